Background: an optimization exercise with open tools, aiming at small area and a short achievable clock period. Do not read the settings as production practice. RTL that was checked went through simulation tests only; none was proved equivalent to the original. Runs are listed by start time; runs that overlapped did not see each other's results, and the first one shown may already differ from the original design. Some runs may be left out. An edit can pass the tests and still lose a function that they never use. No functional check of the RTL was part of runs 2 and 3. Power figures rest on the tool's default switching activity, not on a simulated workload.

==> run.sh <==
#!/bin/bash
# synth_recipe.tcl (not shown) runs the flow's synth.tcl, then flattens the netlist and writes it again
# the make line also repeats each setting of config.mk as NAME=value (left out here)
make -C /OpenROAD-flow-scripts/flow DESIGN_CONFIG=/design/flow/config.mk WORK_HOME=/design/flow/orfs CLKGATE_MAP_FILE= SYNTH_SCRIPT=/design/flow/synth_recipe.tcl finish
==> constraint.sdc <==
create_clock -name core_clock -period 15.0 [get_ports {clk_i}]
set_input_delay 3.0000 -clock core_clock [delete_from_list [all_inputs] [get_ports {clk_i}]]
set_output_delay 3.0000 -clock core_clock [all_outputs]
set_load 0.01 [all_outputs]
==> config.mk <==
export PLATFORM = sky130hd
export DESIGN_NAME = branch_target_cache
export DESIGN_NICKNAME = branch_target_cache
export VERILOG_FILES = /design/flow/design.v
export SDC_FILE = /design/flow/constraint.sdc
export NUM_CORES = 4
export LEC_CHECK = 0
export CAP_MARGIN = 20
export CORE_MARGIN = 2
export CORE_UTILIZATION = 35
export SETUP_SLACK_MARGIN = 0.5
export SLEW_MARGIN = 20
==> design.v <==
package branch_target_cache_pkg;
    localparam int DEF_ADDR_W    = 64;
    localparam int DEF_NUM_ENTRY = 16;
    typedef logic [DEF_ADDR_W-3:0] red_addr_t;
endpackage
module priority_encoder #(
    parameter int N = 4
) (
    input  logic [N-1:0]         req,
    output logic [$clog2(N)-1:0] idx,
    output logic                 valid
);
    localparam int IW = $clog2(N);
    always_comb begin
        idx   = '0;
        valid = 1'b0;
        for (int i = N - 1; i >= 0; i--) begin
            if (req[i]) begin
                idx   = IW'(i);
                valid = 1'b1;
            end
        end
    end
endmodule
module branch_target_cache #(
    parameter int ADDR_W    = branch_target_cache_pkg::DEF_ADDR_W,
    parameter int NUM_ENTRY = branch_target_cache_pkg::DEF_NUM_ENTRY
) (
    input  logic                           clk_i,
    input  logic                           arst_i,
    input  logic                           flush_i,
    input  logic [ADDR_W-1:0]              pc_i,
    input  logic                           upd_valid_i,
    input  logic [ADDR_W-1:0]              upd_current_i,
    input  logic [ADDR_W-1:0]              upd_next_i,
    output logic                           hit_o,
    output logic [ADDR_W-1:0]              target_o,
    output logic                           alloc_o,
    output logic                           evict_o,
    output logic [$clog2(NUM_ENTRY+1)-1:0] count_o
);
    localparam int TW = ADDR_W - 2;
    localparam int IW = $clog2(NUM_ENTRY);
    localparam int CW = $clog2(NUM_ENTRY + 1);
    logic [TW-1:0]        tags    [NUM_ENTRY];
    logic [TW-1:0]        targets [NUM_ENTRY];
    logic [NUM_ENTRY-1:0] valid;
    logic [NUM_ENTRY-1:0] pc_match;
    logic [NUM_ENTRY-1:0] upd_match;
    logic [IW-1:0]        victim;
    logic [IW-1:0]        match_idx;
    logic [IW-1:0]        free_idx;
    logic [IW-1:0]        wr_idx;
    logic [CW-1:0]        count;
    logic                 match_any;
    logic                 free_any;
    logic                 redirect;
    logic                 sequential;
    logic [TW-1:0]        pc_tag;
    logic [TW-1:0]        upd_tag;
    logic [TW-1:0]        hit_tgt;
    logic [ADDR_W-1:0]    pc_p4;
    assign pc_tag     = pc_i[ADDR_W-1:2];
    assign upd_tag    = upd_current_i[ADDR_W-1:2];
    assign pc_p4      = pc_i + ADDR_W'(4);
    assign redirect   = upd_valid_i && (upd_next_i != upd_current_i + ADDR_W'(4));
    assign sequential = upd_valid_i && !redirect;
    assign count_o    = count;
    assign alloc_o = !arst_i && redirect;
    assign evict_o = alloc_o && !match_any && !free_any;
    assign wr_idx  = match_any ? match_idx : (free_any ? free_idx : victim);
    priority_encoder #(.N(NUM_ENTRY)) u_match (
        .req   (upd_match),
        .idx   (match_idx),
        .valid (match_any)
    );
    priority_encoder #(.N(NUM_ENTRY)) u_free (
        .req   (~valid),
        .idx   (free_idx),
        .valid (free_any)
    );
    always_comb begin
        pc_match  = '0;
        upd_match = '0;
        hit_tgt   = '0;
        for (int i = 0; i < NUM_ENTRY; i++) begin
            pc_match[i]  = valid[i] && (tags[i] == pc_tag);
            upd_match[i] = valid[i] && (tags[i] == upd_tag);
            hit_tgt      = hit_tgt | (pc_match[i] ? targets[i] : '0);
        end
    end
    always_comb begin
        hit_o    = 1'b0;
        target_o = pc_p4;
        if (!arst_i) begin
            if (upd_valid_i && upd_tag == pc_tag) begin
                hit_o    = redirect;
                target_o = redirect ? {upd_next_i[ADDR_W-1:2], 2'b00} : pc_p4;
            end else if ($onehot(pc_match)) begin
                hit_o    = 1'b1;
                target_o = {hit_tgt, 2'b00};
            end
        end
    end
    always_ff @(posedge clk_i or posedge arst_i) begin
        if (arst_i) begin
            valid  <= '0;
            count  <= '0;
            victim <= '0;
        end else if (flush_i) begin
            valid  <= '0;
            count  <= '0;
            victim <= '0;
        end else begin
            if (alloc_o)
                valid[wr_idx] <= 1'b1;
            if (alloc_o && !match_any && free_any)
                count <= count + CW'(1);
            if (evict_o)
                victim <= victim + IW'(1);
            if (sequential && match_any) begin
                valid[match_idx] <= 1'b0;
                count            <= count - CW'(1);
            end
        end
    end
    always_ff @(posedge clk_i) begin
        if (alloc_o) begin
            tags[wr_idx]    <= upd_tag;
            targets[wr_idx] <= upd_next_i[ADDR_W-1:2];
        end
    end
endmodule
==> results.cfg, run 1 <==
[outcome]
status = finished clean

[floorplan]
start_util = 0.351
fp-row-count = 194
chipHeight_um = 533
pin_count = 268
die_width_um = 533
dieArea_mm2 = 0.284
core_mm2 = 0.279

[placed_design]
hpwlAfterDp_mm = 400
io_buffers = 267
pre_cts_ws_ns = 0.339
gp_congestion = 1.07
detailed_place.area_mm2 = 0.108

[sta]
fin_tns_setup_ns = 0
worstMarginPinSlew_ns = 1.37
fin_worst_skew_ns = 0.0741
finalSetupViolations = 0
relSlewSlack = 0.0892
max_freq_ghz = 0.0694
fin_crit_sh = 0.960
post-route-min-period_ns = 14.40
holdWs_ns = 0.574
fin_ws_ns = 0.598
rsz0062_at_grt = no
final-hold-violation-count = 0
maxSlewViolCount = 0

[critical_path]
cp_top_family = adder cells
r2r_end = tags[11][29]$_DFFE_PP_
worstSetupEndpointType = primary output
ff2ff_path_depth = 15
crit_required_ns = 12.00
cp.arrival_ns = 11.40
path_max_fanout = 12
cp_num_buf_inv = 6
ff2ff_setup_slack_ns = 7.50
slowest_delay_ns = 0.82
r2r-start = tags[15][34]$_DFFE_PP_
cp_common_cell = fa_1
critical_path_class = in2out
crit_slowest_cell = fa_1
critPathLaunchType = primary input

[clocking]
htree_levels = 4
cts_sinks = 2009
clk_pin_slew_worst_paths_ns = 0.05
insertion_delay_ns = 0.96
cts_tree = done
cts-root-buf = clkbuf_16
cts_buffers = 227
ctsHoldBuffers = 0
cts_buffer_depth = 4

[route]
vias = 78800
drtIter0Drc = 15500
drt_wl_total_mm = 573
drt_pass1_iterations = 6
wl_per_cell_um = 48.1
vias_per_cell = 6.62
drc_errors = 0
final_antenna_net_count = 0

[hold_path]
hold_start = count[4]$_DFFE_PP0P_
min_path_cells = 2
min_path_type = reg2reg
whs_endpoint = count[4]$_DFFE_PP0P_

[cells_and_area]
layout_commonest_cell = edfxtp_1
layout-drive-gt1-share = 0.133
stdcell_area_mm2 = 0.115
synthToLayoutAreaGrowth_pct = 17.7
final_nets = 8182
final_cell_mix = edfxtp_1 (1,984), xnor2_1 (848), xor2_1 (833)

[power]
power.leakage_nw = 37.1
finalPower_mw = 13.5
ir_drop_v = 0.000100
p_per_area_mw_per_mm2 = 117

[logic_synthesis]
synth_top_area_cell = edfxtp_1
synth_seq_area_share = 0.614
async_reset_ff_frac = 0.0124
ys_warn_count = 2
syn_nets = 7615
postSynthAreaPerCell_um2 = 13.3
synth_ff_type = edfxtp_1
synth_top_area_frac = 0.608
syn-instance-count = 7389
ys_ff_latch = 2009
synth_cell_types = 92
synth_area_leaders = edfxtp_1 (61%), xnor2_1 (7.6%), xor2_1 (7.4%)
synthesis.area_mm2 = 0.0980
synth_enable_flop_cells = 1984

[global_route]
grt_usage = 0.389
grt_pass1_wl_mm = 732
grt_overflow = 0
grt_pass1_vias = 72700
grt_max_degree = 100
antenna_found_initial = 76

[run]
maxCapViolCount = 0
==> cells by family (layout without fill, tap and decap cells) <==
kind of cell / count (synthesis) / count (layout) / synth area share
flip-flops: 2009 / 2009 / 0.614
AND/OR/NAND/NOR: 1784 / 1784 / 0.106
XOR/XNOR: 1686 / 1686 / 0.151
AO/OA/AOI/OAI: 1191 / 1191 / 0.0953
buffers and inverters: 678 / 1435 / 0.0280
adder cells (fa/ha/maj): 30 / 30 / 0.00467
multiplexers: 11 / 11 / 0.00117
other: 0 / 46 / 0
==> layout make-up <==
type | count | area (µm²)
Tap cell | 3724 | 4660
Timing Repair Buffer | 788 | 6560
Sequential cell | 2009 | 60200
Clock buffer | 271 | 5920
Clock inverter | 148 | 1770
Antenna cell | 46 | 115
Inverter | 228 | 856
Multi-Input combinational cell | 4702 | 35300
Fill cell | 25900 | 163000
==> repair_timing <==
action | CTS | global route
endpoints found under the setup margin | 17 | 63
setup buffers | 0 | 1
gates resized for setup | 2 | 12
==> sequential cells by signal (all words and copies together) (netlist names) <==
signal,count
targets,992
valid,16
count,5
victim,4
tags,992
==> worst min-delay path: stages (launching register included) <==
cell and delay (ns):
dfrtp_1 0.37, xor2_1 0.08, nor2_1 0.08
==> stage by stage <==
step | utilization | std cells
6_report | 0.414 | 11900
5_1_grt | 0.413 | 11900
4_1_cts | 0.413 | 11900
3_3_place_gp | 0.386 | 11400
2_1_floorplan | - | 7389
3_5_place_dp | 0.386 | 11400
==> synthesized netlist by cell type, drive strengths merged, types with 172 or more instances <==
library cell,n
edfxtp,1984
buf,220
nand4,322
a22oi,172
xnor2,853
nor4,294
a221oi,179
nor2b,233
nand2,205
inv,219
nand2b,205
xor2,833
clkbuf,230
==> per-layer routing <==
layer  global-route usage  wire, µm  vias to the layer above
li1                     -         -                    29500
met1                0.500    213000                    40500
met2                0.551    235000                     7106
met3                0.128     76500                     1757
met4                0.275     48500                       38
met5                    0       258                        -
==> worst max path at each step <==
stage	from	to	slack [ns]	depth (start not counted)
after CTS	pc_i[33]	target_o[43]	0.50	29
final	pc_i[14]	target_o[41]	0.60	27
after global routing	pc_i[14]	target_o[41]	0.51	28
after detailed placement	pc_i[9]	target_o[43]	0.34	28
after global placement	pc_i[9]	target_o[43]	0.20	28
after floorplan	upd_current_i[36]	tags[12][0]$_DFFE_PP_	-0.03	15
==> where the power goes <==
group	switching [mW]	internal, mW	total, mW	leakage [nW]
sequential	0.0161	6.19	6.21	18.2
clock	2.50	3.41	5.91	3.71
combinational	1.05	0.342	1.39	15.2
==> inputs of run 2 (changes only) <==
==> design.v (replaced) <==
package branch_target_cache_pkg;
    localparam int DEF_ADDR_W    = 64;
    localparam int DEF_NUM_ENTRY = 16;
    typedef logic [DEF_ADDR_W-3:0] red_addr_t;
endpackage
module branch_target_cache #(
    parameter int ADDR_W    = branch_target_cache_pkg::DEF_ADDR_W,
    parameter int NUM_ENTRY = branch_target_cache_pkg::DEF_NUM_ENTRY
) (
    input  logic                           clk_i,
    input  logic                           arst_i,
    input  logic                           flush_i,
    input  logic [ADDR_W-1:0]              pc_i,
    input  logic                           upd_valid_i,
    input  logic [ADDR_W-1:0]              upd_current_i,
    input  logic [ADDR_W-1:0]              upd_next_i,
    output logic                           hit_o,
    output logic [ADDR_W-1:0]              target_o,
    output logic                           alloc_o,
    output logic                           evict_o,
    output logic [$clog2(NUM_ENTRY+1)-1:0] count_o
);
    localparam int TW = ADDR_W - 2;
    localparam int N  = NUM_ENTRY;
    localparam int IW = $clog2(NUM_ENTRY);
    localparam int CW = $clog2(NUM_ENTRY + 1);
    logic [TW-1:0] tags    [N];
    logic [TW-1:0] targets [N];
    logic [N-1:0]  valid;
    logic [IW-1:0] victim;
    logic [CW-1:0] count;
    logic [TW-1:0] pc_tag, upd_tag, nxt_tag;
    logic [N-1:0]  pc_match, upd_match, free_oh, victim_oh, wsel;
    logic          match_any, all_valid, bypass, seq_ok, redirect, sequential;
    logic          hit_any, hit_sel, bp_sel;
    logic [TW-1:0] hit_tgt;
    logic [ADDR_W-1:0] pc_p4;
    logic [TW-1:0] cin;
    assign pc_tag  = pc_i[ADDR_W-1:2];
    assign upd_tag = upd_current_i[ADDR_W-1:2];
    assign nxt_tag = upd_next_i[ADDR_W-1:2];
    assign pc_p4   = pc_i + ADDR_W'(4);
    assign cin = nxt_tag ^ upd_tag;
    always_comb begin
        seq_ok = (upd_next_i[1:0] == upd_current_i[1:0]) && cin[0];
        for (int i = 1; i < TW; i++)
            seq_ok = seq_ok && (cin[i] == (upd_tag[i-1] && cin[i-1]));
    end
    assign redirect   = upd_valid_i && !seq_ok;
    assign sequential = upd_valid_i && seq_ok;
    assign bypass     = upd_valid_i && (upd_tag == pc_tag);
    always_comb begin
        for (int i = 0; i < N; i++) begin
            pc_match[i]  = valid[i] && (tags[i] == pc_tag);
            upd_match[i] = valid[i] && (tags[i] == upd_tag);
        end
    end
    assign match_any = |upd_match;
    assign all_valid = &valid;
    assign hit_any   = |pc_match;
    always_comb begin
        for (int i = 0; i < N; i++) begin
            free_oh[i]   = !valid[i] && ((valid & ((N'(1) << i) - N'(1))) == ((N'(1) << i) - N'(1)));
            victim_oh[i] = (victim == IW'(i));
        end
    end
    assign wsel = match_any ? upd_match : (all_valid ? victim_oh : free_oh);
    always_comb begin
        hit_tgt = '0;
        for (int i = 0; i < N; i++)
            hit_tgt = hit_tgt | (pc_match[i] ? targets[i] : '0);
    end
    assign bp_sel  = !arst_i && bypass && redirect;
    assign hit_sel = !arst_i && !bypass && hit_any;
    assign hit_o    = bp_sel || hit_sel;
    assign target_o = bp_sel  ? {nxt_tag, 2'b00} :
                      hit_sel ? {hit_tgt, 2'b00} : pc_p4;
    assign alloc_o  = !arst_i && redirect;
    assign evict_o  = alloc_o && !match_any && all_valid;
    assign count_o  = count;
    always_ff @(posedge clk_i or posedge arst_i) begin
        if (arst_i) begin
            valid  <= '0;
            count  <= '0;
            victim <= '0;
        end else if (flush_i) begin
            valid  <= '0;
            count  <= '0;
            victim <= '0;
        end else begin
            valid <= (valid & ~(sequential ? upd_match : '0)) | (redirect ? wsel : '0);
            if (redirect && !match_any && !all_valid)
                count <= count + CW'(1);
            else if (sequential && match_any)
                count <= count - CW'(1);
            if (redirect && !match_any && all_valid)
                victim <= victim + IW'(1);
        end
    end
    always_ff @(posedge clk_i) begin
        for (int i = 0; i < N; i++) begin
            if (redirect && wsel[i]) begin
                tags[i]    <= upd_tag;
                targets[i] <= nxt_tag;
            end
        end
    end
endmodule
--- a/config.mk
+++ b/config.mk
@@ -9,4 +9,4 @@
 export CORE_MARGIN = 2
 export CORE_UTILIZATION = 35
-export SETUP_SLACK_MARGIN = 0.5
+export SETUP_SLACK_MARGIN = 5
 export SLEW_MARGIN = 20
==> run 2 against run 1 <==
Compared with the run above:
- non-clock buffer count is 105 higher
- setup slack improved by 4.1 ns
- area after synthesis is 2.5% lower
- synthesized cell count down 5.5%
- wire length shrank 3.6%
- highest routed layer unchanged
==> results.cfg, run 2 <==
[critical_path]
cp_num_buf_inv = 5
critPathLaunchType = primary input
worstSetupEndpointType = primary output
crit_slowest_cell = or4b_4
path_max_fanout = 14
ff2ff_path_depth = 15
path_cells = buf_6, buf_8, clkinv_1, buf_4, o221ai_1, nor4_1, nand4_1, nand4_1, or4b_4, nor4_4, clkdlybuf4s50_1
slowest_delay_ns = 0.73
cp_top_family = simple AND/OR/NAND/NOR gates
cp.arrival_ns = 7.27
critical_path_class = in2out
cp.depth = 11
crit_required_ns = 12.00
cp_common_cell = nand4_1

[logic_synthesis]
syn-instance-count = 6984
synth_compound_area_frac = 0.0850
synth_cell_types = 77
postSynthAreaPerCell_um2 = 13.7
synth_enable_flop_cells = 1984
muxShareOfSynthArea = 0.00144
synth-adder-area-share = 0.00937
ys_ff_latch = 2009
ys_warn_count = 3
synth_seq_area_share = 0.630
synth_top_area_frac = 0.623
async_reset_ff_frac = 0.0124
synth_area_leaders = edfxtp_1 (62%), xnor2_1 (8.2%), xor2_1 (7.1%)
synth_comb_area_leader = XOR/XNOR gates
synth_common_cells = edfxtp_1 (1,984), xnor2_1 (893), xor2_1 (779), nand4_1 (334), nor4_1 (279)
synth-simple-area-share = 0.0917
synth_ff_type = edfxtp_1
synth_most_common_cell = edfxtp_1
synth_top_area_cell = edfxtp_1
synth-xor-area-share = 0.153
syn_nets = 7251
synthesis.area_mm2 = 0.0956

[clocking]
cts_sinks = 2009
insertion_delay_ns = 0.94
cts_tree = done
cts-root-buf = clkbuf_16
cts_buffer_depth = 4
clk_pin_slew_worst_paths_ns = 0.06
cts_buffers = 217
htree_levels = 4

[route]
wl_per_cell_um = 48.0
drc_errors = 0
drtIter0Drc = 17300
vias = 78100
final_antenna_net_count = 0
vias_per_cell = 6.79
drt_pass1_iterations = 9
drt_wl_total_mm = 552

[cells_and_area]
synthToLayoutAreaGrowth_pct = 22.3
final_nets = 7968
num-fill-cells = 24600
top_regs = tags (992), targets (992), valid (16)
layout.cells.non_filler = 11500
final_cell_mix = edfxtp_1 (1,984), xnor2_1 (887), xor2_1 (777)
post-route-util = 0.431
layout-drive-gt1-share = 0.187
regArea_mm2 = 0.0602
layout_commonest_cell = edfxtp_1
multiInputGateArea_mm2 = 0.0345

[sta]
finalSetupViolations = 0
post-route-min-period_ns = 10.27
fin_worst_skew_ns = 0.0869
maxSlewViolCount = 0
final-hold-violation-count = 0
fin_ws_ns = 4.73
relSlewSlack = 0.156
fin_tns_setup_ns = 0
fin_crit_sh = 0.685
max_freq_ghz = 0.0973
rsz0062_at_grt = yes
worstMarginPinSlew_ns = 1.26

[floorplan]
dieArea_mm2 = 0.277
chipHeight_um = 527
start_util = 0.352
die_width_um = 527
fp-row-count = 191
core_mm2 = 0.271
pin_count = 268

[hold_path]
min_path_cells = 2
min_path_type = reg2reg

[global_route]
antenna_found_initial = 83
grt_pass1_wl_mm = 699
grt_overflow = 0
grt_usage = 0.381
grt_max_degree = 125
grt_pass1_vias = 70600

[power]
power.leakage_nw = 38.5
ir_drop_v = 0.000115
p_per_area_mw_per_mm2 = 114
finalPower_mw = 13.3

[run]
maxCapViolCount = 0

[placed_design]
hpwlAfterDp_mm = 338
pre_cts_ws_ns = 1.83
dpl.cell_count = 10700
io_buffers = 267
gp_congestion = 1.05

[outcome]
status = finished clean
[run 2: worst paths after layout]
check                                 startpoint                   end  slack [ns]
setup / recovery               upd_current_i[31]               evict_o        4.73
hold / removal              count[4]$_DFFE_PP0P_  count[4]$_DFFE_PP0P_        0.58
setup reg to reg           tags[11][1]$_DFFE_PP_  count[4]$_DFFE_PP0P_        8.38
hold reg to reg             count[4]$_DFFE_PP0P_  count[4]$_DFFE_PP0P_        0.58
max in group asynchronous                 arst_i    valid[7]$_DFF_PP0_       11.29
min in group asynchronous                 arst_i    valid[1]$_DFF_PP0_        3.31
[run 2: repair_timing]
item                                    CTS  global route
setup buffers                           173           100
endpoints found under the setup margin   67            67
pin swaps                                60            39
gates resized for setup                 958           390
hold buffers                              0             0
cloned                                   33             5
[run 2: report_power, final]
group	switching, mW	internal [mW]	total (mW)
registers	0.0294	6.21	6.24
logic	1.06	0.399	1.46
clock network	2.41	3.18	5.59
total	3.50	9.79	13.3
[run 2: per-stage QoR]
| stage | cell area (µm²) | hold WS (ns) |
|---|---|---|
| 2_1_floorplan | 95600 | 0.552 |
| 6_report | 117000 | 0.581 |
| 4_1_cts | 115000 | 0.569 |
| 3_3_place_gp | 103000 | 0.549 |
| 3_5_place_dp | 103000 | 0.560 |
| 5_1_grt | 117000 | 0.633 |
[run 2: worst min-delay path, stage by stage (launching register included)]
cell and delay (ns):
dfrtp_1 0.40, o21ai_0 0.08, a21oi_1 0.06
[run 2: cells by family after synthesis]
logic type,Yosys count
compound gates,1037
xor+xnor,1672
fa+ha+maj,71
buf+inv,670
flops,2009
mux,13
simple gates,1512
[run 2: cell type report]
class	count	share of cell area
Inverter	255	0.00989
Clock inverter	129	0.0125
Multi-Input combinational cell	4324	0.295
Timing Repair inverter	1	0.000139
Antenna cell	56	0.00120
Clock buffer	260	0.0484
Sequential cell	2009	0.515
Timing Repair Buffer	893	0.0797
Tap cell	3570	0.0382
[run 2: per-layer routing]
layer	share of wire	GRT usage
met1	0.35	0.482
met2	0.39	0.516
met3	0.17	0.176
met4	0.079	0.249
met5	0.0012	0.0102
==> inputs of run 3 (changes only) <==
--- a/design.v
+++ b/design.v
@@ -4,4 +4,27 @@
     typedef logic [DEF_ADDR_W-3:0] red_addr_t;
 endpackage
+module btc_eq #(
+    parameter int W = 62
+) (
+    input  logic [W-1:0] a,
+    input  logic [W-1:0] b,
+    output logic         eq
+);
+    assign eq = (a == b);
+endmodule
+module btc_sel #(
+    parameter int N = 16,
+    parameter int W = 62
+) (
+    input  logic [N-1:0]   sel,
+    input  logic [N*W-1:0] data,
+    output logic [W-1:0]   out
+);
+    always_comb begin
+        out = '0;
+        for (int i = 0; i < N; i++)
+            out = out | (sel[i] ? data[i*W +: W] : '0);
+    end
+endmodule
 module branch_target_cache #(
     parameter int ADDR_W    = branch_target_cache_pkg::DEF_ADDR_W,
@@ -50,10 +73,11 @@
     assign sequential = upd_valid_i && seq_ok;
     assign bypass     = upd_valid_i && (upd_tag == pc_tag);
-    always_comb begin
-        for (int i = 0; i < N; i++) begin
-            pc_match[i]  = valid[i] && (tags[i] == pc_tag);
-            upd_match[i] = valid[i] && (tags[i] == upd_tag);
-        end
+    logic [N-1:0] pc_eq, upd_eq;
+    for (genvar i = 0; i < N; i++) begin : g_cmp
+        btc_eq #(.W(TW)) u_pc  (.a(tags[i]), .b(pc_tag),  .eq(pc_eq[i]));
+        btc_eq #(.W(TW)) u_upd (.a(tags[i]), .b(upd_tag), .eq(upd_eq[i]));
     end
+    assign pc_match  = valid & pc_eq;
+    assign upd_match = valid & upd_eq;
     assign match_any = |upd_match;
     assign all_valid = &valid;
@@ -66,9 +90,9 @@
     end
     assign wsel = match_any ? upd_match : (all_valid ? victim_oh : free_oh);
-    always_comb begin
-        hit_tgt = '0;
-        for (int i = 0; i < N; i++)
-            hit_tgt = hit_tgt | (pc_match[i] ? targets[i] : '0);
+    logic [N*TW-1:0] tgt_flat;
+    for (genvar i = 0; i < N; i++) begin : g_flat
+        assign tgt_flat[i*TW +: TW] = targets[i];
     end
+    btc_sel #(.N(N), .W(TW)) u_sel (.sel(pc_match), .data(tgt_flat), .out(hit_tgt));
     assign bp_sel  = !arst_i && bypass && redirect;
     assign hit_sel = !arst_i && !bypass && hit_any;
--- a/config.mk
+++ b/config.mk
@@ -11,2 +11,3 @@
 export SETUP_SLACK_MARGIN = 5
 export SLEW_MARGIN = 20
+export SYNTH_HIERARCHICAL = 1
==> run 3 against run 2 <==
Compared with the run above:
- power down 6.8%
- setup slack improved by 0.0041 ns
- flip-flop and latch count did not move
- clock-buffer cell count is 9 higher
- critical endpoint is now target_o[63]
- largest cell class unchanged
- largest power group unchanged
==> results.cfg, run 3 <==
[logic_synthesis]
synth_top_area_frac = 0.631
postSynthAreaPerCell_um2 = 15.0
synth_cell_types = 62
synth_common_cells = xor2_1 (2,020), edfxtp_1 (1,984), nor4_1 (521), a221oi_1 (251), a22o_1 (249)
async_reset_ff_frac = 0.0124
ys_ff_latch = 2009
syn-instance-count = 6318
ys_warn_count = 12
synth_seq_area_share = 0.637
syn_nets = 6585
synth_top_area_cell = edfxtp_1
synth_enable_flop_cells = 1984
synth_ff_type = edfxtp_1
synthesis.area_mm2 = 0.0945
synth_most_common_cell = xor2_1
synth_area_leaders = edfxtp_1 (63%), xor2_1 (19%), nor4_1 (3.4%)

[sta]
fin_tns_setup_ns = 0
fin_crit_sh = 0.685
max_freq_ghz = 0.0974
maxSlewViolCount = 0
final-hold-violation-count = 0
finalSetupViolations = 0
worstMarginPinSlew_ns = 1.33
holdWs_ns = 0.645
post-route-min-period_ns = 10.27
rsz0062_at_grt = yes
fin_worst_skew_ns = 0.123
relSlewSlack = 0.113

[outcome]
status = finished clean

[power]
switchingPower_mw = 2.97
pwr-share-seq = 0.504
ir_drop_v = 0.000123
switching_share = 0.240
p_int_mw = 9.42
power.leakage_nw = 38.4
power.share.clock = 0.419
p_per_area_mw_per_mm2 = 112
comb_power_share = 0.077

[placed_design]
io_buffers = 267
hpwlAfterDp_mm = 217
gp_congestion = 0.980
detailed_place.area_mm2 = 0.102

[critical_path]
slowest_delay_ns = 0.63
cp_top_family = simple AND/OR/NAND/NOR gates
r2r-start = valid[0]$_DFF_PP0_
crit_slowest_cell = nand4_1
worstSetupEndpointType = primary output
crit_start = pc_i[40]
crit_required_ns = 12.00
critical_path_class = in2out
path_max_fanout = 20
cp_num_buf_inv = 5
cp.arrival_ns = 7.27
path_cells = buf_4, xor2_1, nor4_1, nand4_1, nor4_4, and2_4, or4_4, nor4_4, a41oi_2, o21ai_4, buf_4, buf_12, buf_16, mux2_2, mux2_1, dlygate4sd2_1
critPathLaunchType = primary input

[cells_and_area]
layout-drive-gt1-share = 0.125
final_cell_mix = xor2_1 (2,020), edfxtp_1 (1,984), nor4_1 (501)
stdcell_area_mm2 = 0.111
layout_commonest_cell = xor2_1
top_regs = tags (992), targets (992), valid (16)
final_nets = 7170
synthToLayoutAreaGrowth_pct = 17.1

[global_route]
grt_usage = 0.254
antenna_found_initial = 47
grt_overflow = 0
grt_pass1_wl_mm = 486
grt_pass1_vias = 60000
grt_max_degree = 125

[floorplan]
dieArea_mm2 = 0.274
fp-row-count = 190
core_mm2 = 0.268
pin_count = 268
chipHeight_um = 524
die_width_um = 524
start_util = 0.352

[clocking]
cts_buffers = 212
cts-root-buf = clkbuf_16
cts_sinks = 2009
clk_pin_slew_worst_paths_ns = 0.06
cts_buffer_depth = 3
insertion_delay_ns = 0.93
ctsHoldBuffers = 0
htree_levels = 4
cts_tree = done

[hold_path]
min_path_type = reg2reg
hold_start = count[1]$_DFFE_PP0P_

[route]
drt_pass1_iterations = 5
drtIter0Drc = 7821
final_antenna_net_count = 0
drc_errors = 0
wl_per_cell_um = 33.7
drt_wl_total_mm = 358
vias_per_cell = 5.85
vias = 62200

[run]
maxCapViolCount = 0
run 3: cell count changes after synthesis, sizes merged, moves of 96 or more:
cell    previous run  this run
nand3            151        38
xnor2            893       117
nor2b            185        21
xor2             779      2020
buf              277        81
nand2b           118        22
mux2i              7       126
a221oi            87       252
a22oi            244         8
nor4             282       555
inv              234        87
a22o             103       249
nand4            334       237
run 3: what timing repair did:
item                                    CTS  global route
cloned                                   22             0
pin swaps                                65            26
resized for setup                       522           123
endpoints found under the setup margin   67            53
setup buffers                            52             8
endpoints found under the hold margin     0             0
run 3: power by group through the flow:
stage	sequential (mW)	clock [mW]	combinational, mW
floorplan	6.37	0	0.348
global placement	6.36	0	0.891
detailed placement	6.37	0	0.906
CTS	6.25	5.26	0.926
global route	6.25	5.48	0.988
finish	6.25	5.20	0.951
run 3: per-layer routing:
metal  share of wire  global-route usage  vias up
met4           0.063               0.143       46
met1            0.39               0.334    32200
met2            0.44               0.381     3572
met3            0.10              0.0665      835
li1                -                   -    25600
met5         0.00087                   0        -
run 3: metrics by stage:
step | std cells | utilization | setup WS (ns) | power [mW]
after floorplan | 6318 | - | 3.77 | 6.71
after global placement | 10200 | 0.378 | 3.34 | 7.25
after detailed placement | 10200 | 0.379 | 3.32 | 7.27
after CTS | 10600 | 0.411 | 4.89 | 12.4
after global routing | 10600 | 0.412 | 4.77 | 12.7
final | 10600 | 0.413 | 4.73 | 12.4
run 3: cell type report:
type                    instances  area (µm²)
inverters                      87         334
flip-flops and latches       2009       60200
multi-input cells            4086       33800
diodes                         21        52.6
fillers                     24200      158000
repair buffers                507        4980
well taps                    3552        4440
clock buffers                 269        5520
clock inverters               116        1290
run 3: worst paths after layout:
kind,to,slack [ns],cells after the start
max,target_o[63],4.73,16
min,count[1]$_DFFE_PP0P_,0.64,2
max reg2reg,targets[11][24]$_DFFE_PP_,9.32,8
min reg2reg,count[1]$_DFFE_PP0P_,0.64,2
max in group asynchronous,valid[7]$_DFF_PP0_,11.29,3
min in group asynchronous,valid[1]$_DFF_PP0_,3.35,3
run 3: worst min-delay path, cell delays in order (launching register included):
cell	delay, ns
dfrtp_1	0.44
nand2b_1	0.10
mux2i_1	0.06
run 3: cell families (layout without fill, tap and decap cells):
family          Yosys count  count (layout)  share of synthesized area
simple gates           1132            1148                     0.0726
mux                     132             132                     0.0141
compound gates          598             598                     0.0537
other cells               0              21                          0
fa+ha+maj                71              71                    0.00948
flops                  2009            2009                      0.637
buf+inv                 239             979                     0.0148
xor+xnor               2137            2137                      0.198
==> inputs of run 4 (changes only) <==
--- a/design.v
+++ b/design.v
@@ -12,4 +12,19 @@
 );
     assign eq = (a == b);
+endmodule
+module btc_inc_eq #(
+    parameter int W = 62
+) (
+    input  logic [W-1:0] c,
+    input  logic [W-1:0] n,
+    output logic         eq
+);
+    logic [W-1:0] cin;
+    assign cin = n ^ c;
+    always_comb begin
+        eq = cin[0];
+        for (int i = 1; i < W; i++)
+            eq = eq && (cin[i] == (c[i-1] && cin[i-1]));
+    end
 endmodule
 module btc_sel #(
@@ -54,33 +69,40 @@
     logic [CW-1:0] count;
     logic [TW-1:0] pc_tag, upd_tag, nxt_tag;
-    logic [N-1:0]  pc_match, upd_match, free_oh, victim_oh, wsel;
-    logic          match_any, all_valid, bypass, seq_ok, redirect, sequential;
-    logic          hit_any, hit_sel, bp_sel;
+    logic [N-1:0]  pc_eq, upd_eq, pc_match, upd_match, free_oh, victim_oh, wsel;
+    logic          match_any, all_valid, bp_eq, seq_ok, redirect, sequential;
+    logic          lookup_ok, hit_any, bp_sel, p4_sel;
     logic [TW-1:0] hit_tgt;
     logic [ADDR_W-1:0] pc_p4;
-    logic [TW-1:0] cin;
+    logic [N*TW-1:0]   tgt_flat;
     assign pc_tag  = pc_i[ADDR_W-1:2];
     assign upd_tag = upd_current_i[ADDR_W-1:2];
     assign nxt_tag = upd_next_i[ADDR_W-1:2];
     assign pc_p4   = pc_i + ADDR_W'(4);
-    assign cin = nxt_tag ^ upd_tag;
-    always_comb begin
-        seq_ok = (upd_next_i[1:0] == upd_current_i[1:0]) && cin[0];
-        for (int i = 1; i < TW; i++)
-            seq_ok = seq_ok && (cin[i] == (upd_tag[i-1] && cin[i-1]));
-    end
+    logic tag_inc;
+    btc_inc_eq #(.W(TW)) u_seq (.c(upd_tag), .n(nxt_tag), .eq(tag_inc));
+    assign seq_ok     = tag_inc && (upd_next_i[1:0] == upd_current_i[1:0]);
     assign redirect   = upd_valid_i && !seq_ok;
     assign sequential = upd_valid_i && seq_ok;
-    assign bypass     = upd_valid_i && (upd_tag == pc_tag);
-    logic [N-1:0] pc_eq, upd_eq;
     for (genvar i = 0; i < N; i++) begin : g_cmp
         btc_eq #(.W(TW)) u_pc  (.a(tags[i]), .b(pc_tag),  .eq(pc_eq[i]));
         btc_eq #(.W(TW)) u_upd (.a(tags[i]), .b(upd_tag), .eq(upd_eq[i]));
+        assign tgt_flat[i*TW +: TW] = targets[i];
     end
-    assign pc_match  = valid & pc_eq;
+    btc_eq #(.W(TW)) u_bp (.a(upd_tag), .b(pc_tag), .eq(bp_eq));
+    assign lookup_ok = !arst_i && !(upd_valid_i && bp_eq);
+    assign pc_match  = valid & pc_eq & {N{lookup_ok}};
     assign upd_match = valid & upd_eq;
     assign match_any = |upd_match;
     assign all_valid = &valid;
     assign hit_any   = |pc_match;
+    btc_sel #(.N(N), .W(TW)) u_sel (.sel(pc_match), .data(tgt_flat), .out(hit_tgt));
+    assign bp_sel = !arst_i && upd_valid_i && bp_eq && redirect;
+    assign p4_sel = !hit_any && !bp_sel;
+    assign hit_o    = hit_any || bp_sel;
+    assign target_o = {hit_tgt | (bp_sel ? nxt_tag : '0) | (p4_sel ? pc_p4[ADDR_W-1:2] : '0),
+                       p4_sel ? pc_i[1:0] : 2'b00};
+    assign alloc_o  = !arst_i && redirect;
+    assign evict_o  = alloc_o && !match_any && all_valid;
+    assign count_o  = count;
     always_comb begin
         for (int i = 0; i < N; i++) begin
@@ -90,17 +112,4 @@
     end
     assign wsel = match_any ? upd_match : (all_valid ? victim_oh : free_oh);
-    logic [N*TW-1:0] tgt_flat;
-    for (genvar i = 0; i < N; i++) begin : g_flat
-        assign tgt_flat[i*TW +: TW] = targets[i];
-    end
-    btc_sel #(.N(N), .W(TW)) u_sel (.sel(pc_match), .data(tgt_flat), .out(hit_tgt));
-    assign bp_sel  = !arst_i && bypass && redirect;
-    assign hit_sel = !arst_i && !bypass && hit_any;
-    assign hit_o    = bp_sel || hit_sel;
-    assign target_o = bp_sel  ? {nxt_tag, 2'b00} :
-                      hit_sel ? {hit_tgt, 2'b00} : pc_p4;
-    assign alloc_o  = !arst_i && redirect;
-    assign evict_o  = alloc_o && !match_any && all_valid;
-    assign count_o  = count;
     always_ff @(posedge clk_i or posedge arst_i) begin
         if (arst_i) begin
--- a/config.mk
+++ b/config.mk
@@ -8,5 +8,8 @@
 export CAP_MARGIN = 20
 export CORE_MARGIN = 2
-export CORE_UTILIZATION = 35
+export CORE_UTILIZATION = 60
+export CTS_BUF_LIST = sky130_fd_sc_hd__clkbuf_16
+export CTS_CLUSTER_DIAMETER = 70
+export CTS_CLUSTER_SIZE = 20
 export SETUP_SLACK_MARGIN = 5
 export SLEW_MARGIN = 20
==> run 4 against run 3 <==
Compared with the run above:
- sequential power is essentially flat
- flip-flop and latch count did not move
- clock power decreased by 25%
- critical path depth fell by 2
- power is 11% lower
- via count fell by 1.9%
- synthesized cell count decreased by 1.5%
- sequential share of layout area is 1.9 points higher
- combinational power fell by 5.3%
- maximum frequency grew 1.7%
- die area decreased by 42%
- setup slack better by 0.18 ns
- critical path type unchanged
- largest cell class unchanged
==> results.cfg, run 4 <==
[logic_synthesis]
synth_enable_flop_cells = 1984
synth_ff_type = edfxtp_1
postSynthAreaPerCell_um2 = 15.0
ys_warn_count = 13
synth_area_leaders = edfxtp_1 (64%), xor2_1 (20%), nor4_1 (3.4%)
synth_top_area_frac = 0.638
async_reset_ff_frac = 0.0124
syn-instance-count = 6226
synthesis.area_mm2 = 0.0933
synth_top_area_cell = edfxtp_1
synth_cell_types = 57
synth_most_common_cell = xor2_1
syn_nets = 6493
synth_common_cells = xor2_1 (2,110), edfxtp_1 (1,984), nor4_1 (507), a221oi_1 (248), a22o_1 (248)
ys_ff_latch = 2009
synth_seq_area_share = 0.645

[cells_and_area]
layout_commonest_cell = xor2_1
top_regs = tags (992), targets (992), valid (16)
layout-drive-gt1-share = 0.152
final_cell_mix = xor2_1 (2,103), edfxtp_1 (1,984), nor4_1 (464)
synthToLayoutAreaGrowth_pct = 14.6
num-fill-cells = 10500
final_nets = 7072

[clocking]
cts-root-buf = clkbuf_16
cts_tree = done
insertion_delay_ns = 0.82
ctsHoldBuffers = 0
htree_levels = 4
cts_buffers = 139
clk_pin_slew_worst_paths_ns = 0.08
cts_buffer_depth = 3
cts_sinks = 2009

[global_route]
grt_usage = 0.393
grt_max_degree = 125
grt_overflow = 0
antenna_found_initial = 17
grt_pass1_vias = 57700
grt_pass1_wl_mm = 437

[outcome]
status = finished clean

[power]
finalPower_mw = 11.1
switchingPower_mw = 2.69
power.leakage_nw = 36.8
p_int_mw = 8.36
switching_share = 0.244
pwr-share-seq = 0.563
p_per_area_mw_per_mm2 = 103
ir_drop_v = 0.000123
comb_power_share = 0.082
power.share.clock = 0.355

[critical_path]
cp.arrival_ns = 7.09
cp_num_buf_inv = 4
crit_required_ns = 12.00
path_cells = buf_2, xor2_1, nor4_1, nand4_1, nor4_2, nand2_2, nand4_1, nor4_1, nor2_2, nor2_4, buf_12, buf_6, and2_1, clkdlybuf4s50_1
critical_path_class = in2out
ff2ff_setup_slack_ns = 9.54
path_max_fanout = 11
worstSetupEndpointType = primary output
critPathLaunchType = primary input
cp_top_family = simple AND/OR/NAND/NOR gates
slowest_delay_ns = 0.67
crit_slowest_cell = nor4_1

[floorplan]
pin_count = 268
start_util = 0.605
die_width_um = 398
fp-row-count = 144
chipHeight_um = 398
core_mm2 = 0.154
dieArea_mm2 = 0.159

[route]
drt_wl_total_mm = 320
vias_per_cell = 6.84
final_antenna_net_count = 0
drc_errors = 0
drtIter0Drc = 8276
wl_per_cell_um = 35.8
drt_pass1_iterations = 5
vias = 61000

[sta]
holdWs_ns = 0.610
max_freq_ghz = 0.0991
post-route-min-period_ns = 10.09
rsz0062_at_grt = yes
fin_tns_setup_ns = 0
fin_ws_ns = 4.91
relSlewSlack = 0.0776
finalSetupViolations = 0
worstMarginPinSlew_ns = 1.38
fin_worst_skew_ns = 0.0399
maxSlewViolCount = 0
fin_crit_sh = 0.673
final-hold-violation-count = 0

[placed_design]
hpwlAfterDp_mm = 192
io_buffers = 267
pre_cts_ws_ns = 2.30
gp_congestion = 0.986

[run]
maxCapViolCount = 0

[hold_path]
min_path_type = reg2reg
[run 4: changes by cell type after synthesis, moves of 12 or more]
cell	delta
xnor2_1	-60
and2_1	-19
inv_1	-12
mux2i_1	-124
xor2_1	+90
nor2_1	+26
nor4_1	-14
a21oi_1	+63
nor2b_1	-16
o21ai_1	+24
nand4_1	-12
nand2b_1	-18
o21ai_0	+13
nor3_1	-13
[run 4: kinds of logic (layout without fill, tap and decap cells)]
kind of cell               Yosys count  count (layout)  share of synthesized area
muxes                                4               4                   0.000456
DFF                               2009            2009                      0.645
adders and majority gates           71              71                    0.00960
AOI/OAI and AO/OA                  689             689                     0.0590
other                                0               6                          0
buffers and inverters              219             874                     0.0135
xor gates and xnor gates          2167            2167                      0.203
and+or+nand+nor                   1067            1067                     0.0689
[run 4: final timing paths]
check / depth (start not counted) / start / endpoint
setup / recovery: 14 / pc_i[15] / target_o[0]
hold / removal: 2 / victim[1]$_DFFE_PP0P_ / victim[1]$_DFFE_PP0P_
setup reg to reg: 12 / tags[12][9]$_DFFE_PP_ / targets[15][45]$_DFFE_PN_
hold reg to reg: 2 / victim[1]$_DFFE_PP0P_ / victim[1]$_DFFE_PP0P_
max in group asynchronous: 3 / arst_i / valid[10]$_DFF_PP0_
min in group asynchronous: 3 / arst_i / victim[1]$_DFFE_PP0P_
[run 4: metal layers]
layer / up-vias / track usage / wire length, µm
li1: 25100 / - / -
met3: 778 / 0.0922 / 37600
met4: 20 / 0.205 / 19700
met2: 4036 / 0.584 / 141000
met5: - / 0 / 128
met1: 31100 / 0.544 / 121000
[run 4: worst min-delay path: stages, from the launching register on]
cell     delay, ns
dfrtp_1       0.43
nand2_1       0.08
a21oi_1       0.06
[run 4: area by class of cell]
cell class / instances / area, µm² / area share
clock inverter: 78 / 955 / 0.00893
timing repair buffer: 581 / 5870 / 0.0549
timing repair inverter: 1 / 30.0 / 0.000281
sequential: 2009 / 60200 / 0.563
tap: 2044 / 2560 / 0.0239
antenna: 6 / 15.0 / 0.000140
clock buffer: 139 / 3480 / 0.0325
inverter: 75 / 294 / 0.00275
multi-input combinational: 3998 / 33500 / 0.314
[run 4: metrics by stage]
stage | cell area, µm² | util | cells
after global routing | 107000 | 0.693 | 8927
after global placement | 98800 | 0.641 | 8579
final | 107000 | 0.693 | 8931
after detailed placement | 98800 | 0.641 | 8579
after floorplan | 93300 | - | 6226
after CTS | 106000 | 0.686 | 8869
[run 4: power groups by stage]
| stage | Clock (mW) | Combinational, mW | Sequential, mW |
|---|---|---|---|
| floorplan | 0 | 0.314 | 6.36 |
| global placement | 0 | 0.808 | 6.35 |
| detailed placement | 0 | 0.822 | 6.36 |
| CTS | 3.94 | 0.861 | 6.23 |
| global route | 4.13 | 0.938 | 6.23 |
| finish | 3.92 | 0.901 | 6.23 |
[run 4: what timing repair did]
action,CTS,global route
pin swaps,70,58
setup buffers,57,44
setup endpoints to repair,67,66
cloned,16,11
resized for setup,702,362
==> inputs of run 5 (changes only) <==
--- a/design.v
+++ b/design.v
@@ -28,17 +28,50 @@
     end
 endmodule
-module btc_sel #(
+module btc_lookup #(
     parameter int N = 16,
     parameter int W = 62
 ) (
-    input  logic [N-1:0]   sel,
-    input  logic [N*W-1:0] data,
-    output logic [W-1:0]   out
+    input  logic [N-1:0]   match,      
+    input  logic [N*W-1:0] data,       
+    input  logic           lookup_ok,  
+    input  logic           bp_sel,     
+    input  logic [W-1:0]   bp_tgt,
+    input  logic [W+1:0]   pc_p4,
+    input  logic [1:0]     pc_lo,
+    output logic           hit,
+    output logic [W+1:0]   target
 );
+    logic [W-1:0] hit_tgt;
+    logic         hit_any, p4_sel;
     always_comb begin
-        out = '0;
+        hit_tgt = '0;
         for (int i = 0; i < N; i++)
-            out = out | (sel[i] ? data[i*W +: W] : '0);
+            hit_tgt = hit_tgt | (match[i] ? data[i*W +: W] : '0);
     end
+    assign hit_any = (|match) && lookup_ok;
+    assign p4_sel  = !hit_any && !bp_sel;
+    assign hit     = hit_any || bp_sel;
+    assign target  = {(lookup_ok ? hit_tgt : '0) | (bp_sel ? bp_tgt : '0) |
+                      (p4_sel ? pc_p4[W+1:2] : '0),
+                      p4_sel ? pc_lo : 2'b00};
+endmodule
+module btc_update #(
+    parameter int N = 16
+) (
+    input  logic [N-1:0] eq,         
+    input  logic [N-1:0] valid,
+    input  logic         redirect,
+    input  logic         arst,
+    output logic [N-1:0] match,
+    output logic         match_any,
+    output logic         all_valid,
+    output logic         alloc,
+    output logic         evict
+);
+    assign match     = valid & eq;
+    assign match_any = |match;
+    assign all_valid = &valid;
+    assign alloc     = !arst && redirect;
+    assign evict     = alloc && !match_any && all_valid;
 endmodule
 module branch_target_cache #(
@@ -69,8 +102,7 @@
     logic [CW-1:0] count;
     logic [TW-1:0] pc_tag, upd_tag, nxt_tag;
-    logic [N-1:0]  pc_eq, upd_eq, pc_match, upd_match, free_oh, victim_oh, wsel;
-    logic          match_any, all_valid, bp_eq, seq_ok, redirect, sequential;
-    logic          lookup_ok, hit_any, bp_sel, p4_sel;
-    logic [TW-1:0] hit_tgt;
+    logic [N-1:0]  pc_eq, upd_eq, upd_match, free_oh, victim_oh, wsel;
+    logic          match_any, all_valid, bp_eq, tag_inc, seq_ok, redirect, sequential;
+    logic          lookup_ok, bp_sel;
     logic [ADDR_W-1:0] pc_p4;
     logic [N*TW-1:0]   tgt_flat;
@@ -79,5 +111,4 @@
     assign nxt_tag = upd_next_i[ADDR_W-1:2];
     assign pc_p4   = pc_i + ADDR_W'(4);
-    logic tag_inc;
     btc_inc_eq #(.W(TW)) u_seq (.c(upd_tag), .n(nxt_tag), .eq(tag_inc));
     assign seq_ok     = tag_inc && (upd_next_i[1:0] == upd_current_i[1:0]);
@@ -91,18 +122,28 @@
     btc_eq #(.W(TW)) u_bp (.a(upd_tag), .b(pc_tag), .eq(bp_eq));
     assign lookup_ok = !arst_i && !(upd_valid_i && bp_eq);
-    assign pc_match  = valid & pc_eq & {N{lookup_ok}};
-    assign upd_match = valid & upd_eq;
-    assign match_any = |upd_match;
-    assign all_valid = &valid;
-    assign hit_any   = |pc_match;
-    btc_sel #(.N(N), .W(TW)) u_sel (.sel(pc_match), .data(tgt_flat), .out(hit_tgt));
-    assign bp_sel = !arst_i && upd_valid_i && bp_eq && redirect;
-    assign p4_sel = !hit_any && !bp_sel;
-    assign hit_o    = hit_any || bp_sel;
-    assign target_o = {hit_tgt | (bp_sel ? nxt_tag : '0) | (p4_sel ? pc_p4[ADDR_W-1:2] : '0),
-                       p4_sel ? pc_i[1:0] : 2'b00};
-    assign alloc_o  = !arst_i && redirect;
-    assign evict_o  = alloc_o && !match_any && all_valid;
-    assign count_o  = count;
+    assign bp_sel    = !arst_i && upd_valid_i && bp_eq && redirect;
+    btc_lookup #(.N(N), .W(TW)) u_lookup (
+        .match     (valid & pc_eq),
+        .data      (tgt_flat),
+        .lookup_ok (lookup_ok),
+        .bp_sel    (bp_sel),
+        .bp_tgt    (nxt_tag),
+        .pc_p4     (pc_p4),
+        .pc_lo     (pc_i[1:0]),
+        .hit       (hit_o),
+        .target    (target_o)
+    );
+    btc_update #(.N(N)) u_update (
+        .eq        (upd_eq),
+        .valid     (valid),
+        .redirect  (redirect),
+        .arst      (arst_i),
+        .match     (upd_match),
+        .match_any (match_any),
+        .all_valid (all_valid),
+        .alloc     (alloc_o),
+        .evict     (evict_o)
+    );
+    assign count_o = count;
     always_comb begin
         for (int i = 0; i < N; i++) begin
==> flow/run.sh (new file) <==
#!/bin/bash
set -euo pipefail
bash standard.sh SETUP_SLACK_MARGIN=6 finish > make_finish.log 2>&1
==> standard.sh (new file) <==
#!/bin/bash
# synth_recipe.tcl (not shown) runs the flow's synth.tcl, then flattens the netlist and writes it again
# the make line also repeats each setting of config.mk as NAME=value (left out here)
make -C /OpenROAD-flow-scripts/flow DESIGN_CONFIG=/design/flow/config.mk WORK_HOME=/design/flow/orfs CLKGATE_MAP_FILE= SYNTH_SCRIPT=/design/flow/synth_recipe.tcl "${@:-finish}"
--- a/config.mk
+++ b/config.mk
@@ -10,7 +10,7 @@
 export CORE_UTILIZATION = 60
 export CTS_BUF_LIST = sky130_fd_sc_hd__clkbuf_16
-export CTS_CLUSTER_DIAMETER = 70
-export CTS_CLUSTER_SIZE = 20
-export SETUP_SLACK_MARGIN = 5
+export CTS_CLUSTER_DIAMETER = 80
+export CTS_CLUSTER_SIZE = 25
+export PLACE_DENSITY = 0.8
 export SLEW_MARGIN = 20
 export SYNTH_HIERARCHICAL = 1
removed: run.sh
==> run 5 against run 4 <==
Compared with the run above:
- sequential share of layout area down 2.8 points
- via count is 11% higher
- combinational power up about 30%
- clock power down 18%
- core utilization rose by 2.8 points
- clock skew up 0.043 ns
- die area increased by 0.77%
- cell area increased by 5.3%
- hold slack improved by 0.0021 ns
- maximum frequency is 1.3% higher
- synthesized cell count hardly changed
- cell count up 2.6%
- critical path type unchanged
- largest cell class unchanged
==> results.cfg, run 5 <==
[sta]
fin_crit_sh = 0.664
finalSetupViolations = 0
rsz0062_at_grt = yes
final-hold-violation-count = 0
fin_tns_setup_ns = 0
max_freq_ghz = 0.100
relSlewSlack = 0.0864
worstMarginPinSlew_ns = 1.37
maxSlewViolCount = 0
fin_ws_ns = 5.04
fin_worst_skew_ns = 0.0826
post-route-min-period_ns = 9.96

[outcome]
status = finished clean

[logic_synthesis]
synth_top_area_frac = 0.634
synth_enable_flop_cells = 1984
synth_most_common_cell = xor2_1
synth_cell_types = 70
ys_ff_latch = 2009
synth_top_area_cell = edfxtp_1
synth_ff_type = edfxtp_1
synth_seq_area_share = 0.640
syn-instance-count = 6225
syn_nets = 6492
synthesis.area_mm2 = 0.0940
ys_warn_count = 13
synth_area_leaders = edfxtp_1 (63%), xor2_1 (20%), nor4_1 (3.3%)
synth_common_cells = xor2_1 (2,122), edfxtp_1 (1,984), nor4_1 (503), a221oi_1 (249), a22o_1 (248)
postSynthAreaPerCell_um2 = 15.1
async_reset_ff_frac = 0.0124

[global_route]
grt_usage = 0.450
grt_overflow = 0
grt_pass1_vias = 63400
antenna_found_initial = 44
grt_pass1_wl_mm = 494
grt_max_degree = 125

[clocking]
htree_levels = 3
clk_pin_slew_worst_paths_ns = 0.08
cts_sinks = 2009
cts_tree = done
cts_buffers = 102
cts-root-buf = clkbuf_16
insertion_delay_ns = 0.84
cts_buffer_depth = 3

[critical_path]
path_max_fanout = 17
cp_num_buf_inv = 7
path_cells = clkbuf_4, buf_12, xor2_1, nor4_2, nand4_1, nor4_4, buf_4, and4_4, buf_12, buf_4, buf_16, mux2i_1, o2bb2ai_2, buf_2
crit_slowest_cell = nand4_1
cp_top_family = simple AND/OR/NAND/NOR gates
slowest_delay_ns = 0.67
r2r-start = tags[13][44]$_DFFE_PP_
worstSetupEndpointType = primary output
crit_start = upd_current_i[35]
crit_required_ns = 12.00
critical_path_class = in2out
critPathLaunchType = primary input
r2r_end = targets[11][38]$_DFFE_PP_
ff2ff_setup_slack_ns = 9.06
cp.arrival_ns = 6.96
ff2ff_path_depth = 14

[placed_design]
gp_congestion = 1.02
hpwlAfterDp_mm = 191
io_buffers = 267
pre_cts_ws_ns = 3.28
dpl.cell_count = 8603

[power]
ir_drop_v = 0.000135
power.leakage_nw = 39.3
p_per_area_mw_per_mm2 = 94.4

[cells_and_area]
final_nets = 7300
layout.cells.non_filler = 9161
top_regs = tags (992), targets (992), valid (16)
post-route-util = 0.722
layout_commonest_cell = xor2_1
synthToLayoutAreaGrowth_pct = 19.7
layout-drive-gt1-share = 0.182
num-fill-cells = 9155
final_cell_mix = xor2_1 (2,095), edfxtp_1 (1,984), nor4_1 (447)

[floorplan]
start_util = 0.603
dieArea_mm2 = 0.160
fp-row-count = 145
chipHeight_um = 400
die_width_um = 400
core_mm2 = 0.156
pin_count = 268

[route]
vias_per_cell = 7.43
drt_wl_total_mm = 378
drtIter0Drc = 12600
drc_errors = 0
wl_per_cell_um = 41.2
drt_pass1_iterations = 9
vias = 68000
final_antenna_net_count = 0

[hold_path]
hold_start = count[3]$_DFFE_PP0P_
min_path_cells = 2
whs_endpoint = count[3]$_DFFE_PP0P_
min_path_type = reg2reg

[run]
maxCapViolCount = 0
-- run 5: cell types whose count changed in the layout (fill, tap and decap cells not counted), moves of 44 or more --
cell       delta
a221oi_2    -100
bufbuf_16    +44
buf_12       +89
a221oi_1    +100
buf_6        +77
buf_4        +81
-- run 5: cell families (layout without fill, tap and decap cells) --
family / Yosys count / in the layout / share of synthesized area
AND/OR/NAND/NOR: 1046 / 1055 / 0.0699
other: 0 / 22 / 0
buffers and inverters: 230 / 1077 / 0.0102
XOR/XNOR: 2169 / 2169 / 0.202
flip-flops: 2009 / 2009 / 0.640
adder cells (fa/ha/maj): 71 / 71 / 0.00953
AO/OA/AOI/OAI: 634 / 634 / 0.0612
multiplexers: 66 / 66 / 0.00702
-- run 5: final cells by class --
class,count,area (µm²),share of cell area
diodes,22,55.1,0.000489
repair buffers,844,11300,0.100
clock buffers,103,2580,0.0229
well taps,2058,2570,0.0229
inverters,81,353,0.00313
clock inverters,49,559,0.00497
flip-flops and latches,2009,60200,0.535
multi-input cells,3995,35000,0.311
-- run 5: per-stage QoR --
stage	area, µm²	power, mW	hold WS, ns
6_report	113000	10.6	0.612
3_3_place_gp	100000	7.19	0.558
3_5_place_dp	100000	7.22	0.593
5_1_grt	113000	10.8	0.649
4_1_cts	110000	10.4	0.612
2_1_floorplan	94100	6.69	0.533
-- run 5: layer usage --
metal	wire length (µm)	track usage	up-vias
met5	687	0.00363	-
met2	152000	0.623	7308
met1	115000	0.543	33000
met4	42100	0.380	52
li1	-	-	25600
met3	67300	0.189	2077
-- run 5: tightest hold or removal path, delay by kind of cell (launching register included) --
family	cells	cell delay [ns]
DFF	1	0.40
and+or+nand+nor	1	0.09
muxes	1	0.08
-- run 5: repair_timing --
action                                  in CTS  in global routing
hold buffers                                 0                  0
endpoints found under the setup margin      67                 67
setup buffers                              204                 75
pin swaps                                  184                 87
cloned                                      93                 12
gates resized for setup                   1338                280
-- run 5: power breakdown --
group,switching [mW],internal (mW)
logic,0.755,0.413
registers,0.0279,6.21
clock network,1.92,1.31
-- run 5: how the worst max path moves through the flow --
stage | endpoint | depth (start not counted)
6_report | target_o[29] | 14
5_1_grt | target_o[14] | 18
2_1_floorplan | valid[5]$_DFF_PP0_ | 13
3_5_place_dp | target_o[47] | 15
4_1_cts | target_o[33] | 17
3_3_place_gp | target_o[61] | 12
==> inputs of run 6 (changes only) <==
--- a/design.v
+++ b/design.v
@@ -28,50 +28,17 @@
     end
 endmodule
-module btc_lookup #(
+module btc_sel #(
     parameter int N = 16,
     parameter int W = 62
 ) (
-    input  logic [N-1:0]   match,      
-    input  logic [N*W-1:0] data,       
-    input  logic           lookup_ok,  
-    input  logic           bp_sel,     
-    input  logic [W-1:0]   bp_tgt,
-    input  logic [W+1:0]   pc_p4,
-    input  logic [1:0]     pc_lo,
-    output logic           hit,
-    output logic [W+1:0]   target
+    input  logic [N-1:0]   sel,
+    input  logic [N*W-1:0] data,
+    output logic [W-1:0]   out
 );
-    logic [W-1:0] hit_tgt;
-    logic         hit_any, p4_sel;
     always_comb begin
-        hit_tgt = '0;
+        out = '0;
         for (int i = 0; i < N; i++)
-            hit_tgt = hit_tgt | (match[i] ? data[i*W +: W] : '0);
+            out = out | (sel[i] ? data[i*W +: W] : '0);
     end
-    assign hit_any = (|match) && lookup_ok;
-    assign p4_sel  = !hit_any && !bp_sel;
-    assign hit     = hit_any || bp_sel;
-    assign target  = {(lookup_ok ? hit_tgt : '0) | (bp_sel ? bp_tgt : '0) |
-                      (p4_sel ? pc_p4[W+1:2] : '0),
-                      p4_sel ? pc_lo : 2'b00};
-endmodule
-module btc_update #(
-    parameter int N = 16
-) (
-    input  logic [N-1:0] eq,         
-    input  logic [N-1:0] valid,
-    input  logic         redirect,
-    input  logic         arst,
-    output logic [N-1:0] match,
-    output logic         match_any,
-    output logic         all_valid,
-    output logic         alloc,
-    output logic         evict
-);
-    assign match     = valid & eq;
-    assign match_any = |match;
-    assign all_valid = &valid;
-    assign alloc     = !arst && redirect;
-    assign evict     = alloc && !match_any && all_valid;
 endmodule
 module branch_target_cache #(
@@ -102,7 +69,8 @@
     logic [CW-1:0] count;
     logic [TW-1:0] pc_tag, upd_tag, nxt_tag;
-    logic [N-1:0]  pc_eq, upd_eq, upd_match, free_oh, victim_oh, wsel;
-    logic          match_any, all_valid, bp_eq, tag_inc, seq_ok, redirect, sequential;
-    logic          lookup_ok, bp_sel;
+    logic [N-1:0]  pc_eq, upd_eq, pc_match, upd_match, free_oh, victim_oh, wsel;
+    logic          match_any, all_valid, bp_eq, seq_ok, redirect, sequential;
+    logic          lookup_ok, hit_any, bp_sel, p4_sel;
+    logic [TW-1:0] hit_tgt;
     logic [ADDR_W-1:0] pc_p4;
     logic [N*TW-1:0]   tgt_flat;
@@ -111,4 +79,5 @@
     assign nxt_tag = upd_next_i[ADDR_W-1:2];
     assign pc_p4   = pc_i + ADDR_W'(4);
+    logic tag_inc;
     btc_inc_eq #(.W(TW)) u_seq (.c(upd_tag), .n(nxt_tag), .eq(tag_inc));
     assign seq_ok     = tag_inc && (upd_next_i[1:0] == upd_current_i[1:0]);
@@ -122,28 +91,18 @@
     btc_eq #(.W(TW)) u_bp (.a(upd_tag), .b(pc_tag), .eq(bp_eq));
     assign lookup_ok = !arst_i && !(upd_valid_i && bp_eq);
-    assign bp_sel    = !arst_i && upd_valid_i && bp_eq && redirect;
-    btc_lookup #(.N(N), .W(TW)) u_lookup (
-        .match     (valid & pc_eq),
-        .data      (tgt_flat),
-        .lookup_ok (lookup_ok),
-        .bp_sel    (bp_sel),
-        .bp_tgt    (nxt_tag),
-        .pc_p4     (pc_p4),
-        .pc_lo     (pc_i[1:0]),
-        .hit       (hit_o),
-        .target    (target_o)
-    );
-    btc_update #(.N(N)) u_update (
-        .eq        (upd_eq),
-        .valid     (valid),
-        .redirect  (redirect),
-        .arst      (arst_i),
-        .match     (upd_match),
-        .match_any (match_any),
-        .all_valid (all_valid),
-        .alloc     (alloc_o),
-        .evict     (evict_o)
-    );
-    assign count_o = count;
+    assign pc_match  = valid & pc_eq;
+    assign upd_match = valid & upd_eq;
+    assign match_any = |upd_match;
+    assign all_valid = &valid;
+    assign hit_any   = (|pc_match) && lookup_ok;
+    btc_sel #(.N(N), .W(TW)) u_sel (.sel(pc_match), .data(tgt_flat), .out(hit_tgt));
+    assign bp_sel = !arst_i && upd_valid_i && bp_eq && redirect;
+    assign p4_sel = !hit_any && !bp_sel;
+    assign hit_o    = hit_any || bp_sel;
+    assign target_o = {(lookup_ok ? hit_tgt : '0) | (bp_sel ? nxt_tag : '0) | (p4_sel ? pc_p4[ADDR_W-1:2] : '0),
+                       p4_sel ? pc_i[1:0] : 2'b00};
+    assign alloc_o  = !arst_i && redirect;
+    assign evict_o  = alloc_o && !match_any && all_valid;
+    assign count_o  = count;
     always_comb begin
         for (int i = 0; i < N; i++) begin
--- a/config.mk
+++ b/config.mk
@@ -12,5 +12,4 @@
 export CTS_CLUSTER_DIAMETER = 80
 export CTS_CLUSTER_SIZE = 25
-export PLACE_DENSITY = 0.8
 export SLEW_MARGIN = 20
 export SYNTH_HIERARCHICAL = 1
==> run 6 against run 5 <==
Compared with the run above:
- sequential share of layout area grew 2.0 points
- wire length down 8.2%
- critical endpoint is now target_o[26]
- clock power up 3%
- maximum frequency up 2.7%
- hold slack got worse by 0.029 ns
- critical path type unchanged
==> results.cfg, run 6 <==
[critical_path]
path_max_fanout = 6
path_cells = buf_12, buf_12, buf_4, xor2_1, nor4_1, nand4_1, nor4_4, buf_4, and2_4, buf_12, buf_6, buf_16, a22o_1, a221oi_1, nand4_1, a22oi_2, o21ai_1, buf_2
critPathLaunchType = primary input
crit_slowest_cell = nand4_1
cp_top_family = simple AND/OR/NAND/NOR gates
worstSetupEndpointType = primary output
cp.arrival_ns = 6.70
cp_common_cell = buf_12
slowest_delay_ns = 0.61
cp_num_buf_inv = 8
critical_path_class = in2out
crit_required_ns = 12.00

[cells_and_area]
final_cell_mix = xor2_1 (2,093), edfxtp_1 (1,984), nor4_1 (478)
post-route-util = 0.703
num-fill-cells = 10200
layout-drive-gt1-share = 0.155
top_regs = tags (992), targets (992), valid (16)
synthToLayoutAreaGrowth_pct = 16.1
layout_commonest_cell = xor2_1
final_nets = 7159

[sta]
finalSetupViolations = 0
worstMarginPinSlew_ns = 1.36
relSlewSlack = 0.0966
final-hold-violation-count = 0
fin_crit_sh = 0.647
post-route-min-period_ns = 9.70
max_freq_ghz = 0.103
rsz0062_at_grt = yes
fin_worst_skew_ns = 0.0517
maxSlewViolCount = 0
fin_tns_setup_ns = 0

[power]
ir_drop_v = 0.000132
power.leakage_nw = 37.6
p_int_mw = 7.92
switching_share = 0.248
comb_power_share = 0.095
switchingPower_mw = 2.62
power.share.clock = 0.314
p_per_area_mw_per_mm2 = 97.2
pwr-share-seq = 0.591

[run]
maxCapViolCount = 0

[clocking]
htree_levels = 3
cts-root-buf = clkbuf_16
cts_buffer_depth = 3
insertion_delay_ns = 0.81
cts_tree = done
cts_sinks = 2009
cts_buffers = 105
ctsHoldBuffers = 0
clk_pin_slew_worst_paths_ns = 0.09

[placed_design]
io_buffers = 267
hpwlAfterDp_mm = 190
gp_congestion = 0.959

[logic_synthesis]
synth_common_cells = xor2_1 (2,117), edfxtp_1 (1,984), nor4_1 (512), a221oi_1 (248), a22o_1 (248)
synth_most_common_cell = xor2_1
synth_area_leaders = edfxtp_1 (64%), xor2_1 (20%), nor4_1 (3.4%)
ys_ff_latch = 2009
synth_top_area_frac = 0.638
synth_top_area_cell = edfxtp_1
synth_cell_types = 58
synthesis.area_mm2 = 0.0934
syn_nets = 6488
syn-instance-count = 6221
synth_ff_type = edfxtp_1
ys_warn_count = 13
async_reset_ff_frac = 0.0124
synth_enable_flop_cells = 1984
synth_seq_area_share = 0.644
postSynthAreaPerCell_um2 = 15.0

[outcome]
status = finished clean

[route]
vias = 62600
drtIter0Drc = 8847
final_antenna_net_count = 0
drt_pass1_iterations = 6
vias_per_cell = 6.95
drc_errors = 0
wl_per_cell_um = 38.5
drt_wl_total_mm = 347

[floorplan]
chipHeight_um = 399
dieArea_mm2 = 0.159
pin_count = 268
core_mm2 = 0.154
start_util = 0.605
fp-row-count = 144
die_width_um = 399

[global_route]
grt_pass1_vias = 58900
grt_max_degree = 125
grt_overflow = 0
antenna_found_initial = 13
grt_pass1_wl_mm = 470
grt_usage = 0.431

[hold_path]
min_path_type = reg2reg
-- run 6: cell count changes after synthesis, moves of 10 or more --
cell,before,now
nand2b_1,12,2
a22oi_1,0,95
o2bb2ai_2,60,0
buf_1,13,2
and3_1,13,3
o21ai_1,0,46
buf_6,10,63
and2_1,34,16
a21oi_1,27,12
nand2_1,54,68
nor2_1,71,105
mux2i_1,66,4
clkbuf_1,115,73
-- run 6: worst min-delay path, cell delays in order (launching register included) --
cell,delay (ns)
dfrtp_1,0.39
mux2i_1,0.08
nor2_1,0.08
-- run 6: power groups by stage --
stage | Clock, mW | Sequential, mW | Combinational (mW)
6_report | 3.31 | 6.23 | 1.00
3_3_place_gp | 0 | 6.36 | 0.838
5_1_grt | 3.50 | 6.23 | 1.03
4_1_cts | 3.31 | 6.23 | 0.959
3_5_place_dp | 0 | 6.36 | 0.851
2_1_floorplan | 0 | 6.36 | 0.319
-- run 6: cell type report --
| type | instances | area [µm²] | share of cell area |
|---|---|---|---|
| diodes | 5 | 12.5 | 0.000115 |
| clock buffers | 105 | 2630 | 0.0242 |
| inverters | 81 | 307 | 0.00282 |
| flip-flops and latches | 2009 | 60200 | 0.555 |
| clock inverters | 65 | 709 | 0.00654 |
| repair buffers | 695 | 8400 | 0.0774 |
| multi-input cells | 4000 | 33700 | 0.311 |
| well taps | 2044 | 2560 | 0.0236 |
-- run 6: through the flow --
stage,cell area [µm²],std cells,hold slack [ns],setup WS (ns),total power [mW]
after global routing,109000,9002,0.619,5.33,10.8
after detailed placement,98600,8555,0.564,3.08,7.21
after CTS,108000,8962,0.585,5.54,10.5
final,109000,9004,0.584,5.30,10.5
after floorplan,93500,6221,0.551,4.75,6.68
after global placement,98600,8555,0.560,3.07,7.20
-- run 6: worst paths after layout --
check	startpoint	to	slack (ns)	depth (start not counted)
worst max-delay path	pc_i[46]	target_o[26]	5.30	18
worst min-delay path	count[3]$_DFFE_PP0P_	count[3]$_DFFE_PP0P_	0.58	2
worst min register to register	count[3]$_DFFE_PP0P_	count[3]$_DFFE_PP0P_	0.58	2
worst max register to register	tags[0][42]$_DFFE_PP_	targets[9][27]$_DFFE_PP_	9.38	13
max in group asynchronous	arst_i	victim[2]$_DFFE_PP0P_	11.15	3
min in group asynchronous	arst_i	valid[14]$_DFF_PP0_	3.53	3
-- run 6: kinds of logic after synthesis --
group | after synthesis | share of synthesized area
buffers and inverters | 230 | 0.0144
adders and majority gates | 71 | 0.00959
AOI/OAI and AO/OA | 694 | 0.0605
xor gates and xnor gates | 2168 | 0.203
DFF | 2009 | 0.644
and+or+nand+nor | 1045 | 0.0675
muxes | 4 | 0.000429
-- run 6: per-layer routing --
metal	global-route usage	up-vias	routed length, µm
li1	-	25300	-
met1	0.577	31900	125000
met2	0.629	4488	149000
met3	0.115	932	45400
met4	0.268	10	26500
met5	0	-	69
-- run 6: repair_timing --
| action | 4_1_cts | 5_1_grt |
|---|---|---|
| pin swaps | 211 | 61 |
| setup buffers | 176 | 30 |
| cloned | 61 | 7 |
| setup endpoints to repair | 67 | 67 |
| gates resized for setup | 1219 | 96 |
==> inputs of run 7 (changes only) <==
--- a/design.v
+++ b/design.v
@@ -28,17 +28,51 @@
     end
 endmodule
-module btc_sel #(
+module btc_lookup #(
     parameter int N = 16,
     parameter int W = 62
 ) (
-    input  logic [N-1:0]   sel,
-    input  logic [N*W-1:0] data,
-    output logic [W-1:0]   out
+    input  logic [N-1:0]   match,      
+    input  logic [N*W-1:0] data,       
+    input  logic           lookup_ok,  
+    input  logic           bp,         
+    input  logic           bp_hit,     
+    input  logic [W-1:0]   bp_tgt,
+    input  logic [W+1:0]   pc_p4,
+    input  logic [1:0]     pc_lo,
+    output logic           hit,
+    output logic [W+1:0]   target
 );
+    logic [W-1:0] hit_tgt;
+    logic         hit_any, p4_sel;
     always_comb begin
-        out = '0;
+        hit_tgt = '0;
         for (int i = 0; i < N; i++)
-            out = out | (sel[i] ? data[i*W +: W] : '0);
+            hit_tgt = hit_tgt | (match[i] ? data[i*W +: W] : '0);
     end
+    assign hit_any = (|match) && lookup_ok;
+    assign p4_sel  = !hit_any && !bp;
+    assign hit     = hit_any || bp_hit;
+    assign target  = {(lookup_ok ? hit_tgt : '0) | (bp ? bp_tgt : '0) |
+                      (p4_sel ? pc_p4[W+1:2] : '0),
+                      hit ? 2'b00 : pc_lo};
+endmodule
+module btc_update #(
+    parameter int N = 16
+) (
+    input  logic [N-1:0] eq,         
+    input  logic [N-1:0] valid,
+    input  logic         redirect,
+    input  logic         arst,
+    output logic [N-1:0] match,
+    output logic         match_any,
+    output logic         all_valid,
+    output logic         alloc,
+    output logic         evict
+);
+    assign match     = valid & eq;
+    assign match_any = |match;
+    assign all_valid = &valid;
+    assign alloc     = !arst && redirect;
+    assign evict     = alloc && !match_any && all_valid;
 endmodule
 module branch_target_cache #(
@@ -69,8 +103,7 @@
     logic [CW-1:0] count;
     logic [TW-1:0] pc_tag, upd_tag, nxt_tag;
-    logic [N-1:0]  pc_eq, upd_eq, pc_match, upd_match, free_oh, victim_oh, wsel;
-    logic          match_any, all_valid, bp_eq, seq_ok, redirect, sequential;
-    logic          lookup_ok, hit_any, bp_sel, p4_sel;
-    logic [TW-1:0] hit_tgt;
+    logic [N-1:0]  pc_eq, upd_eq, upd_match, free_oh, victim_oh, wsel;
+    logic          match_any, all_valid, bp_eq, tag_inc, seq_ok, redirect, sequential;
+    logic          lookup_ok, bp;
     logic [ADDR_W-1:0] pc_p4;
     logic [N*TW-1:0]   tgt_flat;
@@ -79,5 +112,4 @@
     assign nxt_tag = upd_next_i[ADDR_W-1:2];
     assign pc_p4   = pc_i + ADDR_W'(4);
-    logic tag_inc;
     btc_inc_eq #(.W(TW)) u_seq (.c(upd_tag), .n(nxt_tag), .eq(tag_inc));
     assign seq_ok     = tag_inc && (upd_next_i[1:0] == upd_current_i[1:0]);
@@ -90,19 +122,30 @@
     end
     btc_eq #(.W(TW)) u_bp (.a(upd_tag), .b(pc_tag), .eq(bp_eq));
+    assign bp        = !arst_i && upd_valid_i && bp_eq;
     assign lookup_ok = !arst_i && !(upd_valid_i && bp_eq);
-    assign pc_match  = valid & pc_eq;
-    assign upd_match = valid & upd_eq;
-    assign match_any = |upd_match;
-    assign all_valid = &valid;
-    assign hit_any   = (|pc_match) && lookup_ok;
-    btc_sel #(.N(N), .W(TW)) u_sel (.sel(pc_match), .data(tgt_flat), .out(hit_tgt));
-    assign bp_sel = !arst_i && upd_valid_i && bp_eq && redirect;
-    assign p4_sel = !hit_any && !bp_sel;
-    assign hit_o    = hit_any || bp_sel;
-    assign target_o = {(lookup_ok ? hit_tgt : '0) | (bp_sel ? nxt_tag : '0) | (p4_sel ? pc_p4[ADDR_W-1:2] : '0),
-                       p4_sel ? pc_i[1:0] : 2'b00};
-    assign alloc_o  = !arst_i && redirect;
-    assign evict_o  = alloc_o && !match_any && all_valid;
-    assign count_o  = count;
+    btc_lookup #(.N(N), .W(TW)) u_lookup (
+        .match     (valid & pc_eq),
+        .data      (tgt_flat),
+        .lookup_ok (lookup_ok),
+        .bp        (bp),
+        .bp_hit    (bp && redirect),
+        .bp_tgt    (nxt_tag),
+        .pc_p4     (pc_p4),
+        .pc_lo     (pc_i[1:0]),
+        .hit       (hit_o),
+        .target    (target_o)
+    );
+    btc_update #(.N(N)) u_update (
+        .eq        (upd_eq),
+        .valid     (valid),
+        .redirect  (redirect),
+        .arst      (arst_i),
+        .match     (upd_match),
+        .match_any (match_any),
+        .all_valid (all_valid),
+        .alloc     (alloc_o),
+        .evict     (evict_o)
+    );
+    assign count_o = count;
     always_comb begin
         for (int i = 0; i < N; i++) begin
==> flow/run.sh (replaced) <==
#!/bin/bash
set -euo pipefail
PB="BUFFER_PORTS_ARGS=-buffer_cell sky130_fd_sc_hd__buf_4"
bash standard.sh SETUP_SLACK_MARGIN=6 "$PB" cts > make_cts.log 2>&1
bash standard.sh SETUP_SLACK_MARGIN=4 "$PB" finish > make_finish.log 2>&1
--- a/config.mk
+++ b/config.mk
@@ -12,4 +12,5 @@
 export CTS_CLUSTER_DIAMETER = 80
 export CTS_CLUSTER_SIZE = 25
+export PLACE_DENSITY = 0.8
 export SLEW_MARGIN = 20
 export SYNTH_HIERARCHICAL = 1
==> run 7 against run 6 <==
Compared with the run above:
- non-clock buffer count decreased by 250
- power shrank 2.0%
- highest routed layer unchanged
- wire length fell by 11%
- setup slack improved by 0.24 ns
- area after synthesis rose by 0.57%
- critical endpoint is now target_o[48]
- via count fell by 2.9%
- cell count fell by 3.0%
- register-to-register slack got worse by 0.32 ns
- global-route usage is 5.1 points lower
- synthesized cell count is 0.21% lower
- flip-flop and latch count is the same
- die area up 0.57%
- still clean
==> results.cfg, run 7 <==
[sta]
finalSetupViolations = 0
final-hold-violation-count = 0
maxSlewViolCount = 0
max_freq_ghz = 0.106
fin_worst_skew_ns = 0.0515
fin_crit_sh = 0.631
rsz0062_at_grt = no
post-route-min-period_ns = 9.46
relSlewSlack = 0.196
fin_tns_setup_ns = 0
fin_ws_ns = 5.54
holdWs_ns = 0.590
worstMarginPinSlew_ns = 1.20

[logic_synthesis]
synthesis.area_mm2 = 0.0940
ys_ff_latch = 2009
synth_top_area_frac = 0.634
synth_most_common_cell = xor2_1
synth_ff_type = edfxtp_1
synth_top_area_cell = edfxtp_1
syn-instance-count = 6208
synth_enable_flop_cells = 1984
syn_nets = 6475
synth_common_cells = xor2_1 (2,125), edfxtp_1 (1,984), nor4_1 (509), a221oi_1 (249), a22o_1 (248)
synth_area_leaders = edfxtp_1 (63%), xor2_1 (20%), nor4_1 (3.4%)
synth_seq_area_share = 0.641
postSynthAreaPerCell_um2 = 15.1
ys_warn_count = 13
async_reset_ff_frac = 0.0124
synth_cell_types = 63

[clocking]
cts_buffer_depth = 3
ctsHoldBuffers = 0
cts_tree = done
clk_pin_slew_worst_paths_ns = 0.09
htree_levels = 3
cts_sinks = 2009
cts_buffers = 104
insertion_delay_ns = 0.80
cts-root-buf = clkbuf_16

[cells_and_area]
layout-drive-gt1-share = 0.123
final_cell_mix = xor2_1 (2,119), edfxtp_1 (1,984), nor4_1 (470)
num-fill-cells = 10000
synthToLayoutAreaGrowth_pct = 12.2
final_nets = 6888
top_regs = tags (992), targets (992), valid (16)
layout_commonest_cell = xor2_1

[route]
drt_pass1_iterations = 7
final_antenna_net_count = 0
vias_per_cell = 6.96
wl_per_cell_um = 35.2
drc_errors = 0
drtIter0Drc = 8832
vias = 60700
drt_wl_total_mm = 307

[critical_path]
crit_slowest_cell = nand4_1
path_max_fanout = 19
cp.arrival_ns = 6.46
slowest_delay_ns = 0.69
cp_num_buf_inv = 6
path_cells = buf_8, xor2_1, nor4_2, nand4_1, nor4_4, and2_4, buf_6, buf_12, buf_4, buf_16, a221oi_1, nand4_1, o2bb2ai_2, buf_4
critical_path_class = in2out
worstSetupEndpointType = primary output
critPathLaunchType = primary input
cp_top_family = simple AND/OR/NAND/NOR gates
crit_required_ns = 12.00

[global_route]
grt_usage = 0.379
grt_max_degree = 111
grt_overflow = 0
grt_pass1_vias = 58800
grt_pass1_wl_mm = 428
antenna_found_initial = 15

[placed_design]
io_buffers = 267
gp_congestion = 0.974
pre_cts_ws_ns = 3.99
hpwlAfterDp_mm = 181

[floorplan]
core_mm2 = 0.156
pin_count = 268
start_util = 0.603
fp-row-count = 145
chipHeight_um = 400
die_width_um = 400
dieArea_mm2 = 0.160

[run]
maxCapViolCount = 0

[power]
p_per_area_mw_per_mm2 = 98.0
power.leakage_nw = 35.9
ir_drop_v = 0.000101

[hold_path]
min_path_type = reg2reg

[outcome]
status = finished clean
==> run 7: cell type report <==
| type | instances | area (µm²) | share of cell area |
|---|---|---|---|
| antenna | 6 | 15.0 | 0.000142 |
| inverter | 85 | 333 | 0.00316 |
| tap | 2058 | 2570 | 0.0244 |
| clock buffer | 106 | 2650 | 0.0252 |
| multi-input combinational | 3975 | 33800 | 0.320 |
| timing repair buffer | 445 | 5260 | 0.0499 |
| sequential | 2009 | 60200 | 0.571 |
| timing repair inverter | 1 | 5.00 | 0.0000475 |
| clock inverter | 47 | 603 | 0.00572 |
==> run 7: final timing paths <==
check	startpoint	to	slack, ns	cells past startpoint
worst max-delay path	pc_i[54]	target_o[48]	5.54	14
worst min-delay path	count[3]$_DFFE_PP0P_	count[3]$_DFFE_PP0P_	0.59	2
worst max register to register	tags[4][46]$_DFFE_PP_	targets[9][23]$_DFFE_PP_	9.06	12
worst min register to register	count[3]$_DFFE_PP0P_	count[3]$_DFFE_PP0P_	0.59	2
max in group asynchronous	arst_i	count[2]$_DFFE_PP0P_	12.16	2
min in group asynchronous	arst_i	valid[13]$_DFF_PP0_	2.41	2
==> run 7: where the power goes <==
group | internal, mW | total [mW] | leakage [nW] | switching (mW)
Clock | 1.36 | 3.23 | 1.60 | 1.87
Combinational | 0.279 | 0.875 | 16.0 | 0.596
Sequential | 6.21 | 6.23 | 18.3 | 0.0241
==> run 7: kinds of logic after synthesis <==
logic type / share of synthesized area
buffers and inverters: 0.0103
AOI/OAI and AO/OA: 0.0615
DFF: 0.641
muxes: 0.00714
adders and majority gates: 0.00953
xor gates and xnor gates: 0.202
and+or+nand+nor: 0.0686
==> run 7: per-stage QoR <==
step	total power [mW]	std cells	instance area, µm²	util
2_1_floorplan	6.69	6208	94000	-
3_3_place_gp	7.13	8466	98700	0.633
3_5_place_dp	7.16	8466	98700	0.633
4_1_cts	10.3	8726	105000	0.676
5_1_grt	10.6	8726	105000	0.676
6_report	10.3	8732	105000	0.676
==> run 7: per-layer routing <==
metal | wire length [µm] | GRT usage | part of all wire | vias to the layer above
met5 | 95 | 0 | 0.00031 | -
met4 | 23900 | 0.243 | 0.078 | 16
met3 | 40700 | 0.108 | 0.13 | 1005
met2 | 136000 | 0.570 | 0.44 | 4707
met1 | 107000 | 0.485 | 0.35 | 30300
li1 | - | - | - | 24700
==> run 7: timing repair <==
item / CTS / global route
endpoints found under the setup margin: 67 / 0
resized for setup: 357 / 0
hold endpoints to repair: 0 / 0
setup buffers: 68 / 0
==> run 7: worst register-to-register path: stages (launching register included) <==
cell and delay, ns:
edfxtp_1 0.44, xor2_1 0.22, nor4_1 0.14, nand4_1 0.40, nor4_2 0.11, and2_1 0.19
or4_1 0.51, or4_4 0.74, inv_1 0.59, o21ai_0 0.33, nor2_4 0.13, buf_4 0.74
buf_4 0.93
==> inputs of run 8 (changes only) <==
--- a/design.v
+++ b/design.v
@@ -62,17 +62,24 @@
     input  logic [N-1:0] eq,         
     input  logic [N-1:0] valid,
-    input  logic         redirect,
-    input  logic         arst,
     output logic [N-1:0] match,
     output logic         match_any,
-    output logic         all_valid,
-    output logic         alloc,
-    output logic         evict
+    output logic         all_valid
 );
     assign match     = valid & eq;
     assign match_any = |match;
     assign all_valid = &valid;
-    assign alloc     = !arst && redirect;
-    assign evict     = alloc && !match_any && all_valid;
+endmodule
+module btc_evict #(
+    parameter int N = 16
+) (
+    input  logic [N-1:0] eq,         
+    input  logic [N-1:0] valid,
+    input  logic         redirect,
+    input  logic         arst,
+    output logic         alloc,
+    output logic         evict
+);
+    assign alloc = !arst && redirect;
+    assign evict = alloc && !(|(valid & eq)) && (&valid);
 endmodule
 module branch_target_cache #(
@@ -139,9 +146,13 @@
         .eq        (upd_eq),
         .valid     (valid),
+        .match     (upd_match),
+        .match_any (match_any),
+        .all_valid (all_valid)
+    );
+    btc_evict #(.N(N)) u_evict (
+        .eq        (upd_eq),
+        .valid     (valid),
         .redirect  (redirect),
         .arst      (arst_i),
-        .match     (upd_match),
-        .match_any (match_any),
-        .all_valid (all_valid),
         .alloc     (alloc_o),
         .evict     (evict_o)
==> flow/run.sh (replaced) <==
#!/bin/bash
set -euo pipefail
PB="BUFFER_PORTS_ARGS=-buffer_cell sky130_fd_sc_hd__buf_4"
bash standard.sh SETUP_SLACK_MARGIN=6.5 "$PB" cts > make_cts.log 2>&1
bash standard.sh SETUP_SLACK_MARGIN=4 "$PB" finish > make_finish.log 2>&1
==> run 8 against run 7 <==
Compared with the run above:
- largest cell class unchanged
- wire length up 5.4%
- cell area up 1.3%
- sequential share of layout area down 0.72 points
- hold slack better by 0.024 ns
- first-iteration DRC count up 13%
- synthesized cell count up 0.24%
- die area up 0.12%
- non-clock buffer count up 61
==> results.cfg, run 8 <==
[global_route]
antenna_found_initial = 21
grt_pass1_vias = 59600
grt_max_degree = 72
grt_usage = 0.400
grt_overflow = 0
grt_pass1_wl_mm = 446

[cells_and_area]
num-fill-cells = 9964
multiInputGateArea_mm2 = 0.0341
regArea_mm2 = 0.0602
synthToLayoutAreaGrowth_pct = 13.5
post-route-util = 0.684
layout-drive-gt1-share = 0.138
final_nets = 6963
layout.cells.non_filler = 8818
final_cell_mix = xor2_1 (2,104), edfxtp_1 (1,984), nor4_1 (475)
layout_commonest_cell = xor2_1
stdcell_area_mm2 = 0.107
top_regs = tags (992), targets (992), valid (16)

[critical_path]
r2r_end = targets[0][0]$_DFFE_PP_
cp.depth = 15
cp.arrival_ns = 6.49
critical_path_class = in2out
cp_num_buf_inv = 6
worstSetupEndpointType = primary output
crit_required_ns = 12.00
slowest_delay_ns = 0.59
crit_start = pc_i[19]
crit_slowest_cell = nand4_1
ff2ff_setup_slack_ns = 8.82
critPathLaunchType = primary input
cp_top_family = simple AND/OR/NAND/NOR gates
path_cells = buf_16, buf_4, xor2_1, nor4_1, nand4_1, nor4_4, and2_4, nor4_2, nand4_1, buf_12, and3b_4, buf_12, buf_16, o2bb2ai_2, buf_4
r2r-start = tags[14][33]$_DFFE_PP_
crit_end = target_o[12]
path_max_fanout = 16
ff2ff_path_depth = 11

[power]
p_per_area_mw_per_mm2 = 97.9
comb_power_share = 0.092
switching_share = 0.242
p_int_mw = 7.92
finalPower_mw = 10.5
power.leakage_nw = 36.6
pwr-share-seq = 0.596
power.share.clock = 0.312
ir_drop_v = 0.000127
switchingPower_mw = 2.53

[logic_synthesis]
synth_top_area_frac = 0.633
syn-instance-count = 6223
synth_area_leaders = edfxtp_1 (63%), xor2_1 (20%), nor4_1 (3.4%)
syn_nets = 6490
synth_top_area_cell = edfxtp_1
synthesis.area_mm2 = 0.0941
synth_common_cells = xor2_1 (2,125), edfxtp_1 (1,984), nor4_1 (509), a221oi_1 (249), a22o_1 (248)
synth_most_common_cell = xor2_1
ys_warn_count = 13
async_reset_ff_frac = 0.0124
synth_enable_flop_cells = 1984
synth_ff_type = edfxtp_1
synth_seq_area_share = 0.640
synth_cell_types = 63
postSynthAreaPerCell_um2 = 15.1
ys_ff_latch = 2009

[floorplan]
die_width_um = 400
pin_count = 268
start_util = 0.603
dieArea_mm2 = 0.160
core_mm2 = 0.156
chipHeight_um = 400
fp-row-count = 145

[sta]
worstMarginPinSlew_ns = 1.23
max_freq_ghz = 0.105
finalSetupViolations = 0
maxSlewViolCount = 0
relSlewSlack = 0.172
final-hold-violation-count = 0
fin_crit_sh = 0.633
fin_ws_ns = 5.51
fin_worst_skew_ns = 0.0503
holdWs_ns = 0.613
rsz0062_at_grt = no
fin_tns_setup_ns = 0
post-route-min-period_ns = 9.49

[clocking]
cts_buffer_depth = 3
ctsHoldBuffers = 0
clk_pin_slew_worst_paths_ns = 0.08
cts_tree = done
insertion_delay_ns = 0.80
cts-root-buf = clkbuf_16
htree_levels = 3
cts_sinks = 2009
cts_buffers = 105

[route]
drt_pass1_iterations = 6
final_antenna_net_count = 0
drt_wl_total_mm = 324
drtIter0Drc = 9982
drc_errors = 0
vias_per_cell = 7.10
vias = 62600
wl_per_cell_um = 36.7

[placed_design]
gp_congestion = 1.05
hpwlAfterDp_mm = 192
dpl.cell_count = 8510
detailed_place.area_mm2 = 0.0991
io_buffers = 267
pre_cts_ws_ns = 4.17

[hold_path]
min_path_type = reg2reg

[outcome]
status = finished clean

[run]
maxCapViolCount = 0
-- run 8: layout make-up --
type	instances	share of cell area
antenna	12	0.000281
clock buffer	107	0.0251
clock inverter	52	0.00575
inverter	85	0.00334
multi-input combinational	3988	0.319
sequential	2009	0.564
tap	2058	0.0241
timing repair buffer	506	0.0582
timing repair inverter	1	0.0000586
-- run 8: worst reg2reg max path, cell delays in order (launching register included) --
cell and delay (ns):
edfxtp_1 0.45, xor2_1 0.17, nor4_1 0.37, nand4_1 0.63, nor4_2 0.66, and2_1 0.26, or4_1 0.15, or4_4 0.31
inv_2 0.26, a211oi_4 0.89, buf_4 0.80, buf_6 0.62
-- run 8: worst min path at each step --
stage                               start               endpoint  slack [ns]  cells past startpoint
floorplan           victim[3]$_DFFE_PP0P_  victim[3]$_DFFE_PP0P_        0.55                      2
global placement     count[3]$_DFFE_PP0P_   count[3]$_DFFE_PP0P_        0.57                      2
detailed placement   count[3]$_DFFE_PP0P_   count[3]$_DFFE_PP0P_        0.59                      2
CTS                  count[3]$_DFFE_PP0P_   count[3]$_DFFE_PP0P_        0.61                      2
global route         count[3]$_DFFE_PP0P_   count[3]$_DFFE_PP0P_        0.62                      2
finish               count[3]$_DFFE_PP0P_   count[3]$_DFFE_PP0P_        0.61                      2
-- run 8: power by group through the flow --
stage | logic, mW | registers, mW | clock network [mW]
after global routing | 0.987 | 6.23 | 3.43
after CTS | 0.927 | 6.23 | 3.26
after global placement | 0.814 | 6.35 | 0
final | 0.964 | 6.23 | 3.26
after detailed placement | 0.836 | 6.36 | 0
after floorplan | 0.331 | 6.36 | 0
-- run 8: logic make-up after synthesis --
| group | after synthesis | synth area share |
|---|---|---|
| xor+xnor | 2170 | 0.202 |
| flops | 2009 | 0.640 |
| simple gates | 1035 | 0.0692 |
| compound gates | 639 | 0.0620 |
| buf+inv | 232 | 0.0103 |
| fa+ha+maj | 71 | 0.00952 |
| mux | 67 | 0.00713 |
-- run 8: layer usage --
layer | global-route usage | part of all wire | up-vias
li1 | - | - | 24900
met1 | 0.512 | 0.34 | 31200
met2 | 0.583 | 0.43 | 5316
met3 | 0.124 | 0.15 | 1196
met4 | 0.281 | 0.087 | 20
met5 | 0 | 0.00040 | -
-- run 8: what timing repair did --
item / 4_1_cts / 5_1_grt
resized for setup: 448 / 0
setup buffers: 95 / 0
setup endpoints to repair: 164 / 0
==> inputs of run 9 (changes only) <==
--- a/design.v
+++ b/design.v
@@ -62,24 +62,17 @@
     input  logic [N-1:0] eq,         
     input  logic [N-1:0] valid,
+    input  logic         redirect,
+    input  logic         arst,
     output logic [N-1:0] match,
     output logic         match_any,
-    output logic         all_valid
+    output logic         all_valid,
+    output logic         alloc,
+    output logic         evict
 );
     assign match     = valid & eq;
     assign match_any = |match;
     assign all_valid = &valid;
-endmodule
-module btc_evict #(
-    parameter int N = 16
-) (
-    input  logic [N-1:0] eq,         
-    input  logic [N-1:0] valid,
-    input  logic         redirect,
-    input  logic         arst,
-    output logic         alloc,
-    output logic         evict
-);
-    assign alloc = !arst && redirect;
-    assign evict = alloc && !(|(valid & eq)) && (&valid);
+    assign alloc     = !arst && redirect;
+    assign evict     = alloc && !match_any && all_valid;
 endmodule
 module branch_target_cache #(
@@ -146,13 +139,9 @@
         .eq        (upd_eq),
         .valid     (valid),
+        .redirect  (redirect),
+        .arst      (arst_i),
         .match     (upd_match),
         .match_any (match_any),
-        .all_valid (all_valid)
-    );
-    btc_evict #(.N(N)) u_evict (
-        .eq        (upd_eq),
-        .valid     (valid),
-        .redirect  (redirect),
-        .arst      (arst_i),
+        .all_valid (all_valid),
         .alloc     (alloc_o),
         .evict     (evict_o)
==> flow/run.sh (replaced) <==
#!/bin/bash
set -euo pipefail
PB="BUFFER_PORTS_ARGS=-buffer_cell sky130_fd_sc_hd__buf_4"
bash standard.sh SETUP_SLACK_MARGIN=6 "$PB" cts > make_cts.log 2>&1
bash standard.sh SETUP_SLACK_MARGIN=4 "$PB" finish > make_finish.log 2>&1
--- a/config.mk
+++ b/config.mk
@@ -8,9 +8,9 @@
 export CAP_MARGIN = 20
 export CORE_MARGIN = 2
-export CORE_UTILIZATION = 60
+export CORE_UTILIZATION = 70
 export CTS_BUF_LIST = sky130_fd_sc_hd__clkbuf_16
 export CTS_CLUSTER_DIAMETER = 80
 export CTS_CLUSTER_SIZE = 25
-export PLACE_DENSITY = 0.8
+export PLACE_DENSITY = 0.85
 export SLEW_MARGIN = 20
 export SYNTH_HIERARCHICAL = 1
==> run 9 against run 8 <==
Compared with the run above:
- first-iteration DRC count rose by 2.4%
- clock skew increased by 0.017 ns
- power shrank 2.6%
- flip-flop and latch count is the same
- non-clock buffer count decreased by 51
- clock power decreased by 6%
- sequential power about the same
- core utilization is 10 points higher
- still clean
- register-to-register slack lost 0.24 ns
- highest routed layer unchanged
- maximum frequency fell by 2.2%
- setup slack got worse by 0.21 ns
==> results.cfg, run 9 <==
[outcome]
status = finished clean

[power]
p_per_area_mw_per_mm2 = 96.9
pwr-share-seq = 0.612
power.leakage_nw = 35.9
switchingPower_mw = 2.42
ir_drop_v = 0.000129
switching_share = 0.238
p_int_mw = 7.75
comb_power_share = 0.086
finalPower_mw = 10.2
power.share.clock = 0.301

[hold_path]
min_path_cells = 2
hold_start = count[3]$_DFFE_PP0P_
min_path_type = reg2reg
whs_endpoint = count[3]$_DFFE_PP0P_

[logic_synthesis]
synth_seq_area_share = 0.641
synth_top_area_cell = edfxtp_1
synth_top_area_frac = 0.634
async_reset_ff_frac = 0.0124
synthesis.area_mm2 = 0.0940
ys_ff_latch = 2009
synth_enable_flop_cells = 1984
syn-instance-count = 6208
synth_ff_type = edfxtp_1
synth_common_cells = xor2_1 (2,125), edfxtp_1 (1,984), nor4_1 (509), a221oi_1 (249), a22o_1 (248)
postSynthAreaPerCell_um2 = 15.1
synth_most_common_cell = xor2_1
synth_area_leaders = edfxtp_1 (63%), xor2_1 (20%), nor4_1 (3.4%)
ys_warn_count = 13
syn_nets = 6475
synth_cell_types = 63

[sta]
fin_crit_sh = 0.647
finalSetupViolations = 0
post-route-min-period_ns = 9.71
final-hold-violation-count = 0
worstMarginPinSlew_ns = 1.31
max_freq_ghz = 0.103
maxSlewViolCount = 0
fin_worst_skew_ns = 0.0672
rsz0062_at_grt = no
fin_tns_setup_ns = 0
relSlewSlack = 0.123
fin_ws_ns = 5.29

[route]
drc_errors = 0
vias = 62400
drt_wl_total_mm = 308
drtIter0Drc = 10200
wl_per_cell_um = 36.6
drt_pass1_iterations = 9
vias_per_cell = 7.40
final_antenna_net_count = 0

[clocking]
cts_buffers = 98
cts_buffer_depth = 3
cts-root-buf = clkbuf_16
cts_sinks = 2009
htree_levels = 3
insertion_delay_ns = 0.82
cts_tree = done
clk_pin_slew_worst_paths_ns = 0.08

[critical_path]
cp.arrival_ns = 6.71
r2r_end = targets[9][31]$_DFFE_PP_
r2r-start = tags[2][43]$_DFFE_PP_
ff2ff_path_depth = 12
path_max_fanout = 51
path_cells = buf_8, xor2_1, nor4_2, nand4_1, nor4_2, and2_4, buf_16, a221oi_1, nand4_1, o2bb2ai_4, buf_6
crit_start = pc_i[41]
crit_required_ns = 12.00
critical_path_class = in2out
slowest_delay_ns = 0.60
crit_slowest_cell = nand4_1
worstSetupEndpointType = primary output
ff2ff_setup_slack_ns = 8.58
critPathLaunchType = primary input

[global_route]
grt_pass1_vias = 60900
grt_max_degree = 126
grt_pass1_wl_mm = 433
grt_overflow = 0
grt_usage = 0.448
antenna_found_initial = 18

[cells_and_area]
post-route-util = 0.788
layout_commonest_cell = xor2_1
num-fill-cells = 6965
synthToLayoutAreaGrowth_pct = 11.8
final_cell_mix = xor2_1 (2,111), edfxtp_1 (1,984), nor4_1 (466)
layout-drive-gt1-share = 0.127
stdcell_area_mm2 = 0.105
final_nets = 6892
top_regs = tags (992), targets (992), valid (16)

[floorplan]
die_width_um = 370
pin_count = 268
core_mm2 = 0.133
start_util = 0.705
dieArea_mm2 = 0.137
fp-row-count = 134
chipHeight_um = 370

[run]
maxCapViolCount = 0

[placed_design]
hpwlAfterDp_mm = 178
io_buffers = 267
detailed_place.area_mm2 = 0.0983
gp_congestion = 0.972
pre_cts_ws_ns = 4.10
[run 9: what timing repair did]
item | in CTS | in global routing
hold buffers | 0 | 0
gates resized for setup | 419 | 0
setup buffers | 91 | 0
endpoints found under the setup margin | 67 | 0
[run 9: critical path: cells and delay by family]
family          cells  cell delay, ns
buf+inv             3            0.59
compound gates      2            0.43
simple gates        5            2.29
xor+xnor            1            0.21
[run 9: cells by family after synthesis]
logic type      Yosys count  share of synthesized area
fa+ha+maj                71                    0.00953
xor+xnor               2170                      0.202
compound gates          632                     0.0615
buf+inv                 232                     0.0103
flops                  2009                      0.641
mux                      67                    0.00714
simple gates           1027                     0.0686
[run 9: layout make-up]
type	instances	area, µm²	share of cell area
clock inverter	31	448	0.00426
multi-input combinational	3975	33900	0.323
timing repair buffer	455	5480	0.0521
timing repair inverter	1	5.00	0.0000476
inverter	85	333	0.00317
sequential	2009	60200	0.573
clock buffer	98	2450	0.0233
antenna	11	27.5	0.000262
tap	1768	2210	0.0211
[run 9: through the flow]
stage               hold WS, ns  std cells
detailed placement        0.556       8166
global placement          0.539       8166
finish                    0.575       8433
floorplan                 0.525       6208
CTS                       0.580       8419
global route              0.635       8423
[run 9: power groups by stage]
| stage | Combinational, mW | Sequential, mW | Clock, mW |
|---|---|---|---|
| after global routing | 0.913 | 6.23 | 3.23 |
| final | 0.879 | 6.23 | 3.07 |
| after floorplan | 0.329 | 6.36 | 0 |
| after global placement | 0.757 | 6.35 | 0 |
| after detailed placement | 0.780 | 6.36 | 0 |
| after CTS | 0.845 | 6.23 | 3.02 |
[run 9: how the worst max path moves through the flow]
| stage | to |
|---|---|
| 2_1_floorplan | tags[0][0]$_DFFE_PP_ |
| 3_3_place_gp | evict_o |
| 3_5_place_dp | evict_o |
| 4_1_cts | target_o[12] |
| 5_1_grt | target_o[12] |
| 6_report | target_o[12] |
[run 9: per-layer routing]
layer	part of all wire	track usage
met1	0.32	0.553
met2	0.43	0.646
met3	0.16	0.169
met4	0.089	0.330
met5	0.00025	0
==> inputs of run 10 (changes only) <==
--- a/design.v
+++ b/design.v
@@ -12,19 +12,4 @@
 );
     assign eq = (a == b);
-endmodule
-module btc_inc_eq #(
-    parameter int W = 62
-) (
-    input  logic [W-1:0] c,
-    input  logic [W-1:0] n,
-    output logic         eq
-);
-    logic [W-1:0] cin;
-    assign cin = n ^ c;
-    always_comb begin
-        eq = cin[0];
-        for (int i = 1; i < W; i++)
-            eq = eq && (cin[i] == (c[i-1] && cin[i-1]));
-    end
 endmodule
 module btc_lookup #(
@@ -75,4 +60,99 @@
     assign alloc     = !arst && redirect;
     assign evict     = alloc && !match_any && all_valid;
+endmodule
+module btc_xor2 (input logic a, input logic b, output logic y);
+    assign y = a ^ b;
+endmodule
+module btc_nor2 (input logic a, input logic b, output logic y);
+    assign y = !(a || b);
+endmodule
+module btc_nand2 (input logic a, input logic b, output logic y);
+    assign y = !(a && b);
+endmodule
+module btc_inv (input logic a, output logic y);
+    assign y = !a;
+endmodule
+module btc_ne_tree #(
+    parameter int W = 62
+) (
+    input  logic [W-1:0] a,
+    input  logic [W-1:0] b,
+    output logic         ne
+);
+    localparam int L = $clog2(W);    
+    logic [W-1:0] node [L+1];
+    for (genvar j = 0; j < W; j++) begin : g_x
+        btc_xor2 u_x (.a(a[j]), .b(b[j]), .y(node[0][j]));
+    end
+    for (genvar lv = 1; lv <= L; lv++) begin : g_lv
+        localparam int NI = (W + (1 << (lv - 1)) - 1) >> (lv - 1);   
+        localparam int NO = (NI + 1) / 2;                             
+        for (genvar j = 0; j < NO; j++) begin : g_n
+            if (2 * j + 1 < NI) begin : g_pair
+                if (lv % 2 == 1) begin : g_or
+                    btc_nor2 u_g (.a(node[lv-1][2*j]), .b(node[lv-1][2*j+1]), .y(node[lv][j]));
+                end else begin : g_and
+                    btc_nand2 u_g (.a(node[lv-1][2*j]), .b(node[lv-1][2*j+1]), .y(node[lv][j]));
+                end
+            end else begin : g_odd
+                btc_inv u_g (.a(node[lv-1][2*j]), .y(node[lv][j]));
+            end
+        end
+        if (NO < W) begin : g_pad
+            assign node[lv][W-1:NO] = '0;
+        end
+    end
+    if (L % 2 == 1) begin : g_root_eq
+        btc_inv u_root (.a(node[L][0]), .y(ne));
+    end else begin : g_root_ne
+        assign ne = node[L][0];
+    end
+endmodule
+module btc_all_tree #(
+    parameter int W = 64
+) (
+    input  logic [W-1:0] x,
+    output logic         all
+);
+    localparam int L = $clog2(W);
+    logic [W-1:0] node [L+1];
+    assign node[0] = x;
+    for (genvar lv = 1; lv <= L; lv++) begin : g_lv
+        localparam int NI = (W + (1 << (lv - 1)) - 1) >> (lv - 1);
+        localparam int NO = (NI + 1) / 2;
+        for (genvar j = 0; j < NO; j++) begin : g_n
+            if (2 * j + 1 < NI) begin : g_pair
+                if (lv % 2 == 1) begin : g_nand
+                    btc_nand2 u_g (.a(node[lv-1][2*j]), .b(node[lv-1][2*j+1]), .y(node[lv][j]));
+                end else begin : g_nor
+                    btc_nor2 u_g (.a(node[lv-1][2*j]), .b(node[lv-1][2*j+1]), .y(node[lv][j]));
+                end
+            end else begin : g_odd
+                btc_inv u_g (.a(node[lv-1][2*j]), .y(node[lv][j]));
+            end
+        end
+        if (NO < W) begin : g_pad
+            assign node[lv][W-1:NO] = '0;
+        end
+    end
+    if (L % 2 == 1) begin : g_root_odd
+        btc_inv u_root (.a(node[L][0]), .y(all));
+    end else begin : g_root_even
+        assign all = node[L][0];
+    end
+endmodule
+module btc_seq_bits #(
+    parameter int A = 64
+) (
+    input  logic [A-1:0] cur,
+    input  logic [A-1:0] nxt,
+    output logic [A-1:0] ok
+);
+    assign ok[0] = nxt[0] == cur[0];
+    assign ok[1] = nxt[1] == cur[1];
+    assign ok[2] = nxt[2] ^ cur[2];
+    for (genvar i = 3; i < A; i++) begin : g_bit
+        assign ok[i] = (nxt[i] ^ cur[i]) == (cur[i-1] && !nxt[i-1]);
+    end
 endmodule
 module branch_target_cache #(
@@ -104,5 +184,5 @@
     logic [TW-1:0] pc_tag, upd_tag, nxt_tag;
     logic [N-1:0]  pc_eq, upd_eq, upd_match, free_oh, victim_oh, wsel;
-    logic          match_any, all_valid, bp_eq, tag_inc, seq_ok, redirect, sequential;
+    logic          match_any, all_valid, bp_eq, seq_ok, redirect, sequential;
     logic          lookup_ok, bp;
     logic [ADDR_W-1:0] pc_p4;
@@ -112,14 +192,19 @@
     assign nxt_tag = upd_next_i[ADDR_W-1:2];
     assign pc_p4   = pc_i + ADDR_W'(4);
-    btc_inc_eq #(.W(TW)) u_seq (.c(upd_tag), .n(nxt_tag), .eq(tag_inc));
-    assign seq_ok     = tag_inc && (upd_next_i[1:0] == upd_current_i[1:0]);
+    logic [ADDR_W-1:0] seq_bits;
+    btc_seq_bits #(.A(ADDR_W)) u_seq_bits (.cur(upd_current_i), .nxt(upd_next_i), .ok(seq_bits));
+    btc_all_tree #(.W(ADDR_W)) u_seq (.x(seq_bits), .all(seq_ok));
     assign redirect   = upd_valid_i && !seq_ok;
     assign sequential = upd_valid_i && seq_ok;
     for (genvar i = 0; i < N; i++) begin : g_cmp
-        btc_eq #(.W(TW)) u_pc  (.a(tags[i]), .b(pc_tag),  .eq(pc_eq[i]));
+        logic pc_ne;
+        btc_ne_tree #(.W(TW)) u_pc (.a(tags[i]), .b(pc_tag), .ne(pc_ne));
+        assign pc_eq[i] = !pc_ne;
         btc_eq #(.W(TW)) u_upd (.a(tags[i]), .b(upd_tag), .eq(upd_eq[i]));
         assign tgt_flat[i*TW +: TW] = targets[i];
     end
-    btc_eq #(.W(TW)) u_bp (.a(upd_tag), .b(pc_tag), .eq(bp_eq));
+    logic bp_ne;
+    btc_ne_tree #(.W(TW)) u_bp (.a(upd_tag), .b(pc_tag), .ne(bp_ne));
+    assign bp_eq = !bp_ne;
     assign bp        = !arst_i && upd_valid_i && bp_eq;
     assign lookup_ok = !arst_i && !(upd_valid_i && bp_eq);
--- a/config.mk
+++ b/config.mk
@@ -8,9 +8,9 @@
 export CAP_MARGIN = 20
 export CORE_MARGIN = 2
-export CORE_UTILIZATION = 70
+export CORE_UTILIZATION = 60
 export CTS_BUF_LIST = sky130_fd_sc_hd__clkbuf_16
 export CTS_CLUSTER_DIAMETER = 80
 export CTS_CLUSTER_SIZE = 25
-export PLACE_DENSITY = 0.85
+export PLACE_DENSITY = 0.8
 export SLEW_MARGIN = 20
 export SYNTH_HIERARCHICAL = 1
==> run 10 against run 9 <==
Compared with the run above:
- critical path type unchanged
- maximum frequency up 4.6%
- via count is 2.0% higher
- clock-buffer cell count up 5
==> results.cfg, run 10 <==
[logic_synthesis]
synth_cell_types = 65
ys_ff_latch = 2009
ys_warn_count = 18
synthesis.area_mm2 = 0.0959
muxShareOfSynthArea = 0.00679
synth-xor-area-share = 0.199
synth_top_area_frac = 0.621
synth_comb_area_leader = XOR/XNOR gates
synth-adder-area-share = 0.00935
synth_common_cells = xor2_1 (2,135), edfxtp_1 (1,984), nor2_1 (772), nand2_1 (431), a221oi_1 (256)
syn_nets = 7229
async_reset_ff_frac = 0.0124
synth_most_common_cell = xor2_1
synth-simple-area-share = 0.0865
syn-instance-count = 6962
synth_top_area_cell = edfxtp_1
synth_compound_area_frac = 0.0596
postSynthAreaPerCell_um2 = 13.8
synth_ff_type = edfxtp_1
synth_enable_flop_cells = 1984
synth_area_leaders = edfxtp_1 (62%), xor2_1 (20%), nor2_1 (3.0%)
synth_seq_area_share = 0.628

[power]
pwr-share-seq = 0.595
switchingPower_mw = 2.60
power.share.clock = 0.315
ir_drop_v = 0.000135
switching_share = 0.248
power.leakage_nw = 36.7
comb_power_share = 0.090
p_per_area_mw_per_mm2 = 98.6
p_int_mw = 7.88

[hold_path]
min_path_type = reg2reg

[cells_and_area]
synthToLayoutAreaGrowth_pct = 10.8
stdcell_area_mm2 = 0.106
top_regs = tags (992), targets (992), valid (16)
final_nets = 7603
regArea_mm2 = 0.0602
final_cell_mix = xor2_1 (2,112), edfxtp_1 (1,984), nor2_1 (745)
layout-drive-gt1-share = 0.108
layout.cells.non_filler = 9472
num-fill-cells = 11000
layout_commonest_cell = xor2_1
multiInputGateArea_mm2 = 0.0356

[sta]
fin_tns_setup_ns = 0
fin_worst_skew_ns = 0.0791
fin_ws_ns = 5.72
final-hold-violation-count = 0
relSlewSlack = 0.229
worstMarginPinSlew_ns = 1.15
max_freq_ghz = 0.108
maxSlewViolCount = 0
fin_crit_sh = 0.619
rsz0062_at_grt = no
post-route-min-period_ns = 9.28
finalSetupViolations = 0
holdWs_ns = 0.568

[placed_design]
hpwlAfterDp_mm = 225
gp_congestion = 1.09
pre_cts_ws_ns = 4.52
io_buffers = 267
detailed_place.area_mm2 = 0.101
dpl.cell_count = 9254

[run]
maxCapViolCount = 0

[global_route]
grt_pass1_vias = 62000
grt_max_degree = 117
grt_pass1_wl_mm = 461
grt_usage = 0.404
antenna_found_initial = 10
grt_overflow = 0

[floorplan]
start_util = 0.605
chipHeight_um = 404
die_width_um = 404
dieArea_mm2 = 0.163
pin_count = 268
fp-row-count = 146
core_mm2 = 0.159

[critical_path]
crit_required_ns = 12.00
worstSetupEndpointType = primary output
path_max_fanout = 34
cp_num_buf_inv = 2
critPathLaunchType = primary input
critical_path_class = in2out
slowest_delay_ns = 0.58
path_cells = buf_8, xor2_1, nor4_2, nand4_1, nor4_2, and2_1, or4_1, or4_4, nor2_4, buf_4
cp_top_family = simple AND/OR/NAND/NOR gates
crit_slowest_cell = or4_4
cp_common_cell = nor4_2
cp.arrival_ns = 6.28

[clocking]
cts_buffer_depth = 3
cts_tree = done
clk_pin_slew_worst_paths_ns = 0.09
ctsHoldBuffers = 0
cts_buffers = 103
cts_sinks = 2009
cts-root-buf = clkbuf_16
htree_levels = 3
insertion_delay_ns = 0.81

[route]
drt_pass1_iterations = 8
drtIter0Drc = 9159
wl_per_cell_um = 35.3
vias = 63600
drc_errors = 0
vias_per_cell = 6.72
drt_wl_total_mm = 334
final_antenna_net_count = 0

[outcome]
status = finished clean
[run 10: cell count changes after synthesis, moves of 12 or more]
cell | previous run | this run
and2_1 | 34 | 22
nor4_1 | 509 | 252
nor2b_1 | 1 | 19
nor2_1 | 74 | 772
nand2_1 | 44 | 431
nor4_2 | 39 | 20
nand4_1 | 228 | 149
[run 10: area by class of cell]
type                            instances  share of cell area
Antenna cell                            9            0.000212
Clock buffer                          103              0.0243
Clock inverter                         57             0.00663
Inverter                               94             0.00336
Multi-Input combinational cell       4717               0.335
Sequential cell                      2009               0.567
Tap cell                             2072              0.0244
Timing Repair Buffer                  411              0.0395
[run 10: worst paths after layout]
path | end | slack [ns] | cells after the start | from
worst min-delay path | count[4]$_DFFE_PP0P_ | 0.57 | 2 | count[4]$_DFFE_PP0P_
max in group asynchronous | valid[3]$_DFF_PP0_ | 12.13 | 3 | arst_i
min in group asynchronous | valid[12]$_DFF_PP0_ | 2.58 | 3 | arst_i
worst max-delay path | evict_o | 5.72 | 10 | upd_current_i[57]
worst min register to register | count[4]$_DFFE_PP0P_ | 0.57 | 2 | count[4]$_DFFE_PP0P_
worst max register to register | targets[10][60]$_DFFE_PP_ | 8.17 | 14 | tags[0][55]$_DFFE_PP_
[run 10: worst register-to-register path, stage by stage (launching register included)]
cell and delay (ns):
edfxtp_1 0.43, xor2_1 0.54, nor4_2 0.21, nand4_1 0.34
nor4_2 0.15, and2_1 0.24, or4_1 0.54, or4_4 0.58
buf_4 0.21, inv_1 0.46, o21ai_0 0.32, a21oi_4 0.16
buf_4 0.68, buf_4 0.73, buf_4 0.80
[run 10: metrics by stage]
step / total power, mW / utilization
floorplan: 6.72 / -
global placement: 7.22 / 0.636
detailed placement: 7.24 / 0.636
CTS: 10.4 / 0.670
global route: 10.7 / 0.670
finish: 10.5 / 0.670
[run 10: kinds of logic (layout without fill, tap and decap cells)]
family | after synthesis | count (layout)
xor+xnor | 2176 | 2176
flops | 2009 | 2009
simple gates | 1769 | 1778
compound gates | 627 | 627
buf+inv | 245 | 665
fa+ha+maj | 71 | 71
mux | 65 | 65
other cells | 0 | 9
[run 10: modules after synthesis (local to each module, per instance), excerpt]
module / times used / cells inside / cell area [µm²] / flops+latches
btc_inv: 17 / 1 / 3.75 / 0
btc_xor2: 1054 / 1 / 8.76 / 0
btc_nand2: 382 / 1 / 3.75 / 0
btc_nor2: 718 / 1 / 3.75 / 0
branch_target_cache: 1 / 2423 / 62900 / 2009
[run 10: power groups by stage]
stage | Sequential [mW] | Clock (mW) | Combinational, mW
floorplan | 6.36 | 0 | 0.364
global placement | 6.36 | 0 | 0.863
detailed placement | 6.36 | 0 | 0.879
CTS | 6.23 | 3.30 | 0.913
global route | 6.24 | 3.47 | 0.979
finish | 6.23 | 3.30 | 0.944
[run 10: timing repair]
action | 4_1_cts | 5_1_grt
setup buffers | 36 | 0
resized for setup | 325 | 0
endpoints found under the hold margin | 0 | 0
endpoints found under the setup margin | 67 | 0
[run 10: routing by layer]
layer  up-vias  GRT usage  part of all wire
met3      1081     0.0745              0.11
met4         0      0.318             0.096
li1      26100          -                 -
met2      4809      0.625              0.45
met1     31600      0.504              0.34
met5         -          0                 0
==> inputs of run 11 (changes only) <==
--- a/design.v
+++ b/design.v
@@ -47,17 +47,24 @@
     input  logic [N-1:0] eq,         
     input  logic [N-1:0] valid,
-    input  logic         redirect,
-    input  logic         arst,
     output logic [N-1:0] match,
     output logic         match_any,
-    output logic         all_valid,
-    output logic         alloc,
-    output logic         evict
+    output logic         all_valid
 );
     assign match     = valid & eq;
     assign match_any = |match;
     assign all_valid = &valid;
-    assign alloc     = !arst && redirect;
-    assign evict     = alloc && !match_any && all_valid;
+endmodule
+module btc_evict #(
+    parameter int N = 16
+) (
+    input  logic [N-1:0] eq,         
+    input  logic [N-1:0] valid,
+    input  logic         redirect,
+    input  logic         arst,
+    output logic         alloc,
+    output logic         evict
+);
+    assign alloc = !arst && redirect;
+    assign evict = alloc && !(|(valid & eq)) && (&valid);
 endmodule
 module btc_xor2 (input logic a, input logic b, output logic y);
@@ -201,5 +208,7 @@
         btc_ne_tree #(.W(TW)) u_pc (.a(tags[i]), .b(pc_tag), .ne(pc_ne));
         assign pc_eq[i] = !pc_ne;
-        btc_eq #(.W(TW)) u_upd (.a(tags[i]), .b(upd_tag), .eq(upd_eq[i]));
+        logic upd_ne;
+        btc_ne_tree #(.W(TW)) u_upd (.a(tags[i]), .b(upd_tag), .ne(upd_ne));
+        assign upd_eq[i] = !upd_ne;
         assign tgt_flat[i*TW +: TW] = targets[i];
     end
@@ -224,9 +233,13 @@
         .eq        (upd_eq),
         .valid     (valid),
+        .match     (upd_match),
+        .match_any (match_any),
+        .all_valid (all_valid)
+    );
+    btc_evict #(.N(N)) u_evict (
+        .eq        (upd_eq),
+        .valid     (valid),
         .redirect  (redirect),
         .arst      (arst_i),
-        .match     (upd_match),
-        .match_any (match_any),
-        .all_valid (all_valid),
         .alloc     (alloc_o),
         .evict     (evict_o)
==> flow/run.sh (replaced) <==
#!/bin/bash
set -euo pipefail
PB="BUFFER_PORTS_ARGS=-buffer_cell sky130_fd_sc_hd__buf_4"
bash standard.sh SETUP_SLACK_MARGIN=6.5 "$PB" cts > make_cts.log 2>&1
bash standard.sh SETUP_SLACK_MARGIN=4 "$PB" finish > make_finish.log 2>&1
==> run 11 against run 10 <==
Compared with the run above:
- hold slack improved by 0.0065 ns
- cell area increased by 5.4%
- core utilization up 2.6 points
- critical path depth grew 6
- highest routed layer is now met5
==> results.cfg, run 11 <==
[critical_path]
r2r-start = tags[3][57]$_DFFE_PP_
critical_path_class = in2out
path_cells = bufbuf_16, xor2_1, nor2_1, nand2_1, nor2_2, nand2_2, nor2_4, nand2_2, nor2b_4, buf_12, buf_16, a22o_1, a221oi_1, nand4_1, o2bb2ai_2, buf_4
crit_slowest_cell = nand4_1
cp_top_family = simple AND/OR/NAND/NOR gates
crit_required_ns = 12.00
r2r_end = targets[1][16]$_DFFE_PP_
ff2ff_setup_slack_ns = 8.54
cp_num_buf_inv = 4
critPathLaunchType = primary input
path_max_fanout = 16
worstSetupEndpointType = primary output
slowest_delay_ns = 0.50
cp.arrival_ns = 5.92
ff2ff_path_depth = 16
cp_common_cell = nand2_2

[sta]
worstMarginPinSlew_ns = 1.19
fin_tns_setup_ns = 0
final-hold-violation-count = 0
rsz0062_at_grt = no
finalSetupViolations = 0
fin_crit_sh = 0.595
maxSlewViolCount = 0
relSlewSlack = 0.207
fin_worst_skew_ns = 0.0821
post-route-min-period_ns = 8.92
max_freq_ghz = 0.112

[cells_and_area]
final_nets = 8350
layout-drive-gt1-share = 0.118
final_cell_mix = xor2_1 (2,133), edfxtp_1 (1,984), nor2_1 (1,334)
layout.cells.non_filler = 10300
layout_commonest_cell = xor2_1
regArea_mm2 = 0.0602
post-route-util = 0.696
top_regs = tags (992), targets (992), valid (16)
stdcell_area_mm2 = 0.112
num-fill-cells = 10300
synthToLayoutAreaGrowth_pct = 14.8
multiInputGateArea_mm2 = 0.0383

[clocking]
clk_pin_slew_worst_paths_ns = 0.09
ctsHoldBuffers = 0
cts_buffer_depth = 3
htree_levels = 3
cts_sinks = 2009
insertion_delay_ns = 0.79
cts-root-buf = clkbuf_16
cts_buffers = 102
cts_tree = done

[outcome]
status = finished clean

[logic_synthesis]
synth-adder-area-share = 0.00919
synth_top_area_frac = 0.611
synth_compound_area_frac = 0.0592
synth_enable_flop_cells = 1984
synth-xor-area-share = 0.196
synth_seq_area_share = 0.617
synth_cell_types = 61
synth_ff_type = edfxtp_1
ys_ff_latch = 2009
synth_top_area_cell = edfxtp_1
synth_common_cells = xor2_1 (2,148), edfxtp_1 (1,984), nor2_1 (1,423), nand2_1 (760), a221oi_1 (251)
syn_nets = 7930
synth_area_leaders = edfxtp_1 (61%), xor2_1 (19%), nor2_1 (5.5%)
syn-instance-count = 7663
synth_most_common_cell = xor2_1
postSynthAreaPerCell_um2 = 12.7
synth_comb_area_leader = XOR/XNOR gates
synthesis.area_mm2 = 0.0975
synth-simple-area-share = 0.100
async_reset_ff_frac = 0.0124
muxShareOfSynthArea = 0.00667
ys_warn_count = 18

[route]
drt_wl_total_mm = 313
drtIter0Drc = 9783
final_antenna_net_count = 0
wl_per_cell_um = 30.3
vias = 66300
vias_per_cell = 6.43
drt_pass1_iterations = 6
drc_errors = 0

[placed_design]
dpl.cell_count = 10000
gp_congestion = 0.946
detailed_place.area_mm2 = 0.102
hpwlAfterDp_mm = 172
io_buffers = 267

[global_route]
antenna_found_initial = 18
grt_max_degree = 126
grt_pass1_vias = 64400
grt_pass1_wl_mm = 445
grt_overflow = 0
grt_usage = 0.369

[power]
power.leakage_nw = 39.6
p_per_area_mw_per_mm2 = 93.0
ir_drop_v = 0.000130

[hold_path]
min_path_type = reg2reg
min_path_cells = 2
whs_endpoint = count[4]$_DFFE_PP0P_
hold_start = count[4]$_DFFE_PP0P_

[floorplan]
fp-row-count = 147
dieArea_mm2 = 0.166
chipHeight_um = 407
pin_count = 268
core_mm2 = 0.161
start_util = 0.606
die_width_um = 407

[run]
maxCapViolCount = 0
## run 11: cell types whose count changed after synthesis, sizes merged, moves of 39 or more
cell   before   now
inv        94   133
nand2     431   760
nand4     151    93
nor2      773  1423
nor4      274    24
## run 11: routing by layer
layer,wire (µm),up-vias,track usage
met4,23200,8,0.231
li1,-,27700,-
met3,40500,1128,0.0903
met2,141000,5077,0.569
met1,108000,32400,0.471
met5,49,-,0
## run 11: power by group
group / internal, mW / total [mW] / leakage [nW] / switching, mW
combinational: 0.338 / 0.934 / 19.7 / 0.596
sequential: 6.20 / 6.23 / 18.3 / 0.0257
clock: 1.37 / 3.25 / 1.61 / 1.88
total: 7.91 / 10.4 / 39.6 / 2.50
## run 11: worst max-delay path by stage
stage                     slack (ns)  cells past startpoint         startpoint              endpoint
after global placement          4.06                     15            pc_i[9]          target_o[63]
after CTS                       6.37                     15            pc_i[3]          target_o[31]
after detailed placement        3.96                     15            pc_i[5]          target_o[63]
after global routing            6.05                     16           pc_i[61]          target_o[63]
final                           6.08                     16            pc_i[7]          target_o[31]
after floorplan                 6.64                     14  upd_current_i[23]  tags[4][0]$_DFFE_PP_
## run 11: Yosys stat by module, one instance, submodules excluded, excerpt
module / flip-flops and latches / times used
branch_target_cache: 2009 / 1
btc_nand2: 0 / 702
btc_nor2: 0 / 1374
btc_inv: 0 / 33
btc_xor2: 0 / 2046
## run 11: tightest hold or removal path, cell delays in order (launching register included)
cell and delay [ns]:
dfrtp_1 0.37, or3_1 0.12, a21oi_1 0.06
## run 11: per-stage QoR
stage	worst slack (ns)	power, mW	hold slack [ns]
2_1_floorplan	6.64	6.75	0.559
4_1_cts	6.37	10.4	0.577
3_5_place_dp	3.96	7.18	0.559
6_report	6.08	10.4	0.574
5_1_grt	6.05	10.6	0.600
3_3_place_gp	4.06	7.15	0.546
## run 11: cell type report
| type | count | area share |
|---|---|---|
| clock buffer | 103 | 0.0230 |
| antenna | 19 | 0.000425 |
| clock inverter | 57 | 0.00567 |
| sequential | 2009 | 0.538 |
| multi-input combinational | 5378 | 0.342 |
| inverter | 133 | 0.00448 |
| timing repair buffer | 459 | 0.0629 |
| tap | 2160 | 0.0241 |
## run 11: repair_timing
action,CTS,global route
setup buffers,73,0
gates resized for setup,835,0
setup endpoints to repair,162,0
## run 11: logic make-up after synthesis
| group | Yosys count |
|---|---|
| AOI/OAI and AO/OA | 632 |
| xor gates and xnor gates | 2176 |
| DFF | 2009 |
| buffers and inverters | 282 |
| muxes | 65 |
| and+or+nand+nor | 2428 |
| adders and majority gates | 71 |
==> inputs of run 12 (changes only) <==
--- a/design.v
+++ b/design.v
@@ -208,7 +208,5 @@
         btc_ne_tree #(.W(TW)) u_pc (.a(tags[i]), .b(pc_tag), .ne(pc_ne));
         assign pc_eq[i] = !pc_ne;
-        logic upd_ne;
-        btc_ne_tree #(.W(TW)) u_upd (.a(tags[i]), .b(upd_tag), .ne(upd_ne));
-        assign upd_eq[i] = !upd_ne;
+        btc_eq #(.W(TW)) u_upd (.a(tags[i]), .b(upd_tag), .eq(upd_eq[i]));
         assign tgt_flat[i*TW +: TW] = targets[i];
     end
==> flow/run.sh (replaced) <==
#!/bin/bash
set -euo pipefail
PB="BUFFER_PORTS_ARGS=-buffer_cell sky130_fd_sc_hd__buf_4"
bash standard.sh SETUP_SLACK_MARGIN=6 "$PB" cts > make_cts.log 2>&1
bash standard.sh SETUP_SLACK_MARGIN=4 "$PB" finish > make_finish.log 2>&1
==> run 12 against run 11 <==
Compared with the run above:
- still clean on timing, DRC and antenna
- synthesized cell count down 9.0%
- setup slack worse by 0.62 ns
- area after synthesis shrank 1.6%
- power rose by 2.7%
- sequential share of layout area is 2.7 points higher
- register-to-register slack lost 0.60 ns
- critical path depth fell by 7
- maximum frequency fell by 6.5%
- largest power group unchanged
==> results.cfg, run 12 <==
[outcome]
status = finished clean

[sta]
maxSlewViolCount = 0
relSlewSlack = 0.199
post-route-min-period_ns = 9.54
fin_crit_sh = 0.636
fin_worst_skew_ns = 0.0566
max_freq_ghz = 0.105
rsz0062_at_grt = no
final-hold-violation-count = 0
fin_ws_ns = 5.46
finalSetupViolations = 0
worstMarginPinSlew_ns = 1.20
fin_tns_setup_ns = 0

[route]
drc_errors = 0
wl_per_cell_um = 36.4
drt_pass1_iterations = 6
drtIter0Drc = 8434
final_antenna_net_count = 0
drt_wl_total_mm = 346
vias = 63400
vias_per_cell = 6.68

[logic_synthesis]
ys_ff_latch = 2009
synthesis.area_mm2 = 0.0960
synth_ff_type = edfxtp_1
async_reset_ff_frac = 0.0124
synth_common_cells = xor2_1 (2,135), edfxtp_1 (1,984), nor2_1 (772), nand2_1 (432), a221oi_1 (256)
syn-instance-count = 6977
synth_enable_flop_cells = 1984
syn_nets = 7244
synth_most_common_cell = xor2_1
synth_area_leaders = edfxtp_1 (62%), xor2_1 (19%), nor2_1 (3.0%)
ys_warn_count = 18
postSynthAreaPerCell_um2 = 13.8
synth_top_area_frac = 0.621
synth_seq_area_share = 0.627
synth_top_area_cell = edfxtp_1
synth_cell_types = 64

[critical_path]
critPathLaunchType = primary input
cp.arrival_ns = 6.54
critical_path_class = in2out
worstSetupEndpointType = primary output
crit_required_ns = 12.00
path_max_fanout = 34

[placed_design]
io_buffers = 267
hpwlAfterDp_mm = 235
pre_cts_ws_ns = 4.59
gp_congestion = 1.01

[power]
ir_drop_v = 0.000122
switchingPower_mw = 2.70
power.leakage_nw = 36.9
power.share.clock = 0.328
p_per_area_mw_per_mm2 = 100
p_int_mw = 7.99
finalPower_mw = 10.7
pwr-share-seq = 0.583
switching_share = 0.253
comb_power_share = 0.089

[global_route]
grt_overflow = 0
grt_pass1_wl_mm = 473
grt_pass1_vias = 61400
grt_max_degree = 116
grt_usage = 0.418
antenna_found_initial = 7

[cells_and_area]
layout_commonest_cell = xor2_1
layout-drive-gt1-share = 0.111
top_regs = tags (992), targets (992), valid (16)
final_nets = 7617
final_cell_mix = xor2_1 (2,122), edfxtp_1 (1,984), nor2_1 (725)
synthToLayoutAreaGrowth_pct = 11.1

[hold_path]
min_path_type = reg2reg

[floorplan]
chipHeight_um = 404
dieArea_mm2 = 0.163
fp-row-count = 146
pin_count = 268
core_mm2 = 0.159
die_width_um = 404
start_util = 0.605

[clocking]
cts_buffers = 111
ctsHoldBuffers = 0
insertion_delay_ns = 0.81
cts-root-buf = clkbuf_16
clk_pin_slew_worst_paths_ns = 0.09
cts_tree = done
cts_buffer_depth = 3
cts_sinks = 2009
htree_levels = 3

[run]
maxCapViolCount = 0
==> run 12: worst paths after layout <==
kind / depth (start not counted) / slack, ns / startpoint / to
min reg2reg: 2 / 0.58 / count[4]$_DFFE_PP0P_ / count[4]$_DFFE_PP0P_
min in group asynchronous: 3 / 2.39 / arst_i / valid[8]$_DFF_PP0_
max in group asynchronous: 3 / 12.30 / arst_i / valid[12]$_DFF_PP0_
max: 9 / 5.46 / upd_current_i[57] / evict_o
max reg2reg: 12 / 7.94 / tags[4][55]$_DFFE_PP_ / tags[8][43]$_DFFE_PP_
min: 2 / 0.58 / count[4]$_DFFE_PP0P_ / count[4]$_DFFE_PP0P_
==> run 12: metal layers <==
layer / track usage / wire [µm] / vias up
met1: 0.517 / 118000 / 31800
met2: 0.666 / 161000 / 4527
met4: 0.293 / 30000 / 2
li1: - / - / 26200
met5: 0 / 13 / -
met3: 0.0792 / 36000 / 904
==> run 12: cell families after synthesis <==
group / share of synthesized area
AOI/OAI and AO/OA: 0.0601
xor gates and xnor gates: 0.199
adders and majority gates: 0.00933
buffers and inverters: 0.0107
DFF: 0.627
muxes: 0.00678
and+or+nand+nor: 0.0871
==> run 12: per-stage QoR <==
step | hold WS (ns) | util | instance area (µm²) | instances
6_report | 0.580 | 0.673 | 107000 | 9490
5_1_grt | 0.627 | 0.672 | 107000 | 9487
4_1_cts | 0.573 | 0.672 | 107000 | 9487
3_5_place_dp | 0.558 | 0.637 | 101000 | 9268
3_3_place_gp | 0.541 | 0.637 | 101000 | 9267
2_1_floorplan | 0.559 | - | 96100 | 6977
==> run 12: layout make-up <==
class / count / area (µm²)
timing repair buffer: 405 / 4080
antenna: 3 / 7.51
fill: 11200 / 51900
tap: 2072 / 2590
clock buffer: 113 / 2830
sequential: 2009 / 60200
multi-input combinational: 4729 / 35700
inverter: 94 / 357
clock inverter: 65 / 860
==> run 12: what timing repair did <==
item / in CTS / in global routing
gates resized for setup: 328 / 0
endpoints found under the setup margin: 67 / 0
setup buffers: 31 / 0
==> run 12: worst max-delay path: stages <==
cell and delay (ns):
buf_4 0.41, xor2_1 0.36, nor4_2 0.60, nand4_1 0.80
nor4_4 0.76, a22oi_1 0.14, nand4_1 0.21, nor4_4 0.09
buf_4 0.15
==> run 12: modules after synthesis, one instance, submodules excluded, a selection <==
module,cell area [µm²],copies in the design
btc_nand2,3.75,382
btc_nor2,3.75,718
branch_target_cache,62900,1
btc_xor2,8.76,1054
btc_inv,3.75,17
==> run 12: power groups by stage <==
stage	Clock, mW	Sequential (mW)	Combinational, mW
6_report	3.51	6.23	0.950
3_3_place_gp	0	6.36	0.884
3_5_place_dp	0	6.36	0.896
4_1_cts	3.51	6.23	0.926
5_1_grt	3.68	6.24	0.985
2_1_floorplan	0	6.36	0.364
==> inputs of run 13 (changes only) <==
--- a/design.v
+++ b/design.v
@@ -54,4 +54,28 @@
     assign match_any = |match;
     assign all_valid = &valid;
+endmodule
+module btc_wsel #(
+    parameter int N  = 16,
+    parameter int IW = 4
+) (
+    input  logic [N-1:0]  match,      
+    input  logic          match_any,
+    input  logic [N-1:0]  valid,
+    input  logic          all_valid,
+    input  logic [IW-1:0] victim,
+    input  logic          redirect,
+    output logic [N-1:0]  wsel,
+    output logic [N-1:0]  we
+);
+    logic [N-1:0] free_oh, victim_oh, new_oh;
+    always_comb begin
+        for (int i = 0; i < N; i++) begin
+            free_oh[i]   = !valid[i] && ((valid & ((N'(1) << i) - N'(1))) == ((N'(1) << i) - N'(1)));
+            victim_oh[i] = (victim == IW'(i));
+        end
+    end
+    assign new_oh = all_valid ? victim_oh : free_oh;
+    assign wsel   = match | (match_any ? '0 : new_oh);
+    assign we     = redirect ? wsel : '0;
 endmodule
 module btc_evict #(
@@ -190,5 +214,5 @@
     logic [CW-1:0] count;
     logic [TW-1:0] pc_tag, upd_tag, nxt_tag;
-    logic [N-1:0]  pc_eq, upd_eq, upd_match, free_oh, victim_oh, wsel;
+    logic [N-1:0]  pc_eq, upd_eq, upd_match, wsel;
     logic          match_any, all_valid, bp_eq, seq_ok, redirect, sequential;
     logic          lookup_ok, bp;
@@ -208,5 +232,7 @@
         btc_ne_tree #(.W(TW)) u_pc (.a(tags[i]), .b(pc_tag), .ne(pc_ne));
         assign pc_eq[i] = !pc_ne;
-        btc_eq #(.W(TW)) u_upd (.a(tags[i]), .b(upd_tag), .eq(upd_eq[i]));
+        logic upd_ne;
+        btc_ne_tree #(.W(TW)) u_upd (.a(tags[i]), .b(upd_tag), .ne(upd_ne));
+        assign upd_eq[i] = !upd_ne;
         assign tgt_flat[i*TW +: TW] = targets[i];
     end
@@ -244,11 +270,15 @@
     );
     assign count_o = count;
-    always_comb begin
-        for (int i = 0; i < N; i++) begin
-            free_oh[i]   = !valid[i] && ((valid & ((N'(1) << i) - N'(1))) == ((N'(1) << i) - N'(1)));
-            victim_oh[i] = (victim == IW'(i));
-        end
-    end
-    assign wsel = match_any ? upd_match : (all_valid ? victim_oh : free_oh);
+    logic [N-1:0] we;
+    btc_wsel #(.N(N), .IW(IW)) u_wsel (
+        .match     (upd_match),
+        .match_any (match_any),
+        .valid     (valid),
+        .all_valid (all_valid),
+        .victim    (victim),
+        .redirect  (redirect),
+        .wsel      (wsel),
+        .we        (we)
+    );
     always_ff @(posedge clk_i or posedge arst_i) begin
         if (arst_i) begin
@@ -272,5 +302,5 @@
     always_ff @(posedge clk_i) begin
         for (int i = 0; i < N; i++) begin
-            if (redirect && wsel[i]) begin
+            if (we[i]) begin
                 tags[i]    <= upd_tag;
                 targets[i] <= nxt_tag;
==> flow/run.sh (replaced) <==
#!/bin/bash
set -euo pipefail
PB="BUFFER_PORTS_ARGS=-buffer_cell sky130_fd_sc_hd__buf_4"
bash standard.sh SETUP_SLACK_MARGIN=6.5 "$PB" cts > make_cts.log 2>&1
bash standard.sh SETUP_SLACK_MARGIN=4 "$PB" finish > make_finish.log 2>&1
==> run 13 against run 12 <==
Compared with the run above:
- the layout now fails its checks (max-slew violations)
- cell count grew 9.1%
- critical endpoint is now target_o[60]
- setup slack gained 0.72 ns
- sequential power is essentially flat
- critical path type unchanged
- register-to-register slack gained 0.71 ns
- area after synthesis grew 1.7%
- combinational power shrank 2.4%
- die area grew 1.7%
==> results.cfg, run 13 <==
[route]
vias = 65400
vias_per_cell = 6.32
drt_wl_total_mm = 303
drt_pass1_iterations = 6
drc_errors = 0
wl_per_cell_um = 29.3
final_antenna_net_count = 0
drtIter0Drc = 8531

[logic_synthesis]
synth_ff_type = edfxtp_1
synth_most_common_cell = xor2_1
syn_nets = 7941
synth_area_leaders = edfxtp_1 (61%), xor2_1 (19%), nor2_1 (5.5%)
ys_ff_latch = 2009
synth_cell_types = 62
syn-instance-count = 7677
postSynthAreaPerCell_um2 = 12.7
ys_warn_count = 19
synth_top_area_frac = 0.610
synthesis.area_mm2 = 0.0976
synth_common_cells = xor2_1 (2,130), edfxtp_1 (1,984), nor2_1 (1,435), nand2_1 (756)
synth_seq_area_share = 0.617
synth_enable_flop_cells = 1984
synth_top_area_cell = edfxtp_1
async_reset_ff_frac = 0.0124

[sta]
worstMarginPinSlew_ns = 1.54
fin_worst_skew_ns = 0.0527
relSlewSlack = -0.0250
finalSetupViolations = 0
rsz0062_at_grt = no
post-route-min-period_ns = 8.82
max_freq_ghz = 0.113
fin_crit_sh = 0.588
fin_tns_setup_ns = 0
fin_ws_ns = 6.18
maxSlewViolCount = 21
final-hold-violation-count = 0

[placed_design]
pre_cts_ws_ns = 4.50
io_buffers = 267
hpwlAfterDp_mm = 170
gp_congestion = 0.952

[cells_and_area]
final_nets = 8363
num-fill-cells = 10700
final_cell_mix = xor2_1 (2,126), edfxtp_1 (1,984), nor2_1 (1,369)
top_regs = tags (992), targets (992), valid (16)
layout_commonest_cell = xor2_1
regArea_mm2 = 0.0602
layout-drive-gt1-share = 0.118
synthToLayoutAreaGrowth_pct = 14.4
multiInputGateArea_mm2 = 0.0380

[critical_path]
critPathLaunchType = primary input
cp.depth = 17
r2r_end = targets[6][53]$_DFFE_PP_
cp.arrival_ns = 5.82
path_cells = buf_12, xor2_1, nor2_1, nand2_1, nor2_1, nand2_1, nor2_1, nand2_1, nor2b_4, buf_12, nor4_2, nand4_1, and3b_4, buf_4, buf_16, o2bb2ai_2, buf_4
r2r-start = tags[15][31]$_DFFE_PP_
cp_top_family = simple AND/OR/NAND/NOR gates
crit_start = pc_i[25]
cp_num_buf_inv = 5
ff2ff_setup_slack_ns = 8.65
crit_end = target_o[60]
critical_path_class = in2out
path_max_fanout = 20
worstSetupEndpointType = primary output
ff2ff_path_depth = 16
crit_required_ns = 12.00
slowest_delay_ns = 0.33
crit_slowest_cell = and3b_4

[run]
maxCapViolCount = 0

[hold_path]
min_path_type = reg2reg

[floorplan]
die_width_um = 407
dieArea_mm2 = 0.166
start_util = 0.602
pin_count = 268
core_mm2 = 0.162
chipHeight_um = 407
fp-row-count = 148

[clocking]
cts_buffers = 107
insertion_delay_ns = 0.79
cts_tree = done
cts_sinks = 2009
htree_levels = 3
ctsHoldBuffers = 0
clk_pin_slew_worst_paths_ns = 0.09
cts_buffer_depth = 3
cts-root-buf = clkbuf_16

[power]
power.share.clock = 0.318
p_int_mw = 8.01
pwr-share-seq = 0.594
switching_share = 0.240
p_per_area_mw_per_mm2 = 94.3
power.leakage_nw = 39.6
switchingPower_mw = 2.53
ir_drop_v = 0.000109
comb_power_share = 0.088

[global_route]
grt_overflow = 0
grt_pass1_wl_mm = 436
grt_pass1_vias = 64400
grt_max_degree = 125
grt_usage = 0.359
antenna_found_initial = 17

[outcome]
violations = max-slew violations
status = failed layout checks
## run 13: cell count changes in the layout (fill, tap and decap cells not counted), sizes merged, moves of 9 or more
cell | previous run | this run
a21oi | 21 | 51
buf | 401 | 437
bufbuf | 4 | 26
inv | 126 | 163
nand2 | 432 | 756
nand3 | 33 | 24
nand4 | 156 | 101
nor2 | 772 | 1435
nor4 | 275 | 14
## run 13: cell type report
type	count	share of cell area
Inverter	126	0.00423
Timing Repair Buffer	463	0.0613
Tap cell	2175	0.0244
Clock buffer	108	0.0242
Sequential cell	2009	0.539
Clock inverter	67	0.00674
Antenna cell	11	0.000246
Multi-Input combinational cell	5392	0.340
## run 13: per-layer routing
layer,routed length [µm],GRT usage
met1,107000,0.460
met2,139000,0.563
met3,34500,0.0762
met4,22500,0.221
met5,73,0
## run 13: worst register-to-register path, stage by stage (launching register included)
cell,delay (ns)
edfxtp_1,0.44
xor2_1,0.18
nor2_1,0.08
nand2_1,0.14
nor2_1,0.07
nand2_1,0.32
nor2_1,0.14
nand2_1,0.09
inv_1,0.06
and2_1,0.20
or4_1,0.42
or4_4,0.66
and4b_1,0.49
nand3b_1,0.19
a21oi_4,0.72
buf_6,0.83
buf_4,0.90
## run 13: worst min-delay path by stage
stage,start,end,cells after the start
floorplan,victim[3]$_DFFE_PP0P_,victim[3]$_DFFE_PP0P_,2
global route,count[4]$_DFFE_PP0P_,count[4]$_DFFE_PP0P_,2
detailed placement,count[4]$_DFFE_PP0P_,count[4]$_DFFE_PP0P_,2
finish,count[4]$_DFFE_PP0P_,count[4]$_DFFE_PP0P_,2
global placement,count[3]$_DFFE_PP0P_,count[3]$_DFFE_PP0P_,2
CTS,count[4]$_DFFE_PP0P_,count[4]$_DFFE_PP0P_,2
## run 13: modules after synthesis (local to each module, per instance), a selection
| module | cells inside | flops+latches | copies in the design | area [µm²] |
|---|---|---|---|---|
| btc_nor2 | 1 | 0 | 1374 | 3.75 |
| btc_nand2 | 1 | 0 | 702 | 3.75 |
| btc_inv | 1 | 0 | 33 | 3.75 |
| btc_xor2 | 1 | 0 | 2046 | 8.76 |
| branch_target_cache | 2365 | 2009 | 1 | 62400 |
## run 13: cells by family after synthesis
family / after synthesis / share of synthesized area
buf+inv: 280 / 0.0117
xor+xnor: 2176 / 0.195
simple gates: 2432 / 0.102
fa+ha+maj: 68 / 0.00879
mux: 65 / 0.00666
flops: 2009 / 0.617
compound gates: 647 / 0.0593
## run 13: metrics by stage
step / instance area [µm²] / std cells / hold WS [ns] / total power [mW] / utilization
6_report: 112000 / 10400 / 0.583 / 10.5 / 0.689
2_1_floorplan: 97900 / 7677 / 0.503 / 6.79 / -
3_3_place_gp: 103000 / 10000 / 0.544 / 7.18 / 0.633
4_1_cts: 112000 / 10300 / 0.573 / 10.5 / 0.689
5_1_grt: 112000 / 10300 / 0.633 / 10.8 / 0.689
3_5_place_dp: 103000 / 10100 / 0.560 / 7.22 / 0.633
## run 13: power groups by stage
stage / combinational (mW) / clock (mW) / sequential [mW]
after CTS: 0.910 / 3.36 / 6.25
after floorplan: 0.409 / 0 / 6.38
after global routing: 0.991 / 3.53 / 6.26
after global placement: 0.802 / 0 / 6.38
after detailed placement: 0.832 / 0 / 6.38
final: 0.927 / 3.35 / 6.26
## run 13: what timing repair did
action	CTS	global route
setup buffers	67	0
resized for setup	782	0
setup endpoints to repair	111	0
==> inputs of run 14 (changes only) <==
==> flow/run.sh (replaced) <==
#!/bin/bash
set -euo pipefail
PB="BUFFER_PORTS_ARGS=-buffer_cell sky130_fd_sc_hd__buf_4"
bash standard.sh SETUP_SLACK_MARGIN=6.25 "$PB" cts > make_cts.log 2>&1
bash standard.sh SETUP_SLACK_MARGIN=4 "$PB" finish > make_finish.log 2>&1
==> run 14 against run 13 <==
Compared with the run above:
- the run now finishes clean
- clock power is essentially flat
- maximum frequency is 1.6% lower
- area after synthesis did not move
- critical path depth fell by 1
- hold slack better by 0.015 ns
- register-to-register slack improved by 0.30 ns
- sequential share of layout area increased by 1.5 points
- critical path type unchanged
- largest power group unchanged
==> results.cfg, run 14 <==
[outcome]
status = finished clean

[clocking]
htree_levels = 3
ctsHoldBuffers = 0
cts-root-buf = clkbuf_16
cts_buffer_depth = 3
insertion_delay_ns = 0.79
clk_pin_slew_worst_paths_ns = 0.09
cts_buffers = 108
cts_tree = done
cts_sinks = 2009

[logic_synthesis]
synth_area_leaders = edfxtp_1 (61%), xor2_1 (19%), nor2_1 (5.5%)
synth_seq_area_share = 0.617
ys_ff_latch = 2009
synth_enable_flop_cells = 1984
synth_top_area_frac = 0.610
async_reset_ff_frac = 0.0124
synth_common_cells = xor2_1 (2,130), edfxtp_1 (1,984), nor2_1 (1,435), nand2_1 (756)
synth_top_area_cell = edfxtp_1
syn_nets = 7941
syn-instance-count = 7677
synth_ff_type = edfxtp_1
ys_warn_count = 19
postSynthAreaPerCell_um2 = 12.7
synth_most_common_cell = xor2_1
synth_cell_types = 62
synthesis.area_mm2 = 0.0976

[critical_path]
r2r_end = tags[14][26]$_DFFE_PP_
crit_required_ns = 12.00
path_max_fanout = 31
critPathLaunchType = primary input
ff2ff_path_depth = 16
ff2ff_setup_slack_ns = 8.95
worstSetupEndpointType = primary output
critical_path_class = in2out
r2r-start = tags[4][30]$_DFFE_PP_
cp.arrival_ns = 5.96

[route]
wl_per_cell_um = 27.8
drtIter0Drc = 7813
drt_pass1_iterations = 8
drt_wl_total_mm = 285
vias = 63600
final_antenna_net_count = 0
drc_errors = 0
vias_per_cell = 6.18

[cells_and_area]
final_nets = 8296
final_cell_mix = xor2_1 (2,129), edfxtp_1 (1,984), nor2_1 (1,401)
top_regs = tags (992), targets (992), valid (16)
layout_commonest_cell = xor2_1
stdcell_area_mm2 = 0.109
synthToLayoutAreaGrowth_pct = 11.3
num-fill-cells = 11200
layout-drive-gt1-share = 0.0951

[sta]
max_freq_ghz = 0.112
relSlewSlack = 0.241
final-hold-violation-count = 0
worstMarginPinSlew_ns = 1.14
maxSlewViolCount = 0
holdWs_ns = 0.598
fin_tns_setup_ns = 0
fin_worst_skew_ns = 0.0527
rsz0062_at_grt = no
finalSetupViolations = 0
post-route-min-period_ns = 8.96
fin_crit_sh = 0.597

[hold_path]
min_path_type = reg2reg
hold_start = count[3]$_DFFE_PP0P_
min_path_cells = 2
whs_endpoint = count[3]$_DFFE_PP0P_

[global_route]
grt_max_degree = 109
grt_overflow = 0
grt_pass1_wl_mm = 413
antenna_found_initial = 9
grt_usage = 0.337
grt_pass1_vias = 63000

[placed_design]
gp_congestion = 0.923
detailed_place.area_mm2 = 0.103
hpwlAfterDp_mm = 169
io_buffers = 267

[floorplan]
dieArea_mm2 = 0.166
start_util = 0.602
chipHeight_um = 407
fp-row-count = 148
die_width_um = 407
core_mm2 = 0.162
pin_count = 268

[power]
ir_drop_v = 0.000111
p_per_area_mw_per_mm2 = 96.7
finalPower_mw = 10.5
power.leakage_nw = 38.2

[run]
maxCapViolCount = 0
## run 14: cell families after synthesis
group	after synthesis	synth area share
compound gates	647	0.0593
flops	2009	0.617
fa+ha+maj	68	0.00879
mux	65	0.00666
xor+xnor	2176	0.195
buf+inv	280	0.0117
simple gates	2432	0.102
## run 14: how the worst max path moves through the flow
stage | startpoint | to | slack [ns]
final | pc_i[31] | target_o[30] | 6.04
after global routing | pc_i[31] | target_o[8] | 6.04
after CTS | pc_i[42] | target_o[46] | 6.25
after detailed placement | pc_i[47] | target_o[63] | 4.36
after global placement | pc_i[47] | target_o[63] | 4.44
after floorplan | upd_current_i[23] | tags[12][0]$_DFFE_PP_ | 6.28
## run 14: cell type report
type	count	area [µm²]	share of cell area
antenna	7	17.5	0.000161
clock buffer	110	2750	0.0253
clock inverter	67	773	0.00712
inverter	126	477	0.00439
multi-input combinational	5394	37200	0.342
sequential	2009	60200	0.554
tap	2175	2720	0.0250
timing repair buffer	393	4540	0.0418
## run 14: stage by stage
step,instances,util,setup WS (ns)
global route,10300,0.670,6.04
finish,10300,0.670,6.04
detailed placement,10000,0.633,4.36
CTS,10300,0.669,6.25
floorplan,7677,-,6.28
global placement,10000,0.633,4.44
## run 14: timing repair
action	CTS	global route
setup buffers	37	0
gates resized for setup	422	0
setup endpoints to repair	67	0
## run 14: Yosys stat by module (local to each module, per instance), a selection
module,copies in the design,flops+latches,cells inside
branch_target_cache,1,2009,2365
btc_xor2,2046,0,1
btc_nand2,702,0,1
btc_nor2,1374,0,1
btc_inv,33,0,1
## run 14: per-layer routing
metal,vias to the layer above,share of wire,track usage
li1,27600,-,-
met1,31400,0.37,0.438
met2,3786,0.47,0.539
met3,791,0.098,0.0537
met4,4,0.071,0.203
met5,-,0.000081,0
## run 14: critical path, cell delays in order
cell	delay, ns
buf_8	0.23
xor2_1	0.20
nor2_1	0.06
nand2_1	0.09
nor2_1	0.08
nand2_1	0.29
nor2_1	0.09
nand2_1	0.12
nor2b_4	0.05
buf_12	0.14
bufbuf_16	0.32
a22o_1	0.23
a221oi_1	0.42
nand4_1	0.24
o2bb2ai_2	0.17
buf_4	0.14
## run 14: where the power goes
part           total [mW]  internal [mW]  switching (mW)
combinational       0.880          0.307           0.573
clock                3.37           1.44            1.93
sequential           6.26           6.22          0.0361
total                10.5           7.97            2.54
==> inputs of run 15 (changes only) <==
==> flow/run.sh (replaced) <==
#!/bin/bash
set -euo pipefail
PB="BUFFER_PORTS_ARGS=-buffer_cell sky130_fd_sc_hd__buf_4"
bash standard.sh SETUP_SLACK_MARGIN=6.4 "$PB" cts > make_cts.log 2>&1
bash standard.sh SETUP_SLACK_MARGIN=4 "$PB" finish > make_finish.log 2>&1
--- a/config.mk
+++ b/config.mk
@@ -13,4 +13,4 @@
 export CTS_CLUSTER_SIZE = 25
 export PLACE_DENSITY = 0.8
-export SLEW_MARGIN = 20
+export SLEW_MARGIN = 30
 export SYNTH_HIERARCHICAL = 1
==> run 15 against run 14 <==
Compared with the run above:
- still clean
- global-route usage up 1.6 points
- combinational power up 4.2%
- non-clock buffer count up 85
- die area unchanged
- setup slack better by 0.13 ns
- critical path depth down 1
- largest power group unchanged
==> results.cfg, run 15 <==
[outcome]
status = finished clean

[critical_path]
crit_required_ns = 12.00
critPathLaunchType = primary input
cp.arrival_ns = 5.83
path_max_fanout = 34
ff2ff_setup_slack_ns = 8.69
worstSetupEndpointType = primary output
critical_path_class = in2out

[clocking]
clk_pin_slew_worst_paths_ns = 0.09
cts_buffer_depth = 3
cts_buffers = 102
ctsHoldBuffers = 0
cts-root-buf = clkbuf_16
insertion_delay_ns = 0.78
htree_levels = 3
cts_sinks = 2009
cts_tree = done

[logic_synthesis]
synth_top_area_frac = 0.610
synth_ff_type = edfxtp_1
postSynthAreaPerCell_um2 = 12.7
synthesis.area_mm2 = 0.0976
synth_top_area_cell = edfxtp_1
ys_ff_latch = 2009
synth_most_common_cell = xor2_1
synth_seq_area_share = 0.617
ys_warn_count = 19
synth_common_cells = xor2_1 (2,130), edfxtp_1 (1,984), nor2_1 (1,435), nand2_1 (756)
syn_nets = 7941
syn-instance-count = 7677
synth_enable_flop_cells = 1984
synth_cell_types = 62
synth_area_leaders = edfxtp_1 (61%), xor2_1 (19%), nor2_1 (5.5%)
async_reset_ff_frac = 0.0124

[sta]
rsz0062_at_grt = no
fin_crit_sh = 0.589
holdWs_ns = 0.571
finalSetupViolations = 0
fin_ws_ns = 6.17
post-route-min-period_ns = 8.83
relSlewSlack = 0.313
maxSlewViolCount = 0
max_freq_ghz = 0.113
fin_worst_skew_ns = 0.0489
fin_tns_setup_ns = 0
final-hold-violation-count = 0
worstMarginPinSlew_ns = 1.03

[route]
drt_wl_total_mm = 299
final_antenna_net_count = 0
drc_errors = 0
vias = 65200
wl_per_cell_um = 28.9
vias_per_cell = 6.31
drt_pass1_iterations = 8
drtIter0Drc = 8139

[cells_and_area]
multiInputGateArea_mm2 = 0.0375
stdcell_area_mm2 = 0.111
num-fill-cells = 10800
layout_commonest_cell = xor2_1
synthToLayoutAreaGrowth_pct = 13.5
final_nets = 8372
final_cell_mix = xor2_1 (2,127), edfxtp_1 (1,984), nor2_1 (1,389)
top_regs = tags (992), targets (992), valid (16)
layout-drive-gt1-share = 0.108
regArea_mm2 = 0.0602

[floorplan]
die_width_um = 407
start_util = 0.602
dieArea_mm2 = 0.166
chipHeight_um = 407
pin_count = 268
core_mm2 = 0.162
fp-row-count = 148

[power]
p_per_area_mw_per_mm2 = 94.0
ir_drop_v = 0.000120
power.leakage_nw = 39.3

[global_route]
grt_overflow = 0
grt_pass1_wl_mm = 430
grt_pass1_vias = 63900
grt_usage = 0.354
antenna_found_initial = 9
grt_max_degree = 101

[placed_design]
gp_congestion = 0.947
pre_cts_ws_ns = 4.31
detailed_place.area_mm2 = 0.103
hpwlAfterDp_mm = 171
io_buffers = 267

[hold_path]
min_path_type = reg2reg

[run]
maxCapViolCount = 0
## run 15: cell counts after synthesis
Identical to the previous run, type by type.
## run 15: power by group
part / leakage [nW] / total, mW / switching (mW) / internal [mW]
registers: 18.3 / 6.26 / 0.0355 / 6.22
logic: 19.4 / 0.917 / 0.584 / 0.333
clock network: 1.61 / 3.25 / 1.85 / 1.39
## run 15: per-layer routing
layer / up-vias / global-route usage / share of wire
met2: 4306 / 0.554 / 0.46
met5: - / 0 / 0.00011
met1: 32300 / 0.461 / 0.36
met3: 878 / 0.0669 / 0.11
met4: 4 / 0.215 / 0.073
li1: 27800 / - / -
## run 15: worst paths after layout
path	from	end	depth (start not counted)
max	upd_current_i[2]	target_o[42]	15
min	count[4]$_DFFE_PP0P_	count[4]$_DFFE_PP0P_	2
max reg2reg	tags[9][30]$_DFFE_PP_	targets[10][20]$_DFFE_PP_	17
min reg2reg	count[4]$_DFFE_PP0P_	count[4]$_DFFE_PP0P_	2
max in group asynchronous	arst_i	count[3]$_DFFE_PP0P_	3
min in group asynchronous	arst_i	valid[4]$_DFF_PP0_	2
## run 15: cell type report
cell class | instances | share of cell area
antenna | 6 | 0.000135
clock buffer | 104 | 0.0235
clock inverter | 57 | 0.00595
inverter | 126 | 0.00427
multi-input combinational | 5391 | 0.338
sequential | 2009 | 0.543
tap | 2175 | 0.0245
timing repair buffer | 478 | 0.0606
## run 15: cells by family after synthesis
family | synth area share
compound gates | 0.0593
xor+xnor | 0.195
fa+ha+maj | 0.00879
buf+inv | 0.0117
flops | 0.617
mux | 0.00666
simple gates | 0.102
## run 15: through the flow
step,std cells,power (mW),utilization
floorplan,7677,6.79,-
global placement,10000,7.18,0.633
detailed placement,10100,7.22,0.635
CTS,10300,10.4,0.683
global route,10300,10.7,0.683
finish,10300,10.4,0.683
## run 15: modules after synthesis, one instance, submodules excluded, a selection
module / cells inside / copies in the design / area, µm²
btc_nor2: 1 / 1374 / 3.75
btc_xor2: 1 / 2046 / 8.76
branch_target_cache: 2365 / 1 / 62400
btc_inv: 1 / 33 / 3.75
btc_nand2: 1 / 702 / 3.75
## run 15: repair_timing
action | CTS | global route
endpoints found under the setup margin | 67 | 0
gates resized for setup | 623 | 0
setup buffers | 80 | 0
## run 15: critical path, cell delays in order
cell and delay, ns:
buf_6 0.30, xor2_1 0.12, nor2_1 0.16, nand2_1 0.10, nor2_1 0.14, nand2_1 0.22, nor2_1 0.24, nand2_1 0.11
inv_2 0.09, and3_4 0.27, buf_12 0.18, buf_16 0.21, mux2i_4 0.43, o2bb2ai_2 0.10, buf_4 0.15
==> inputs of run 16 (changes only) <==
==> flow/run.sh (replaced) <==
#!/bin/bash
set -euo pipefail
PB="BUFFER_PORTS_ARGS=-buffer_cell sky130_fd_sc_hd__buf_4"
bash standard.sh SETUP_SLACK_MARGIN=6.25 "$PB" cts > make_cts.log 2>&1
bash standard.sh SETUP_SLACK_MARGIN=4 "$PB" finish > make_finish.log 2>&1
--- a/config.mk
+++ b/config.mk
@@ -8,9 +8,9 @@
 export CAP_MARGIN = 20
 export CORE_MARGIN = 2
-export CORE_UTILIZATION = 60
+export CORE_UTILIZATION = 65
 export CTS_BUF_LIST = sky130_fd_sc_hd__clkbuf_16
 export CTS_CLUSTER_DIAMETER = 80
 export CTS_CLUSTER_SIZE = 25
 export PLACE_DENSITY = 0.8
-export SLEW_MARGIN = 30
+export SLEW_MARGIN = 20
 export SYNTH_HIERARCHICAL = 1
==> run 16 against run 15 <==
Compared with the run above:
- still clean on timing, DRC and antenna
- clock skew grew 0.00050 ns
- power shrank 1.0%
- clock power shrank 3%
- cell count shrank 1.9%
- critical path depth is the same
- sequential share of layout area grew 0.54 points
- maximum frequency shrank 2.7%
- cell area shrank 0.98%
- first-iteration DRC count grew 10%
- die area shrank 7.6%
- non-clock buffer count shrank 30
- setup slack lost 0.25 ns
==> results.cfg, run 16 <==
[sta]
maxSlewViolCount = 0
finalSetupViolations = 0
post-route-min-period_ns = 9.08
fin_crit_sh = 0.605
worstMarginPinSlew_ns = 1.28
final-hold-violation-count = 0
fin_worst_skew_ns = 0.0494
max_freq_ghz = 0.110
rsz0062_at_grt = no
fin_ws_ns = 5.92
holdWs_ns = 0.565
relSlewSlack = 0.145
fin_tns_setup_ns = 0

[logic_synthesis]
synth_ff_type = edfxtp_1
synth_top_area_frac = 0.610
synth_most_common_cell = xor2_1
synthesis.area_mm2 = 0.0976
syn-instance-count = 7677
syn_nets = 7941
ys_warn_count = 19
synth_cell_types = 62
async_reset_ff_frac = 0.0124
synth_common_cells = xor2_1 (2,130), edfxtp_1 (1,984), nor2_1 (1,435), nand2_1 (756)
postSynthAreaPerCell_um2 = 12.7
synth_enable_flop_cells = 1984
synth_top_area_cell = edfxtp_1
ys_ff_latch = 2009
synth_area_leaders = edfxtp_1 (61%), xor2_1 (19%), nor2_1 (5.5%)
synth_seq_area_share = 0.617

[cells_and_area]
num-fill-cells = 9344
layout.cells.non_filler = 10200
stdcell_area_mm2 = 0.110
final_nets = 8345
regArea_mm2 = 0.0602
layout-drive-gt1-share = 0.103
final_cell_mix = xor2_1 (2,124), edfxtp_1 (1,984), nor2_1 (1,385)
layout_commonest_cell = xor2_1
post-route-util = 0.735
top_regs = tags (992), targets (992), valid (16)
synthToLayoutAreaGrowth_pct = 12.4
multiInputGateArea_mm2 = 0.0373

[global_route]
grt_pass1_wl_mm = 435
use_met2 = 0.599
grt-busiest-layer = met2
grt_overflow = 0
grt_max_degree = 125
use_met1 = 0.521
grt_usage = 0.397
grt_pass1_vias = 63300
grt_use_met3 = 0.0899
antenna_found_initial = 13

[clocking]
cts-root-buf = clkbuf_16
cts_buffer_depth = 3
insertion_delay_ns = 0.80
clk_pin_slew_worst_paths_ns = 0.09
ctsHoldBuffers = 0
htree_levels = 3
cts_buffers = 101
cts_tree = done
cts_sinks = 2009

[power]
finalPower_mw = 10.3
p_per_area_mw_per_mm2 = 94.0
ir_drop_v = 0.000114
power.leakage_nw = 38.9

[route]
wl_per_cell_um = 30.3
drc_errors = 0
drt_pass1_iterations = 8
vias = 65200
drt_wl_total_mm = 307
final_antenna_net_count = 0
vias_per_cell = 6.42
drtIter0Drc = 8955

[hold_path]
hold_start = count[4]$_DFFE_PP0P_
min_path_type = reg2reg

[floorplan]
chipHeight_um = 392
die_width_um = 392
dieArea_mm2 = 0.153
core_mm2 = 0.149
pin_count = 268
start_util = 0.653
fp-row-count = 142

[run]
maxCapViolCount = 0

[critical_path]
worstSetupEndpointType = primary output
crit_slowest_cell = bufbuf_16
critPathLaunchType = primary input
crit_required_ns = 12.00
slowest_delay_ns = 0.40
critical_path_class = in2out
crit_start = pc_i[25]
r2r-start = tags[12][20]$_DFFE_PP_
path_cells = bufbuf_16, xor2_1, nor2_1, nand2_1, nor2_1, nand2_1, nor2_1, nand2_1, nor2b_4, buf_4, bufbuf_16, a221oi_1, nand4_1, o2bb2ai_2, buf_4
cp.arrival_ns = 6.08
path_max_fanout = 14

[placed_design]
io_buffers = 267
gp_congestion = 0.947
dpl.cell_count = 9880
pre_cts_ws_ns = 4.27
detailed_place.area_mm2 = 0.102
hpwlAfterDp_mm = 175

[outcome]
status = finished clean
[run 16: layer usage]
metal / routed length (µm) / vias to the layer above
li1: - / 27700
met5: 29 / -
met3: 38200 / 933
met4: 24200 / 6
met2: 136000 / 4597
met1: 108000 / 31900
[run 16: timing repair]
action	4_1_cts	5_1_grt
setup endpoints to repair	67	0
setup buffers	66	0
gates resized for setup	544	0
[run 16: path summary, 6_finish.rpt]
path / slack [ns] / endpoint / depth (start not counted)
worst max-delay path: 5.92 / target_o[19] / 15
max in group asynchronous: 12.05 / count[3]$_DFFE_PP0P_ / 3
worst min-delay path: 0.56 / count[4]$_DFFE_PP0P_ / 2
worst min register to register: 0.56 / count[4]$_DFFE_PP0P_ / 2
worst max register to register: 8.50 / targets[1][54]$_DFFE_PP_ / 16
min in group asynchronous: 2.62 / valid[13]$_DFF_PP0_ / 3
[run 16: per-module statistics from Yosys (local to each module, per instance), a selection]
module,flip-flops and latches,cell area (µm²),times used
btc_nand2,0,3.75,702
btc_inv,0,3.75,33
btc_nor2,0,3.75,1374
branch_target_cache,2009,62400,1
btc_xor2,0,8.76,2046
[run 16: kinds of logic (layout without fill, tap and decap cells)]
| logic type | after synthesis | count (layout) | synth area share |
|---|---|---|---|
| xor+xnor | 2176 | 2176 | 0.195 |
| simple gates | 2432 | 2439 | 0.102 |
| fa+ha+maj | 68 | 68 | 0.00879 |
| flops | 2009 | 2009 | 0.617 |
| compound gates | 647 | 647 | 0.0593 |
| other cells | 0 | 12 | 0 |
| buf+inv | 280 | 722 | 0.0117 |
| mux | 65 | 65 | 0.00666 |
[run 16: power breakdown]
part,total (mW),internal (mW),switching [mW]
Clock,3.15,1.30,1.85
Combinational,0.912,0.329,0.583
Sequential,6.26,6.22,0.0355
[run 16: area by class of cell]
class / instances / share of cell area
clock buffer: 102 / 0.0233
sequential: 2009 / 0.548
multi-input combinational: 5395 / 0.340
timing repair buffer: 448 / 0.0565
inverter: 126 / 0.00431
antenna: 12 / 0.000274
tap: 2016 / 0.0230
clock inverter: 46 / 0.00432
[run 16: worst max-delay path, delay by kind of cell]
kind                   cells  cell delay, ns
AND/OR/NAND/NOR            8            1.57
buffers and inverters      4            1.01
XOR/XNOR                   1            0.17
AO/OA/AOI/OAI              2            0.29

==> static timing again, ports no longer ideal <==
How much do the figures lean on ideal ports? The routed layouts below were timed once more, with nothing changed but the port constraints. Step 1 assumes that a clkbuf_16 drives the clock port and a buf_2 every other input. Step 2 adds t to the input delays and takes it off the output delays; t is the mean of the earliest and latest rising clock arrival at the registers after step 1. Input paths then give back, and output paths get back, about the clock's delay inside the block. Slacks: ideal / step 1 / step 2; pairs: ideal / step 1.
| run | t, ns | slack for setup (ns) | latest minus earliest clock arrival (ns) | worst data-port slew with drivers (ns) | cell pins on the clock port's net |
|---|---|---|---|---|---|
| run 1 | 1.033 | 0.598 / 0.570 / 0.570 | 0.074 / 0.074 | 0.30 | 1 |
| run 2 | 0.992 | 4.725 / 4.683 / 4.683 | 0.087 / 0.087 | 0.16 | 1 |
| run 3 | 0.963 | 4.729 / 4.693 / 4.693 | 0.122 / 0.123 | 0.18 | 1 |
| run 4 | 0.893 | 4.906 / 4.875 / 4.875 | 0.040 / 0.040 | 0.13 | 1 |
| run 5 | 0.889 | 5.038 / 4.983 / 4.983 | 0.083 / 0.083 | 0.14 | 1 |
| run 6 | 0.869 | 5.301 / 5.246 / 5.246 | 0.051 / 0.051 | 0.29 | 1 |
| run 7 | 0.863 | 5.541 / 5.380 / 5.380 | 0.051 / 0.051 | 0.28 | 1 |
| run 8 | 0.862 | 5.507 / 5.376 / 5.376 | 0.050 / 0.050 | 0.26 | 1 |
| run 9 | 0.869 | 5.294 / 5.242 / 5.242 | 0.068 / 0.067 | 0.29 | 1 |
| run 10 | 0.861 | 5.718 / 5.664 / 5.171 | 0.079 / 0.079 | 0.17 | 1 |
| run 11 | 0.837 | 6.082 / 5.914 / 5.601 | 0.082 / 0.082 | 0.24 | 1 |
| run 12 | 0.879 | 5.457 / 5.423 / 4.813 | 0.057 / 0.057 | 0.13 | 1 |
| run 13 | 0.849 | 6.180 / 6.003 / 5.706 | 0.053 / 0.053 | 0.21 | 1 |
| run 14 | 0.857 | 6.040 / 5.976 / 5.976 | 0.053 / 0.053 | 0.21 | 1 |
| run 15 | 0.845 | 6.169 / 5.976 / 5.740 | 0.048 / 0.049 | 0.21 | 1 |
| run 16 | 0.867 | 5.921 / 5.817 / 5.603 | 0.049 / 0.049 | 0.22 | 1 |
The setup slack of run 12, which loses most, moves by -0.034 ns with the drivers and by -0.644 ns with both steps.
